Background: an optimization exercise with open tools, aiming at small area and few clock cycles. Do not read the settings as production practice.
RTL that was checked went through simulation tests only; none was proved equivalent to the original.
Order is by start time. A run may have started before the one above it ended, and the first run may already hold edits.
Not every run is shown, and edits may drop behaviour that the tests do not exercise.
The RTL of runs 4 to 6, 11 and 12 was laid out without a check of its function.
No activity file was given, so power comes from the tool's default toggle rates.

==> design.v <==
`timescale 1ns/1ps
package axi_read_pkg;
    typedef logic [31:0] axi_addr_t;     
    typedef logic [63:0] axi_data_t;     
    typedef logic [7:0]  axi_len_t;      
    typedef enum logic [2:0] {
        SIZE_1B, SIZE_2B, SIZE_4B, SIZE_8B,
        SIZE_16B, SIZE_32B, SIZE_64B, SIZE_128B
    } axi_size_e;
    typedef enum logic [1:0] {FIXED = 2'd0, INCR = 2'd1, WRAP = 2'd2} axi_burst_e;
    typedef enum logic [2:0] {
        IDLE, LINE_ADDR, LINE_BURST, WAIT_ROOM, FRAME_REQ, FRAME_UPDATE, RESYNC
    } fetch_state_e;
endpackage
`timescale 1ns/1ps
package video_stream_pkg;
    typedef logic [7:0] vid_byte_t;
    typedef struct packed {
        logic        sof;    
        logic [63:0] data;
    } tagged_beat_t;
    typedef logic [$clog2(16 + 1) - 1:0] fifo_level_t;
endpackage
`timescale 1ns/1ps
module line_fetch_sequencer (
    input  logic                    axi_clk,
    input  logic                    rst_n,
    input  axi_read_pkg::axi_addr_t frame_base_i,
    input  logic                    arready_i,
    input  logic                    rvalid_i,
    input  axi_read_pkg::axi_data_t rdata_i,
    input  logic                    sof_error_i,
    output axi_read_pkg::axi_addr_t araddr_o,
    output logic                    arvalid_o,
    output logic                    frame_request_o,
    output logic                    stream_enable_o,
    output logic                    push_o,
    output video_stream_pkg::tagged_beat_t beat_o,
    output logic                    flush_o,
    input  video_stream_pkg::fifo_level_t  level_i
);
    localparam int LINE_W  = $clog2(4 + 1);
    localparam int BEAT_W  = $clog2((16 / 4) + 1);
    localparam int PAUSE_W = $clog2(32);
    axi_read_pkg::fetch_state_e state_q, state_d;
    logic [LINE_W-1:0]  line_cnt_q;
    logic [BEAT_W-1:0]  beat_cnt_q;
    logic [PAUSE_W-1:0] pause_cnt_q;
    logic burst_done, frame_done, room, pause_done, first_beat;
    assign burst_done = (beat_cnt_q == BEAT_W'((16 / 4)));
    assign frame_done = (line_cnt_q == LINE_W'(4));
    assign pause_done = (pause_cnt_q == PAUSE_W'(32 - 1));
    assign room = (level_i <=
        video_stream_pkg::fifo_level_t'(16 - (16 / 4)));
    assign first_beat = (state_q == axi_read_pkg::LINE_BURST) &&
                        (line_cnt_q == LINE_W'(1)) && (beat_cnt_q == '0);
    assign araddr_o        = frame_base_i +
                             (axi_read_pkg::axi_addr_t'(line_cnt_q) << 11);
    assign arvalid_o       = (state_q == axi_read_pkg::LINE_ADDR);
    assign stream_enable_o = (state_q != axi_read_pkg::IDLE) &&
                             (state_q != axi_read_pkg::RESYNC);
    assign push_o    = rvalid_i;    
    assign beat_o.sof  = first_beat;
    assign beat_o.data = rdata_i;
    assign flush_o   = (state_q == axi_read_pkg::RESYNC) &&
                        (pause_cnt_q >= PAUSE_W'(1)) &&
                        (pause_cnt_q <= PAUSE_W'(16));
    always_comb
    begin
        state_d = state_q;
        case (state_q)
            axi_read_pkg::IDLE:         state_d = axi_read_pkg::LINE_ADDR;
            axi_read_pkg::LINE_ADDR:
            begin
                if (arready_i)
                    state_d = axi_read_pkg::LINE_BURST;
            end
            axi_read_pkg::LINE_BURST:
            begin
                if (burst_done)
                    state_d = axi_read_pkg::WAIT_ROOM;
            end
            axi_read_pkg::WAIT_ROOM:
            begin
                if (frame_done)
                    state_d = axi_read_pkg::FRAME_REQ;
                else if (room)
                    state_d = axi_read_pkg::LINE_ADDR;
            end
            axi_read_pkg::FRAME_REQ:
            begin
                if (room)
                    state_d = axi_read_pkg::FRAME_UPDATE;
            end
            axi_read_pkg::FRAME_UPDATE: state_d = axi_read_pkg::LINE_ADDR;
            axi_read_pkg::RESYNC:
            begin
                if (pause_done)
                    state_d = axi_read_pkg::IDLE;
            end
            default:                    state_d = axi_read_pkg::IDLE;
        endcase
        if (sof_error_i)
            state_d = axi_read_pkg::RESYNC;
    end
    always_ff @(posedge axi_clk or negedge rst_n)
    begin
        if (!rst_n)
        begin
            state_q         <= axi_read_pkg::IDLE;
            line_cnt_q      <= '0;
            beat_cnt_q      <= '0;
            pause_cnt_q     <= '0;
            frame_request_o <= 1'b0;
        end
        else
        begin
            state_q         <= state_d;
            frame_request_o <= frame_done;
            if (state_q == axi_read_pkg::IDLE || state_q == axi_read_pkg::FRAME_UPDATE ||
                state_q == axi_read_pkg::RESYNC)
                line_cnt_q <= '0;
            else if (arvalid_o && arready_i)
                line_cnt_q <= line_cnt_q + 1'b1;     
            if (state_q == axi_read_pkg::LINE_BURST)
                beat_cnt_q <= rvalid_i ? beat_cnt_q + 1'b1 : beat_cnt_q;
            else
                beat_cnt_q <= '0;
            pause_cnt_q <= (state_q == axi_read_pkg::RESYNC) ? pause_cnt_q + 1'b1 : '0;
        end
    end
endmodule
`timescale 1ns/1ps
module beat_fifo (
    input  logic                           axi_clk,
    input  logic                           rst_n,
    input  logic                           push_i,
    input  video_stream_pkg::tagged_beat_t beat_i,
    input  logic                           flush_i,
    output video_stream_pkg::fifo_level_t  level_o,
    input  logic                           pop_i,
    output axi_read_pkg::axi_data_t        head_data_o,
    output logic                           head_sof_o,
    output logic                           not_empty_o
);
    localparam int PTR_W = $clog2(16);
    logic [64:0] mem [0:16-1];    
    logic [PTR_W-1:0]              wr_ptr_q, rd_ptr_q;
    video_stream_pkg::fifo_level_t count_q;
    logic                          wr_en, rd_en;
    video_stream_pkg::tagged_beat_t head;
    assign wr_en = push_i && (count_q != video_stream_pkg::fifo_level_t'(16));
    assign rd_en = pop_i && (count_q != '0);
    assign level_o     = count_q;
    assign not_empty_o = (count_q != '0);
    assign head        = mem[rd_ptr_q];
    assign head_data_o = head.data;
    assign head_sof_o  = head.sof;
    always_ff @(posedge axi_clk)
    begin
        if (wr_en)
            mem[wr_ptr_q] <= beat_i;
    end
    always_ff @(posedge axi_clk or negedge rst_n)
    begin
        if (!rst_n)
        begin
            wr_ptr_q <= '0;
            rd_ptr_q <= '0;
            count_q  <= '0;
        end
        else if (flush_i)
        begin
            wr_ptr_q <= '0;      
            rd_ptr_q <= '0;
            count_q  <= '0;
        end
        else
        begin
            if (wr_en)
                wr_ptr_q <= wr_ptr_q + 1'b1;
            if (rd_en)
                rd_ptr_q <= rd_ptr_q + 1'b1;
            case ({wr_en, rd_en})
                2'b10:   count_q <= count_q + 1'b1;
                2'b01:   count_q <= count_q - 1'b1;
                default: count_q <= count_q;     
            endcase
        end
    end
endmodule
`timescale 1ns/1ps
module byte_serializer (
    input  logic                        axi_clk,
    input  logic                        rst_n,
    input  logic                        stream_enable_i,
    input  logic                        uvc_ready_i,
    input  logic                        vf_sof_i,
    output video_stream_pkg::vid_byte_t vf_byte_o,
    output logic                        vf_valid_o,
    output logic                        sof_error_o,
    output logic                        pop_o,
    input  axi_read_pkg::axi_data_t     head_data_i,
    input  logic                        head_sof_i,
    input  logic                        not_empty_i
);
    localparam int BEAT_BYTES = 64 / 8;     
    localparam int IDX_W      = $clog2(BEAT_BYTES);
    axi_read_pkg::axi_data_t beat_q;
    logic                    loaded_q;
    logic                    sof_q;      
    logic [IDX_W-1:0]        idx_q;
    logic take, last_byte, load, byte_is_sof;
    assign vf_valid_o  = loaded_q && stream_enable_i;
    assign take        = vf_valid_o && uvc_ready_i;
    assign last_byte   = (idx_q == IDX_W'(BEAT_BYTES - 1));
    assign byte_is_sof = sof_q && (idx_q == '0);    
    assign load    = stream_enable_i && not_empty_i && (!loaded_q || (take && last_byte));
    assign pop_o   = load;
    assign vf_byte_o   = beat_q[idx_q*8 +: 8];
    assign sof_error_o = vf_sof_i && vf_valid_o && !byte_is_sof;
    always_ff @(posedge axi_clk or negedge rst_n)
    begin
        if (!rst_n)
        begin
            loaded_q <= 1'b0;
            sof_q    <= 1'b0;
            idx_q    <= '0;
        end
        else if (!stream_enable_i)
        begin
            loaded_q <= 1'b0;    
            idx_q    <= '0;
        end
        else if (load)
        begin
            loaded_q <= 1'b1;
            sof_q    <= head_sof_i;
            idx_q    <= '0;
        end
        else if (take)
        begin
            if (last_byte)
                loaded_q <= 1'b0;
            idx_q <= idx_q + 1'b1;   
        end
    end
    always_ff @(posedge axi_clk)
    begin
        if (load)
            beat_q <= head_data_i;
    end
endmodule
`timescale 1ns/1ps
module uvc_frame_reader (
    input  logic                        axi_clk,
    input  logic                        rst_n,
    input  axi_read_pkg::axi_addr_t     frame_buffer_addr_i,
    output logic                        next_frame_buffer_request_o,
    output axi_read_pkg::axi_addr_t     araddr_o,
    output axi_read_pkg::axi_len_t      arlen_o,
    output axi_read_pkg::axi_size_e     arsize_o,
    output axi_read_pkg::axi_burst_e    arburst_o,
    output logic                        arvalid_o,
    input  logic                        arready_i,
    input  axi_read_pkg::axi_data_t     rdata_i,
    input  logic                        rvalid_i,
    output logic                        rready_o,
    input  logic                        vf_sof_i,
    input  logic                        uvc_ready_i,
    output logic                        vf_valid_o,
    output video_stream_pkg::vid_byte_t vf_byte_o
);
    logic stream_enable;
    logic sof_error;
    logic                           fifo_push, fifo_flush, fifo_pop;
    video_stream_pkg::tagged_beat_t fifo_beat;
    video_stream_pkg::fifo_level_t  fifo_level;
    axi_read_pkg::axi_data_t        fifo_head_data;
    logic                           fifo_head_sof, fifo_not_empty;
    assign arlen_o   = axi_read_pkg::axi_len_t'((16 / 4) - 1);
    assign arsize_o  = axi_read_pkg::SIZE_8B;
    assign arburst_o = axi_read_pkg::INCR;
    assign rready_o  = 1'b1;
    line_fetch_sequencer u_sequencer (
        .axi_clk         (axi_clk),
        .rst_n           (rst_n),
        .frame_base_i    (frame_buffer_addr_i),
        .arready_i       (arready_i),
        .rvalid_i        (rvalid_i),
        .rdata_i         (rdata_i),
        .sof_error_i     (sof_error),
        .araddr_o        (araddr_o),
        .arvalid_o       (arvalid_o),
        .frame_request_o (next_frame_buffer_request_o),
        .stream_enable_o (stream_enable),
        .push_o          (fifo_push),
        .beat_o          (fifo_beat),
        .flush_o         (fifo_flush),
        .level_i         (fifo_level)
    );
    beat_fifo u_fifo (
        .axi_clk (axi_clk),
        .rst_n   (rst_n),
        .push_i      (fifo_push),
        .beat_i      (fifo_beat),
        .flush_i     (fifo_flush),
        .level_o     (fifo_level),
        .pop_i       (fifo_pop),
        .head_data_o (fifo_head_data),
        .head_sof_o  (fifo_head_sof),
        .not_empty_o (fifo_not_empty)
    );
    byte_serializer u_serializer (
        .axi_clk         (axi_clk),
        .rst_n           (rst_n),
        .stream_enable_i (stream_enable),
        .uvc_ready_i     (uvc_ready_i),
        .vf_sof_i        (vf_sof_i),
        .vf_byte_o       (vf_byte_o),
        .vf_valid_o      (vf_valid_o),
        .sof_error_o     (sof_error),
        .pop_o           (fifo_pop),
        .head_data_i     (fifo_head_data),
        .head_sof_i      (fifo_head_sof),
        .not_empty_i     (fifo_not_empty)
    );
endmodule
==> run.sh <==
#!/bin/bash
# synth_recipe.tcl (not shown) runs the flow's synth.tcl, then flattens the netlist and writes it again
# the make line also repeats each setting of config.mk as NAME=value (left out here)
make -C /OpenROAD-flow-scripts/flow DESIGN_CONFIG=/design/flow/config.mk WORK_HOME=/design/flow/orfs CLKGATE_MAP_FILE= SYNTH_SCRIPT=/design/flow/synth_recipe.tcl finish
==> config.mk <==
export PLATFORM = sky130hd
export DESIGN_NAME = uvc_frame_reader
export DESIGN_NICKNAME = uvc_frame_reader
export VERILOG_FILES = /design/flow/design.v
export SDC_FILE = /design/flow/constraint.sdc
export NUM_CORES = 4
export LEC_CHECK = 0
export CAP_MARGIN = 20
export CORE_MARGIN = 2
export CORE_UTILIZATION = 40
export SLEW_MARGIN = 20
==> constraint.sdc <==
create_clock -name core_clock -period 5.0 [get_ports {axi_clk}]
set_input_delay 1.0000 -clock core_clock [delete_from_list [all_inputs] [get_ports {axi_clk}]]
set_output_delay 1.0000 -clock core_clock [all_outputs]
set_load 0.01 [all_outputs]
==> impl_metrics.ini, run 1 <==
[synthesis]
ys_seq_elements = 1137
avgSynthCellArea_um2 = 23.80
synth_top_flop_cell = edfxtp_1
yosysWarnings = 3
ys_seq_area_share_pct = 77.28
synth.distinct_cells = 54
synthTopCellsByArea = edfxtp_1, mux4_2, dfrtp_1
syn-cell-area_um2 = 43960
synth_area_leader_cell = edfxtp_1
synth-edff-count = 1104
ys_async_sr_fraction_pct = 2.902
synthCells = 1847
yosysTopAreaCellShare_pct = 75.41

[floorplan]
rows = 121
core_area_um2 = 109000
die_area_um2 = 112600
initial_core_util_pct = 40.33
fp.dieH_um = 335.5
die_w_um = 335.5
io_pins = 159

[cts]
htreeDepth = 3
clk_pin_slew_ns = 0.06
post_cts_resized = 0
cts_tree = done
clock_sinks = 1137
cts_buffer_depth = 3
cts-root-buf = clkbuf_16
cts_hold_buf = 0
insertion_delay_ns = 0.70
cts_made_buffers = 111
post_cts_buffers = 0

[sta]
hold_viol_final = 0
slew_viol_final = 0
tightest_slew_ns = 0.9956
fin_worst_skew_ns = 0.04497
period_minus_slack_ns = 4.538
rsz0062_at_grt = no
tns_ns = 0
setup_viol = 0
slew_headroom_pct = 33.63
fin_crit_sh_pct = 90.77
fmax_mhz = 220.3

[power]
peakVddDrop_uv = 314.4
power_density_nw_per_um2 = 558.1
totalPowerFinal_mw = 28.43
p_leak_nw = 15.91

[worst_setup_path]
worstSetupPathType = primary input to primary output
worst_ep_required_time_ns = 4.00
end_kind = primary output
path_max_fanout = 4
start_kind = primary input
worst_ep_arrival_time_ns = 3.54

[drt]
ant_nets = 0
wl_per_cell_um = 27.49
initialDrtViolationCount = 1758
routed_wl_mm = 97.47
dr.pass1.iters = 5
post_drt_via_cell_ratio = 5.538
drcViolationCount = 0
vias = 19640

[final_layout]
layout-drive-gt1-share_pct = 27.95
final_nets = 2160
area_delta_synth_final_pct = 15.88
multi_input_area_um2 = 9555
final_util_pct = 46.74
design_area_um2 = 50950
regArea_um2 = 33990
n_fill_cell = 8763

[grt]
grt_pass1_vias = 20590
top_usage_layer = met2
antenna_found_initial = 7
grt.met3_usage_pct = 3.604
gr-usage-all-layers_pct = 17.51
overflow = 0
gr-usage-met1_pct = 24.84
grt_pass1_wl_mm = 143.2
met2_usage_pct = 27.84
grt_max_degree = 70

[flow_run]
maxCapViolCount = 0

[placement]
place_area_um2 = 47260
dp_hpwl_mm = 54.24
globalplace.congestion = 0.7769
io_buffers = 122

[outcome]
status = timing/DRC/antenna clean

[hold_path]
min_path_type = primary input to async pin
[power breakdown]
group | internal (mW) | switching [mW]
combinational | 3.70 | 3.81
clock | 4.72 | 3.55
sequential | 11.9 | 0.725
[worst max-delay path: stages]
cell and delay, ns:
clkdlybuf4s50_1 0.47, ha_1 0.17, inv_1 0.06, fa_1 0.39, nand2b_1 0.18, a21oi_1 0.20
and2_1 0.24, nand4_1 0.13, xnor2_1 0.15, clkdlybuf4s50_1 0.55
[synthesized netlist by cell type, drive strengths merged (2+ instances only)]
| cell type | number |
|---|---|
| nor2b | 5 |
| xor2 | 14 |
| a21boi | 2 |
| nand3 | 16 |
| nor3 | 5 |
| or4 | 2 |
| and4 | 3 |
| nand2b | 4 |
| or2 | 2 |
| nor3b | 4 |
| and3 | 3 |
| a31oi | 3 |
| o221ai | 2 |
| mux2i | 3 |
| clkbuf | 34 |
| dfrtp | 33 |
| o21a | 3 |
| mux4 | 341 |
| nor2 | 41 |
| nand2 | 28 |
| buf | 78 |
| inv | 18 |
| a21oi | 12 |
| a21o | 3 |
| edfxtp | 1104 |
| mux2 | 12 |
| nand4 | 7 |
| and2 | 6 |
| xnor2 | 19 |
| ha | 21 |
| o21ai | 2 |
| conb | 2 |
| nor4 | 2 |
[layout by cell type (no fill, tap or decap), drive strengths merged, types with 3 or more instances in the layout]
cell           instances
a21o                   3
nor2                  41
clkdlybuf4s50        121
o21a                   3
mux2                  12
clkinv                53
and3                   3
nand2b                 4
conb                  14
nand3                 16
bufinv                12
a21oi                 12
xnor2                 19
inv                   24
diode                  3
and4                   3
ha                    21
clkinvlp               4
xor2                  14
nor3b                  4
dfrtp                 33
nand2                 28
and2                   6
nor2b                  5
mux4                 341
nor3                   5
edfxtp              1104
a31oi                  3
mux2i                  3
nand4                  7
buf                   55
clkbuf               131
[registers in the layout, summed over array words and instances (netlist names)]
name                         cells
u_serializer.loaded_q            1
u_serializer.idx_q               3
u_fifo.wr_ptr_q                  4
u_fifo.mem                    1040
u_sequencer.beat_cnt_q           3
u_sequencer.frame_request_o      1
u_fifo.rd_ptr_q                  4
u_serializer.beat_q             64
u_sequencer.state_q              3
u_fifo.count_q                   5
u_sequencer.line_cnt_q           3
u_sequencer.pause_cnt_q          5
u_serializer.sof_q               1
[metrics by stage]
step / hold slack [ns] / setup WS [ns] / instances
6_report: 0.2897 / 0.4616 / 3546
4_1_cts: 0.5395 / 0.4285 / 3541
2_1_floorplan: 0.4809 / -0.2402 / 1859
3_3_place_gp: 0.5156 / 0.4412 / 3335
3_5_place_dp: 0.5258 / 0.4400 / 3335
5_1_grt: 0.3026 / 0.2706 / 3546
[final timing paths]
path,start,endpoint,slack [ns],cells past startpoint
max,frame_buffer_addr_i[11],araddr_o[31],0.46,10
min,rst_n,u_sequencer.state_q[2],0.29,1
max reg2reg,u_serializer.idx_q[0],u_fifo.count_q[4],1.71,12
min reg2reg,u_serializer.sof_q,u_serializer.sof_q,0.54,1
max in group asynchronous,rst_n,u_sequencer.beat_cnt_q[1],4.19,2
min in group core_clock,u_serializer.sof_q,u_serializer.sof_q,0.54,1
[cell families after synthesis]
family / synth area share [%]
fa+ha+maj: 0.6432
buf+inv: 1.454
compound gates: 0.6717
mux: 17.84
other cells: 0.01708
simple gates: 1.429
xor+xnor: 0.6574
flops: 77.28
[layer usage]
| layer | up-vias | part of all wire [%] |
|---|---|---|
| met1 | 10700 | 44 |
| met5 | - | 0.027 |
| met2 | 616 | 48 |
| met3 | 121 | 6.3 |
| met4 | 4 | 1.7 |
| li1 | 8195 | - |
[layout make-up]
| class | count | area share, % |
|---|---|---|
| diodes | 3 | 0.01474 |
| clock buffers | 131 | 5.600 |
| clock inverters | 75 | 1.498 |
| inverters | 18 | 0.1326 |
| multi-input cells | 592 | 18.76 |
| flip-flops and latches | 1137 | 66.72 |
| well taps | 1414 | 3.473 |
| repair buffers | 176 | 3.802 |
Testbench counts, summed over its fixed seeds: cycles 16,967.
==> run 2, diff against run 1 <==
==> design.v (replaced) <==
`timescale 1ns/1ps
package axi_read_pkg;
    typedef logic [31:0] axi_addr_t;     
    typedef logic [63:0] axi_data_t;     
    typedef logic [7:0]  axi_len_t;      
    typedef enum logic [2:0] {
        SIZE_1B, SIZE_2B, SIZE_4B, SIZE_8B,
        SIZE_16B, SIZE_32B, SIZE_64B, SIZE_128B
    } axi_size_e;
    typedef enum logic [1:0] {FIXED = 2'd0, INCR = 2'd1, WRAP = 2'd2} axi_burst_e;
    typedef enum logic [2:0] {
        IDLE, LINE_ADDR, LINE_BURST, WAIT_ROOM, FRAME_REQ, FRAME_UPDATE, RESYNC
    } fetch_state_e;
endpackage
`timescale 1ns/1ps
package video_stream_pkg;
    typedef logic [7:0] vid_byte_t;
    typedef struct packed {
        logic        sof;    
        logic [63:0] data;
    } tagged_beat_t;
    typedef logic [$clog2(16 + 1) - 1:0] fifo_level_t;
endpackage
`timescale 1ns/1ps
module uvc_frame_reader (
    input  logic                        axi_clk,
    input  logic                        rst_n,
    input  axi_read_pkg::axi_addr_t     frame_buffer_addr_i,
    output logic                        next_frame_buffer_request_o,
    output axi_read_pkg::axi_addr_t     araddr_o,
    output axi_read_pkg::axi_len_t      arlen_o,
    output axi_read_pkg::axi_size_e     arsize_o,
    output axi_read_pkg::axi_burst_e    arburst_o,
    output logic                        arvalid_o,
    input  logic                        arready_i,
    input  axi_read_pkg::axi_data_t     rdata_i,
    input  logic                        rvalid_i,
    output logic                        rready_o,
    input  logic                        vf_sof_i,
    input  logic                        uvc_ready_i,
    output logic                        vf_valid_o,
    output video_stream_pkg::vid_byte_t vf_byte_o
);
    localparam int S  = 5;           
    localparam int PW = $clog2(S);
    localparam int CW = $clog2(S + 1);
    logic [63:0]   slot_q [0:S-1];
    logic [PW-1:0] wp_q, rp_q;
    logic [CW-1:0] cnt_q, cnt_d;       
    logic [CW-1:0] pend_q, pend_d;     
    logic [3:0]    fbeat_q;            
    logic [2:0]    idx_q;              
    logic [1:0]    line_q;             
    logic          arvalid_q, arvalid_d;
    logic          flush_q, flush_d;   
    logic          req_q;
    logic take, release_slot, mismatch, accept, write;
    assign arlen_o   = axi_read_pkg::axi_len_t'((16 / 4) - 1);
    assign arsize_o  = axi_read_pkg::SIZE_8B;
    assign arburst_o = axi_read_pkg::INCR;
    assign rready_o  = 1'b1;
    assign araddr_o  = {frame_buffer_addr_i[31:11] +
                        (32 - 11)'(line_q),
                        frame_buffer_addr_i[11-1:0]};
    assign arvalid_o = arvalid_q;
    assign next_frame_buffer_request_o = req_q;
    assign vf_valid_o = (cnt_q != '0);
    assign vf_byte_o  = slot_q[rp_q][idx_q*8 +: 8];
    assign take         = vf_valid_o && uvc_ready_i;
    assign release_slot = take && (idx_q == 3'd7);
    assign mismatch     = take && vf_sof_i && ((fbeat_q != '0) || (idx_q != '0));
    assign accept       = arvalid_q && arready_i;
    assign write        = rvalid_i && !flush_q;
    always_comb
    begin
        pend_d = pend_q - CW'(rvalid_i) + (accept ? CW'((16 / 4)) : '0);
        if (mismatch)
        begin
            cnt_d     = '0;
            flush_d   = (pend_d != '0);
            arvalid_d = 1'b0;
        end
        else
        begin
            cnt_d     = cnt_q + CW'(write) - CW'(release_slot);
            flush_d   = flush_q && (pend_d != '0);
            if (arvalid_q)
                arvalid_d = !arready_i;
            else
                arvalid_d = !flush_d &&
                            ((cnt_d + pend_d) <= CW'(S - (16 / 4)));
        end
    end
    always_ff @(posedge axi_clk or negedge rst_n)
    begin
        if (!rst_n)
        begin
            cnt_q     <= '0;
            pend_q    <= '0;
            wp_q      <= '0;
            rp_q      <= '0;
            fbeat_q   <= '0;
            idx_q     <= '0;
            line_q    <= '0;
            arvalid_q <= 1'b1;
            flush_q   <= 1'b0;
            req_q     <= 1'b0;
        end
        else
        begin
            cnt_q     <= cnt_d;
            pend_q    <= pend_d;
            arvalid_q <= arvalid_d;
            flush_q   <= flush_d;
            req_q     <= accept && (line_q == 2'd3);
            if (mismatch)
            begin
                wp_q    <= '0;
                rp_q    <= '0;
                fbeat_q <= '0;
                idx_q   <= '0;
                line_q  <= '0;
            end
            else
            begin
                if (write)
                    wp_q <= (wp_q == PW'(S - 1)) ? '0 : wp_q + 1'b1;
                if (release_slot)
                begin
                    rp_q    <= (rp_q == PW'(S - 1)) ? '0 : rp_q + 1'b1;
                    fbeat_q <= fbeat_q + 1'b1;
                end
                if (take)
                    idx_q <= idx_q + 1'b1;
                if (accept)
                    line_q <= line_q + 1'b1;
            end
        end
    end
    always_ff @(posedge axi_clk)
    begin
        if (write)
            slot_q[wp_q] <= rdata_i;
    end
endmodule
==> impl_metrics.ini, run 2 <==
[outcome]
status = timing/DRC/antenna clean

[power]
seqPwrFrac_pct = 44.1
internal_power_mw = 6.106
p_sw_share_pct = 29.58
power_frac_comb_pct = 25.9
p_leak_nw = 5.645
pwr-share-clk_pct = 30.0
power_switching_mw = 2.565
peakVddDrop_uv = 309.7
power_density_nw_per_um2 = 502.9

[cts]
post_cts_resized = 0
htreeDepth = 2
post_cts_buffers = 0
insertion_delay_ns = 0.53
cts-root-buf = clkbuf_16
cts_made_buffers = 37
cts_hold_buf = 0
clock_sinks = 344
clk_pin_slew_ns = 0.06
cts_buffer_depth = 3
cts_tree = done

[floorplan]
fp.dieH_um = 193.5
io_pins = 159
rows = 69
initial_core_util_pct = 40.49
core_area_um2 = 35480
die_w_um = 193.5
die_area_um2 = 37450

[worst_setup_path]
path_delay_family = buffers and inverters
cp_common_cell = clkdlybuf4s50_1
start_kind = primary input
critPathBufInv = 3
path_cells = clkdlybuf4s50_1 -> ha_1 -> inv_1 -> fa_1 -> nand3b_1 -> nor4_1 -> xor2_1 -> clkdlybuf4s50_1
end_kind = primary output
worstSetupPathType = primary input to primary output
worst_ep_required_time_ns = 4.00
cp_slowest_cell = clkdlybuf4s50_1
worst_ep_arrival_time_ns = 3.53
path_max_fanout = 8
worst_path_largest_cell_delay_ns = 0.55

[grt]
grt_pass1_wl_mm = 48.26
gr-usage-all-layers_pct = 16.97
overflow = 0
antenna_found_initial = 1
grt_max_degree = 65
grt_pass1_vias = 7842

[sta]
fmax_mhz = 220.9
setup_slack_ns = 0.4728
hold_viol_final = 0
fin_crit_sh_pct = 90.54
fin_worst_skew_ns = 0.02003
setup_viol = 0
tns_ns = 0
rsz0062_at_grt = no
tightest_slew_ns = 1.025
slew_viol_final = 0
period_minus_slack_ns = 4.527
slew_headroom_pct = 31.15

[placement]
place_area_um2 = 16080
io_buffers = 122
dpl_worst_slack_ns = 0.4506
place_inst = 1392
globalplace.congestion = 0.7515
dp_hpwl_mm = 18.86

[final_layout]
final_util_pct = 48.59
final_common_cell = edfxtp_1
largest_reg_flops = 320
top_regs = slot_q (320), fbeat_q (4)
diodes = 0
design_area_um2 = 17240
area_delta_synth_final_pct = 19.99
n_fill_cell = 2993
mostFrequentLayoutCells = edfxtp_1, clkdlybuf4s50_1, mux2i_1, nand2_1, mux4_2
layout-drive-gt1-share_pct = 13.63
final_nets = 1092
layout.cells.non_filler = 1459

[hold_path]
min_path_type = flop to flop

[synthesis]
synth.distinct_cells = 56
synth_area_leader_cell = edfxtp_1
yosys-top-cells-count = edfxtp_1, mux2i_1, nand2_1
synthTopCellsByArea = edfxtp_1, mux4_2, mux2i_1
ys_seq_area_share_pct = 71.07
synth_top_flop_cell = edfxtp_1
synth-edff-count = 320
avgSynthCellArea_um2 = 17.19
synth.most_common_cell = edfxtp_1
ys_seq_elements = 344
synthCells = 836
syn-cell-area_um2 = 14370
ys_async_sr_fraction_pct = 6.977
yosysTopAreaCellShare_pct = 66.88
yosysWarnings = 1

[flow_run]
maxCapViolCount = 0

[drt]
wl_per_cell_um = 21.90
ant_nets = 0
initialDrtViolationCount = 530
drcViolationCount = 0
routed_wl_mm = 31.96
vias = 7708
post_drt_via_cell_ratio = 5.283
dr.pass1.iters = 5
## run 2: cell count changes after synthesis, moves of 8 or more
cell      previous run  this run
buf_4               27        35
nor2_1              41        32
buf_2               34        10
buf_1               16         0
clkbuf_1            34         8
edfxtp_1          1104       320
mux4_2             341        42
mux2i_1              3        73
o21ai_0              2        22
dfrtp_1             33        23
and3_1               3        17
nand2_1             28        43
o22ai_1              0        15
## run 2: final timing paths
kind                                    startpoint      endpoint  slack, ns  cells past startpoint
setup / recovery           frame_buffer_addr_i[11]  araddr_o[31]       0.47                      8
hold / removal                          fbeat_q[3]    fbeat_q[3]       0.54                      2
setup reg to reg                          idx_q[0]     arvalid_q       1.16                     15
hold reg to reg                         fbeat_q[3]    fbeat_q[3]       0.54                      2
max in group asynchronous                    rst_n     arvalid_q       3.85                      2
min in group asynchronous                    rst_n     pend_q[2]       0.86                      2
## run 2: logic make-up (layout without fill, tap and decap cells)
kind of cell               after synthesis  in the layout  share of synthesized area [%]
muxes                                  118            118                          11.90
adders and majority gates               20             20                          1.898
xor gates and xnor gates                28             28                          1.898
DFF                                    344            344                          71.07
other                                    2             14                        0.05227
buffers and inverters                   84            234                          3.562
AOI/OAI and AO/OA                       91             91                          4.563
and+or+nand+nor                        149            149                          5.051
## run 2: worst min-delay path, cell delays in order, from the launching register on
cell,delay (ns)
dfrtp_1,0.35
xor2_1,0.07
nor2_1,0.08
## run 2: power by group through the flow
| stage | Clock [mW] | Sequential (mW) | Combinational (mW) |
|---|---|---|---|
| global route | 2.76 | 3.87 | 2.44 |
| detailed placement | 0 | 3.89 | 2.28 |
| floorplan | 0 | 3.78 | 1.53 |
| global placement | 0 | 3.87 | 2.27 |
| CTS | 2.66 | 3.83 | 2.29 |
| finish | 2.60 | 3.82 | 2.25 |
## run 2: through the flow
| stage | power [mW] | hold slack (ns) |
|---|---|---|
| 6_report | 8.671 | 0.5368 |
| 5_1_grt | 9.069 | 0.5772 |
| 4_1_cts | 8.786 | 0.5341 |
| 3_5_place_dp | 6.167 | 0.5169 |
| 3_3_place_gp | 6.140 | 0.5200 |
| 2_1_floorplan | 5.314 | 0.4961 |
## run 2: cell type report
type	instances	area, µm²	share of cell area (%)
multi-input combinational	420	3767	21.85
clock buffer	48	988.4	5.733
inverter	25	93.84	0.5443
clock inverter	19	172.7	1.002
timing repair buffer	142	1421	8.244
sequential	344	10220	59.28
tap	461	576.8	3.346
## run 2: per-layer routing
metal  GRT usage, %  vias to the layer above  wire (µm)
met3          3.016                       41       1612
met1          23.42                     3954      14430
met4          4.184                        2        511
met2          28.06                      216      15390
li1               -                     3495          -
met5              0                        -         13
Testbench counts for the RTL of run 2, summed over its fixed seeds: cycles 17,461.
==> run 3, diff against run 2 <==
--- a/design.v
+++ b/design.v
@@ -42,5 +42,5 @@
     output video_stream_pkg::vid_byte_t vf_byte_o
 );
-    localparam int S  = 5;           
+    localparam int S  = 4;           
     localparam int PW = $clog2(S);
     localparam int CW = $clog2(S + 1);
==> impl_metrics.ini, run 3 <==
[final_layout]
area_delta_synth_final_pct = 21.95
mostFrequentLayoutCells = edfxtp_1, clkdlybuf4s50_1, mux4_2, nand2_1, clkbuf_16
top_regs = slot_q (256), fbeat_q (4)
design_area_um2 = 14060
layout-drive-gt1-share_pct = 18.94
largest_reg_flops = 256
final_nets = 835
final_common_cell = edfxtp_1
n_fill_cell = 2388

[drt]
routed_wl_mm = 22.53
wl_met3_mm = 1.455
met2_length_mm = 11.56
vias = 5670
wl_met1_mm = 9.077
dr.max_layer_used = met5
dr.pass1.iters = 4
initialDrtViolationCount = 403
post_drt_via_cell_ratio = 5.063
ant_nets = 0
wl_per_cell_um = 20.12
drcViolationCount = 0

[floorplan]
rows = 62
fp.dieH_um = 173.8
core_area_um2 = 28550
initial_core_util_pct = 40.38
die_area_um2 = 30200
die_w_um = 173.8
io_pins = 159

[hold_path]
min_path_type = primary input to async pin

[cts]
post_cts_buffers = 0
cts-root-buf = clkbuf_16
insertion_delay_ns = 0.54
cts_buffer_depth = 3
clk_pin_slew_ns = 0.06
cts_tree = done
cts_made_buffers = 28
cts_hold_buf = 0
clock_sinks = 278
htreeDepth = 1

[placement]
place_area_um2 = 13100
io_buffers = 122
globalplace.congestion = 0.8482
dp_hpwl_mm = 14.10

[power]
power_switching_mw = 1.789
p_leak_nw = 4.673
seqPwrFrac_pct = 44.3
p_sw_share_pct = 26.36
pwr-share-clk_pct = 30.6
power_frac_comb_pct = 25.1
internal_power_mw = 4.998
peakVddDrop_uv = 263.2
power_density_nw_per_um2 = 482.8

[synthesis]
synthAdderAreaFrac_pct = 2.474
ys_seq_area_share_pct = 71.47
synth-edff-count = 256
synth_comb_area_leader = multiplexers
yosysWarnings = 1
avgSynthCellArea_um2 = 19.74
synth_area_leader_cell = edfxtp_1
synthMuxAreaShare_pct = 15.63
synthCells = 584
ys_seq_elements = 278
synth.distinct_cells = 38
synth_top_flop_cell = edfxtp_1
yosys-top-cells-count = edfxtp_1, mux4_2, nand2_1
yosysTopAreaCellShare_pct = 66.68
synthXorXnorAreaFrac_pct = 2.366
ys_async_sr_fraction_pct = 7.914
synthTopCellsByArea = edfxtp_1, mux4_2, dfrtp_1
synth_compound_area_share_pct = 0.8791
syn-cell-area_um2 = 11530
synth.most_common_cell = edfxtp_1
synth-simple-area-share_pct = 3.668

[worst_setup_path]
reg2reg_slack_ns = 1.27
r2r-end = arvalid_q
path_cells = clkdlybuf4s50_1 -> ha_1 -> inv_1 -> fa_1 -> nand3b_1 -> nor3_2 -> nand4_1 -> xnor2_1 -> clkdlybuf4s50_1
start_kind = primary input
end_kind = primary output
worst_path_largest_cell_delay_ns = 0.56
critPathBufInv = 3
cp_common_cell = clkdlybuf4s50_1
cp_slowest_cell = clkdlybuf4s50_1
r2r_cells = 16
worstSetupPathType = primary input to primary output
worst_ep_required_time_ns = 4.00
path_max_fanout = 5
rr_startpoint = idx_q[0]
path_delay_family = buffers and inverters
worst_ep_arrival_time_ns = 3.60

[grt]
gr-usage-all-layers_pct = 15.08
overflow = 0
antenna_found_initial = 3
grt_pass1_wl_mm = 35.05
grt_max_degree = 65
grt_pass1_vias = 6152

[sta]
slew_headroom_pct = 40.10
fin_crit_sh_pct = 91.91
slew_viol_final = 0
tns_ns = 0
fmax_mhz = 217.6
hold_viol_final = 0
tightest_slew_ns = 0.8985
period_minus_slack_ns = 4.595
fin_worst_skew_ns = 0.009135
rsz0062_at_grt = no
setup_viol = 0

[flow_run]
maxCapViolCount = 0

[outcome]
status = timing/DRC/antenna clean
==> run 3: cell count changes after synthesis, sizes merged, moves of 7 or more <==
cell and delta:
mux2i -73, edfxtp -64, mux4 +38, nor2 -21, o21ai -18, and3 -15, o22ai -15, buf -13
a22oi -7, and2 +7, nand3 -7, xnor2 +7, xor2 -7
==> run 3: metrics by stage <==
step | setup WS [ns] | power, mW | hold slack [ns] | util [%] | instances
2_1_floorplan | 1.254 | 4.140 | 0.4950 | - | 596
3_3_place_gp | 0.3402 | 4.728 | 0.5190 | 45.89 | 1065
3_5_place_dp | 0.2229 | 4.792 | 0.5438 | 45.89 | 1065
4_1_cts | 0.2180 | 6.879 | 0.5604 | 49.13 | 1117
5_1_grt | 0.2064 | 7.115 | 0.4445 | 49.23 | 1118
6_report | 0.4046 | 6.787 | 0.4270 | 49.25 | 1120
==> run 3: layout make-up <==
class / count / area [µm²] / share of cell area, %
clock inverters: 12 / 128.9 / 0.9167
multi-input cells: 250 / 2947 / 20.96
inverters: 22 / 82.58 / 0.5874
diodes: 2 / 5.005 / 0.03560
clock buffers: 40 / 797.0 / 5.669
well taps: 384 / 480.5 / 3.418
repair buffers: 132 / 1374 / 9.772
flip-flops and latches: 278 / 8244 / 58.64
==> run 3: power by group through the flow <==
stage | Sequential, mW | Clock, mW | Combinational, mW
finish | 3.01 | 2.08 | 1.70
global route | 3.04 | 2.22 | 1.86
CTS | 3.02 | 2.13 | 1.73
detailed placement | 3.07 | 0 | 1.72
global placement | 3.05 | 0 | 1.68
floorplan | 3.03 | 0 | 1.11
==> run 3: what timing repair did <==
action                                 4_1_cts  5_1_grt
setup endpoints to repair                    0        1
resized for setup                            0        1
endpoints found under the hold margin        0        0
==> run 3: worst max-delay path by stage <==
| stage | slack, ns | end | cells past startpoint | startpoint |
|---|---|---|---|---|
| finish | 0.40 | araddr_o[31] | 9 | frame_buffer_addr_i[11] |
| global route | 0.21 | araddr_o[31] | 9 | frame_buffer_addr_i[11] |
| CTS | 0.22 | araddr_o[31] | 9 | frame_buffer_addr_i[11] |
| detailed placement | 0.22 | araddr_o[31] | 9 | frame_buffer_addr_i[11] |
| global placement | 0.34 | araddr_o[31] | 9 | frame_buffer_addr_i[11] |
| floorplan | 1.25 | arvalid_q | 14 | uvc_ready_i |
==> run 3: worst reg2reg max path: cells and delay by family (launching register included) <==
family                   cells  cell delay [ns]
AND/OR/NAND/NOR              3             0.66
AO/OA/AOI/OAI                2             0.26
flip-flops                   1             0.37
adder cells (fa/ha/maj)      6             1.82
buffers and inverters        5             0.55
==> run 3: logic make-up after synthesis <==
group | count (synthesis)
multiplexers | 80
AO/OA/AOI/OAI | 16
buffers and inverters | 68
flip-flops | 278
XOR/XNOR | 28
AND/OR/NAND/NOR | 91
other | 2
adder cells (fa/ha/maj) | 21
==> run 3: per-layer routing <==
| layer | global-route usage [%] | vias to the layer above |
|---|---|---|
| met4 | 4.062 | 2 |
| li1 | - | 2534 |
| met3 | 3.618 | 45 |
| met1 | 18.51 | 2919 |
| met5 | 0 | - |
| met2 | 26.74 | 170 |
Testbench counts for the RTL of run 3, summed over its fixed seeds: cycles 20,447.
==> run 4, diff against run 3 <==
--- a/design.v
+++ b/design.v
@@ -55,5 +55,5 @@
     logic          flush_q, flush_d;   
     logic          req_q;
-    logic take, release_slot, mismatch, accept, write;
+    logic take, release_slot, mismatch, accept, write, raise_now, bypass;
     assign arlen_o   = axi_read_pkg::axi_len_t'((16 / 4) - 1);
     assign arsize_o  = axi_read_pkg::SIZE_8B;
@@ -63,12 +63,16 @@
                         (32 - 11)'(line_q),
                         frame_buffer_addr_i[11-1:0]};
-    assign arvalid_o = arvalid_q;
+    assign arvalid_o = arvalid_q || raise_now;
     assign next_frame_buffer_request_o = req_q;
-    assign vf_valid_o = (cnt_q != '0);
-    assign vf_byte_o  = slot_q[rp_q][idx_q*8 +: 8];
+    assign bypass     = (cnt_q == '0);
+    assign vf_valid_o = !bypass || write;
+    assign vf_byte_o  = bypass ? rdata_i[7:0] : slot_q[rp_q][idx_q*8 +: 8];
     assign take         = vf_valid_o && uvc_ready_i;
     assign release_slot = take && (idx_q == 3'd7);
     assign mismatch     = take && vf_sof_i && ((fbeat_q != '0) || (idx_q != '0));
-    assign accept       = arvalid_q && arready_i;
+    assign accept       = arvalid_o && arready_i;
+    assign raise_now    = !arvalid_q && !flush_q && !req_q &&
+                          ((cnt_q + pend_q - CW'(release_slot)) <=
+                           CW'(S - (16 / 4)));
     assign write        = rvalid_i && !flush_q;
     always_comb
@@ -85,9 +89,5 @@
             cnt_d     = cnt_q + CW'(write) - CW'(release_slot);
             flush_d   = flush_q && (pend_d != '0);
-            if (arvalid_q)
-                arvalid_d = !arready_i;
-            else
-                arvalid_d = !flush_d &&
-                            ((cnt_d + pend_d) <= CW'(S - (16 / 4)));
+            arvalid_d = arvalid_o && !arready_i;
         end
     end
@@ -103,5 +103,5 @@
             idx_q     <= '0;
             line_q    <= '0;
-            arvalid_q <= 1'b1;
+            arvalid_q <= 1'b0;
             flush_q   <= 1'b0;
             req_q     <= 1'b0;
--- a/config.mk
+++ b/config.mk
@@ -6,4 +6,5 @@
 export NUM_CORES = 4
 export LEC_CHECK = 0
+export ABC_AREA = 1
 export CAP_MARGIN = 20
 export CORE_MARGIN = 2
==> impl_metrics.ini, run 4 <==
[outcome]
status = timing/DRC/antenna clean

[sta]
period_minus_slack_ns = 4.579
slew_viol_final = 0
hold_viol_final = 0
setup_viol = 0
tns_ns = 0
whs_ns = 0.4341
fin_worst_skew_ns = 0.01225
tightest_slew_ns = 1.017
fin_crit_sh_pct = 91.58
rsz0062_at_grt = no
fmax_mhz = 218.4
slew_headroom_pct = 32.18

[synthesis]
ys_seq_elements = 278
ys_async_sr_fraction_pct = 7.914
avgSynthCellArea_um2 = 10.84
synth.distinct_cells = 32
synth_top_flop_cell = edfxtp_1
synth-edff-count = 256
synth.most_common_cell = nand2_1
yosysWarnings = 1
synth_area_leader_cell = edfxtp_1
yosys-top-cells-count = nand2_1, edfxtp_1, nand3_1
synthTopCellsByArea = edfxtp_1, nand2_1, nand3_1
yosysTopAreaCellShare_pct = 62.29
synthCells = 1138
syn-cell-area_um2 = 12340
ys_seq_area_share_pct = 66.75

[floorplan]
rows = 64
die_area_um2 = 32270
initial_core_util_pct = 40.45
fp.dieH_um = 179.6
io_pins = 159
die_w_um = 179.6
core_area_um2 = 30510

[final_layout]
final_util_pct = 48.54
final_nets = 1366
area_delta_synth_final_pct = 19.99
mostFrequentLayoutCells = nand2_1, edfxtp_1, nand3_1, clkdlybuf4s50_1, inv_1
final_common_cell = nand2_1
largest_reg_flops = 256
layout-drive-gt1-share_pct = 6.646
top_regs = slot_q (256), fbeat_q (4)

[cts]
post_cts_resized = 0
cts_hold_buf = 0
post_cts_buffers = 0
htreeDepth = 1
cts-root-buf = clkbuf_16
clock_sinks = 278
cts_buffer_depth = 3
cts_tree = done
cts_made_buffers = 28
insertion_delay_ns = 0.55
clk_pin_slew_ns = 0.06

[power]
pwr-share-clk_pct = 29.1
p_sw_share_pct = 32.76
power_density_nw_per_um2 = 493.7
seqPwrFrac_pct = 40.6
p_leak_nw = 5.663
peakVddDrop_uv = 244.4
power_switching_mw = 2.395
totalPowerFinal_mw = 7.311
power_frac_comb_pct = 30.3
internal_power_mw = 4.916

[worst_setup_path]
path_cells = clkdlybuf4s50_1 -> ha_1 -> inv_1 -> fa_1 -> inv_1 -> nand3_1 -> inv_1 -> nand4_1 -> nor2_1 -> nand2_1 -> xnor2_1 -> clkdlybuf4s50_1
cp_common_cell = inv_1
cp-endpoint = araddr_o[25]
end_kind = primary output
worstSetupPathType = primary input to primary output
worst_ep_required_time_ns = 4.00
cp-startpoint = frame_buffer_addr_i[11]
path_max_fanout = 5
r2r_cells = 20
reg2reg_slack_ns = 2.02
worst_path_largest_cell_delay_ns = 0.55
r2r-end = flush_q
worst_ep_arrival_time_ns = 3.58
cp_slowest_cell = clkdlybuf4s50_1
rr_startpoint = cnt_q[1]
start_kind = primary input

[drt]
vias = 8408
ant_nets = 0
routed_wl_mm = 28.94
dr.pass1.iters = 5
drcViolationCount = 0
wl_per_cell_um = 17.42
initialDrtViolationCount = 679
post_drt_via_cell_ratio = 5.062

[grt]
grt_pass1_wl_mm = 45.66
overflow = 0
antenna_found_initial = 1
grt_max_degree = 131
grt_pass1_vias = 8271
gr-usage-all-layers_pct = 17.77

[flow_run]
maxCapViolCount = 0

[placement]
io_buffers = 122
globalplace.congestion = 0.7900
dp_hpwl_mm = 17.38

[hold_path]
min_path_type = primary input to async pin
run 4: cell types whose count changed after synthesis, sizes merged, moves of 4 or more:
cell / before / now
nand2: 41 / 393
nand3: 9 / 238
mux4: 80 / 0
inv: 21 / 49
buf: 38 / 62
nor2: 12 / 24
xnor2: 20 / 10
clkbuf: 8 / 16
and2: 7 / 1
xor2: 6 / 12
nand4: 4 / 8
o21ai: 4 / 8
or3: 4 / 0
run 4: final cells by class:
| type | instances | area (µm²) |
|---|---|---|
| inverters | 51 | 201.4 |
| multi-input cells | 743 | 3536 |
| fillers | 2754 | 15700 |
| diodes | 1 | 2.502 |
| flip-flops and latches | 278 | 8243 |
| clock buffers | 31 | 711.9 |
| well taps | 396 | 495.5 |
| clock inverters | 20 | 231.5 |
| repair buffers | 141 | 1386 |
run 4: power by group through the flow:
stage                     Combinational [mW]  Sequential [mW]  Clock (mW)
after floorplan                         1.38             3.01           0
after global placement                  2.20             3.01           0
after detailed placement                2.23             3.02           0
after CTS                               2.24             2.97        2.17
after global routing                    2.49             2.99        2.27
final                                   2.21             2.97        2.13
run 4: cell families (layout without fill, tap and decap cells):
logic type      count (synthesis)  in the layout  share of synthesized area, %
fa+ha+maj                      21             21                         2.312
flops                         278            278                         66.75
other cells                     2             15                       0.06086
simple gates                  673            673                         23.55
compound gates                 13             13                        0.5577
buf+inv                       129            243                         5.201
xor+xnor                       22             22                         1.561
run 4: metrics by stage:
| stage | cells | cell area [µm²] | worst slack (ns) |
|---|---|---|---|
| after floorplan | 1150 | 12390 | 0.4891 |
| after global placement | 1609 | 13860 | 0.2181 |
| after detailed placement | 1609 | 13860 | 0.08926 |
| after CTS | 1660 | 14810 | 0.07800 |
| after global routing | 1661 | 14810 | 0.2408 |
| final | 1661 | 14810 | 0.4208 |
run 4: how the worst min path moves through the flow:
| stage | from | endpoint | slack [ns] | cells past startpoint |
|---|---|---|---|---|
| final | rst_n | flush_q | 0.43 | 1 |
| after CTS | fbeat_q[2] | fbeat_q[2] | 0.58 | 2 |
| after global placement | fbeat_q[2] | fbeat_q[2] | 0.56 | 2 |
| after floorplan | flush_q | flush_q | 0.52 | 2 |
| after global routing | rst_n | flush_q | 0.45 | 1 |
| after detailed placement | fbeat_q[2] | fbeat_q[2] | 0.57 | 2 |
run 4: metal layers:
| metal | vias up | track usage, % | routed length (µm) |
|---|---|---|---|
| li1 | 4067 | - | - |
| met2 | 239 | 29.90 | 13840 |
| met5 | - | 0 | 0 |
| met3 | 58 | 2.310 | 1386 |
| met1 | 4044 | 23.97 | 12990 |
| met4 | 0 | 5.724 | 721 |
run 4: worst max-delay path: cells and delay by family:
kind | cells | cell delay (ns)
XOR/XNOR | 1 | 0.14
adder cells (fa/ha/maj) | 2 | 0.57
buffers and inverters | 5 | 1.27
AND/OR/NAND/NOR | 4 | 0.59
==> run 5, diff against run 4 <==
--- a/config.mk
+++ b/config.mk
@@ -10,3 +10,5 @@
 export CORE_MARGIN = 2
 export CORE_UTILIZATION = 40
+export CTS_BUF_LIST = sky130_fd_sc_hd__clkbuf_4
+export CTS_CLUSTER_SIZE = 30
 export SLEW_MARGIN = 20
==> impl_metrics.ini, run 5 <==
[synthesis]
synth-edff-count = 256
syn-cell-area_um2 = 12340
synth-simple-area-share_pct = 23.55
synthAdderAreaFrac_pct = 2.312
synthXorXnorAreaFrac_pct = 1.561
synth_compound_area_share_pct = 0.5576
synthCells = 1138
synth_area_leader_cell = edfxtp_1
synth.distinct_cells = 32
yosysTopAreaCellShare_pct = 62.29
yosys-top-cells-count = nand2_1, edfxtp_1, nand3_1
synth_top_flop_cell = edfxtp_1
ys_seq_area_share_pct = 66.75
ys_seq_elements = 278
avgSynthCellArea_um2 = 10.84
ys_async_sr_fraction_pct = 7.914
synth_comb_area_leader = simple AND/OR/NAND/NOR gates
yosysWarnings = 1
synthTopCellsByArea = edfxtp_1, nand2_1, nand3_1
synth.most_common_cell = nand2_1
synthMuxAreaShare_pct = 0

[cts]
cts_buffer_depth = 3
cts_hold_buf = 0
cts_tree = done
cts-root-buf = clkbuf_4
htreeDepth = 3
insertion_delay_ns = 0.66
clk_pin_slew_ns = 0.06
clock_sinks = 278
cts_made_buffers = 72

[power]
p_leak_nw = 5.721
peakVddDrop_uv = 186.5
power_density_nw_per_um2 = 479.6

[floorplan]
die_area_um2 = 32270
initial_core_util_pct = 40.45
rows = 64
core_area_um2 = 30510
die_w_um = 179.6
fp.dieH_um = 179.6
io_pins = 159

[final_layout]
final_nets = 1410
regArea_um2 = 8243
multi_input_area_um2 = 3536
design_area_um2 = 14740
final_common_cell = nand2_1
final_util_pct = 48.31
layout-drive-gt1-share_pct = 11.04
largest_reg_flops = 256
n_fill_cell = 2795
area_delta_synth_final_pct = 19.44
mostFrequentLayoutCells = nand2_1, edfxtp_1, nand3_1, clkdlybuf4s50_1, clkbuf_4
top_regs = slot_q (256), fbeat_q (4)

[sta]
slew_headroom_pct = 32.55
rsz0062_at_grt = no
tns_ns = 0
fin_crit_sh_pct = 91.53
fin_worst_skew_ns = 0.04129
slew_viol_final = 0
whs_ns = 0.3085
fmax_mhz = 218.5
period_minus_slack_ns = 4.577
hold_viol_final = 0
setup_viol = 0
tightest_slew_ns = 1.012

[worst_setup_path]
path_cells = clkdlybuf4s50_1 -> ha_1 -> inv_1 -> fa_1 -> inv_1 -> nand3_1 -> inv_1 -> nand4_1 -> nor2_1 -> nand2_1 -> xnor2_1 -> clkdlybuf4s50_1
r2r_cells = 20
start_kind = primary input
worst_ep_required_time_ns = 4.00
cp_common_cell = inv_1
worstSetupPathType = primary input to primary output
worst_ep_arrival_time_ns = 3.58
worst_path_largest_cell_delay_ns = 0.55
reg2reg_slack_ns = 2.01
cp_slowest_cell = clkdlybuf4s50_1
rr_startpoint = cnt_q[1]
path_max_fanout = 5
end_kind = primary output
r2r-end = flush_q

[placement]
place_area_um2 = 13860
dp_hpwl_mm = 17.38
globalplace.congestion = 0.7900
io_buffers = 122

[grt]
grt_pass1_wl_mm = 46.44
gr-usage-all-layers_pct = 18.25
grt_pass1_vias = 8661
overflow = 0
antenna_found_initial = 1
grt_max_degree = 131

[drt]
ant_nets = 0
dr.pass1.iters = 7
vias = 8679
routed_wl_mm = 29.24
initialDrtViolationCount = 623
post_drt_via_cell_ratio = 5.023
wl_per_cell_um = 16.92
drcViolationCount = 0

[outcome]
status = timing/DRC/antenna clean

[flow_run]
maxCapViolCount = 0

[hold_path]
min_path_type = primary input to async pin
## run 5: timing repair
action	in CTS	in global routing
endpoints found under the hold margin	0	0
setup endpoints to repair	0	1
setup buffers	0	0
resized for setup	0	1
## run 5: cell type report
class,count,area share [%]
flip-flops and latches,278,55.93
multi-input cells,743,23.99
repair buffers,141,9.406
clock buffers,101,5.144
well taps,396,3.362
inverters,51,1.367
clock inverters,17,0.7895
diodes,1,0.01698
## run 5: through the flow
| stage | power [mW] | setup slack (ns) | instances |
|---|---|---|---|
| 2_1_floorplan | 4.395 | 0.4891 | 1150 |
| 3_3_place_gp | 5.212 | 0.2181 | 1609 |
| 3_5_place_dp | 5.243 | 0.08926 | 1609 |
| 4_1_cts | 7.165 | 0.07800 | 1727 |
| 5_1_grt | 7.559 | 0.2408 | 1728 |
| 6_report | 7.069 | 0.4234 | 1728 |
## run 5: worst max path at each step
stage	from	end	slack [ns]	cells after the start
final	frame_buffer_addr_i[11]	araddr_o[25]	0.42	12
after global routing	frame_buffer_addr_i[11]	araddr_o[25]	0.24	12
after CTS	rvalid_i	arvalid_o	0.08	18
after detailed placement	rvalid_i	arvalid_o	0.09	18
after global placement	rvalid_i	arvalid_o	0.22	18
after floorplan	rvalid_i	slot_q[0][0]	0.49	4
## run 5: kinds of logic after synthesis
family | after synthesis
xor+xnor | 22
fa+ha+maj | 21
buf+inv | 129
other cells | 2
flops | 278
simple gates | 673
compound gates | 13
## run 5: metal layers
layer	wire length, µm	part of all wire [%]	GRT usage (%)
met4	604	2.1	6.862
met5	0	0	0
met3	1888	6.5	3.545
met2	14050	48	30.53
met1	12690	43	23.61
## run 5: where the power goes
group	switching (mW)	internal, mW
sequential	0.0998	2.87
clock	0.862	1.03
combinational	1.45	0.767
total	2.41	4.66
## run 5: worst max-delay path, delay by kind of cell
| family | cells | cell delay (ns) |
|---|---|---|
| buffers and inverters | 5 | 1.27 |
| and+or+nand+nor | 4 | 0.58 |
| adders and majority gates | 2 | 0.57 |
| xor gates and xnor gates | 1 | 0.14 |
==> run 6, diff against run 5 <==
--- a/config.mk
+++ b/config.mk
@@ -6,9 +6,6 @@
 export NUM_CORES = 4
 export LEC_CHECK = 0
-export ABC_AREA = 1
 export CAP_MARGIN = 20
 export CORE_MARGIN = 2
 export CORE_UTILIZATION = 40
-export CTS_BUF_LIST = sky130_fd_sc_hd__clkbuf_4
-export CTS_CLUSTER_SIZE = 30
 export SLEW_MARGIN = 20
==> impl_metrics.ini, run 6 <==
[outcome]
status = timing/DRC/antenna clean

[worst_setup_path]
critPathBufInv = 2
worst_ep_arrival_time_ns = 3.82
worst_path_largest_cell_delay_ns = 0.81
path_delay_family = compound AO/OA/AOI/OAI gates
reg2reg_slack_ns = 1.99
path_max_fanout = 32
r2r_cells = 11
path_depth = 7
start_kind = flop
cp-startpoint = rp_q[0]
path_cells = buf_4 -> mux2i_1 -> a22o_1 -> a221oi_2 -> o22ai_1 -> o41ai_1 -> clkdlybuf4s50_1
rr_startpoint = cnt_q[1]
cp_slowest_cell = o41ai_1
r2r-end = line_q[0]
worst_ep_required_time_ns = 4.00
end_kind = primary output
worstSetupPathType = flop to primary output
cp-endpoint = vf_byte_o[2]

[final_layout]
final_common_cell = edfxtp_1
diodes = 0
layout-drive-gt1-share_pct = 9.797
mostFrequentLayoutCells = edfxtp_1, mux2i_1, clkdlybuf4s50_1, a22oi_1, clkbuf_16
design_area_um2 = 14450
final_util_pct = 48.90
top_regs = slot_q (256), fbeat_q (4)
largest_reg_flops = 256
layout.cells.non_filler = 1278
area_delta_synth_final_pct = 20.67
final_nets = 989

[grt]
grt_max_degree = 65
grt_pass1_vias = 6585
gr-usage-all-layers_pct = 15.99
grt_pass1_wl_mm = 38.22
antenna_found_initial = 1
overflow = 0

[power]
power_switching_mw = 2.155
pwr-share-clk_pct = 29.3
p_sw_share_pct = 29.77
power_frac_comb_pct = 28.7
power_density_nw_per_um2 = 500.9
totalPowerFinal_mw = 7.240
peakVddDrop_uv = 229.7
p_leak_nw = 4.711
seqPwrFrac_pct = 42.0
internal_power_mw = 5.084

[cts]
htreeDepth = 1
cts_tree = done
post_cts_resized = 0
clock_sinks = 278
cts-root-buf = clkbuf_16
cts_buffer_depth = 3
cts_made_buffers = 29
clk_pin_slew_ns = 0.07
insertion_delay_ns = 0.55

[synthesis]
ys_seq_elements = 278
synth.most_common_cell = edfxtp_1
ys_async_sr_fraction_pct = 7.914
synthMuxAreaShare_pct = 10.96
avgSynthCellArea_um2 = 16.19
synth-edff-count = 256
ys_seq_area_share_pct = 68.78
synth-simple-area-share_pct = 3.698
synthCells = 740
synthTopCellsByArea = edfxtp_1, mux2i_1, dfrtp_1
syn-cell-area_um2 = 11980
synth_top_flop_cell = edfxtp_1
synth_area_leader_cell = edfxtp_1
synthAdderAreaFrac_pct = 2.382
synth_comb_area_leader = multiplexers
synth_compound_area_share_pct = 7.532
yosysWarnings = 1
synthXorXnorAreaFrac_pct = 2.194
synth.distinct_cells = 46
yosysTopAreaCellShare_pct = 64.18
yosys-top-cells-count = edfxtp_1, mux2i_1, a22oi_1

[floorplan]
core_area_um2 = 29560
io_pins = 159
initial_core_util_pct = 40.52
rows = 63
die_w_um = 177.0
fp.dieH_um = 177.0
die_area_um2 = 31340

[sta]
period_minus_slack_ns = 4.822
setup_slack_ns = 0.1784
rsz0062_at_grt = no
tns_ns = 0
fin_worst_skew_ns = 0.007799
slew_viol_final = 0
tightest_slew_ns = 1.026
setup_viol = 0
slew_headroom_pct = 31.57
fin_crit_sh_pct = 96.43
fmax_mhz = 207.4
whs_ns = 0.5598
hold_viol_final = 0

[drt]
initialDrtViolationCount = 497
wl_per_cell_um = 19.64
ant_nets = 0
routed_wl_mm = 25.09
vias = 6583
post_drt_via_cell_ratio = 5.151
drcViolationCount = 0
dr.pass1.iters = 5

[placement]
dp_hpwl_mm = 15.44
place_inst = 1225
place_area_um2 = 13510
dpl_worst_slack_ns = 0.1841
globalplace.congestion = 0.7397
io_buffers = 122

[flow_run]
maxCapViolCount = 0

[hold_path]
min_path_type = flop to flop
-- run 6: how the worst min path moves through the flow --
stage,endpoint,cells after the start,slack (ns),from
6_report,fbeat_q[3],2,0.56,fbeat_q[3]
5_1_grt,wp_q[1],2,0.61,wp_q[1]
4_1_cts,fbeat_q[3],2,0.56,fbeat_q[3]
3_5_place_dp,fbeat_q[3],2,0.55,fbeat_q[3]
3_3_place_gp,fbeat_q[3],2,0.54,fbeat_q[3]
2_1_floorplan,fbeat_q[3],2,0.52,fbeat_q[3]
-- run 6: logic make-up after synthesis --
kind of cell	Yosys count
buffers and inverters	79
AO/OA/AOI/OAI	112
adder cells (fa/ha/maj)	21
AND/OR/NAND/NOR	87
multiplexers	131
XOR/XNOR	30
flip-flops	278
other	2
-- run 6: cell type report --
class / count / area (µm²)
repair buffers: 142 / 1434
inverters: 20 / 75.07
multi-input cells: 395 / 3273
flip-flops and latches: 278 / 8242
clock buffers: 34 / 744.5
well taps: 390 / 488.0
clock inverters: 19 / 197.7
fillers: 2551 / 15110
-- run 6: per-layer routing --
layer | part of all wire, % | GRT usage [%]
met4 | 1.3 | 3.478
met2 | 48 | 26.59
met5 | 0.032 | 0
met1 | 44 | 21.82
met3 | 6.3 | 3.093
-- run 6: power by group through the flow --
stage / combinational (mW) / clock [mW] / sequential (mW)
final: 2.08 / 2.12 / 3.04
after global placement: 2.10 / 0 / 3.08
after detailed placement: 2.10 / 0 / 3.09
after CTS: 2.11 / 2.17 / 3.04
after global routing: 2.28 / 2.27 / 3.07
after floorplan: 1.42 / 0 / 3.03
-- run 6: worst min-delay path: stages (launching register included) --
cell	delay [ns]
dfrtp_1	0.38
o21ai_0	0.08
a21oi_1	0.06
-- run 6: what timing repair did --
action	CTS	global route
hold buffers	0	0
setup endpoints to repair	0	1
setup buffers	0	0
==> run 7, diff against run 6 <==
==> design.v (replaced) <==
`timescale 1ns/1ps
package axi_read_pkg;
    typedef logic [31:0] axi_addr_t;     
    typedef logic [63:0] axi_data_t;     
    typedef logic [7:0]  axi_len_t;      
    typedef enum logic [2:0] {
        SIZE_1B, SIZE_2B, SIZE_4B, SIZE_8B,
        SIZE_16B, SIZE_32B, SIZE_64B, SIZE_128B
    } axi_size_e;
    typedef enum logic [1:0] {FIXED = 2'd0, INCR = 2'd1, WRAP = 2'd2} axi_burst_e;
    typedef enum logic [2:0] {
        IDLE, LINE_ADDR, LINE_BURST, WAIT_ROOM, FRAME_REQ, FRAME_UPDATE, RESYNC
    } fetch_state_e;
endpackage
`timescale 1ns/1ps
package video_stream_pkg;
    typedef logic [7:0] vid_byte_t;
    typedef struct packed {
        logic        sof;    
        logic [63:0] data;
    } tagged_beat_t;
    typedef logic [$clog2(16 + 1) - 1:0] fifo_level_t;
endpackage
`timescale 1ns/1ps
module uvc_frame_reader (
    input  logic                        axi_clk,
    input  logic                        rst_n,
    input  axi_read_pkg::axi_addr_t     frame_buffer_addr_i,
    output logic                        next_frame_buffer_request_o,
    output axi_read_pkg::axi_addr_t     araddr_o,
    output axi_read_pkg::axi_len_t      arlen_o,
    output axi_read_pkg::axi_size_e     arsize_o,
    output axi_read_pkg::axi_burst_e    arburst_o,
    output logic                        arvalid_o,
    input  logic                        arready_i,
    input  axi_read_pkg::axi_data_t     rdata_i,
    input  logic                        rvalid_i,
    output logic                        rready_o,
    input  logic                        vf_sof_i,
    input  logic                        uvc_ready_i,
    output logic                        vf_valid_o,
    output video_stream_pkg::vid_byte_t vf_byte_o
);
    localparam int BEATS = (16 / 4);    
    logic [63:0] slot_q [0:BEATS-1];
    logic [2:0]  wcnt_q;      
    logic [2:0]  rcnt_q;      
    logic [2:0]  idx_q;       
    logic [1:0]  line_q;      
    logic        arvalid_q;
    logic        req_q;
    logic take, last_byte, mismatch, accept, raise_now, bypass, frame_start;
    assign arlen_o   = axi_read_pkg::axi_len_t'(BEATS - 1);
    assign arsize_o  = axi_read_pkg::SIZE_8B;
    assign arburst_o = axi_read_pkg::INCR;
    assign rready_o  = 1'b1;
    assign araddr_o  = {frame_buffer_addr_i[31:11] +
                        (32 - 11)'(line_q),
                        frame_buffer_addr_i[11-1:0]};
    assign arvalid_o = arvalid_q || raise_now;
    assign next_frame_buffer_request_o = req_q;
    assign bypass     = (rcnt_q == wcnt_q);
    assign vf_valid_o = !rcnt_q[2] && (!bypass || rvalid_i);
    assign vf_byte_o  = bypass ? rdata_i[7:0] : slot_q[rcnt_q[1:0]][idx_q*8 +: 8];
    assign frame_start = (line_q == 2'd1) && (rcnt_q[1:0] == 2'd0) && (idx_q == 3'd0);
    assign take      = vf_valid_o && uvc_ready_i;
    assign last_byte = (idx_q == 3'd7);
    assign mismatch  = take && vf_sof_i && !frame_start;
    assign accept    = arvalid_o && arready_i;
    assign raise_now = wcnt_q[2] &&
                       (rcnt_q[2] || (rcnt_q[1:0] == 2'd3 && last_byte && take));
    always_ff @(posedge axi_clk or negedge rst_n)
    begin
        if (!rst_n)
        begin
            wcnt_q    <= 3'd4;
            rcnt_q    <= 3'd4;
            idx_q     <= '0;
            line_q    <= '0;
            arvalid_q <= 1'b0;
            req_q     <= 1'b0;
        end
        else
        begin
            arvalid_q <= arvalid_o && !arready_i && !mismatch;
            req_q     <= accept && (line_q == 2'd3);
            if (accept)
                wcnt_q <= '0;
            else if (rvalid_i)
                wcnt_q <= wcnt_q + 1'b1;
            if (mismatch)
            begin
                rcnt_q <= 3'd4;
                idx_q  <= '0;
                line_q <= '0;
            end
            else
            begin
                if (accept)
                    rcnt_q <= '0;
                else if (take && last_byte)
                    rcnt_q <= rcnt_q + 1'b1;
                if (take)
                    idx_q <= idx_q + 1'b1;
                if (accept)
                    line_q <= line_q + 1'b1;
            end
        end
    end
    always_ff @(posedge axi_clk)
    begin
        if (rvalid_i)
            slot_q[wcnt_q[1:0]] <= rdata_i;
    end
endmodule
==> impl_metrics.ini, run 7 <==
[drt]
wl_met3_mm = 1.322
routed_wl_mm = 25.29
dr.pass1.iters = 5
initialDrtViolationCount = 406
drcViolationCount = 0
wl_met1_mm = 10.61
wl_per_cell_um = 20.77
vias = 6331
post_drt_via_cell_ratio = 5.198
dr.max_layer_used = met4
ant_nets = 0
met2_length_mm = 12.91

[hold_path]
hold_start = wcnt_q[2]
hold_end = wcnt_q[2]
holdPathStages = 2
min_path_type = flop to flop

[sta]
fin_worst_skew_ns = 0.01376
fmax_mhz = 213.1
slew_viol_final = 0
rsz0062_at_grt = no
tns_ns = 0
tightest_slew_ns = 0.9577
whs_ns = 0.5917
setup_viol = 0
fin_crit_sh_pct = 93.87
setup_slack_ns = 0.3066
period_minus_slack_ns = 4.693
slew_headroom_pct = 36.15
hold_viol_final = 0

[worst_setup_path]
rr_startpoint = rcnt_q[0]
worst_ep_arrival_time_ns = 3.69
worst_ep_required_time_ns = 4.00
r2r-end = line_q[1]
path_cells = clkdlybuf4s50_1 -> ha_1 -> inv_1 -> fa_1 -> nor4bb_2 -> and2b_1 -> nand3_1 -> xnor2_1 -> clkdlybuf4s50_1
worstSetupPathType = primary input to primary output
reg2reg_slack_ns = 2.64
worst_path_largest_cell_delay_ns = 0.57
cp_slowest_cell = clkdlybuf4s50_1
cp_common_cell = clkdlybuf4s50_1
start_kind = primary input
critPathBufInv = 3
end_kind = primary output
r2r_cells = 6
path_delay_family = buffers and inverters
path_max_fanout = 4

[final_layout]
final_nets = 929
largest_reg_flops = 256
n_fill_cell = 2425
diodes = 0
layout-drive-gt1-share_pct = 10.55
final_util_pct = 48.86
area_delta_synth_final_pct = 21.13
mostFrequentLayoutCells = edfxtp_1, mux2i_1, clkdlybuf4s50_1, a22o_1, clkbuf_16
final_common_cell = edfxtp_1

[floorplan]
initial_core_util_pct = 40.34
rows = 62
die_area_um2 = 30160
die_w_um = 173.7
io_pins = 159
fp.dieH_um = 173.7
core_area_um2 = 28550

[cts]
htreeDepth = 1
cts_buffer_depth = 3
post_cts_buffers = 0
cts-root-buf = clkbuf_16
clock_sinks = 269
cts_tree = done
clk_pin_slew_ns = 0.06
insertion_delay_ns = 0.54
cts_made_buffers = 28

[synthesis]
synth-edff-count = 256
synthAdderAreaFrac_pct = 1.586
yosys-top-cells-count = edfxtp_1, mux2i_1, buf_4
synthMuxAreaShare_pct = 11.30
yosysTopAreaCellShare_pct = 66.76
yosysWarnings = 1
ys_async_sr_fraction_pct = 4.833
synth_top_flop_cell = edfxtp_1
synthTopCellsByArea = edfxtp_1, mux2i_1, a22o_1
synth_comb_area_leader = multiplexers
synth_area_leader_cell = edfxtp_1
synth.distinct_cells = 47
synth_compound_area_share_pct = 7.335
ys_seq_elements = 269
synth.most_common_cell = edfxtp_1
synthCells = 686
syn-cell-area_um2 = 11510
synth-simple-area-share_pct = 3.575
ys_seq_area_share_pct = 69.61
synthXorXnorAreaFrac_pct = 2.108
avgSynthCellArea_um2 = 16.79

[power]
totalPowerFinal_mw = 6.857
power_density_nw_per_um2 = 491.6
p_leak_nw = 4.475
peakVddDrop_uv = 250.1

[grt]
grt_pass1_wl_mm = 38.61
overflow = 0
antenna_found_initial = 0
gr-usage-all-layers_pct = 16.65
grt_pass1_vias = 6669
grt_max_degree = 38

[placement]
globalplace.congestion = 0.7569
dpl_worst_slack_ns = 0.2046
io_buffers = 122
dp_hpwl_mm = 16.23

[outcome]
status = timing/DRC/antenna clean

[flow_run]
maxCapViolCount = 0
-- run 7: cell type report --
class	instances	area, µm²	share of cell area (%)
inverters	11	41.29	0.2960
flip-flops and latches	269	8019	57.49
clock inverters	17	180.2	1.292
well taps	384	480.5	3.445
clock buffers	34	744.5	5.337
repair buffers	144	1424	10.21
multi-input cells	359	3059	21.93
-- run 7: logic make-up after synthesis --
| kind of cell | Yosys count |
|---|---|
| AOI/OAI and AO/OA | 97 |
| xor gates and xnor gates | 26 |
| adders and majority gates | 14 |
| buffers and inverters | 70 |
| DFF | 269 |
| muxes | 130 |
| other | 2 |
| and+or+nand+nor | 78 |
-- run 7: worst max-delay path by stage --
stage / slack (ns) / cells after the start / to / from
floorplan: 1.43 / 7 / araddr_o[29] / frame_buffer_addr_i[11]
CTS: 0.19 / 9 / araddr_o[27] / frame_buffer_addr_i[11]
finish: 0.31 / 9 / araddr_o[27] / frame_buffer_addr_i[11]
global route: 0.08 / 9 / araddr_o[27] / frame_buffer_addr_i[11]
global placement: 0.33 / 9 / araddr_o[27] / frame_buffer_addr_i[11]
detailed placement: 0.20 / 9 / araddr_o[27] / frame_buffer_addr_i[11]
-- run 7: report_power, final --
group | internal (mW) | total (mW) | switching, mW
Clock | 1.26 | 2.06 | 0.802
Combinational | 0.696 | 1.70 | 1.01
Sequential | 2.95 | 3.09 | 0.147
-- run 7: timing repair --
action / CTS / global route
gates resized for setup: 0 / 1
hold buffers: 0 / 0
setup endpoints to repair: 0 / 2
-- run 7: per-stage QoR --
| step | instances | cell area, µm² |
|---|---|---|
| after floorplan | 698 | 11560 |
| after global placement | 1167 | 13020 |
| after detailed placement | 1167 | 13020 |
| after CTS | 1218 | 13940 |
| after global routing | 1218 | 13950 |
| final | 1218 | 13950 |
-- run 7: worst reg2reg max path: stages, from the launching register on --
cell and delay (ns):
dfrtp_4 0.75, buf_4 0.26, xor2_1 0.31, nor4_4 0.12, o32ai_4 0.53, nor2_1 0.08
a211oi_1 0.23
-- run 7: metal layers --
layer | vias up | GRT usage (%)
met5 | - | 0
met4 | 0 | 4.517
met3 | 37 | 3.004
met2 | 165 | 29.85
met1 | 3216 | 20.73
li1 | 2913 | -
Testbench counts for the RTL of run 7, summed over its fixed seeds: cycles 19,354.
==> run 8, diff against run 7 <==
==> flow/run.sh (new file) <==
#!/bin/bash
# layout flow: the standard flow with the smallest buffer on the ports
export BUFFER_PORTS_ARGS="-buffer_cell sky130_fd_sc_hd__buf_1"
bash standard.sh > standard.log 2>&1
==> standard.sh (new file) <==
#!/bin/bash
# synth_recipe.tcl (not shown) runs the flow's synth.tcl, then flattens the netlist and writes it again
# the make line also repeats each setting of config.mk as NAME=value (left out here)
make -C /OpenROAD-flow-scripts/flow DESIGN_CONFIG=/design/flow/config.mk WORK_HOME=/design/flow/orfs CLKGATE_MAP_FILE= SYNTH_SCRIPT=/design/flow/synth_recipe.tcl "${@:-finish}"
removed: run.sh
==> impl_metrics.ini, run 8 <==
[drt]
post_drt_via_cell_ratio = 5.105
routed_wl_mm = 23.95
initialDrtViolationCount = 421
vias = 6187
wl_per_cell_um = 19.76
dr.pass1.iters = 4
ant_nets = 0
drcViolationCount = 0

[synthesis]
synth.most_common_cell = edfxtp_1
avgSynthCellArea_um2 = 16.79
yosys-top-cells-count = edfxtp_1, mux2i_1, buf_4
synth_top_flop_cell = edfxtp_1
synth_area_leader_cell = edfxtp_1
synth-edff-count = 256
ys_seq_elements = 269
yosysWarnings = 1
ys_async_sr_fraction_pct = 4.833
synthTopCellsByArea = edfxtp_1, mux2i_1, a22o_1
syn-cell-area_um2 = 11510
synth.distinct_cells = 47
synthCells = 686
ys_seq_area_share_pct = 69.61
yosysTopAreaCellShare_pct = 66.76

[cts]
cts-root-buf = clkbuf_16
clk_pin_slew_ns = 0.06
cts_buffer_depth = 3
post_cts_buffers = 0
cts_tree = done
post_cts_resized = 0
clock_sinks = 269
htreeDepth = 1
insertion_delay_ns = 0.54
cts_hold_buf = 0
cts_made_buffers = 28

[floorplan]
die_area_um2 = 30160
rows = 62
die_w_um = 173.7
core_area_um2 = 28550
fp.dieH_um = 173.7
io_pins = 159
initial_core_util_pct = 40.34

[grt]
antenna_found_initial = 3
overflow = 0
grt_pass1_vias = 6156
grt_max_degree = 66
gr-usage-all-layers_pct = 15.62
grt_pass1_wl_mm = 36.37

[worst_setup_path]
path_max_fanout = 29
end_kind = primary output
path_cells = buf_12 -> mux2i_1 -> a22o_1 -> a221oi_1 -> o22ai_1 -> o31ai_1 -> buf_1
cp_slowest_cell = dfrtp_4
critPathBufInv = 2
worst_path_largest_cell_delay_ns = 0.77
path_delay_family = compound AO/OA/AOI/OAI gates
worst_ep_required_time_ns = 4.00
worst_ep_arrival_time_ns = 3.23
start_kind = flop
worstSetupPathType = flop to primary output

[sta]
slew_headroom_pct = 28.64
fin_crit_sh_pct = 84.52
fmax_mhz = 236.6
tns_ns = 0
slew_viol_final = 0
period_minus_slack_ns = 4.226
fin_worst_skew_ns = 0.02582
tightest_slew_ns = 1.070
hold_viol_final = 0
setup_viol = 0
rsz0062_at_grt = no
whs_ns = 0.4864

[placement]
io_buffers = 122
globalplace.congestion = 0.7599
dp_hpwl_mm = 14.46

[outcome]
status = timing/DRC/antenna clean

[power]
p_leak_nw = 4.082
power_density_nw_per_um2 = 498.3
peakVddDrop_uv = 260.3

[flow_run]
maxCapViolCount = 0

[final_layout]
regArea_um2 = 8019
n_fill_cell = 2514
area_delta_synth_final_pct = 13.43
mostFrequentLayoutCells = edfxtp_1, mux2i_1, buf_1, a22o_1, clkbuf_16
layout-drive-gt1-share_pct = 9.674
final_nets = 923
largest_reg_flops = 256
multi_input_area_um2 = 3054
final_common_cell = edfxtp_1

[hold_path]
min_path_type = primary input to async pin
==> run 8: cell families after synthesis <==
group / synth area share, %
buffers and inverters: 4.422
AO/OA/AOI/OAI: 7.334
adder cells (fa/ha/maj): 1.586
multiplexers: 11.30
other: 0.06522
AND/OR/NAND/NOR: 3.575
XOR/XNOR: 2.108
flip-flops: 69.61
==> run 8: layer usage <==
metal	track usage [%]	wire, µm	vias to the layer above
li1	-	-	2903
met1	21.27	10590	3101
met2	26.47	11820	154
met3	2.939	1199	25
met4	2.941	320	4
met5	0	27	-
==> run 8: final cells by class <==
type / instances / share of cell area, %
sequential: 269 / 61.39
multi-input combinational: 359 / 23.38
clock buffer: 34 / 5.700
timing repair buffer: 138 / 4.521
tap: 384 / 3.679
clock inverter: 16 / 0.9867
inverter: 11 / 0.3161
antenna: 1 / 0.01916
==> run 8: path summary, 6_finish.rpt <==
kind | endpoint | cells past startpoint | startpoint | slack [ns]
max | vf_byte_o[2] | 7 | rcnt_q[0] | 0.77
min | req_q | 1 | rst_n | 0.49
max reg2reg | rcnt_q[0] | 5 | rcnt_q[0] | 2.80
min reg2reg | wcnt_q[2] | 2 | wcnt_q[2] | 0.60
max in group asynchronous | rcnt_q[0] | 1 | rst_n | 3.99
min in group core_clock | wcnt_q[2] | 2 | wcnt_q[2] | 0.60
==> run 8: per-stage QoR <==
step	setup WS (ns)	instance area (µm²)	std cells	power [mW]	util [%]
floorplan	1.434	11560	698	4.085	-
global placement	1.139	12190	1161	4.608	42.69
detailed placement	1.067	12190	1161	4.624	42.69
CTS	0.7283	13060	1211	6.585	45.74
global route	0.5841	13060	1211	6.815	45.74
finish	0.7738	13060	1212	6.509	45.75
==> run 8: where the power goes <==
group | total [mW] | internal, mW | switching (mW)
combinational | 1.46 | 0.489 | 0.970
sequential | 3.09 | 2.95 | 0.138
clock | 1.96 | 1.16 | 0.804
total | 6.51 | 4.60 | 1.91
==> run 9, diff against run 8 <==
==> flow/run.sh (replaced) <==
#!/bin/bash
# layout flow: the standard flow with the smallest buffer on the ports
export BUFFER_PORTS_ARGS="-buffer_cell sky130_fd_sc_hd__buf_1"
export CTS_ARGS="-sink_clustering_enable -repair_clock_nets -dont_use_dummy_load -buf_list sky130_fd_sc_hd__clkbuf_8 -sink_clustering_size 20 -sink_clustering_max_diameter 60"
bash standard.sh > standard.log 2>&1
==> impl_metrics.ini, run 9 <==
[final_layout]
largest_reg_flops = 256
final_nets = 915
final_common_cell = edfxtp_1
layout-drive-gt1-share_pct = 7.779
mostFrequentLayoutCells = edfxtp_1, mux2i_1, buf_1, a22o_1
area_delta_synth_final_pct = 8.236

[cts]
cts_hold_buf = 0
clk_pin_slew_ns = 0.11
cts_buffer_depth = 3
cts-root-buf = clkbuf_8
post_cts_resized = 0
insertion_delay_ns = 0.54
post_cts_buffers = 0
cts_made_buffers = 20
htreeDepth = 1
clock_sinks = 269
cts_tree = done

[grt]
grt_max_degree = 66
overflow = 0
antenna_found_initial = 3
grt_pass1_wl_mm = 35.83
grt_pass1_vias = 6050
gr-usage-all-layers_pct = 15.41

[worst_setup_path]
path_cells = buf_4 -> mux2i_1 -> a22o_1 -> a221oi_1 -> o22ai_1 -> o31ai_2 -> buf_1
cp-startpoint = rcnt_q[0]
worstSetupPathType = flop to primary output
path_max_fanout = 29
start_kind = flop
reg2reg_slack_ns = 2.80
end_kind = primary output
rr_startpoint = rcnt_q[0]
r2r-end = rcnt_q[0]
r2r_cells = 5
worst_ep_required_time_ns = 4.00
worst_path_largest_cell_delay_ns = 0.78
worst_ep_arrival_time_ns = 3.17
cp_slowest_cell = dfrtp_4

[synthesis]
synth_compound_area_share_pct = 7.335
ys_async_sr_fraction_pct = 4.833
synthTopCellsByArea = edfxtp_1, mux2i_1, a22o_1
ys_seq_area_share_pct = 69.61
synthAdderAreaFrac_pct = 1.586
synth_area_leader_cell = edfxtp_1
yosysWarnings = 1
synth_comb_area_leader = multiplexers
synth.most_common_cell = edfxtp_1
avgSynthCellArea_um2 = 16.79
synthXorXnorAreaFrac_pct = 2.108
ys_seq_elements = 269
synthCells = 686
synth-simple-area-share_pct = 3.575
synth_top_flop_cell = edfxtp_1
yosys-top-cells-count = edfxtp_1, mux2i_1, buf_4
synth-edff-count = 256
syn-cell-area_um2 = 11510
synthMuxAreaShare_pct = 11.30
synth.distinct_cells = 47
yosysTopAreaCellShare_pct = 66.76

[floorplan]
core_area_um2 = 28550
rows = 62
die_area_um2 = 30160
fp.dieH_um = 173.7
initial_core_util_pct = 40.34
die_w_um = 173.7
io_pins = 159

[drt]
vias = 6087
post_drt_via_cell_ratio = 5.150
ant_nets = 0
wl_per_cell_um = 19.91
initialDrtViolationCount = 390
routed_wl_mm = 23.53
drcViolationCount = 0
dr.pass1.iters = 7

[sta]
fmax_mhz = 239.9
period_minus_slack_ns = 4.169
rsz0062_at_grt = no
slew_headroom_pct = 28.80
fin_crit_sh_pct = 83.37
tightest_slew_ns = 1.063
slew_viol_final = 0
setup_viol = 0
hold_viol_final = 0
tns_ns = 0
fin_worst_skew_ns = 0.02810

[outcome]
status = timing/DRC/antenna clean

[placement]
io_buffers = 122
globalplace.congestion = 0.7599
dp_hpwl_mm = 14.46

[hold_path]
min_path_type = primary input to async pin

[power]
peakVddDrop_uv = 195.4
p_leak_nw = 3.795
totalPowerFinal_mw = 5.517
power_density_nw_per_um2 = 442.6

[flow_run]
maxCapViolCount = 0
## run 9: cell types whose count changed in the layout (fill, tap and decap cells not counted)
cell	delta
clkinv_2	-5
clkbuf_16	-29
clkbuf_8	+20
clkbuf_1	-5
clkinv_1	-7
clkinv_4	-1
inv_6	-1
bufinv_16	-2
## run 9: cell families after synthesis
| group | count (synthesis) |
|---|---|
| DFF | 269 |
| AOI/OAI and AO/OA | 97 |
| buffers and inverters | 70 |
| muxes | 130 |
| other | 2 |
| adders and majority gates | 14 |
| xor gates and xnor gates | 26 |
| and+or+nand+nor | 78 |
## run 9: stage by stage
step	setup WS, ns	cell area [µm²]	std cells	utilization [%]	hold WS, ns
floorplan	1.434	11560	698	-	0.5248
finish	0.8314	12460	1182	43.66	0.4818
global placement	1.139	12190	1161	42.69	0.5720
CTS	0.7373	12460	1181	43.65	0.4844
detailed placement	1.067	12190	1161	42.69	0.5826
global route	0.5952	12460	1181	43.65	0.5177
## run 9: power by group
part / switching [mW] / internal [mW]
combinational: 0.966 / 0.489
clock: 0.618 / 0.360
sequential: 0.137 / 2.95
## run 9: metal layers
metal / vias up / global-route usage (%) / wire length (µm)
met3: 25 / 2.961 / 1283
li1: 2859 / - / -
met4: 4 / 3.011 / 324
met1: 3060 / 20.62 / 10280
met5: - / 0 / 27
met2: 139 / 26.43 / 11610
## run 9: layout make-up
| class | instances | area [µm²] |
|---|---|---|
| antenna | 1 | 2.502 |
| clock buffer | 20 | 275.3 |
| fill | 2563 | 16080 |
| inverter | 11 | 41.29 |
| multi-input combinational | 359 | 3054 |
| sequential | 269 | 8019 |
| tap | 384 | 480.5 |
| timing repair buffer | 138 | 590.6 |
## run 9: worst max-delay path: cells and delay by family (launching register included)
family | cells | cell delay [ns]
muxes | 1 | 0.12
AOI/OAI and AO/OA | 4 | 1.15
DFF | 1 | 0.78
buffers and inverters | 2 | 0.58
## run 9: worst max path at each step
stage | to | slack (ns)
2_1_floorplan | araddr_o[29] | 1.43
3_3_place_gp | araddr_o[27] | 1.14
3_5_place_dp | araddr_o[29] | 1.07
4_1_cts | vf_byte_o[1] | 0.74
5_1_grt | vf_byte_o[7] | 0.60
6_report | vf_byte_o[6] | 0.83
==> run 10, diff against run 9 <==
==> flow/run.sh (replaced) <==
#!/bin/bash
# layout flow: the standard flow with the smallest buffer on the ports
export BUFFER_PORTS_ARGS="-buffer_cell sky130_fd_sc_hd__buf_1"
export CTS_ARGS="-sink_clustering_enable -repair_clock_nets -dont_use_dummy_load -buf_list sky130_fd_sc_hd__clkbuf_4 -sink_clustering_size 12 -sink_clustering_max_diameter 50"
bash standard.sh > standard.log 2>&1
==> impl_metrics.ini, run 10 <==
[final_layout]
n_fill_cell = 2583
multi_input_area_um2 = 3054
layout-drive-gt1-share_pct = 8.468
regArea_um2 = 8019
layout.cells.non_filler = 1189
design_area_um2 = 12390
final_nets = 921
mostFrequentLayoutCells = edfxtp_1, mux2i_1, buf_1, a22o_1
largest_reg_flops = 256
final_common_cell = edfxtp_1
area_delta_synth_final_pct = 7.562

[cts]
post_cts_resized = 0
clock_sinks = 269
clk_pin_slew_ns = 0.12
cts_made_buffers = 26
post_cts_buffers = 0
cts_hold_buf = 0
cts-root-buf = clkbuf_4
insertion_delay_ns = 0.69
cts_tree = done
htreeDepth = 1
cts_buffer_depth = 3

[worst_setup_path]
path_delay_family = compound AO/OA/AOI/OAI gates
critPathBufInv = 2
path_cells = buf_4 -> mux2i_1 -> a22o_1 -> a221oi_1 -> o22ai_1 -> o31ai_1 -> buf_1
end_kind = primary output
worst_ep_required_time_ns = 4.00
path_max_fanout = 29
worstSetupPathType = flop to primary output
rr_startpoint = rcnt_q[0]
worst_ep_arrival_time_ns = 3.34
start_kind = flop
cp_slowest_cell = dfrtp_4
worst_path_largest_cell_delay_ns = 0.80
cp-startpoint = rcnt_q[0]

[synthesis]
yosysWarnings = 1
syn-cell-area_um2 = 11510
yosys-top-cells-count = edfxtp_1, mux2i_1, buf_4
yosysTopAreaCellShare_pct = 66.76
ys_seq_elements = 269
synth_top_flop_cell = edfxtp_1
synthTopCellsByArea = edfxtp_1, mux2i_1, a22o_1
synth-edff-count = 256
synth_area_leader_cell = edfxtp_1
synth.most_common_cell = edfxtp_1
synth.distinct_cells = 47
synthCells = 686
avgSynthCellArea_um2 = 16.79
ys_seq_area_share_pct = 69.61
ys_async_sr_fraction_pct = 4.833

[sta]
fin_worst_skew_ns = 0.05130
tns_ns = 0
fmax_mhz = 230.3
period_minus_slack_ns = 4.342
whs_ns = 0.3604
slew_headroom_pct = 29.11
fin_crit_sh_pct = 86.84
setup_viol = 0
tightest_slew_ns = 1.063
hold_viol_final = 0
rsz0062_at_grt = no
slew_viol_final = 0

[flow_run]
maxCapViolCount = 0

[floorplan]
io_pins = 159
die_area_um2 = 30160
die_w_um = 173.7
fp.dieH_um = 173.7
core_area_um2 = 28550
initial_core_util_pct = 40.34
rows = 62

[power]
internal_power_mw = 3.674
p_sw_share_pct = 31.94
peakVddDrop_uv = 186.1
totalPowerFinal_mw = 5.398
power_density_nw_per_um2 = 435.8
pwr-share-clk_pct = 16.0
seqPwrFrac_pct = 57.1
power_switching_mw = 1.724
power_frac_comb_pct = 26.9
p_leak_nw = 3.771

[grt]
grt_pass1_wl_mm = 36.06
grt_max_degree = 66
antenna_found_initial = 4
gr-usage-all-layers_pct = 15.50
grt.met3_usage_pct = 3.048
gr-usage-met1_pct = 21.04
met2_usage_pct = 26.18
top_usage_layer = met2
overflow = 0
grt_pass1_vias = 6080

[placement]
dp_hpwl_mm = 14.46
place_area_um2 = 12190
place_inst = 1161
globalplace.congestion = 0.7599
io_buffers = 122

[drt]
drcViolationCount = 0
vias = 6118
ant_nets = 0
dr.pass1.iters = 5
wl_per_cell_um = 19.87
initialDrtViolationCount = 371
routed_wl_mm = 23.62
post_drt_via_cell_ratio = 5.146

[hold_path]
min_path_type = primary input to async pin

[outcome]
status = timing/DRC/antenna clean
[run 10: cell types whose count changed in the layout (fill, tap and decap cells not counted)]
cell / before / now
clkbuf_4: 0 / 26
clkbuf_8: 20 / 0
diode_2: 1 / 2
[run 10: metrics by stage]
stage / setup slack (ns) / utilization, %
2_1_floorplan: 1.434 / -
3_3_place_gp: 1.139 / 42.69
3_5_place_dp: 1.067 / 42.69
4_1_cts: 0.5827 / 43.37
5_1_grt: 0.4326 / 43.38
6_report: 0.6581 / 43.39
[run 10: path summary, 6_finish.rpt]
kind | cells past startpoint | slack, ns | to
worst min register to register | 2 | 0.60 | wcnt_q[2]
worst max register to register | 5 | 2.79 | rcnt_q[0]
worst min-delay path | 1 | 0.36 | rcnt_q[1]
worst max-delay path | 7 | 0.66 | vf_byte_o[7]
max in group asynchronous | 1 | 4.11 | rcnt_q[0]
min in group core_clock | 1 | 0.55 | slot_q[0][16]
[run 10: layout make-up]
cell class                      instances  area share (%)
Inverter                               11          0.3334
Tap cell                              384           3.879
Clock buffer                           26           1.576
Sequential cell                       269           64.74
Timing Repair Buffer                  138           4.768
Multi-Input combinational cell        359           24.66
Antenna cell                            2         0.04041
[run 10: cell families after synthesis]
| family | after synthesis | share of synthesized area [%] |
|---|---|---|
| AOI/OAI and AO/OA | 97 | 7.334 |
| xor gates and xnor gates | 26 | 2.108 |
| and+or+nand+nor | 78 | 3.575 |
| buffers and inverters | 70 | 4.422 |
| DFF | 269 | 69.61 |
| muxes | 130 | 11.30 |
| adders and majority gates | 14 | 1.586 |
| other | 2 | 0.06522 |
[run 10: layer usage]
metal | vias up | share of wire, %
li1 | 2875 | -
met1 | 3072 | 44
met2 | 145 | 49
met3 | 22 | 5.3
met4 | 4 | 1.1
met5 | - | 0.12
[run 10: power by group through the flow]
stage	sequential (mW)	clock, mW	combinational (mW)
6_report	3.08	0.862	1.45
5_1_grt	3.12	0.983	1.59
4_1_cts	3.08	0.898	1.49
3_5_place_dp	3.14	0	1.49
3_3_place_gp	3.12	0	1.48
2_1_floorplan	3.11	0	0.971
==> run 11, diff against run 10 <==
--- a/design.v
+++ b/design.v
@@ -48,6 +48,4 @@
     logic [2:0]  idx_q;       
     logic [1:0]  line_q;      
-    logic        arvalid_q;
-    logic        req_q;
     logic take, last_byte, mismatch, accept, raise_now, bypass, frame_start;
     assign arlen_o   = axi_read_pkg::axi_len_t'(BEATS - 1);
@@ -58,6 +56,6 @@
                         (32 - 11)'(line_q),
                         frame_buffer_addr_i[11-1:0]};
-    assign arvalid_o = arvalid_q || raise_now;
-    assign next_frame_buffer_request_o = req_q;
+    assign arvalid_o = raise_now;
+    assign next_frame_buffer_request_o = (line_q == 2'd0) && (wcnt_q == 3'd0);
     assign bypass     = (rcnt_q == wcnt_q);
     assign vf_valid_o = !rcnt_q[2] && (!bypass || rvalid_i);
@@ -69,5 +67,6 @@
     assign accept    = arvalid_o && arready_i;
     assign raise_now = wcnt_q[2] &&
-                       (rcnt_q[2] || (rcnt_q[1:0] == 2'd3 && last_byte && take));
+                       (rcnt_q[2] ||
+                        (rcnt_q[1:0] == 2'd3 && last_byte && take && !vf_sof_i));
     always_ff @(posedge axi_clk or negedge rst_n)
     begin
@@ -78,11 +77,7 @@
             idx_q     <= '0;
             line_q    <= '0;
-            arvalid_q <= 1'b0;
-            req_q     <= 1'b0;
         end
         else
         begin
-            arvalid_q <= arvalid_o && !arready_i && !mismatch;
-            req_q     <= accept && (line_q == 2'd3);
             if (accept)
                 wcnt_q <= '0;
==> flow/run.sh (replaced) <==
#!/bin/bash
# layout flow: the standard flow with the smallest buffer on the ports
export BUFFER_PORTS_ARGS="-buffer_cell sky130_fd_sc_hd__buf_1"
export CTS_ARGS="-sink_clustering_enable -repair_clock_nets -dont_use_dummy_load -buf_list sky130_fd_sc_hd__clkbuf_4 -sink_clustering_size 10 -sink_clustering_max_diameter 40"
bash standard.sh > standard.log 2>&1
==> impl_metrics.ini, run 11 <==
[synthesis]
synth.most_common_cell = edfxtp_1
ys_seq_area_share_pct = 69.95
synth-edff-count = 256
synth_area_leader_cell = edfxtp_1
yosysWarnings = 1
ys_async_sr_fraction_pct = 4.120
synthCells = 704
synth_top_flop_cell = edfxtp_1
synthTopCellsByArea = edfxtp_1, mux2i_1, a22oi_1
synth.distinct_cells = 44
yosysTopAreaCellShare_pct = 67.51
ys_seq_elements = 267
yosys-top-cells-count = edfxtp_1, mux2i_1, a22oi_1
avgSynthCellArea_um2 = 16.17
syn-cell-area_um2 = 11390

[cts]
post_cts_buffers = 0
cts_buffer_depth = 3
clk_pin_slew_ns = 0.09
cts_tree = done
htreeDepth = 2
cts_made_buffers = 37
insertion_delay_ns = 0.62
post_cts_resized = 0
cts_hold_buf = 0
cts-root-buf = clkbuf_4
clock_sinks = 267

[flow_run]
maxCapViolCount = 0

[final_layout]
mostFrequentLayoutCells = edfxtp_1, mux2i_1, buf_1, a22oi_1, clkbuf_4
area_delta_synth_final_pct = 8.197
final_util_pct = 44.11
final_nets = 942
largest_reg_flops = 256
regArea_um2 = 7969
layout-drive-gt1-share_pct = 8.010
multi_input_area_um2 = 2988
n_fill_cell = 2556
final_common_cell = edfxtp_1

[drt]
vias = 6180
ant_nets = 0
dr.pass1.iters = 4
initialDrtViolationCount = 306
post_drt_via_cell_ratio = 5.124
drcViolationCount = 0
wl_per_cell_um = 19.70
routed_wl_mm = 23.76

[sta]
hold_viol_final = 0
rsz0062_at_grt = no
fmax_mhz = 229.8
tns_ns = 0
slew_headroom_pct = 30.37
setup_viol = 0
fin_crit_sh_pct = 87.03
period_minus_slack_ns = 4.352
slew_viol_final = 0
tightest_slew_ns = 1.045
fin_worst_skew_ns = 0.04618

[power]
peakVddDrop_uv = 239.8
p_leak_nw = 3.755
totalPowerFinal_mw = 5.295
power_density_nw_per_um2 = 429.8

[floorplan]
die_w_um = 172.7
die_area_um2 = 29830
rows = 61
io_pins = 159
core_area_um2 = 27930
initial_core_util_pct = 40.76
fp.dieH_um = 172.7

[worst_setup_path]
worst_ep_arrival_time_ns = 3.35
worstSetupPathType = flop to primary output
end_kind = primary output
start_kind = flop
r2r_cells = 5
worst_ep_required_time_ns = 4.00
cp-startpoint = rcnt_q[1]
path_max_fanout = 51
rr_startpoint = rcnt_q[1]

[grt]
grt_pass1_vias = 6104
grt_max_degree = 65
antenna_found_initial = 3
overflow = 0
gr-usage-all-layers_pct = 15.73
grt_pass1_wl_mm = 36.12

[placement]
globalplace.congestion = 0.7749
io_buffers = 122
dp_hpwl_mm = 14.16

[outcome]
status = timing/DRC/antenna clean

[hold_path]
min_path_type = primary input to async pin
[run 11: cell types whose count changed after synthesis, moves of 8 or more]
cell      change
nor4_1        +8
mux2_2        +8
nand2_1       -8
a22o_1       -32
a22oi_1      +64
a221oi_1     -26
a21oi_1      +34
o22ai_1      -15
[run 11: logic make-up after synthesis]
group | Yosys count | share of synthesized area [%]
DFF | 267 | 69.95
muxes | 138 | 12.22
AOI/OAI and AO/OA | 112 | 6.560
buffers and inverters | 74 | 4.362
and+or+nand+nor | 73 | 3.395
xor gates and xnor gates | 24 | 1.846
adders and majority gates | 14 | 1.604
other | 2 | 0.06595
[run 11: area by class of cell]
type | count | share of cell area, %
flip-flops and latches | 267 | 64.68
well taps | 378 | 3.839
diodes | 4 | 0.08124
inverters | 14 | 0.4265
clock buffers | 37 | 2.254
multi-input cells | 375 | 24.25
repair buffers | 131 | 4.468
[run 11: worst paths after layout]
path                                endpoint  slack (ns)
worst min-delay path               rcnt_q[1]        0.38
min in group core_clock            wcnt_q[2]        0.51
max in group asynchronous          rcnt_q[1]        4.12
worst max register to register     rcnt_q[1]        2.02
worst min register to register     wcnt_q[2]        0.51
worst max-delay path            vf_byte_o[1]        0.65
[run 11: per-layer routing]
metal	share of wire [%]	wire (µm)	vias up	track usage [%]
met5	0.067	16	-	0
met4	1.9	447	2	3.955
met3	5.2	1245	44	3.188
met2	48	11320	142	25.79
met1	45	10720	3065	21.60
li1	-	-	2927	-
[run 11: metrics by stage]
step           instance area, µm²  cells  hold WS, ns  worst slack [ns]
2_1_floorplan               11430    716       0.4892             1.444
3_3_place_gp                12030   1165       0.5006             1.185
3_5_place_dp                12030   1165       0.5092             1.151
4_1_cts                     12310   1202       0.3433            0.5711
5_1_grt                     12320   1205       0.3976            0.4647
6_report                    12320   1206       0.3846            0.6484
[run 11: critical path, cell delays in order (launching register included)]
cell and delay, ns:
dfrtp_4 1.03, buf_4 0.39, mux2i_1 0.24, a22oi_1 0.11
a21oi_1 0.38, nor4_1 0.08, mux2_2 0.30, buf_1 0.14
[run 11: power by group]
group          total, mW  switching, mW  internal [mW]
logic               1.25          0.839          0.409
clock network      0.994          0.652          0.342
registers           3.05          0.123           2.93
==> run 12, diff against run 11 <==
==> flow/run.sh (replaced) <==
#!/bin/bash
# layout flow: the standard flow with the smallest buffer on the ports
export BUFFER_PORTS_ARGS="-buffer_cell sky130_fd_sc_hd__buf_1"
export CTS_ARGS="-sink_clustering_enable -repair_clock_nets -dont_use_dummy_load -buf_list sky130_fd_sc_hd__clkbuf_8 -sink_clustering_size 20 -sink_clustering_max_diameter 60"
bash standard.sh > standard.log 2>&1
==> impl_metrics.ini, run 12 <==
[outcome]
status = timing/DRC/antenna clean

[drt]
initialDrtViolationCount = 286
vias = 6048
dr.pass1.iters = 4
ant_nets = 0
drcViolationCount = 0
routed_wl_mm = 23.56
post_drt_via_cell_ratio = 5.104
wl_per_cell_um = 19.88

[floorplan]
rows = 61
fp.dieH_um = 172.7
core_area_um2 = 27930
die_area_um2 = 29830
initial_core_util_pct = 40.76
die_w_um = 172.7
io_pins = 159

[worst_setup_path]
cp-startpoint = rcnt_q[1]
reg2reg_slack_ns = 2.02
rr_startpoint = rcnt_q[1]
critPathBufInv = 2
path_max_fanout = 51
path_depth = 7
cp_slowest_cell = dfrtp_4
worst_ep_required_time_ns = 4.00
path_cells = buf_4 -> mux2i_1 -> a22oi_1 -> a21oi_1 -> nor4_1 -> mux2_2 -> buf_1
worst_ep_arrival_time_ns = 3.26
start_kind = flop
worst_path_largest_cell_delay_ns = 1.02
r2r_cells = 5
worstSetupPathType = flop to primary output
r2r-end = rcnt_q[1]
end_kind = primary output
path_delay_family = flip-flops

[grt]
gr-usage-all-layers_pct = 15.54
antenna_found_initial = 2
grt_max_degree = 65
grt_pass1_wl_mm = 35.92
grt_pass1_vias = 5982
overflow = 0

[synthesis]
yosys-top-cells-count = edfxtp_1, mux2i_1, a22oi_1
ys_seq_elements = 267
synthTopCellsByArea = edfxtp_1, mux2i_1, a22oi_1
synth_area_leader_cell = edfxtp_1
synth.distinct_cells = 44
ys_async_sr_fraction_pct = 4.120
synthCells = 704
ys_seq_area_share_pct = 69.95
yosysTopAreaCellShare_pct = 67.51
synth_top_flop_cell = edfxtp_1
synth.most_common_cell = edfxtp_1
syn-cell-area_um2 = 11390
synth-edff-count = 256
avgSynthCellArea_um2 = 16.17
yosysWarnings = 1

[sta]
setup_viol = 0
rsz0062_at_grt = no
tightest_slew_ns = 1.061
fmax_mhz = 234.9
fin_crit_sh_pct = 85.16
slew_headroom_pct = 29.23
hold_viol_final = 0
period_minus_slack_ns = 4.258
whs_ns = 0.4792
slew_viol_final = 0
tns_ns = 0
fin_worst_skew_ns = 0.03075

[cts]
post_cts_buffers = 0
cts_hold_buf = 0
htreeDepth = 1
cts_made_buffers = 19
post_cts_resized = 0
cts-root-buf = clkbuf_8
insertion_delay_ns = 0.53
clk_pin_slew_ns = 0.10
clock_sinks = 267
cts_tree = done
cts_buffer_depth = 3

[placement]
globalplace.congestion = 0.7749
dp_hpwl_mm = 14.16
io_buffers = 122

[hold_path]
min_path_type = primary input to async pin

[power]
power_density_nw_per_um2 = 428.3
p_leak_nw = 3.721
peakVddDrop_uv = 233.4

[final_layout]
largest_reg_flops = 256
area_delta_synth_final_pct = 7.988
mostFrequentLayoutCells = edfxtp_1, mux2i_1, buf_1, a22oi_1, a21oi_1
final_nets = 924
final_common_cell = edfxtp_1
layout-drive-gt1-share_pct = 5.955

[flow_run]
maxCapViolCount = 0
==> run 12: area by class of cell <==
type / instances / area (µm²)
Tap cell: 378 / 473.0
Inverter: 14 / 52.55
Sequential cell: 267 / 7969
Antenna cell: 1 / 2.502
Clock buffer: 19 / 261.5
Fill cell: 2552 / 15640
Timing Repair Buffer: 131 / 550.5
Multi-Input combinational cell: 375 / 2988
==> run 12: power breakdown <==
group          internal [mW]  switching [mW]  total [mW]
clock network          0.344           0.623       0.967
logic                  0.409           0.837        1.25
registers               2.93           0.124        3.05
==> run 12: worst max path at each step <==
| stage | endpoint |
|---|---|
| CTS | vf_byte_o[1] |
| detailed placement | araddr_o[31] |
| finish | vf_byte_o[1] |
| global route | vf_byte_o[1] |
| floorplan | araddr_o[25] |
| global placement | araddr_o[25] |
==> run 12: worst register-to-register path: stages (launching register included) <==
cell,delay (ns)
dfrtp_4,1.02
xnor2_1,0.21
nand3_1,0.61
o211ai_2,0.64
a21oi_1,0.12
o32ai_1,0.27
==> run 12: kinds of logic after synthesis <==
kind of cell	synth area share [%]
AND/OR/NAND/NOR	3.395
multiplexers	12.22
buffers and inverters	4.362
flip-flops	69.95
other	0.06595
XOR/XNOR	1.846
AO/OA/AOI/OAI	6.560
adder cells (fa/ha/maj)	1.604
==> run 12: metrics by stage <==
step / util [%] / instances / instance area (µm²) / setup slack (ns) / power, mW
4_1_cts: 44.01 / 1184 / 12290 / 0.7328 / 5.339
6_report: 44.02 / 1185 / 12300 / 0.7421 / 5.267
3_5_place_dp: 43.08 / 1165 / 12030 / 1.151 / 4.390
5_1_grt: 44.01 / 1184 / 12290 / 0.5990 / 5.568
2_1_floorplan: - / 716 / 11430 / 1.444 / 3.923
3_3_place_gp: 43.08 / 1165 / 12030 / 1.185 / 4.368
==> run 12: metal layers <==
layer	vias up	GRT usage [%]	wire [µm]
met5	-	0	13
met4	2	2.825	292
met3	30	2.617	1116
met2	112	26.09	11330
met1	3033	21.58	10800
li1	2871	-	-
==> run 13, diff against run 12 <==
--- a/design.v
+++ b/design.v
@@ -22,4 +22,19 @@
     typedef logic [$clog2(16 + 1) - 1:0] fifo_level_t;
 endpackage
+`timescale 1ns/1ps
+module byte_serializer #(
+    parameter int N = 32                 
+) (
+    input  logic [N-1:0]   sel_i,        
+    input  logic [N*8-1:0] bytes_i,
+    output logic [7:0]     byte_o
+);
+    always_comb
+    begin
+        byte_o = '0;
+        for (int i = 0; i < N; i++)
+            byte_o = byte_o | ({8{sel_i[i]}} & bytes_i[i*8 +: 8]);
+    end
+endmodule
 `timescale 1ns/1ps
 module uvc_frame_reader (
@@ -60,5 +75,15 @@
     assign bypass     = (rcnt_q == wcnt_q);
     assign vf_valid_o = !rcnt_q[2] && (!bypass || rvalid_i);
-    assign vf_byte_o  = bypass ? rdata_i[7:0] : slot_q[rcnt_q[1:0]][idx_q*8 +: 8];
+    logic [31:0] pick_sel;
+    logic [7:0]  held_byte;
+    always_comb
+        for (int i = 0; i < 32; i++)
+            pick_sel[i] = ({rcnt_q[1:0], idx_q} == 5'(i));
+    byte_serializer #(.N(32)) u_pick (
+        .sel_i   (pick_sel),
+        .bytes_i ({slot_q[3], slot_q[2], slot_q[1], slot_q[0]}),
+        .byte_o  (held_byte)
+    );
+    assign vf_byte_o = bypass ? rdata_i[7:0] : held_byte;
     assign frame_start = (line_q == 2'd1) && (rcnt_q[1:0] == 2'd0) && (idx_q == 3'd0);
     assign take      = vf_valid_o && uvc_ready_i;
==> flow/run.sh (replaced) <==
#!/bin/bash
# layout flow: the standard flow, with the smallest buffer on the ports and a
# clock tree of fewer, smaller buffers without dummy loads
export BUFFER_PORTS_ARGS="-buffer_cell sky130_fd_sc_hd__buf_1"
export CTS_ARGS="-sink_clustering_enable -repair_clock_nets -dont_use_dummy_load -buf_list sky130_fd_sc_hd__clkbuf_8 -sink_clustering_size 20 -sink_clustering_max_diameter 60"
bash standard.sh > standard.log 2>&1
--- a/config.mk
+++ b/config.mk
@@ -10,2 +10,4 @@
 export CORE_UTILIZATION = 40
 export SLEW_MARGIN = 20
+export SYNTH_HIERARCHICAL = 1
+export SYNTH_MINIMUM_KEEP_SIZE = 0
==> impl_metrics.ini, run 13 <==
[power]
power_frac_comb_pct = 22.9
internal_power_mw = 3.677
seqPwrFrac_pct = 58.2
power_switching_mw = 1.597
peakVddDrop_uv = 279.7
p_sw_share_pct = 30.28
p_leak_nw = 3.855
totalPowerFinal_mw = 5.274
power_density_nw_per_um2 = 442.7
pwr-share-clk_pct = 18.9

[cts]
cts_hold_buf = 0
cts-root-buf = clkbuf_8
insertion_delay_ns = 0.57
clk_pin_slew_ns = 0.07
clock_sinks = 267
htreeDepth = 1
post_cts_buffers = 0
cts_made_buffers = 20
cts_buffer_depth = 3
cts_tree = done
post_cts_resized = 0

[floorplan]
die_w_um = 168.9
core_area_um2 = 26800
io_pins = 159
die_area_um2 = 28520
fp.dieH_um = 168.9
rows = 60
initial_core_util_pct = 40.58

[synthesis]
yosysTopAreaCellShare_pct = 70.69
synthCells = 678
synth_top_flop_cell = edfxtp_1
synth-edff-count = 256
ys_seq_elements = 267
synthTopCellsByArea = edfxtp_1, a22oi_1, dfrtp_1
ys_seq_area_share_pct = 73.24
synth.distinct_cells = 52
synth_area_leader_cell = edfxtp_1
avgSynthCellArea_um2 = 16.04
synth.most_common_cell = edfxtp_1
yosys-top-cells-count = edfxtp_1, a22oi_1, nor2_1
syn-cell-area_um2 = 10880
ys_async_sr_fraction_pct = 4.120
yosysWarnings = 8

[grt]
grt_pass1_vias = 6234
grt_max_degree = 66
antenna_found_initial = 0
overflow = 0
grt_pass1_wl_mm = 40.78
gr-usage-all-layers_pct = 19.64

[sta]
hold_viol_final = 0
setup_viol = 0
fin_crit_sh_pct = 82.90
tightest_slew_ns = 1.225
rsz0062_at_grt = no
fmax_mhz = 241.2
whs_ns = 0.4902
fin_worst_skew_ns = 0.07969
period_minus_slack_ns = 4.145
slew_headroom_pct = 18.00
tns_ns = 0
slew_viol_final = 0
setup_slack_ns = 0.8548

[worst_setup_path]
r2r-end = slot_q[2][20]
rr_startpoint = wcnt_q[0]
worstSetupPathType = flop to primary output
worst_ep_required_time_ns = 4.00
path_max_fanout = 8
end_kind = primary output
worst_ep_arrival_time_ns = 3.15
r2r_cells = 4
start_kind = flop
reg2reg_slack_ns = 2.65

[drt]
initialDrtViolationCount = 823
routed_wl_mm = 28.57
drcViolationCount = 0
post_drt_via_cell_ratio = 5.762
vias = 6580
wl_per_cell_um = 25.01
ant_nets = 0
dr.pass1.iters = 5

[placement]
place_inst = 1120
dp_hpwl_mm = 18.74
globalplace.congestion = 0.8133
io_buffers = 122
dpl_worst_slack_ns = 1.382

[outcome]
status = timing/DRC/antenna clean

[final_layout]
final_nets = 921
mostFrequentLayoutCells = edfxtp_1, a22oi_1, buf_1, nor2_1, nand4_1
diodes = 0
area_delta_synth_final_pct = 9.538
layout.cells.non_filler = 1142
largest_reg_flops = 256
final_common_cell = edfxtp_1
layout-drive-gt1-share_pct = 10.86

[flow_run]
maxCapViolCount = 0

[hold_path]
min_path_type = primary input to async pin
==> run 13: worst max path at each step <==
| stage | from | endpoint | slack [ns] | cells past startpoint |
|---|---|---|---|---|
| 6_report | rcnt_q[0] | vf_byte_o[0] | 0.85 | 8 |
| 5_1_grt | rcnt_q[0] | vf_byte_o[4] | 0.71 | 8 |
| 4_1_cts | idx_q[0] | vf_byte_o[7] | 0.89 | 10 |
| 3_5_place_dp | frame_buffer_addr_i[11] | araddr_o[31] | 1.38 | 8 |
| 3_3_place_gp | frame_buffer_addr_i[11] | araddr_o[31] | 1.37 | 8 |
| 2_1_floorplan | frame_buffer_addr_i[11] | araddr_o[31] | 1.64 | 6 |
==> run 13: routing by layer <==
layer / track usage (%) / vias up / part of all wire, %
met1: 29.12 / 3292 / 43
met4: 7.196 / 0 / 3.7
met3: 3.180 / 72 / 8.7
li1: - / 2870 / -
met5: 0 / - / 0
met2: 29.33 / 346 / 45
==> run 13: kinds of logic (layout without fill, tap and decap cells) <==
| family | Yosys count | in the layout | synth area share [%] |
|---|---|---|---|
| compound gates | 143 | 143 | 10.07 |
| xor+xnor | 25 | 25 | 2.220 |
| fa+ha+maj | 16 | 16 | 1.910 |
| buf+inv | 76 | 187 | 4.303 |
| flops | 267 | 267 | 73.24 |
| mux | 10 | 10 | 1.012 |
| other cells | 2 | 14 | 0.06905 |
| simple gates | 139 | 139 | 7.179 |
==> run 13: power by group through the flow <==
stage | Clock (mW) | Sequential [mW] | Combinational, mW
after floorplan | 0 | 3.10 | 0.752
after detailed placement | 0 | 3.11 | 1.21
after CTS | 1.02 | 3.07 | 1.21
final | 0.998 | 3.07 | 1.21
after global placement | 0 | 3.11 | 1.20
after global routing | 1.09 | 3.10 | 1.31
==> run 13: per-stage QoR <==
stage,cell area (µm²),util [%]
finish,11910,44.45
global placement,11610,43.32
CTS,11890,44.36
detailed placement,11610,43.33
global route,11910,44.45
floorplan,10920,-
==> run 13: layout make-up <==
class | count | area, µm²
Clock buffer | 20 | 275.3
Fill cell | 2397 | 14890
Inverter | 15 | 56.30
Multi-Input combinational cell | 347 | 2499
Sequential cell | 267 | 7965
Tap cell | 341 | 426.7
Timing Repair Buffer | 152 | 690.7
==> run 13: critical path, stage by stage (launching register included) <==
cell and delay, ns:
dfrtp_1 0.47, inv_1 0.13, nand2_1 0.19, nor2_1 0.98, a22oi_1 0.21, nand4_1 0.18, or4_1 0.15, mux2_2 0.18
buf_1 0.16
Testbench counts for the RTL of run 13, summed over its fixed seeds: cycles 19,354.
==> run 14, diff against run 13 <==
--- a/design.v
+++ b/design.v
@@ -23,4 +23,13 @@
 endpackage
 `timescale 1ns/1ps
+module byte_pick3 (
+    input  logic [2:0]  sel_i,
+    input  logic [23:0] bytes_i,
+    output logic [7:0]  byte_n_o
+);
+    assign byte_n_o = ~(({8{sel_i[0]}} & bytes_i[7:0]) |
+                        ({8{sel_i[1]}} & bytes_i[15:8]) |
+                        ({8{sel_i[2]}} & bytes_i[23:16]));
+endmodule
 module byte_serializer #(
     parameter int N = 32                 
@@ -30,9 +39,23 @@
     output logic [7:0]     byte_o
 );
+    localparam int G = (N + 2) / 3;      
+    logic [3*G-1:0]   sel;
+    logic [3*G*8-1:0] bytes;
+    logic [7:0]       group_n [0:G-1];
+    assign sel   = (3*G)'(sel_i);
+    assign bytes = (3*G*8)'(bytes_i);
+    for (genvar g = 0; g < G; g++)
+    begin : g_group
+        byte_pick3 u_pick3 (
+            .sel_i    (sel[3*g +: 3]),
+            .bytes_i  (bytes[24*g +: 24]),
+            .byte_n_o (group_n[g])
+        );
+    end
     always_comb
     begin
         byte_o = '0;
-        for (int i = 0; i < N; i++)
-            byte_o = byte_o | ({8{sel_i[i]}} & bytes_i[i*8 +: 8]);
+        for (int g = 0; g < G; g++)
+            byte_o = byte_o | ~group_n[g];
     end
 endmodule
@@ -75,15 +98,16 @@
     assign bypass     = (rcnt_q == wcnt_q);
     assign vf_valid_o = !rcnt_q[2] && (!bypass || rvalid_i);
-    logic [31:0] pick_sel;
-    logic [7:0]  held_byte;
+    logic [32:0] pick_sel;
     always_comb
+    begin
         for (int i = 0; i < 32; i++)
-            pick_sel[i] = ({rcnt_q[1:0], idx_q} == 5'(i));
-    byte_serializer #(.N(32)) u_pick (
+            pick_sel[i] = !bypass && ({rcnt_q[1:0], idx_q} == 5'(i));
+        pick_sel[32] = bypass;
+    end
+    byte_serializer #(.N(33)) u_pick (
         .sel_i   (pick_sel),
-        .bytes_i ({slot_q[3], slot_q[2], slot_q[1], slot_q[0]}),
-        .byte_o  (held_byte)
+        .bytes_i ({rdata_i[7:0], slot_q[3], slot_q[2], slot_q[1], slot_q[0]}),
+        .byte_o  (vf_byte_o)
     );
-    assign vf_byte_o = bypass ? rdata_i[7:0] : held_byte;
     assign frame_start = (line_q == 2'd1) && (rcnt_q[1:0] == 2'd0) && (idx_q == 3'd0);
     assign take      = vf_valid_o && uvc_ready_i;
==> impl_metrics.ini, run 14 <==
[floorplan]
die_w_um = 166.4
core_area_um2 = 25980
io_pins = 159
die_area_um2 = 27700
fp.dieH_um = 166.4
initial_core_util_pct = 40.61
rows = 59

[worst_setup_path]
reg2reg_slack_ns = 2.68
worst_ep_arrival_time_ns = 3.42
rr_startpoint = wcnt_q[0]
path_max_fanout = 8
end_kind = primary output
start_kind = flop
worstSetupPathType = flop to primary output
r2r-end = slot_q[2][18]
r2r_cells = 4
worst_ep_required_time_ns = 4.00

[sta]
tns_ns = 0
fmax_mhz = 226.5
fin_worst_skew_ns = 0.02627
period_minus_slack_ns = 4.415
fin_crit_sh_pct = 88.30
rsz0062_at_grt = no
setup_slack_ns = 0.5848
slew_headroom_pct = 37.74
setup_viol = 0
slew_viol_final = 0
hold_viol_final = 0
tightest_slew_ns = 0.9339
whs_ns = 0.4763

[synthesis]
ys_async_sr_fraction_pct = 4.120
synth.distinct_cells = 48
avgSynthCellArea_um2 = 17.05
syn-cell-area_um2 = 10550
yosys-top-cells-count = edfxtp_1, a222oi_1, nor2_1
yosysTopAreaCellShare_pct = 72.85
synthTopCellsByArea = edfxtp_1, a222oi_1, dfrtp_1
synth.most_common_cell = edfxtp_1
synthCells = 619
ys_seq_elements = 267
synth-edff-count = 256
synth_area_leader_cell = edfxtp_1
ys_seq_area_share_pct = 75.48
synth_top_flop_cell = edfxtp_1
yosysWarnings = 9

[grt]
overflow = 0
grt_max_degree = 65
gr-usage-all-layers_pct = 20.30
grt_pass1_vias = 6475
antenna_found_initial = 2
grt_pass1_wl_mm = 41.88

[final_layout]
final_util_pct = 45.07
area_delta_synth_final_pct = 10.99
final_common_cell = edfxtp_1
layout-drive-gt1-share_pct = 10.13
multi_input_area_um2 = 2257
final_nets = 880
regArea_um2 = 7965
n_fill_cell = 2292
mostFrequentLayoutCells = edfxtp_1, buf_1, a222oi_1, nor2_1, buf_4
largest_reg_flops = 256

[cts]
cts_hold_buf = 0
htreeDepth = 1
cts_buffer_depth = 3
cts_tree = done
post_cts_resized = 0
post_cts_buffers = 0
cts_made_buffers = 19
cts-root-buf = clkbuf_8
clk_pin_slew_ns = 0.08
clock_sinks = 267
insertion_delay_ns = 0.54

[drt]
post_drt_via_cell_ratio = 5.959
vias = 6531
initialDrtViolationCount = 1211
wl_per_cell_um = 26.32
dr.pass1.iters = 9
drcViolationCount = 0
ant_nets = 0
routed_wl_mm = 28.85

[placement]
dp_hpwl_mm = 19.01
io_buffers = 122
globalplace.congestion = 0.8861
dpl_worst_slack_ns = 1.119

[outcome]
status = timing/DRC/antenna clean

[hold_path]
min_path_type = primary input to async pin

[power]
p_leak_nw = 3.833
power_density_nw_per_um2 = 440.9
totalPowerFinal_mw = 5.164
peakVddDrop_uv = 294.3

[flow_run]
maxCapViolCount = 0
## run 14: cell types whose count changed after synthesis, sizes merged, moves of 4 or more
cell | before | now
and3 | 6 | 2
buf | 54 | 26
a222oi | 0 | 88
nand4 | 36 | 20
clkbuf | 7 | 24
or3 | 0 | 13
or4 | 8 | 1
mux2 | 8 | 0
a22oi | 128 | 0
nand3 | 6 | 20
## run 14: cell type report
type	instances	area share, %
clock buffer	19	2.233
sequential	267	68.01
timing repair buffer	160	6.345
antenna	1	0.02137
inverter	17	0.5448
multi-input combinational	297	19.27
tap	335	3.579
## run 14: cells by family (layout without fill, tap and decap cells)
logic type / Yosys count / in the layout / synth area share, %
flip-flops: 267 / 267 / 75.48
multiplexers: 1 / 1 / 0.09486
other: 2 / 15 / 0.07117
AND/OR/NAND/NOR: 136 / 136 / 6.972
AO/OA/AOI/OAI: 105 / 105 / 9.652
buffers and inverters: 67 / 196 / 3.616
XOR/XNOR: 25 / 25 / 2.146
adder cells (fa/ha/maj): 16 / 16 / 1.968
## run 14: how the worst max path moves through the flow
stage,startpoint,to,slack (ns),cells after the start
global placement,frame_buffer_addr_i[11],araddr_o[29],1.24,9
detailed placement,rcnt_q[2],vf_byte_o[3],1.12,9
floorplan,frame_buffer_addr_i[11],araddr_o[29],1.51,7
finish,wcnt_q[2],vf_byte_o[3],0.58,9
global route,wcnt_q[2],vf_byte_o[3],0.43,9
CTS,wcnt_q[2],vf_byte_o[3],0.55,9
## run 14: per-module statistics from Yosys, one instance, submodules excluded, excerpt
module	area, µm²	copies in the design
byte_pick3	90.09	11
uvc_frame_reader	9371	1
## run 14: per-stage QoR
step           cell area, µm²  std cells
3_3_place_gp            11450       1076
5_1_grt                 11710       1095
6_report                11710       1096
2_1_floorplan           10600        631
4_1_cts                 11710       1095
3_5_place_dp            11450       1076
## run 14: where the power goes
| group | internal, mW | switching (mW) | total [mW] |
|---|---|---|---|
| sequential | 2.93 | 0.147 | 3.07 |
| combinational | 0.337 | 0.785 | 1.12 |
| clock | 0.344 | 0.625 | 0.969 |
## run 14: metal layers
layer,vias to the layer above,GRT usage [%],wire (µm)
met4,2,6.522,842
met5,-,0,14
met3,62,4.159,3344
met1,3223,27.48,11080
met2,442,33.17,13570
li1,2802,-,-
## run 14: critical path, stage by stage (launching register included)
cell,delay [ns]
dfstp_2,0.60
xor2_1,0.42
or3_4,0.30
nand2_4,0.10
nor2_1,0.67
buf_4,0.29
a222oi_1,0.11
nand3_1,0.09
or3_1,0.14
buf_1,0.16
Testbench counts for the RTL of run 14, summed over its fixed seeds: cycles 19,354.
==> run 15, diff against run 14 <==
==> flow/run.sh (replaced) <==
#!/bin/bash
# layout flow: the standard flow, with the smallest buffer on the ports and a
# clock tree of fewer, smaller buffers without dummy loads
export BUFFER_PORTS_ARGS="-buffer_cell sky130_fd_sc_hd__buf_1"
export CTS_ARGS="-sink_clustering_enable -repair_clock_nets -dont_use_dummy_load -buf_list sky130_fd_sc_hd__clkbuf_8 -sink_clustering_size 16 -sink_clustering_max_diameter 50"
bash standard.sh > standard.log 2>&1
--- a/config.mk
+++ b/config.mk
@@ -8,5 +8,6 @@
 export CAP_MARGIN = 20
 export CORE_MARGIN = 2
-export CORE_UTILIZATION = 40
+export CORE_UTILIZATION = 60
+export GPL_TIMING_DRIVEN = 0
 export SLEW_MARGIN = 20
 export SYNTH_HIERARCHICAL = 1
==> impl_metrics.ini, run 15 <==
[power]
peakVddDrop_uv = 301.7
p_leak_nw = 3.964
power_density_nw_per_um2 = 448.1

[worst_setup_path]
reg2reg_slack_ns = 3.19
start_kind = flop
r2r_cells = 6
worst_ep_required_time_ns = 4.00
worst_ep_arrival_time_ns = 3.75
end_kind = primary output
worstSetupPathType = flop to primary output
path_max_fanout = 8

[placement]
place_area_um2 = 11500
io_buffers = 132
globalplace.congestion = 0.8967
dp_hpwl_mm = 17.40

[synthesis]
yosys-top-cells-count = edfxtp_1, a222oi_1, nor2_1
synth_area_leader_cell = edfxtp_1
synth.most_common_cell = edfxtp_1
syn-cell-area_um2 = 10550
ys_seq_area_share_pct = 75.48
synth_top_flop_cell = edfxtp_1
synth-edff-count = 256
synthCells = 619
avgSynthCellArea_um2 = 17.05
yosysWarnings = 9
ys_async_sr_fraction_pct = 4.120
yosysTopAreaCellShare_pct = 72.85
synthTopCellsByArea = edfxtp_1, a222oi_1, dfrtp_1
ys_seq_elements = 267
synth.distinct_cells = 48

[cts]
post_cts_resized = 0
insertion_delay_ns = 0.54
clock_sinks = 267
htreeDepth = 1
cts_hold_buf = 0
post_cts_buffers = 0
cts_tree = done
clk_pin_slew_ns = 0.08
cts_made_buffers = 24
cts-root-buf = clkbuf_8
cts_buffer_depth = 3

[sta]
fin_worst_skew_ns = 0.02900
slew_headroom_pct = 22.04
setup_viol = 0
fmax_mhz = 210.6
tightest_slew_ns = 1.165
period_minus_slack_ns = 4.749
fin_crit_sh_pct = 94.97
whs_ns = 0.4521
hold_viol_final = 0
rsz0062_at_grt = no
slew_viol_final = 0
tns_ns = 0

[drt]
drcViolationCount = 0
routed_wl_mm = 27.13
initialDrtViolationCount = 1045
wl_per_cell_um = 26.65
post_drt_via_cell_ratio = 6.557
ant_nets = 0
dr.pass1.iters = 9
vias = 6675

[grt]
antenna_found_initial = 0
grt_pass1_wl_mm = 38.94
gr-usage-all-layers_pct = 29.00
grt_max_degree = 56
grt_pass1_vias = 6682
overflow = 0

[floorplan]
core_area_um2 = 17240
die_area_um2 = 18670
initial_core_util_pct = 61.22
fp.dieH_um = 136.6
die_w_um = 136.6
rows = 48
io_pins = 159

[final_layout]
design_area_um2 = 11830
area_delta_synth_final_pct = 12.14
mostFrequentLayoutCells = edfxtp_1, buf_1, a222oi_1, nor2_1, buf_4
final_nets = 913
largest_reg_flops = 256
diodes = 0
layout-drive-gt1-share_pct = 12.74
final_common_cell = edfxtp_1

[hold_path]
min_path_type = primary input to async pin

[flow_run]
maxCapViolCount = 0

[outcome]
status = timing/DRC/antenna clean
run 15: critical path, stage by stage (launching register included):
cell	delay, ns
dfstp_2	0.51
clkbuf_2	0.17
xor2_1	0.42
or3_4	0.30
nand2_4	0.11
nor2_1	0.88
a222oi_1	0.37
nand3_1	0.17
or3_1	0.14
buf_1	0.16
run 15: logic make-up after synthesis:
family,count (synthesis),synth area share [%]
flops,267,75.48
simple gates,136,6.972
compound gates,105,9.652
buf+inv,67,3.616
xor+xnor,25,2.146
fa+ha+maj,16,1.968
other cells,2,0.07117
mux,1,0.09486
run 15: through the flow:
step	total power [mW]	setup slack [ns]	utilization (%)	std cells
after floorplan	3.792	1.506	-	631
after global placement	4.207	0.8089	65.99	988
after detailed placement	4.275	0.8768	66.72	994
after CTS	5.310	0.3079	68.64	1018
after global routing	5.527	0.07557	68.66	1018
final	5.303	0.2514	68.66	1018
run 15: power by group:
group	total (mW)	internal (mW)	switching (mW)
clock network	1.07	0.428	0.642
logic	1.18	0.372	0.807
registers	3.05	2.92	0.131
run 15: per-layer routing:
layer / routed length (µm) / vias up / track usage [%]
li1: - / 2877 / -
met1: 9688 / 3260 / 36.44
met2: 13170 / 444 / 48.92
met3: 3040 / 94 / 6.111
met4: 1230 / 0 / 12.85
met5: 0 / - / 0
run 15: per-module statistics from Yosys (local to each module, per instance), a selection:
module	flops+latches	cells	cell area [µm²]
uvc_frame_reader	267	477	9371
byte_pick3	0	10	90.09
run 15: layout make-up:
type	count	area [µm²]
buffer	50	317.8
inverter	17	63.81
fill	1207	5403
tap	225	281.5
clock buffer	24	330.3
timing repair buffer	138	609.3
sequential	267	7965
multi-input combinational	297	2266
run 15: worst paths after layout:
| check | startpoint | endpoint |
|---|---|---|
| setup / recovery | wcnt_q[2] | vf_byte_o[5] |
| hold / removal | rst_n | rcnt_q[0] |
| setup reg to reg | idx_q[0] | line_q[0] |
| hold reg to reg | idx_q[0] | idx_q[0] |
| max in group asynchronous | rst_n | line_q[1] |
| min in group core_clock | idx_q[0] | idx_q[0] |
==> run 16, diff against run 15 <==
--- a/config.mk
+++ b/config.mk
@@ -8,5 +8,5 @@
 export CAP_MARGIN = 20
 export CORE_MARGIN = 2
-export CORE_UTILIZATION = 60
+export CORE_UTILIZATION = 40
 export GPL_TIMING_DRIVEN = 0
 export SLEW_MARGIN = 20
==> impl_metrics.ini, run 16 <==
[cts]
post_cts_buffers = 0
htreeDepth = 1
cts_tree = done
cts_made_buffers = 26
cts-root-buf = clkbuf_8
cts_buffer_depth = 3
insertion_delay_ns = 0.59
clock_sinks = 267
post_cts_resized = 0
clk_pin_slew_ns = 0.08
cts_hold_buf = 0

[floorplan]
die_area_um2 = 27700
fp.dieH_um = 166.4
io_pins = 159
rows = 59
die_w_um = 166.4
core_area_um2 = 25980
initial_core_util_pct = 40.61

[drt]
vias = 6512
ant_nets = 0
routed_wl_mm = 27.79
wl_per_cell_um = 24.63
dr.pass1.iters = 6
drcViolationCount = 0
post_drt_via_cell_ratio = 5.773
initialDrtViolationCount = 1006

[final_layout]
diodes = 0
layout-drive-gt1-share_pct = 12.61
regArea_um2 = 7965
design_area_um2 = 11970
area_delta_synth_final_pct = 13.43
multi_input_area_um2 = 2263
n_fill_cell = 2281
largest_reg_flops = 256
final_nets = 913
mostFrequentLayoutCells = edfxtp_1, buf_1, a222oi_1, nor2_1, clkbuf_8
final_common_cell = edfxtp_1

[grt]
grt_max_degree = 42
gr-usage-all-layers_pct = 19.43
antenna_found_initial = 1
overflow = 0
grt_pass1_vias = 6158
grt_pass1_wl_mm = 39.71

[hold_path]
min_path_type = primary input to async pin

[synthesis]
yosysTopAreaCellShare_pct = 72.85
synth-edff-count = 256
synth.most_common_cell = edfxtp_1
yosys-top-cells-count = edfxtp_1, a222oi_1, nor2_1
synth_area_leader_cell = edfxtp_1
synth_top_flop_cell = edfxtp_1
yosysWarnings = 9
synthTopCellsByArea = edfxtp_1, a222oi_1, dfrtp_1
synthCells = 619
ys_seq_elements = 267
avgSynthCellArea_um2 = 17.05
ys_async_sr_fraction_pct = 4.120
ys_seq_area_share_pct = 75.48
synth.distinct_cells = 48
syn-cell-area_um2 = 10550

[sta]
slew_viol_final = 0
whs_ns = 0.4669
tns_ns = 0
setup_viol = 0
period_minus_slack_ns = 4.762
fin_crit_sh_pct = 95.24
rsz0062_at_grt = no
fin_worst_skew_ns = 0.05746
slew_headroom_pct = 18.76
hold_viol_final = 0
fmax_mhz = 210.0
tightest_slew_ns = 1.214

[worst_setup_path]
start_kind = flop
worst_ep_required_time_ns = 4.00
end_kind = primary output
path_max_fanout = 8
worst_ep_arrival_time_ns = 3.76
worstSetupPathType = flop to primary output

[flow_run]
maxCapViolCount = 0

[power]
peakVddDrop_uv = 267.0
p_leak_nw = 3.964
power_density_nw_per_um2 = 446.8

[placement]
globalplace.congestion = 0.7799
place_area_um2 = 11610
io_buffers = 132
dp_hpwl_mm = 17.58

[outcome]
status = timing/DRC/antenna clean
==> run 16: final cells by class <==
| class | count | share of cell area [%] |
|---|---|---|
| plain buffers | 50 | 2.655 |
| clock buffers | 26 | 2.989 |
| well taps | 335 | 3.502 |
| repair buffers | 136 | 4.871 |
| inverters | 17 | 0.5331 |
| flip-flops and latches | 267 | 66.54 |
| multi-input cells | 297 | 18.91 |
==> run 16: worst max-delay path: stages (launching register included) <==
cell      delay (ns)
dfstp_2         0.52
clkbuf_2        0.17
xor2_1          0.40
or3_4           0.30
nand2_4         0.10
nor2_1          0.92
a222oi_1        0.36
nand3_1         0.16
or3_1           0.14
buf_1           0.15
==> run 16: worst paths after layout <==
check / cells past startpoint / from / end / slack, ns
min in group core_clock: 1 / idx_q[0] / idx_q[0] / 0.55
worst min register to register: 1 / idx_q[0] / idx_q[0] / 0.55
worst max register to register: 4 / wcnt_q[1] / slot_q[0][59] / 3.12
worst min-delay path: 1 / rst_n / wcnt_q[0] / 0.47
max in group asynchronous: 1 / rst_n / line_q[1] / 4.06
worst max-delay path: 9 / wcnt_q[2] / vf_byte_o[0] / 0.24
==> run 16: kinds of logic after synthesis <==
kind of cell | count (synthesis) | synth area share, %
xor gates and xnor gates | 25 | 2.146
buffers and inverters | 67 | 3.616
and+or+nand+nor | 136 | 6.972
adders and majority gates | 16 | 1.968
other | 2 | 0.07117
DFF | 267 | 75.48
muxes | 1 | 0.09486
AOI/OAI and AO/OA | 105 | 9.652
==> run 16: modules after synthesis (local to each module, per instance), a selection <==
module | times used | flops+latches
uvc_frame_reader | 1 | 267
byte_pick3 | 11 | 0
==> run 16: metrics by stage <==
step | setup WS, ns | util [%] | power (mW) | cells
finish | 0.2381 | 46.07 | 5.349 | 1128
global route | 0.1085 | 46.07 | 5.591 | 1128
CTS | 0.2211 | 46.06 | 5.381 | 1128
detailed placement | 0.8191 | 44.68 | 4.283 | 1102
global placement | 0.8141 | 44.30 | 4.251 | 1098
floorplan | 1.506 | - | 3.792 | 631
==> run 16: layer usage <==
metal	global-route usage, %	routed length, µm
met5	0	13
met1	26.72	10770
met2	31.40	12860
met3	4.111	3261
met4	5.735	878
==> run 16: power by group <==
group	switching, mW	internal [mW]
Sequential	0.124	2.92
Clock	0.661	0.461
Combinational	0.814	0.367
Total	1.60	3.75
==> run 17, diff against run 16 <==
==> flow/run.sh (replaced) <==
#!/bin/bash
# layout flow: the standard flow, with the smallest buffer on the ports, a
# clock tree of fewer, smaller buffers without dummy loads, placement that
# does not keep its timing-driven buffering, and one tie cell per constant
export BUFFER_PORTS_ARGS="-buffer_cell sky130_fd_sc_hd__buf_1"
export CTS_ARGS="-sink_clustering_enable -repair_clock_nets -dont_use_dummy_load -buf_list sky130_fd_sc_hd__clkbuf_8 -sink_clustering_size 16 -sink_clustering_max_diameter 50"
export GPL_KEEP_OVERFLOW=0
export SKIP_REPAIR_TIE_FANOUT=1
bash standard.sh > standard.log 2>&1
--- a/config.mk
+++ b/config.mk
@@ -9,5 +9,4 @@
 export CORE_MARGIN = 2
 export CORE_UTILIZATION = 40
-export GPL_TIMING_DRIVEN = 0
 export SLEW_MARGIN = 20
 export SYNTH_HIERARCHICAL = 1
==> impl_metrics.ini, run 17 <==
[drt]
routed_wl_mm = 28.15
drcViolationCount = 0
dr.pass1.iters = 8
initialDrtViolationCount = 1141
vias = 6403
wl_per_cell_um = 26.63
ant_nets = 0
post_drt_via_cell_ratio = 6.058

[cts]
cts_made_buffers = 25
cts-root-buf = clkbuf_8
htreeDepth = 1
clock_sinks = 267
post_cts_resized = 0
clk_pin_slew_ns = 0.06
insertion_delay_ns = 0.57
cts_tree = done
cts_buffer_depth = 3
post_cts_buffers = 0
cts_hold_buf = 0

[grt]
grt.met3_usage_pct = 4.777
gr-usage-met1_pct = 26.38
top_usage_layer = met2
overflow = 0
gr-usage-all-layers_pct = 19.87
met2_usage_pct = 32.30
grt_max_degree = 52
grt_pass1_vias = 6565
antenna_found_initial = 0
grt_pass1_wl_mm = 41.15

[synthesis]
synth_area_leader_cell = edfxtp_1
syn-cell-area_um2 = 10550
avgSynthCellArea_um2 = 17.05
synth.most_common_cell = edfxtp_1
yosysWarnings = 9
synth.distinct_cells = 48
yosys-top-cells-count = edfxtp_1, a222oi_1, nor2_1
synth-edff-count = 256
synth_top_flop_cell = edfxtp_1
ys_seq_area_share_pct = 75.48
yosysTopAreaCellShare_pct = 72.85
ys_async_sr_fraction_pct = 4.120
synthTopCellsByArea = edfxtp_1, a222oi_1, dfrtp_1
ys_seq_elements = 267
synthCells = 619

[worst_setup_path]
path_max_fanout = 8
start_kind = flop
end_kind = primary output
rr_startpoint = wcnt_q[1]
r2r_cells = 4
reg2reg_slack_ns = 3.15
worst_ep_arrival_time_ns = 3.70
worstSetupPathType = flop to primary output
worst_ep_required_time_ns = 4.00
r2r-end = slot_q[0][63]

[floorplan]
fp.dieH_um = 166.4
initial_core_util_pct = 40.61
core_area_um2 = 25980
rows = 59
io_pins = 159
die_area_um2 = 27700
die_w_um = 166.4

[final_layout]
largest_reg_flops = 256
mostFrequentLayoutCells = edfxtp_1, buf_1, a222oi_1, nor2_1, clkbuf_8
design_area_um2 = 11600
area_delta_synth_final_pct = 9.948
layout-drive-gt1-share_pct = 8.726
layout.cells.non_filler = 1057
diodes = 0
final_nets = 842
final_common_cell = edfxtp_1

[power]
p_leak_nw = 3.680
power_density_nw_per_um2 = 455.7
totalPowerFinal_mw = 5.287
peakVddDrop_uv = 259.6

[sta]
slew_viol_final = 0
period_minus_slack_ns = 4.703
fmax_mhz = 212.6
tightest_slew_ns = 1.270
setup_viol = 0
slew_headroom_pct = 15.05
rsz0062_at_grt = no
fin_crit_sh_pct = 94.07
tns_ns = 0
fin_worst_skew_ns = 0.05519
hold_viol_final = 0

[hold_path]
min_path_type = primary input to async pin

[flow_run]
maxCapViolCount = 0

[placement]
io_buffers = 122
place_area_um2 = 11230
dp_hpwl_mm = 18.06
place_inst = 1030
globalplace.congestion = 0.8584

[outcome]
status = timing/DRC/antenna clean
run 17: cell count changes in the layout (fill, tap and decap cells not counted), sizes merged:
cell,before,now
conb,14,2
clkbuf,50,25
buf,162,128
run 17: cell families after synthesis:
kind of cell	after synthesis	synth area share, %
other	2	0.07117
XOR/XNOR	25	2.146
AO/OA/AOI/OAI	105	9.652
multiplexers	1	0.09486
buffers and inverters	67	3.616
flip-flops	267	75.48
adder cells (fa/ha/maj)	16	1.968
AND/OR/NAND/NOR	136	6.972
run 17: worst max-delay path by stage:
stage | cells after the start | start | slack [ns] | endpoint
finish | 8 | wcnt_q[2] | 0.30 | vf_byte_o[7]
global route | 8 | wcnt_q[2] | 0.26 | vf_byte_o[4]
CTS | 8 | wcnt_q[2] | 0.31 | vf_byte_o[2]
detailed placement | 8 | wcnt_q[2] | 0.90 | vf_byte_o[5]
global placement | 2 | rvalid_i | 0.71 | slot_q[1][6]
floorplan | 7 | frame_buffer_addr_i[11] | 1.51 | araddr_o[29]
run 17: per-layer routing:
layer	wire (µm)	vias to the layer above
met4	935	0
met3	3392	69
met1	10670	3159
met2	13150	428
met5	0	-
li1	-	2747
run 17: Yosys stat by module (local to each module, per instance), excerpt:
module	times used	cells
uvc_frame_reader	1	477
byte_pick3	11	10
run 17: critical path: stages (launching register included):
cell and delay, ns:
dfstp_2 0.59, xor2_1 0.42, or3_4 0.30, nand2_4 0.11, nor2_1 0.97, a222oi_1 0.30, nand4_1 0.19, or3_1 0.13
buf_1 0.16
run 17: report_power, final:
part | leakage [nW] | total [mW] | switching (mW) | internal [mW]
Clock | 0.180 | 1.09 | 0.646 | 0.445
Combinational | 1.01 | 1.13 | 0.788 | 0.342
Sequential | 2.49 | 3.07 | 0.142 | 2.92
Total | 3.68 | 5.29 | 1.58 | 3.71
run 17: layout make-up:
type | count | area [µm²]
clock buffers | 25 | 344.1
inverters | 17 | 63.81
fillers | 2287 | 14380
flip-flops and latches | 267 | 7965
well taps | 335 | 419.2
multi-input cells | 285 | 2246
repair buffers | 128 | 564.3
run 17: stage by stage:
stage / hold slack [ns] / util, % / setup slack, ns
after CTS: 0.4876 / 44.56 / 0.3099
final: 0.4863 / 44.65 / 0.2965
after global routing: 0.5398 / 44.65 / 0.2627
after floorplan: 0.4954 / - / 1.506
after detailed placement: 0.5438 / 43.23 / 0.8993
after global placement: 0.5207 / 42.76 / 0.7056
==> run 18, diff against run 17 <==
==> flow/run.sh (replaced) <==
#!/bin/bash
# layout flow: the standard flow, with the smallest buffer on the ports, a
# clock tree of fewer, smaller buffers without dummy loads, placement that
# does not keep its timing-driven buffering, and one tie cell per constant
export BUFFER_PORTS_ARGS="-buffer_cell sky130_fd_sc_hd__buf_1"
export CTS_ARGS="-sink_clustering_enable -repair_clock_nets -dont_use_dummy_load -buf_list {sky130_fd_sc_hd__clkbuf_8 sky130_fd_sc_hd__clkbuf_16} -sink_clustering_size 24 -sink_clustering_max_diameter 60"
export GPL_KEEP_OVERFLOW=0
export SKIP_REPAIR_TIE_FANOUT=1
bash standard.sh > standard.log 2>&1
==> impl_metrics.ini, run 18 <==
[outcome]
status = timing/DRC/antenna clean

[floorplan]
die_w_um = 166.4
io_pins = 159
die_area_um2 = 27700
rows = 59
fp.dieH_um = 166.4
initial_core_util_pct = 40.61
core_area_um2 = 25980

[placement]
dp_hpwl_mm = 18.06
io_buffers = 122
place_inst = 1030
globalplace.congestion = 0.8584

[worst_setup_path]
path_delay_family = simple AND/OR/NAND/NOR gates
path_depth = 8
r2r_cells = 4
worst_ep_required_time_ns = 4.00
worst_path_largest_cell_delay_ns = 1.01
worst_ep_arrival_time_ns = 3.70
reg2reg_slack_ns = 3.16
path_cells = xor2_1 -> or3_4 -> nand2_4 -> nor2_1 -> a222oi_1 -> nand4_1 -> or3_1 -> buf_1
worstSetupPathType = flop to primary output
cp_slowest_cell = nor2_1
critPathBufInv = 1
r2r-end = slot_q[0][37]
start_kind = flop
end_kind = primary output
path_max_fanout = 8
rr_startpoint = wcnt_q[1]
cp-startpoint = wcnt_q[2]
cp-endpoint = vf_byte_o[5]

[drt]
initialDrtViolationCount = 1185
wl_per_cell_um = 27.04
vias = 6428
dr.pass1.iters = 8
ant_nets = 0
routed_wl_mm = 28.44
drcViolationCount = 0
post_drt_via_cell_ratio = 6.110

[final_layout]
diodes = 0
regArea_um2 = 7965
layout-drive-gt1-share_pct = 8.089
mostFrequentLayoutCells = edfxtp_1, buf_1, a222oi_1, nor2_1
largest_reg_flops = 256
final_util_pct = 45.25
n_fill_cell = 2267
final_nets = 837
final_common_cell = edfxtp_1
area_delta_synth_final_pct = 11.43
multi_input_area_um2 = 2246
layout.cells.non_filler = 1052

[grt]
gr-usage-all-layers_pct = 19.85
grt_max_degree = 52
grt_pass1_vias = 6514
grt_pass1_wl_mm = 41.07
overflow = 0
antenna_found_initial = 0

[synthesis]
yosys-top-cells-count = edfxtp_1, a222oi_1, nor2_1
synth-simple-area-share_pct = 6.972
synth_comb_area_leader = compound AO/OA/AOI/OAI gates
synth_top_flop_cell = edfxtp_1
synthXorXnorAreaFrac_pct = 2.146
synthTopCellsByArea = edfxtp_1, a222oi_1, dfrtp_1
synth-edff-count = 256
synthAdderAreaFrac_pct = 1.968
ys_seq_area_share_pct = 75.48
yosysWarnings = 9
ys_seq_elements = 267
syn-cell-area_um2 = 10550
synth_compound_area_share_pct = 9.651
yosysTopAreaCellShare_pct = 72.85
avgSynthCellArea_um2 = 17.05
synth_area_leader_cell = edfxtp_1
synth.distinct_cells = 48
ys_async_sr_fraction_pct = 4.120
synth.most_common_cell = edfxtp_1
synthMuxAreaShare_pct = 0.09485
synthCells = 619

[cts]
clock_sinks = 267
cts_made_buffers = 20
cts_tree = done
cts_hold_buf = 0
clk_pin_slew_ns = 0.05
cts-root-buf = clkbuf_16
insertion_delay_ns = 0.52
htreeDepth = 1
cts_buffer_depth = 3
post_cts_buffers = 0
post_cts_resized = 0

[sta]
hold_viol_final = 0
fmax_mhz = 212.6
fin_crit_sh_pct = 94.09
whs_ns = 0.5283
fin_worst_skew_ns = 0.04141
setup_viol = 0
tightest_slew_ns = 1.316
rsz0062_at_grt = no
period_minus_slack_ns = 4.704
tns_ns = 0
slew_headroom_pct = 11.93
slew_viol_final = 0

[power]
peakVddDrop_uv = 303.7
p_leak_nw = 3.747
power_density_nw_per_um2 = 476.1

[flow_run]
maxCapViolCount = 0

[hold_path]
min_path_type = primary input to async pin
==> run 18: changes by cell type in the layout (fill, tap and decap cells not counted) <==
| cell | before | now |
|---|---|---|
| clkbuf_8 | 25 | 0 |
| clkbuf_16 | 0 | 20 |
==> run 18: kinds of logic (layout without fill, tap and decap cells) <==
logic type	count (synthesis)	after routing
xor+xnor	25	25
simple gates	136	136
compound gates	105	105
flops	267	267
fa+ha+maj	16	16
other cells	2	2
mux	1	1
buf+inv	67	165
==> run 18: cell type report <==
cell class	instances	area share [%]
Inverter	17	0.5427
Sequential cell	267	67.74
Clock buffer	20	4.256
Multi-Input combinational cell	285	19.10
Tap cell	335	3.565
Timing Repair Buffer	128	4.799
==> run 18: worst reg2reg max path, delay by kind of cell (launching register included) <==
family                   cells  cell delay, ns
flip-flops                   1            0.45
buffers and inverters        2            0.44
adder cells (fa/ha/maj)      1            0.18
AND/OR/NAND/NOR              1            0.46
==> run 18: through the flow <==
| stage | setup slack [ns] | instance area, µm² | power [mW] |
|---|---|---|---|
| final | 0.2955 | 11760 | 5.598 |
| after global routing | 0.3214 | 11760 | 5.810 |
| after floorplan | 1.506 | 10550 | 3.792 |
| after global placement | 0.7056 | 11110 | 4.185 |
| after CTS | 0.3764 | 11740 | 5.617 |
| after detailed placement | 0.8993 | 11230 | 4.245 |
==> run 18: Yosys stat by module (local to each module, per instance), excerpt <==
module            times used  cells  area, µm²
uvc_frame_reader           1    477       9371
byte_pick3                11     10      90.09
==> run 18: layer usage <==
metal,share of wire (%),wire (µm),GRT usage (%),vias to the layer above
met1,39,10950,26.52,3216
met4,3.4,967,6.972,0
met2,47,13410,32.23,411
met5,0,0,0,-
li1,-,-,-,2738
met3,11,3116,4.468,63
==> run 18: power breakdown <==
group	leakage, nW	internal (mW)	switching, mW
combinational	1.01	0.342	0.792
sequential	2.49	2.93	0.143
clock	0.246	0.707	0.688
==> run 18: worst min-delay path by stage <==
stage                   start        end  slack [ns]  depth (start not counted)
floorplan            idx_q[0]   idx_q[0]        0.50                          1
global placement     idx_q[1]   idx_q[1]        0.52                          2
detailed placement  line_q[1]  line_q[1]        0.54                          2
CTS                     rst_n  rcnt_q[1]        0.54                          1
global route        line_q[1]  line_q[1]        0.58                          2
finish                  rst_n  wcnt_q[0]        0.53                          1
==> run 19, diff against run 18 <==
==> flow/run.sh (replaced) <==
#!/bin/bash
# layout flow: the standard flow, with the smallest buffer on the ports, a
# clock tree of fewer, smaller buffers without dummy loads, placement that
# does not keep its timing-driven buffering, and one tie cell per constant
export BUFFER_PORTS_ARGS="-buffer_cell sky130_fd_sc_hd__buf_1"
export CTS_ARGS="-sink_clustering_enable -repair_clock_nets -dont_use_dummy_load -buf_list sky130_fd_sc_hd__clkbuf_8 -sink_clustering_size 20 -sink_clustering_max_diameter 60"
export GPL_KEEP_OVERFLOW=0
export SKIP_REPAIR_TIE_FANOUT=1
bash standard.sh > standard.log 2>&1
==> impl_metrics.ini, run 19 <==
[outcome]
status = timing/DRC/antenna clean

[cts]
cts_hold_buf = 0
post_cts_buffers = 0
clk_pin_slew_ns = 0.06
clock_sinks = 267
cts-root-buf = clkbuf_8
cts_buffer_depth = 3
htreeDepth = 1
insertion_delay_ns = 0.55
post_cts_resized = 0
cts_tree = done
cts_made_buffers = 21

[drt]
post_drt_via_cell_ratio = 6.139
drcViolationCount = 0
routed_wl_mm = 28.27
wl_per_cell_um = 26.84
initialDrtViolationCount = 1113
dr.pass1.iters = 6
vias = 6464
ant_nets = 0

[synthesis]
yosysWarnings = 9
synth-edff-count = 256
ys_seq_area_share_pct = 75.48
syn-cell-area_um2 = 10550
yosys-top-cells-count = edfxtp_1, a222oi_1, nor2_1
synth.most_common_cell = edfxtp_1
synth_area_leader_cell = edfxtp_1
avgSynthCellArea_um2 = 17.05
yosysTopAreaCellShare_pct = 72.85
synth_top_flop_cell = edfxtp_1
ys_async_sr_fraction_pct = 4.120
synth.distinct_cells = 48
synthCells = 619
synthTopCellsByArea = edfxtp_1, a222oi_1, dfrtp_1
ys_seq_elements = 267

[placement]
dp_hpwl_mm = 18.06
dpl_worst_slack_ns = 0.8993
globalplace.congestion = 0.8584
io_buffers = 122

[worst_setup_path]
reg2reg_slack_ns = 3.16
end_kind = primary output
worst_ep_required_time_ns = 4.00
worst_ep_arrival_time_ns = 3.64
worstSetupPathType = flop to primary output
start_kind = flop
cp-startpoint = wcnt_q[2]
path_max_fanout = 8
rr_startpoint = wcnt_q[1]

[sta]
slew_headroom_pct = 14.41
hold_viol_final = 0
setup_slack_ns = 0.3612
tns_ns = 0
fin_crit_sh_pct = 92.78
fin_worst_skew_ns = 0.05694
tightest_slew_ns = 1.279
setup_viol = 0
fmax_mhz = 215.6
rsz0062_at_grt = no
slew_viol_final = 0
period_minus_slack_ns = 4.639

[floorplan]
rows = 59
io_pins = 159
die_w_um = 166.4
core_area_um2 = 25980
initial_core_util_pct = 40.61
die_area_um2 = 27700
fp.dieH_um = 166.4

[final_layout]
multi_input_area_um2 = 2248
largest_reg_flops = 256
final_common_cell = edfxtp_1
n_fill_cell = 2286
final_nets = 838
regArea_um2 = 7965
layout-drive-gt1-share_pct = 8.357
area_delta_synth_final_pct = 9.450
diodes = 0
mostFrequentLayoutCells = edfxtp_1, buf_1, a222oi_1, nor2_1, clkbuf_8

[power]
power_density_nw_per_um2 = 451.8
p_leak_nw = 3.652
peakVddDrop_uv = 258.0

[grt]
gr-usage-met1_pct = 26.58
grt_pass1_vias = 6505
grt_pass1_wl_mm = 41.10
overflow = 0
grt.met3_usage_pct = 4.658
gr-usage-all-layers_pct = 19.84
top_usage_layer = met2
met2_usage_pct = 32.12
antenna_found_initial = 0
grt_max_degree = 52

[hold_path]
min_path_type = primary input to async pin

[flow_run]
maxCapViolCount = 0
run 19: cell counts after synthesis:
No cell type changed its count.
run 19: logic make-up after synthesis:
family                     share of synthesized area [%]
AOI/OAI and AO/OA                                  9.652
xor gates and xnor gates                           2.146
adders and majority gates                          1.968
buffers and inverters                              3.616
DFF                                                75.48
muxes                                            0.09486
other                                            0.07117
and+or+nand+nor                                    6.972
run 19: per-module statistics from Yosys, one instance, submodules excluded, excerpt:
module	copies in the design	cell area (µm²)	cells inside	flops+latches
byte_pick3	11	90.09	10	0
uvc_frame_reader	1	9371	477	267
run 19: power by group:
group	internal [mW]	total [mW]	switching, mW
Clock	0.378	1.02	0.639
Combinational	0.342	1.14	0.794
Sequential	2.92	3.07	0.143
run 19: cell type report:
cell class                      instances  area share [%]
Multi-Input combinational cell        285           19.47
Inverter                               17          0.5525
Clock buffer                           21           2.502
Sequential cell                       267           68.96
Tap cell                              335           3.629
Timing Repair Buffer                  128           4.886
run 19: worst max-delay path, stage by stage (launching register included):
cell and delay (ns):
dfstp_2 0.59, xor2_1 0.42, or3_4 0.30, nand2_4 0.11, nor2_1 0.94, a222oi_1 0.30, nand4_1 0.19, or3_1 0.13
buf_1 0.16
run 19: metrics by stage:
step	hold WS [ns]	utilization (%)	cell area [µm²]	instances	total power [mW]
floorplan	0.4954	-	10550	619	3.792
global placement	0.5207	42.76	11110	1026	4.185
detailed placement	0.5438	43.23	11230	1030	4.245
CTS	0.5096	44.35	11520	1051	5.243
global route	0.5641	44.45	11550	1053	5.438
finish	0.5060	44.45	11550	1053	5.218
run 19: worst paths after layout:
kind,endpoint,cells past startpoint
min reg2reg,line_q[1],2
max,vf_byte_o[7],8
min,wcnt_q[0],1
min in group core_clock,line_q[1],2
max reg2reg,slot_q[0][37],4
max in group asynchronous,line_q[1],1
run 19: metal layers:
| metal | part of all wire, % | routed length, µm |
|---|---|---|
| met5 | 0 | 0 |
| met4 | 3.3 | 939 |
| met3 | 11 | 3221 |
| met2 | 47 | 13280 |
| met1 | 38 | 10820 |
==> run 20, diff against run 19 <==
--- a/config.mk
+++ b/config.mk
@@ -6,8 +6,8 @@
 export NUM_CORES = 4
 export LEC_CHECK = 0
-export CAP_MARGIN = 20
+export CAP_MARGIN = 0
 export CORE_MARGIN = 2
 export CORE_UTILIZATION = 40
-export SLEW_MARGIN = 20
+export SLEW_MARGIN = 0
 export SYNTH_HIERARCHICAL = 1
 export SYNTH_MINIMUM_KEEP_SIZE = 0
==> impl_metrics.ini, run 20 <==
[sta]
tns_ns = 0
setup_viol = 0
slew_headroom_pct = 7.181
slew_viol_final = 0
tightest_slew_ns = 1.387
fmax_mhz = 211.3
fin_crit_sh_pct = 94.67
fin_worst_skew_ns = 0.08054
hold_viol_final = 0
rsz0062_at_grt = no
period_minus_slack_ns = 4.734

[worst_setup_path]
worst_ep_arrival_time_ns = 3.73
reg2reg_slack_ns = 3.16
worstSetupPathType = flop to primary output
end_kind = primary output
worst_ep_required_time_ns = 4.00
start_kind = flop
path_max_fanout = 8

[cts]
cts_buffer_depth = 3
clock_sinks = 267
cts-root-buf = clkbuf_8
clk_pin_slew_ns = 0.07
post_cts_buffers = 0
post_cts_resized = 0
cts_made_buffers = 22
insertion_delay_ns = 0.58
cts_tree = done
htreeDepth = 1
cts_hold_buf = 0

[grt]
overflow = 0
gr-usage-all-layers_pct = 19.71
grt_max_degree = 66
grt_pass1_vias = 6453
antenna_found_initial = 0
grt_pass1_wl_mm = 40.84

[power]
peakVddDrop_uv = 247.1
pwr-share-clk_pct = 20.1
p_leak_nw = 3.645
seqPwrFrac_pct = 58.5
internal_power_mw = 3.656
power_frac_comb_pct = 21.4
p_sw_share_pct = 30.19
power_switching_mw = 1.582
power_density_nw_per_um2 = 455.5

[synthesis]
synthCells = 619
synth.most_common_cell = edfxtp_1
syn-cell-area_um2 = 10550
synth.distinct_cells = 48
synthTopCellsByArea = edfxtp_1, a222oi_1, dfrtp_1
ys_seq_area_share_pct = 75.48
synth-edff-count = 256
synth_area_leader_cell = edfxtp_1
ys_seq_elements = 267
ys_async_sr_fraction_pct = 4.120
yosysTopAreaCellShare_pct = 72.85
avgSynthCellArea_um2 = 17.05
yosysWarnings = 9
synth_top_flop_cell = edfxtp_1
yosys-top-cells-count = edfxtp_1, a222oi_1, nor2_1

[final_layout]
mostFrequentLayoutCells = edfxtp_1, buf_1, a222oi_1, nor2_1, clkbuf_8
final_util_pct = 44.26
final_nets = 836
final_common_cell = edfxtp_1
regArea_um2 = 7965
area_delta_synth_final_pct = 8.976
layout-drive-gt1-share_pct = 6.285
multi_input_area_um2 = 2216
diodes = 0
n_fill_cell = 2303
largest_reg_flops = 256

[drt]
dr.pass1.iters = 11
post_drt_via_cell_ratio = 6.111
routed_wl_mm = 28.41
ant_nets = 0
drcViolationCount = 0
initialDrtViolationCount = 1075
vias = 6423
wl_per_cell_um = 27.03

[floorplan]
core_area_um2 = 25980
rows = 59
initial_core_util_pct = 40.61
io_pins = 159
fp.dieH_um = 166.4
die_area_um2 = 27700
die_w_um = 166.4

[placement]
dp_hpwl_mm = 17.83
io_buffers = 122
globalplace.congestion = 0.8584

[hold_path]
min_path_type = primary input to async pin

[outcome]
status = timing/DRC/antenna clean

[flow_run]
maxCapViolCount = 0
==> run 20: changes by cell type in the layout (fill, tap and decap cells not counted) <==
cell	previous run	this run
buf_16	1	2
nor2_1	27	40
buf_12	3	1
clkbuf_8	21	22
nor2_2	13	0
buf_6	1	0
buf_4	1	0
==> run 20: path summary, 6_finish.rpt <==
path                            from  cells past startpoint       endpoint
setup reg to reg           wcnt_q[1]                      2  slot_q[3][12]
setup / recovery           wcnt_q[2]                      8   vf_byte_o[6]
hold reg to reg            line_q[1]                      2      line_q[1]
max in group asynchronous      rst_n                      1       idx_q[2]
hold / removal                 rst_n                      1      wcnt_q[1]
min in group core_clock    line_q[1]                      2      line_q[1]
==> run 20: Yosys stat by module, one instance, submodules excluded, a selection <==
module | times used | cells | flops+latches | cell area (µm²)
uvc_frame_reader | 1 | 477 | 267 | 9371
byte_pick3 | 11 | 10 | 0 | 90.09
==> run 20: cell families (layout without fill, tap and decap cells) <==
kind of cell	count (synthesis)	in the layout	share of synthesized area, %
compound gates	105	105	9.652
xor+xnor	25	25	2.146
fa+ha+maj	16	16	1.968
buf+inv	67	164	3.616
flops	267	267	75.48
mux	1	1	0.09486
other cells	2	2	0.07117
simple gates	136	136	6.972
==> run 20: final cells by class <==
type	instances	area share (%)
clock buffers	22	2.633
inverters	17	0.5549
multi-input cells	285	19.27
flip-flops and latches	267	69.26
well taps	335	3.645
repair buffers	125	4.635
==> run 20: metal layers <==
layer / wire length [µm] / GRT usage, % / vias to the layer above
met1: 11300 / 26.43 / 3187
met3: 2992 / 4.040 / 67
met4: 864 / 5.885 / 0
met2: 13250 / 32.68 / 440
li1: - / - / 2729
met5: 0 / 0 / -
==> run 20: critical path, stage by stage (launching register included) <==
cell,delay [ns]
dfstp_2,0.59
xor2_1,0.40
or3_4,0.30
nand2_4,0.10
nor2_1,1.04
a222oi_1,0.33
nand4_1,0.18
or3_1,0.12
buf_1,0.17
==> run 20: stage by stage <==
step / instance area [µm²] / setup WS [ns] / power, mW / hold slack (ns) / std cells
after floorplan: 10550 / 1.506 / 3.792 / 0.4954 / 619
after global placement: 11110 / 0.7056 / 4.185 / 0.5207 / 1026
after detailed placement: 11200 / 0.8961 / 4.236 / 0.5411 / 1029
after CTS: 11500 / 0.3421 / 5.266 / 0.5005 / 1051
after global routing: 11500 / 0.1979 / 5.455 / 0.5524 / 1051
final: 11500 / 0.2664 / 5.238 / 0.5094 / 1051
==> run 20: power groups by stage <==
| stage | clock [mW] | sequential (mW) | combinational (mW) |
|---|---|---|---|
| CTS | 1.08 | 3.07 | 1.12 |
| global placement | 0 | 3.14 | 1.04 |
| detailed placement | 0 | 3.11 | 1.12 |
| floorplan | 0 | 3.08 | 0.710 |
| finish | 1.05 | 3.07 | 1.12 |
| global route | 1.15 | 3.10 | 1.21 |
==> run 21, diff against run 20 <==
--- a/config.mk
+++ b/config.mk
@@ -6,8 +6,8 @@
 export NUM_CORES = 4
 export LEC_CHECK = 0
-export CAP_MARGIN = 0
+export CAP_MARGIN = 20
 export CORE_MARGIN = 2
-export CORE_UTILIZATION = 40
-export SLEW_MARGIN = 0
+export CORE_UTILIZATION = 60
+export SLEW_MARGIN = 20
 export SYNTH_HIERARCHICAL = 1
 export SYNTH_MINIMUM_KEEP_SIZE = 0
==> impl_metrics.ini, run 21 <==
[synthesis]
yosys-top-cells-count = edfxtp_1, a222oi_1, nor2_1
synth-simple-area-share_pct = 6.972
synth_top_flop_cell = edfxtp_1
synth_comb_area_leader = compound AO/OA/AOI/OAI gates
synth-edff-count = 256
ys_seq_elements = 267
synthCells = 619
synthMuxAreaShare_pct = 0.09485
synth.most_common_cell = edfxtp_1
avgSynthCellArea_um2 = 17.05
ys_seq_area_share_pct = 75.48
synth_compound_area_share_pct = 9.651
ys_async_sr_fraction_pct = 4.120
synth_area_leader_cell = edfxtp_1
yosysTopAreaCellShare_pct = 72.85
synthTopCellsByArea = edfxtp_1, a222oi_1, dfrtp_1
synthAdderAreaFrac_pct = 1.968
yosysWarnings = 9
synth.distinct_cells = 48
syn-cell-area_um2 = 10550
synthXorXnorAreaFrac_pct = 2.146

[hold_path]
min_path_type = primary input to async pin

[sta]
rsz0062_at_grt = no
fmax_mhz = 213.5
tightest_slew_ns = 1.177
slew_headroom_pct = 21.24
fin_crit_sh_pct = 93.66
setup_slack_ns = 0.3172
setup_viol = 0
hold_viol_final = 0
slew_viol_final = 0
tns_ns = 0
period_minus_slack_ns = 4.683
fin_worst_skew_ns = 0.03516

[drt]
initialDrtViolationCount = 989
wl_per_cell_um = 28.94
ant_nets = 0
dr.pass1.iters = 8
post_drt_via_cell_ratio = 6.755
routed_wl_mm = 27.20
vias = 6350
drcViolationCount = 0

[flow_run]
maxCapViolCount = 0

[grt]
grt_max_degree = 49
antenna_found_initial = 0
grt_pass1_vias = 6263
overflow = 0
grt_pass1_wl_mm = 39.03
gr-usage-all-layers_pct = 29.67

[floorplan]
core_area_um2 = 17240
fp.dieH_um = 136.6
die_area_um2 = 18670
die_w_um = 136.6
initial_core_util_pct = 61.22
rows = 48
io_pins = 159

[worst_setup_path]
worst_ep_arrival_time_ns = 3.68
worst_ep_required_time_ns = 4.00
start_kind = flop
end_kind = primary output
path_max_fanout = 8
reg2reg_slack_ns = 3.15
worstSetupPathType = flop to primary output

[cts]
post_cts_buffers = 0
insertion_delay_ns = 0.53
clock_sinks = 267
htreeDepth = 1
cts_buffer_depth = 3
cts_tree = done
clk_pin_slew_ns = 0.12
cts_hold_buf = 0
post_cts_resized = 0
cts-root-buf = clkbuf_8
cts_made_buffers = 18

[final_layout]
layout-drive-gt1-share_pct = 7.832
final_nets = 835
area_delta_synth_final_pct = 7.909
diodes = 0
layout.cells.non_filler = 940
mostFrequentLayoutCells = edfxtp_1, buf_1, a222oi_1, nor2_1, nand3_1
final_common_cell = edfxtp_1
final_util_pct = 66.06
largest_reg_flops = 256

[placement]
dpl_worst_slack_ns = 0.9835
globalplace.congestion = 0.8905
dp_hpwl_mm = 17.31
io_buffers = 122
place_inst = 921

[power]
totalPowerFinal_mw = 5.145
peakVddDrop_uv = 324.0
p_leak_nw = 3.639
power_density_nw_per_um2 = 451.8

[outcome]
status = timing/DRC/antenna clean
[run 21: modules after synthesis, one instance, submodules excluded, a selection]
module | cells | flip-flops and latches
byte_pick3 | 10 | 0
uvc_frame_reader | 477 | 267
[run 21: final timing paths]
check	start	endpoint	depth (start not counted)
max	wcnt_q[2]	vf_byte_o[7]	8
min	rst_n	idx_q[0]	1
max reg2reg	idx_q[0]	line_q[0]	6
min reg2reg	idx_q[0]	idx_q[0]	1
max in group asynchronous	rst_n	line_q[1]	1
min in group core_clock	idx_q[0]	idx_q[0]	1
[run 21: cells by family after synthesis]
kind of cell | count (synthesis)
mux | 1
flops | 267
other cells | 2
compound gates | 105
fa+ha+maj | 16
buf+inv | 67
simple gates | 136
xor+xnor | 25
[run 21: area by class of cell]
cell class                      instances  area [µm²]
Sequential cell                       267        7965
Tap cell                              225       281.5
Clock buffer                           18       247.7
Fill cell                            1186        5849
Multi-Input combinational cell        285        2246
Timing Repair Buffer                  128       583.1
Inverter                               17       63.81
[run 21: stage by stage]
stage	cell area, µm²	hold WS (ns)
2_1_floorplan	10550	0.4954
3_3_place_gp	10970	0.5192
3_5_place_dp	11120	0.5414
4_1_cts	11360	0.4663
5_1_grt	11390	0.5078
6_report	11390	0.4441
[run 21: critical path, cell delays in order (launching register included)]
cell,delay (ns)
dfstp_2,0.61
xor2_1,0.43
or3_4,0.30
nand2_4,0.11
nor2_1,0.91
a222oi_1,0.32
nand4_1,0.19
or3_1,0.14
buf_1,0.15
[run 21: report_power, final]
group          total [mW]  internal (mW)  leakage (nW)  switching, mW
Sequential           3.07           2.92          2.49          0.148
Combinational        1.13          0.352          1.02          0.782
Clock               0.941          0.327         0.129          0.614
[run 21: routing by layer]
layer  vias up  global-route usage, %  part of all wire, %
met5         -                      0                    0
met4         0                  12.85                  3.9
met3        64                  5.852                   11
met2       429                  47.06                   48
met1      3128                  40.47                   37
li1       2729                      -                    -
==> run 22, diff against run 21 <==
--- a/design.v
+++ b/design.v
@@ -102,5 +102,5 @@
     begin
         for (int i = 0; i < 32; i++)
-            pick_sel[i] = !bypass && ({rcnt_q[1:0], idx_q} == 5'(i));
+            pick_sel[i] = !bypass && ({rcnt_q[1:0] - wcnt_q[1:0], idx_q} == 5'(i));
         pick_sel[32] = bypass;
     end
@@ -155,5 +155,9 @@
     begin
         if (rvalid_i)
-            slot_q[wcnt_q[1:0]] <= rdata_i;
+        begin
+            for (int k = 0; k < BEATS - 1; k++)
+                slot_q[k] <= slot_q[k + 1];
+            slot_q[BEATS-1] <= rdata_i;
+        end
     end
 endmodule
--- a/config.mk
+++ b/config.mk
@@ -6,8 +6,8 @@
 export NUM_CORES = 4
 export LEC_CHECK = 0
-export CAP_MARGIN = 20
+export CAP_MARGIN = 0
 export CORE_MARGIN = 2
-export CORE_UTILIZATION = 60
-export SLEW_MARGIN = 20
+export CORE_UTILIZATION = 40
+export SLEW_MARGIN = 0
 export SYNTH_HIERARCHICAL = 1
 export SYNTH_MINIMUM_KEEP_SIZE = 0
==> impl_metrics.ini, run 22 <==
[final_layout]
final_util_pct = 44.19
final_common_cell = edfxtp_1
area_delta_synth_final_pct = 9.082
mostFrequentLayoutCells = edfxtp_1, buf_1, a222oi_1, nor2_1, nand2_1
layout.cells.non_filler = 1051
final_nets = 835
largest_reg_flops = 256
layout-drive-gt1-share_pct = 4.888
n_fill_cell = 2305
diodes = 0
design_area_um2 = 11480

[grt]
antenna_found_initial = 0
grt_pass1_wl_mm = 36.92
grt_pass1_vias = 6298
gr-usage-all-layers_pct = 17.24
grt_max_degree = 49
overflow = 0

[placement]
place_inst = 1031
globalplace.congestion = 0.8744
place_area_um2 = 11210
dpl_worst_slack_ns = 0.6864
dp_hpwl_mm = 16.68
io_buffers = 122

[sta]
setup_viol = 0
tns_ns = 0
setup_slack_ns = 0.2888
whs_ns = 0.4343
slew_headroom_pct = 20.78
period_minus_slack_ns = 4.711
rsz0062_at_grt = no
fmax_mhz = 212.3
fin_worst_skew_ns = 0.03190
fin_crit_sh_pct = 94.22
hold_viol_final = 0
tightest_slew_ns = 1.184
slew_viol_final = 0

[synthesis]
ys_seq_elements = 267
yosysTopAreaCellShare_pct = 73.03
synth_top_flop_cell = edfxtp_1
syn-cell-area_um2 = 10530
synth_area_leader_cell = edfxtp_1
synth.distinct_cells = 43
yosys-top-cells-count = edfxtp_1, a222oi_1, nor2_1
yosysWarnings = 10
avgSynthCellArea_um2 = 17.01
synth.most_common_cell = edfxtp_1
synthCells = 619
ys_seq_area_share_pct = 75.67
synth-edff-count = 256
ys_async_sr_fraction_pct = 4.120
synthTopCellsByArea = edfxtp_1, a222oi_1, dfrtp_1

[cts]
cts_buffer_depth = 3
clk_pin_slew_ns = 0.12
clock_sinks = 267
cts_made_buffers = 19
cts-root-buf = clkbuf_8
cts_tree = done
post_cts_resized = 0
cts_hold_buf = 0
post_cts_buffers = 0
insertion_delay_ns = 0.53
htreeDepth = 1

[hold_path]
holdPathStages = 0
hold_end = slot_q[0][55]
hold_start = slot_q[1][55]
min_path_type = flop to flop

[worst_setup_path]
rr_startpoint = rcnt_q[0]
path_max_fanout = 10
worst_ep_arrival_time_ns = 3.71
start_kind = flop
worst_ep_required_time_ns = 4.00
reg2reg_slack_ns = 2.81
end_kind = primary output
worstSetupPathType = flop to primary output
r2r_cells = 6
r2r-end = rcnt_q[1]

[power]
p_leak_nw = 3.795
internal_power_mw = 3.484
power_density_nw_per_um2 = 445.2
pwr-share-clk_pct = 19.1
peakVddDrop_uv = 298.3
totalPowerFinal_mw = 5.112
seqPwrFrac_pct = 54.7
p_sw_share_pct = 31.84
power_switching_mw = 1.628
power_frac_comb_pct = 26.2

[floorplan]
die_w_um = 166.2
die_area_um2 = 27630
rows = 59
core_area_um2 = 25980
initial_core_util_pct = 40.51
fp.dieH_um = 166.2
io_pins = 159

[drt]
initialDrtViolationCount = 857
vias = 6085
routed_wl_mm = 24.49
dr.pass1.iters = 6
post_drt_via_cell_ratio = 5.790
wl_per_cell_um = 23.30
ant_nets = 0
drcViolationCount = 0

[outcome]
status = timing/DRC/antenna clean

[flow_run]
maxCapViolCount = 0
## run 22: kinds of logic (layout without fill, tap and decap cells)
kind of cell / count (synthesis) / in the layout / share of synthesized area (%)
adders and majority gates: 15 / 15 / 1.854
AOI/OAI and AO/OA: 105 / 105 / 9.580
and+or+nand+nor: 134 / 134 / 6.680
other: 2 / 2 / 0.07134
buffers and inverters: 68 / 165 / 3.602
muxes: 3 / 3 / 0.2853
xor gates and xnor gates: 25 / 25 / 2.258
DFF: 267 / 267 / 75.67
## run 22: modules after synthesis, one instance, submodules excluded, excerpt
module | cells | area (µm²)
uvc_frame_reader | 477 | 9345
byte_pick3 | 10 | 90.09
## run 22: routing by layer
layer  track usage (%)  wire (µm)
met1             19.92       8769
met2             31.66      13080
met3             3.861       1902
met4             5.735        741
met5                 0          0
## run 22: cell type report
| type | instances | area (µm²) | share of cell area, % |
|---|---|---|---|
| sequential | 267 | 7965 | 69.37 |
| multi-input combinational | 284 | 2182 | 19.00 |
| timing repair buffer | 130 | 594.3 | 5.176 |
| tap | 335 | 419.2 | 3.650 |
| clock buffer | 19 | 261.5 | 2.277 |
| inverter | 16 | 60.06 | 0.5230 |
## run 22: worst max-delay path by stage
stage / cells past startpoint / startpoint / slack [ns] / endpoint
3_5_place_dp: 9 / rcnt_q[0] / 0.69 / vf_byte_o[7]
2_1_floorplan: 7 / frame_buffer_addr_i[11] / 1.25 / araddr_o[29]
6_report: 9 / rcnt_q[0] / 0.29 / vf_byte_o[3]
4_1_cts: 9 / rcnt_q[0] / 0.13 / vf_byte_o[7]
5_1_grt: 9 / rcnt_q[0] / 0.06 / vf_byte_o[3]
3_3_place_gp: 4 / rvalid_i / -6.88 / rcnt_q[0]
## run 22: critical path, stage by stage, from the launching register on
cell and delay [ns]:
dfrtp_1 0.38, inv_1 0.09, ha_1 0.48, a21oi_1 0.14
mux2i_1 0.50, nor2_1 0.39, a222oi_1 0.44, nand4_1 0.18
or3_1 0.44, buf_1 0.15
## run 22: power by group through the flow
stage,logic [mW],registers (mW),clock network [mW]
finish,1.34,2.80,0.974
global route,1.47,2.82,1.08
CTS,1.34,2.80,1.00
detailed placement,1.33,2.85,0
global placement,1.29,2.87,0
floorplan,0.859,2.78,0
Testbench counts for the RTL of run 22, summed over its fixed seeds: cycles 19,354.
==> run 23, diff against run 22 <==
--- a/config.mk
+++ b/config.mk
@@ -8,5 +8,5 @@
 export CAP_MARGIN = 0
 export CORE_MARGIN = 2
-export CORE_UTILIZATION = 40
+export CORE_UTILIZATION = 60
 export SLEW_MARGIN = 0
 export SYNTH_HIERARCHICAL = 1
==> impl_metrics.ini, run 23 <==
[outcome]
status = timing/DRC/antenna clean

[drt]
post_drt_via_cell_ratio = 6.428
routed_wl_mm = 23.42
vias = 6029
initialDrtViolationCount = 997
drcViolationCount = 0
dr.pass1.iters = 8
ant_nets = 0
wl_per_cell_um = 24.97

[sta]
setup_slack_ns = 0.3088
fmax_mhz = 213.2
whs_ns = 0.4375
tns_ns = 0
tightest_slew_ns = 1.076
rsz0062_at_grt = no
hold_viol_final = 0
slew_headroom_pct = 27.97
setup_viol = 0
fin_crit_sh_pct = 93.82
fin_worst_skew_ns = 0.04067
period_minus_slack_ns = 4.691
slew_viol_final = 0

[synthesis]
synth_comb_area_leader = compound AO/OA/AOI/OAI gates
synthMuxAreaShare_pct = 0.2853
synth.distinct_cells = 43
synthAdderAreaFrac_pct = 1.854
synth_top_flop_cell = edfxtp_1
synth_area_leader_cell = edfxtp_1
syn-cell-area_um2 = 10530
avgSynthCellArea_um2 = 17.01
synth.most_common_cell = edfxtp_1
yosysWarnings = 10
ys_async_sr_fraction_pct = 4.120
yosys-top-cells-count = edfxtp_1, a222oi_1, nor2_1
synthTopCellsByArea = edfxtp_1, a222oi_1, dfrtp_1
synth_compound_area_share_pct = 9.580
synth-simple-area-share_pct = 6.680
yosysTopAreaCellShare_pct = 73.03
synthCells = 619
ys_seq_area_share_pct = 75.67
synthXorXnorAreaFrac_pct = 2.258
ys_seq_elements = 267
synth-edff-count = 256

[floorplan]
initial_core_util_pct = 61.07
io_pins = 159
rows = 48
die_w_um = 136.5
die_area_um2 = 18620
core_area_um2 = 17240
fp.dieH_um = 136.5

[cts]
post_cts_resized = 0
htreeDepth = 1
post_cts_buffers = 0
cts_made_buffers = 18
cts-root-buf = clkbuf_8
insertion_delay_ns = 0.52
cts_hold_buf = 0
clk_pin_slew_ns = 0.11
cts_buffer_depth = 3
clock_sinks = 267
cts_tree = done

[worst_setup_path]
end_kind = primary output
path_delay_family = simple AND/OR/NAND/NOR gates
critPathBufInv = 2
path_cells = inv_1 -> ha_1 -> a21oi_1 -> mux2i_1 -> nor2_1 -> a222oi_1 -> nand4_1 -> or3_1 -> buf_1
worst_ep_arrival_time_ns = 3.69
start_kind = flop
worstSetupPathType = flop to primary output
worst_ep_required_time_ns = 4.00
worst_path_largest_cell_delay_ns = 0.58
path_max_fanout = 10
reg2reg_slack_ns = 2.85
cp_slowest_cell = mux2i_1

[grt]
grt_pass1_vias = 6091
gr-usage-all-layers_pct = 25.46
grt_pass1_wl_mm = 34.44
grt_max_degree = 48
antenna_found_initial = 0
overflow = 0

[final_layout]
final_nets = 832
mostFrequentLayoutCells = edfxtp_1, buf_1, a222oi_1, nor2_1, nand2_1
design_area_um2 = 11330
regArea_um2 = 7965
largest_reg_flops = 256
layout-drive-gt1-share_pct = 4.769
multi_input_area_um2 = 2192
n_fill_cell = 1229
final_common_cell = edfxtp_1
area_delta_synth_final_pct = 7.596
diodes = 0

[power]
pwr-share-clk_pct = 18.6
p_leak_nw = 3.780
power_frac_comb_pct = 26.1
seqPwrFrac_pct = 55.3
p_sw_share_pct = 31.57
peakVddDrop_uv = 282.5
power_switching_mw = 1.594
power_density_nw_per_um2 = 445.9
internal_power_mw = 3.456

[placement]
place_area_um2 = 11080
dp_hpwl_mm = 15.95
io_buffers = 122
dpl_worst_slack_ns = 0.8890
globalplace.congestion = 0.8406

[hold_path]
min_path_type = flop to flop

[flow_run]
maxCapViolCount = 0
==> run 23: changes by cell type in the layout (fill, tap and decap cells not counted), sizes merged <==
| cell | previous run | this run |
|---|---|---|
| buf | 130 | 128 |
| clkbuf | 19 | 18 |
==> run 23: worst paths after layout <==
path / startpoint / to / cells past startpoint
max: rcnt_q[0] / vf_byte_o[5] / 9
min: slot_q[1][51] / slot_q[0][51] / 0
max reg2reg: rcnt_q[0] / rcnt_q[1] / 6
min reg2reg: slot_q[1][51] / slot_q[0][51] / 0
max in group asynchronous: rst_n / wcnt_q[1] / 1
min in group asynchronous: rst_n / idx_q[1] / 1
==> run 23: per-stage QoR <==
step	util [%]	power, mW	cells
final	65.71	5.051	938
after global routing	65.71	5.291	938
after CTS	65.71	5.070	938
after detailed placement	64.27	4.152	920
after global placement	63.51	4.121	914
after floorplan	-	3.639	619
==> run 23: Yosys stat by module (local to each module, per instance), a selection <==
module | cells inside | flip-flops and latches
uvc_frame_reader | 477 | 267
byte_pick3 | 10 | 0
==> run 23: cell families after synthesis <==
| logic type | after synthesis |
|---|---|
| adder cells (fa/ha/maj) | 15 |
| AO/OA/AOI/OAI | 105 |
| multiplexers | 3 |
| other | 2 |
| XOR/XNOR | 25 |
| AND/OR/NAND/NOR | 134 |
| buffers and inverters | 68 |
| flip-flops | 267 |
==> run 23: power by group through the flow <==
stage	clock [mW]	sequential (mW)	combinational, mW
2_1_floorplan	0	2.78	0.859
3_3_place_gp	0	2.86	1.26
3_5_place_dp	0	2.84	1.31
4_1_cts	0.962	2.79	1.32
5_1_grt	1.03	2.81	1.44
6_report	0.940	2.79	1.32
==> run 23: cell type report <==
| class | instances | share of cell area (%) |
|---|---|---|
| Multi-Input combinational cell | 284 | 19.35 |
| Sequential cell | 267 | 70.33 |
| Tap cell | 225 | 2.486 |
| Timing Repair Buffer | 128 | 5.115 |
| Inverter | 16 | 0.5303 |
| Clock buffer | 18 | 2.187 |
==> run 23: layer usage <==
| metal | share of wire (%) | GRT usage (%) | vias to the layer above |
|---|---|---|---|
| met5 | 0 | 0 | - |
| met4 | 2.4 | 7.002 | 0 |
| met3 | 8.7 | 5.071 | 48 |
| met2 | 54 | 46.87 | 292 |
| met1 | 35 | 30.46 | 2966 |
| li1 | - | - | 2723 |
==> run 24, diff against run 23 <==
==> flow/run.sh (replaced) <==
#!/bin/bash
# layout flow: the standard flow, with the smallest buffer on the ports, a
# clock tree of fewer, smaller buffers without dummy loads, placement that
# does not keep its timing-driven buffering, and one tie cell per constant
export BUFFER_PORTS_ARGS="-buffer_cell sky130_fd_sc_hd__buf_1"
export CTS_ARGS="-sink_clustering_enable -repair_clock_nets -dont_use_dummy_load -buf_list sky130_fd_sc_hd__clkbuf_8 -sink_clustering_size 24 -sink_clustering_max_diameter 45"
export GPL_KEEP_OVERFLOW=0
export SKIP_REPAIR_TIE_FANOUT=1
bash standard.sh > standard.log 2>&1
==> impl_metrics.ini, run 24 <==
[outcome]
status = timing/DRC/antenna clean

[grt]
grt_pass1_wl_mm = 34.71
overflow = 0
grt_pass1_vias = 6167
grt.met3_usage_pct = 5.220
gr-usage-all-layers_pct = 25.68
met2_usage_pct = 47.32
antenna_found_initial = 0
top_usage_layer = met2
grt_max_degree = 48
gr-usage-met1_pct = 30.33

[synthesis]
synthCells = 619
synthTopCellsByArea = edfxtp_1, a222oi_1, dfrtp_1
syn-cell-area_um2 = 10530
yosysTopAreaCellShare_pct = 73.03
ys_seq_elements = 267
ys_async_sr_fraction_pct = 4.120
avgSynthCellArea_um2 = 17.01
synth.most_common_cell = edfxtp_1
synth_area_leader_cell = edfxtp_1
yosys-top-cells-count = edfxtp_1, a222oi_1, nor2_1
synth.distinct_cells = 43
synth_top_flop_cell = edfxtp_1
yosysWarnings = 10
synth-edff-count = 256
ys_seq_area_share_pct = 75.67

[cts]
cts_made_buffers = 27
clk_pin_slew_ns = 0.09
post_cts_resized = 0
cts_buffer_depth = 3
insertion_delay_ns = 0.55
htreeDepth = 1
post_cts_buffers = 0
clock_sinks = 267
cts_tree = done
cts-root-buf = clkbuf_8
cts_hold_buf = 0

[worst_setup_path]
start_kind = flop
path_cells = ha_1 -> a21oi_1 -> mux2i_1 -> nor2_1 -> a222oi_1 -> nand4_1 -> or3_1 -> buf_1
end_kind = primary output
reg2reg_slack_ns = 2.83
worst_ep_required_time_ns = 4.00
r2r-end = rcnt_q[1]
worst_ep_arrival_time_ns = 3.77
cp_slowest_cell = mux2i_1
r2r_cells = 5
worst_path_largest_cell_delay_ns = 0.58
worstSetupPathType = flop to primary output
path_max_fanout = 10
rr_startpoint = wcnt_q[0]

[hold_path]
hold_start = slot_q[1][61]
holdPathStages = 0
min_path_type = flop to flop
hold_end = slot_q[0][61]

[sta]
slew_viol_final = 0
slew_headroom_pct = 29.56
rsz0062_at_grt = no
fmax_mhz = 209.9
period_minus_slack_ns = 4.765
fin_worst_skew_ns = 0.04296
whs_ns = 0.4277
tightest_slew_ns = 1.053
fin_crit_sh_pct = 95.31
hold_viol_final = 0
setup_viol = 0

[final_layout]
final_nets = 841
final_common_cell = edfxtp_1
final_util_pct = 66.43
layout-drive-gt1-share_pct = 5.956
area_delta_synth_final_pct = 8.772
mostFrequentLayoutCells = edfxtp_1, buf_1, a222oi_1, nor2_1, clkbuf_8
design_area_um2 = 11450
diodes = 0
largest_reg_flops = 256

[placement]
dp_hpwl_mm = 15.95
io_buffers = 122
globalplace.congestion = 0.8406
place_area_um2 = 11080

[power]
power_density_nw_per_um2 = 457.7
peakVddDrop_uv = 268.7
p_leak_nw = 3.845

[drt]
vias = 6166
ant_nets = 0
dr.pass1.iters = 8
drcViolationCount = 0
routed_wl_mm = 23.63
initialDrtViolationCount = 936
post_drt_via_cell_ratio = 6.511
wl_per_cell_um = 24.95

[flow_run]
maxCapViolCount = 0

[floorplan]
die_w_um = 136.5
rows = 48
fp.dieH_um = 136.5
die_area_um2 = 18620
io_pins = 159
initial_core_util_pct = 61.07
core_area_um2 = 17240
==> run 24: cell counts after synthesis <==
No cell type changed its count.
==> run 24: kinds of logic after synthesis <==
kind of cell	count (synthesis)	synth area share [%]
flip-flops	267	75.67
AND/OR/NAND/NOR	134	6.680
AO/OA/AOI/OAI	105	9.580
buffers and inverters	68	3.602
XOR/XNOR	25	2.258
adder cells (fa/ha/maj)	15	1.854
multiplexers	3	0.2853
other	2	0.07134
==> run 24: layout make-up <==
type / instances / area, µm²
clock buffers: 27 / 371.6
inverters: 16 / 60.06
fillers: 1220 / 5787
well taps: 225 / 281.5
flip-flops and latches: 267 / 7965
repair buffers: 128 / 579.3
multi-input cells: 284 / 2192
==> run 24: per-stage QoR <==
stage                     total power, mW  std cells  worst slack [ns]  setup TNS (ns)
after CTS                           5.265        947            0.3059               0
after global placement              4.121        914            -6.853        -1547.66
after global routing                5.492        947           0.08430               0
after detailed placement            4.152        920            0.8890               0
after floorplan                     3.639        619             1.252               0
final                               5.241        947            0.2347               0
==> run 24: layer usage <==
layer	part of all wire, %	routed length (µm)	up-vias
met1	35	8181	3039
met3	9.4	2226	49
met5	0	0	-
li1	-	-	2743
met2	54	12710	335
met4	2.2	513	0
==> run 24: power by group <==
| part | switching, mW | internal, mW | total (mW) |
|---|---|---|---|
| Clock | 0.644 | 0.479 | 1.12 |
| Sequential | 0.132 | 2.66 | 2.79 |
| Combinational | 0.854 | 0.471 | 1.32 |
| Total | 1.63 | 3.61 | 5.24 |
==> run 24: how the worst max path moves through the flow <==
stage | start | endpoint | slack [ns] | depth (start not counted)
global route | wcnt_q[0] | vf_byte_o[3] | 0.08 | 8
finish | wcnt_q[0] | vf_byte_o[5] | 0.23 | 8
floorplan | frame_buffer_addr_i[11] | araddr_o[29] | 1.25 | 7
detailed placement | frame_buffer_addr_i[11] | araddr_o[31] | 0.89 | 9
global placement | rvalid_i | rcnt_q[0] | -6.85 | 4
CTS | wcnt_q[0] | vf_byte_o[5] | 0.31 | 8
==> run 24: worst max-delay path, delay by kind of cell, from the launching register on <==
family | cells | cell delay [ns]
multiplexers | 1 | 0.58
AND/OR/NAND/NOR | 3 | 1.00
buffers and inverters | 1 | 0.14
AO/OA/AOI/OAI | 2 | 0.57
flip-flops | 1 | 0.44
adder cells (fa/ha/maj) | 1 | 0.49
==> run 24: modules after synthesis (local to each module, per instance), a selection <==
module            flops+latches  times used
uvc_frame_reader            267           1
byte_pick3                    0          11
==> run 25, diff against run 24 <==
==> flow/run.sh (replaced) <==
#!/bin/bash
# layout flow: the standard flow, with the smallest buffer on the ports, a
# clock tree of fewer, smaller buffers without dummy loads, placement that
# does not keep its timing-driven buffering, and one tie cell per constant
export BUFFER_PORTS_ARGS="-buffer_cell sky130_fd_sc_hd__buf_1"
export CTS_ARGS="-sink_clustering_enable -repair_clock_nets -dont_use_dummy_load -buf_list sky130_fd_sc_hd__clkbuf_8 -sink_clustering_size 20 -sink_clustering_max_diameter 60"
export GPL_KEEP_OVERFLOW=0
export SKIP_REPAIR_TIE_FANOUT=1
bash standard.sh > standard.log 2>&1
--- a/config.mk
+++ b/config.mk
@@ -8,5 +8,5 @@
 export CAP_MARGIN = 0
 export CORE_MARGIN = 2
-export CORE_UTILIZATION = 60
+export CORE_UTILIZATION = 75
 export SLEW_MARGIN = 0
 export SYNTH_HIERARCHICAL = 1
==> impl_metrics.ini, run 25 <==
[power]
power_switching_mw = 1.624
pwr-share-clk_pct = 17.9
seqPwrFrac_pct = 55.3
p_sw_share_pct = 32.08
power_density_nw_per_um2 = 449.9
p_leak_nw = 3.773
internal_power_mw = 3.440
power_frac_comb_pct = 26.8
peakVddDrop_uv = 321.5

[grt]
gr-usage-met1_pct = 41.64
grt_pass1_vias = 6316
grt_pass1_wl_mm = 35.60
overflow = 0
grt.met3_usage_pct = 9.387
grt_max_degree = 47
antenna_found_initial = 0
gr-usage-all-layers_pct = 33.39
met2_usage_pct = 54.58
top_usage_layer = met2

[worst_setup_path]
worstSetupPathType = flop to primary output
cp_slowest_cell = mux2i_1
critPathBufInv = 2
end_kind = primary output
path_cells = inv_1 -> ha_1 -> a21oi_1 -> mux2i_1 -> nor2_1 -> a222oi_1 -> nand4_1 -> or3_1 -> buf_1
path_delay_family = simple AND/OR/NAND/NOR gates
worst_ep_arrival_time_ns = 3.86
worst_path_largest_cell_delay_ns = 0.58
worst_ep_required_time_ns = 4.00
path_max_fanout = 10
start_kind = flop

[placement]
dp_hpwl_mm = 16.46
io_buffers = 122
globalplace.congestion = 0.9064
dpl_worst_slack_ns = 0.6809
place_inst = 875

[synthesis]
yosysWarnings = 10
ys_async_sr_fraction_pct = 4.120
synth_area_leader_cell = edfxtp_1
syn-cell-area_um2 = 10530
synthCells = 619
yosysTopAreaCellShare_pct = 73.03
synth.most_common_cell = edfxtp_1
synth.distinct_cells = 43
ys_seq_area_share_pct = 75.67
synth_top_flop_cell = edfxtp_1
synthTopCellsByArea = edfxtp_1, a222oi_1, dfrtp_1
synth-edff-count = 256
avgSynthCellArea_um2 = 17.01
yosys-top-cells-count = edfxtp_1, a222oi_1, nor2_1
ys_seq_elements = 267

[drt]
wl_per_cell_um = 27.82
drcViolationCount = 0
post_drt_via_cell_ratio = 7.307
dr.pass1.iters = 9
initialDrtViolationCount = 1185
ant_nets = 0
routed_wl_mm = 24.82
vias = 6518

[sta]
setup_slack_ns = 0.1407
fin_crit_sh_pct = 97.19
hold_viol_final = 0
setup_viol = 0
period_minus_slack_ns = 4.859
tightest_slew_ns = 1.299
fmax_mhz = 205.8
fin_worst_skew_ns = 0.02638
slew_headroom_pct = 13.08
rsz0062_at_grt = no
slew_viol_final = 0

[cts]
clk_pin_slew_ns = 0.12
cts-root-buf = clkbuf_8
clock_sinks = 267
cts_hold_buf = 0
cts_tree = done
htreeDepth = 1
cts_buffer_depth = 3
post_cts_resized = 0
cts_made_buffers = 17
post_cts_buffers = 0
insertion_delay_ns = 0.51

[floorplan]
io_pins = 159
die_area_um2 = 15000
fp.dieH_um = 122.5
rows = 43
initial_core_util_pct = 76.43
die_w_um = 122.5
core_area_um2 = 13770

[final_layout]
final_nets = 831
mostFrequentLayoutCells = edfxtp_1, buf_1, a222oi_1, nor2_1, nand2_1
diodes = 0
final_common_cell = edfxtp_1
layout-drive-gt1-share_pct = 4.635
area_delta_synth_final_pct = 6.930
layout.cells.non_filler = 892
largest_reg_flops = 256

[flow_run]
maxCapViolCount = 0

[hold_path]
min_path_type = primary input to async pin

[outcome]
status = timing/DRC/antenna clean
run 25: cell counts after synthesis:
No cell type changed its count.
run 25: kinds of logic (layout without fill, tap and decap cells):
logic type	Yosys count	count (layout)	synth area share (%)
DFF	267	267	75.67
and+or+nand+nor	134	134	6.680
AOI/OAI and AO/OA	105	105	9.580
buffers and inverters	68	161	3.602
xor gates and xnor gates	25	25	2.258
adders and majority gates	15	15	1.854
muxes	3	3	0.2853
other	2	2	0.07134
run 25: final cells by class:
cell class,count,area [µm²]
Fill cell,700,2517
Tap cell,180,225.2
Timing Repair Buffer,128,579.3
Multi-Input combinational cell,284,2192
Sequential cell,267,7965
Inverter,16,60.06
Clock buffer,17,234.0
run 25: worst register-to-register path: cells and delay by family, from the launching register on:
kind            cells  cell delay (ns)
compound gates      3             1.09
fa+ha+maj           1             0.46
flops               1             0.40
buf+inv             2             0.21
run 25: through the flow:
step                      total power, mW  area [µm²]  hold slack [ns]  TNS [ns]  utilization [%]
after detailed placement            4.162       11020           0.4348         0            79.99
final                               5.064       11260           0.4470         0            81.72
after global routing                5.222       11260           0.4655         0            81.72
after floorplan                     3.639       10530           0.4252         0                -
after CTS                           5.015       11250           0.4531         0            81.69
after global placement              4.097       10890           0.4290  -1491.54            79.07
run 25: worst paths after layout:
path,start,to,slack [ns],depth (start not counted)
hold / removal,rst_n,idx_q[2],0.45,1
min in group core_clock,slot_q[1][4],slot_q[0][4],0.45,0
max in group asynchronous,rst_n,wcnt_q[0],4.14,1
setup / recovery,rcnt_q[0],vf_byte_o[0],0.14,9
setup reg to reg,rcnt_q[0],rcnt_q[1],2.73,6
hold reg to reg,slot_q[1][4],slot_q[0][4],0.45,0
run 25: per-layer routing:
layer / up-vias / share of wire [%] / routed length [µm]
met5: - / 0.20 / 49
met4: 2 / 5.1 / 1271
met3: 112 / 13 / 3252
met2: 546 / 49 / 12260
met1: 3135 / 32 / 7981
li1: 2723 / - / -
run 25: modules after synthesis, one instance, submodules excluded, a selection:
module	flip-flops and latches	cells	area (µm²)	copies in the design
byte_pick3	0	10	90.09	11
uvc_frame_reader	267	477	9345	1
run 25: power by group through the flow:
stage	Sequential, mW	Combinational [mW]	Clock, mW
global placement	2.86	1.23	0
floorplan	2.78	0.859	0
CTS	2.79	1.32	0.900
global route	2.82	1.44	0.966
finish	2.80	1.36	0.906
detailed placement	2.85	1.32	0
==> run 26, diff against run 25 <==
==> run.sh (new file) <==
#!/bin/bash
# synth_recipe.tcl (not shown) runs the flow's synth.tcl, then flattens the netlist and writes it again
# the make line also repeats each setting of config.mk as NAME=value (left out here)
make -C /OpenROAD-flow-scripts/flow DESIGN_CONFIG=/design/flow/config.mk WORK_HOME=/design/flow/orfs CLKGATE_MAP_FILE= SYNTH_SCRIPT=/design/flow/synth_recipe.tcl finish
--- a/config.mk
+++ b/config.mk
@@ -6,8 +6,11 @@
 export NUM_CORES = 4
 export LEC_CHECK = 0
-export CAP_MARGIN = 0
+export CAP_MARGIN = 20
 export CORE_MARGIN = 2
-export CORE_UTILIZATION = 75
-export SLEW_MARGIN = 0
+export CORE_UTILIZATION = 40
+export CTS_BUF_LIST = sky130_fd_sc_hd__clkbuf_8
+export CTS_CLUSTER_DIAMETER = 60
+export CTS_CLUSTER_SIZE = 20
+export SLEW_MARGIN = 20
 export SYNTH_HIERARCHICAL = 1
 export SYNTH_MINIMUM_KEEP_SIZE = 0
removed: flow/run.sh
removed: standard.sh
==> impl_metrics.ini, run 26 <==
[outcome]
status = timing/DRC/antenna clean

[cts]
clock_sinks = 267
cts-root-buf = clkbuf_8
cts_tree = done
insertion_delay_ns = 0.52
cts_buffer_depth = 3
cts_made_buffers = 18
htreeDepth = 1
clk_pin_slew_ns = 0.12

[drt]
wl_per_cell_um = 24.00
routed_wl_mm = 25.61
vias = 6186
dr.pass1.iters = 7
ant_nets = 0
drcViolationCount = 0
post_drt_via_cell_ratio = 5.798
initialDrtViolationCount = 967

[grt]
antenna_found_initial = 0
grt_pass1_wl_mm = 37.06
overflow = 0
gr-usage-all-layers_pct = 17.74
grt_max_degree = 87
grt_pass1_vias = 6260

[synthesis]
yosysTopAreaCellShare_pct = 73.03
synth.most_common_cell = edfxtp_1
synth.distinct_cells = 43
syn-cell-area_um2 = 10530
yosysWarnings = 10
synth_area_leader_cell = edfxtp_1
ys_async_sr_fraction_pct = 4.120
ys_seq_area_share_pct = 75.67
synth-edff-count = 256
synthCells = 619
synthTopCellsByArea = edfxtp_1, a222oi_1, dfrtp_1
ys_seq_elements = 267
yosys-top-cells-count = edfxtp_1, a222oi_1, nor2_1
synth_top_flop_cell = edfxtp_1
avgSynthCellArea_um2 = 17.01

[final_layout]
layout-drive-gt1-share_pct = 7.104
largest_reg_flops = 256
final_common_cell = edfxtp_1
design_area_um2 = 12350
area_delta_synth_final_pct = 17.28
diodes = 0
mostFrequentLayoutCells = edfxtp_1, clkdlybuf4s50_1, a222oi_1, nand2_1
final_nets = 843

[sta]
fin_worst_skew_ns = 0.01121
period_minus_slack_ns = 4.895
fin_crit_sh_pct = 97.90
tightest_slew_ns = 1.056
slew_headroom_pct = 29.63
slew_viol_final = 0
hold_viol_final = 0
fmax_mhz = 204.3
setup_viol = 0
tns_ns = 0
setup_slack_ns = 0.1051

[worst_setup_path]
r2r_cells = 6
path_depth = 9
path_delay_family = simple AND/OR/NAND/NOR gates
worst_ep_arrival_time_ns = 3.89
path_cells = inv_1 -> ha_1 -> a21oi_1 -> mux2i_4 -> nor2_2 -> a222oi_1 -> nand4_1 -> or3_1 -> clkdlybuf4s50_1
worstSetupPathType = flop to primary output
worst_path_largest_cell_delay_ns = 0.70
critPathBufInv = 2
start_kind = flop
worst_ep_required_time_ns = 4.00
path_max_fanout = 10
end_kind = primary output
cp_slowest_cell = nor2_2

[hold_path]
min_path_type = flop to flop
holdPathStages = 0

[power]
power_density_nw_per_um2 = 448.8
p_leak_nw = 4.172
peakVddDrop_uv = 229.6

[floorplan]
core_area_um2 = 25980
fp.dieH_um = 166.2
initial_core_util_pct = 40.51
die_w_um = 166.2
die_area_um2 = 27630
io_pins = 159
rows = 59

[placement]
dpl_worst_slack_ns = 0.1323
io_buffers = 122
place_area_um2 = 11940
dp_hpwl_mm = 16.43
globalplace.congestion = 0.8186

[flow_run]
maxCapViolCount = 0
[run 26: modules after synthesis, one instance, submodules excluded, a selection]
| module | cell area, µm² | cells | times used | flip-flops and latches |
|---|---|---|---|---|
| byte_pick3 | 90.09 | 10 | 11 | 0 |
| uvc_frame_reader | 9345 | 477 | 1 | 267 |
[run 26: report_power, final]
part	leakage (nW)	internal (mW)	switching, mW
registers	2.64	2.66	0.133
clock network	0.174	0.364	0.662
logic	1.35	0.765	0.956
[run 26: worst paths after layout]
| check | from | end | slack, ns |
|---|---|---|---|
| hold / removal | slot_q[1][27] | slot_q[0][27] | 0.46 |
| setup reg to reg | rcnt_q[0] | rcnt_q[1] | 2.82 |
| max in group asynchronous | rst_n | rcnt_q[2] | 3.78 |
| hold reg to reg | slot_q[1][27] | slot_q[0][27] | 0.46 |
| setup / recovery | rcnt_q[0] | vf_byte_o[7] | 0.11 |
| min in group asynchronous | rst_n | idx_q[0] | 0.85 |
[run 26: stage by stage]
| stage | hold slack, ns | cells | util [%] | power [mW] |
|---|---|---|---|---|
| 3_3_place_gp | 0.4298 | 1040 | 45.94 | 4.396 |
| 4_1_cts | 0.4609 | 1066 | 47.17 | 5.453 |
| 5_1_grt | 0.4598 | 1067 | 47.51 | 5.775 |
| 6_report | 0.4595 | 1067 | 47.51 | 5.540 |
| 3_5_place_dp | 0.4342 | 1040 | 45.94 | 4.428 |
| 2_1_floorplan | 0.4252 | 631 | - | 3.639 |
[run 26: repair_timing]
action	in CTS	in global routing
setup endpoints to repair	7	9
resized for setup	2	18
setup buffers	0	1
hold buffers	0	0
hold endpoints to repair	0	0
[run 26: final cells by class]
type / count / area, µm²
Sequential cell: 267 / 7965
Inverter: 16 / 60.06
Clock inverter: 7 / 51.30
Tap cell: 335 / 419.2
Timing Repair Buffer: 127 / 1279
Clock buffer: 19 / 261.5
Multi-Input combinational cell: 296 / 2310
Fill cell: 2234 / 13640
[run 26: cell families (layout without fill, tap and decap cells)]
| kind of cell | Yosys count | count (layout) | share of synthesized area (%) |
|---|---|---|---|
| AND/OR/NAND/NOR | 134 | 134 | 6.680 |
| other | 2 | 14 | 0.07134 |
| adder cells (fa/ha/maj) | 15 | 15 | 1.854 |
| flip-flops | 267 | 267 | 75.67 |
| XOR/XNOR | 25 | 25 | 2.258 |
| multiplexers | 3 | 3 | 0.2853 |
| buffers and inverters | 68 | 169 | 3.602 |
| AO/OA/AOI/OAI | 105 | 105 | 9.580 |
[run 26: per-layer routing]
| layer | track usage, % | share of wire [%] |
|---|---|---|
| met5 | 0 | 0 |
| met4 | 7.646 | 3.5 |
| met3 | 3.765 | 9.3 |
| met2 | 31.63 | 52 |
| met1 | 20.75 | 35 |

afterwards: timing with drivers on the ports:
No port has a modelled driver above. Below, the same layouts with a new extraction and two added sets of constraints. Step 1: set_driving_cell puts a clkbuf_16 on axi_clk and a buf_2 on each other input, an assumption about the parent block. Step 2 adds t to the input delays and takes it off the output delays; t is the mean of the earliest and latest rising clock arrival at the registers after step 1. Input paths then give back, and output paths get back, about the clock's delay inside the block. Slacks: no drivers / after step 1 / after step 2; pairs: no drivers / after step 1.
run	t (ns)	setup WS [ns]	hold slack, ns	worst slew at a driven data input, ns	cell pins on the clock port's net
run 1	0.742	0.462 / 0.434 / 0.434	0.290 / 0.250 / 0.537	0.13	1
run 2	0.572	0.473 / 0.441 / 0.441	0.537 / 0.537 / 0.537	0.11	1
run 3	0.579	0.405 / 0.378 / 0.378	0.427 / 0.406 / 0.561	0.07	1
run 4	0.585	0.421 / 0.397 / 0.397	0.434 / 0.410 / 0.585	0.07	1
run 5	0.681	0.423 / 0.399 / 0.399	0.308 / 0.291 / 0.580	0.07	1
run 6	0.587	0.178 / 0.134 / 0.187	0.560 / 0.560 / 0.560	0.09	1
run 7	0.584	0.307 / 0.284 / 0.284	0.592 / 0.592 / 0.592	0.09	1
run 8	0.571	0.774 / 0.728 / 1.060	0.486 / 0.464 / 0.598	0.08	1
run 9	0.566	0.831 / 0.787 / 1.061	0.482 / 0.461 / 0.600	0.08	1
run 10	0.701	0.658 / 0.616 / 1.060	0.360 / 0.341 / 0.605	0.07	1
run 11	0.637	0.648 / 0.609 / 1.125	0.385 / 0.381 / 0.514	0.10	1
run 12	0.559	0.742 / 0.701 / 1.125	0.479 / 0.474 / 0.519	0.09	1
run 13	0.566	0.855 / 0.815 / 1.374	0.490 / 0.478 / 0.560	0.08	1
run 14	0.554	0.585 / 0.544 / 1.098	0.476 / 0.470 / 0.558	0.07	1
run 15	0.560	0.251 / 0.216 / 0.776	0.452 / 0.441 / 0.558	0.06	1
run 16	0.580	0.238 / 0.197 / 0.777	0.467 / 0.463 / 0.550	0.06	1
run 17	0.572	0.297 / 0.256 / 0.828	0.486 / 0.479 / 0.546	0.07	1
run 18	0.537	0.296 / 0.252 / 0.789	0.528 / 0.518 / 0.546	0.07	1
run 19	0.560	0.361 / 0.322 / 0.882	0.506 / 0.500 / 0.547	0.07	1
run 20	0.575	0.266 / 0.226 / 0.801	0.509 / 0.497 / 0.543	0.07	1
run 21	0.556	0.317 / 0.275 / 0.831	0.444 / 0.428 / 0.560	0.07	1
run 22	0.553	0.289 / 0.247 / 0.800	0.434 / 0.434 / 0.434	0.07	1
run 23	0.538	0.309 / 0.272 / 0.811	0.437 / 0.437 / 0.437	0.07	1
run 24	0.567	0.235 / 0.198 / 0.765	0.428 / 0.428 / 0.428	0.07	1
run 25	0.538	0.141 / 0.105 / 0.642	0.447 / 0.442 / 0.447	0.07	1
run 26	0.558	0.105 / 0.065 / 0.156	0.460 / 0.460 / 0.460	0.07	1
After both steps setup and hold are still met in every run listed. For run 2, which loses most, drivers alone change the setup slack by -0.032 ns; drivers and shift together by -0.032 ns.
